This design comes from an exercise in tuning for small area and a short achievable clock period on the open sky130 flow, not from production work. The RTL was checked by simulation tests, not by an equivalence proof against the original design. The runs stand in the order in which they began. Some may have run side by side, so a run need not build on the results above it, and the first need not be the original design. Not every run is shown, and edits may drop behaviour that the tests do not exercise. Power is estimated from default activity; no workload was simulated.

===== flow/config.mk =====
export PLATFORM = sky130hd
export DESIGN_NAME = streebog_block_packer
export DESIGN_NICKNAME = streebog_block_packer
export VERILOG_FILES = /design/flow/design.v
export SDC_FILE = /design/flow/constraint.sdc
export NUM_CORES = 4
export LEC_CHECK = 0
export CAP_MARGIN = 20
export CORE_MARGIN = 2
export CORE_UTILIZATION = 40
export SLEW_MARGIN = 20

===== flow/constraint.sdc =====
create_clock -name core_clock -period 5.5 [get_ports {clk_i}]
set_input_delay 1.1000 -clock core_clock [delete_from_list [all_inputs] [get_ports {clk_i}]]
set_output_delay 1.1000 -clock core_clock [all_outputs]
set_load 0.01 [all_outputs]

===== flow/design.v =====
package streebog_pkg;
  localparam int BLOCK_BITS = 512;
  localparam int LEN_W      = 10;
  function automatic logic [BLOCK_BITS-1:0] pad_mask(input logic [LEN_W-1:0] len);
    logic [BLOCK_BITS-1:0] ones;
    ones = '1;
    pad_mask = ~(ones << len);
  endfunction
  function automatic logic [BLOCK_BITS-1:0] pad_block(input logic [BLOCK_BITS-1:0] data,
                                                      input logic [LEN_W-1:0]      len);
    logic [BLOCK_BITS-1:0] one;
    one = BLOCK_BITS'(1);
    pad_block = (data & pad_mask(len)) | (one << len);
  endfunction
endpackage
module streebog_block_fifo #(
  parameter int DEPTH = 2,
  parameter int WIDTH = 523
) (
  input  logic             clk_i,
  input  logic             rstn_i,
  input  logic             clear_i,
  input  logic             push_i,
  input  logic [WIDTH-1:0] data_i,
  input  logic             pop_i,
  output logic [WIDTH-1:0] data_o,
  output logic             valid_o,
  output logic             full_o
);
  localparam int PTR_W = (DEPTH > 1) ? $clog2(DEPTH) : 1;
  localparam int CNT_W = $clog2(DEPTH + 1);
  logic [WIDTH-1:0] mem_q [DEPTH];
  logic [PTR_W-1:0] wr_ptr_q, rd_ptr_q;
  logic [CNT_W-1:0] count_q;
  logic             do_push, do_pop;
  function automatic logic [PTR_W-1:0] next_ptr(input logic [PTR_W-1:0] p);
    next_ptr = (p == PTR_W'(DEPTH - 1)) ? '0 : p + PTR_W'(1);
  endfunction
  assign valid_o = (count_q != '0);
  assign full_o  = (count_q == CNT_W'(DEPTH));
  assign data_o  = mem_q[rd_ptr_q];
  assign do_pop  = pop_i && valid_o;
  assign do_push = push_i && (!full_o || do_pop);
  always_ff @(posedge clk_i or negedge rstn_i) begin
    if (!rstn_i) begin
      for (int i = 0; i < DEPTH; i++) mem_q[i] <= '0;
      wr_ptr_q <= '0;
      rd_ptr_q <= '0;
      count_q  <= '0;
    end else if (clear_i) begin
      wr_ptr_q <= '0;
      rd_ptr_q <= '0;
      count_q  <= '0;
    end else begin
      if (do_push) begin
        mem_q[wr_ptr_q] <= data_i;
        wr_ptr_q        <= next_ptr(wr_ptr_q);
      end
      if (do_pop) rd_ptr_q <= next_ptr(rd_ptr_q);
      if (do_push && !do_pop)      count_q <= count_q + CNT_W'(1);
      else if (!do_push && do_pop) count_q <= count_q - CNT_W'(1);
    end
  end
endmodule
module streebog_block_packer #(
  parameter int IN_WIDTH  = 64,
  parameter int OUT_DEPTH = 2
) (
  input  logic                               clk_i,
  input  logic                               rstn_i,
  input  logic                               abort_i,
  input  logic [IN_WIDTH-1:0]                s_data_i,
  input  logic                               s_valid_i,
  output logic                               s_ready_o,
  input  logic                               s_last_i,
  input  logic [$clog2(IN_WIDTH/8+1)-1:0]    s_nbytes_i,
  output logic [511:0]                       m_data_o,
  output logic                               m_valid_o,
  input  logic                               m_ready_i,
  output logic                               m_last_o,
  output logic [9:0]                         m_last_len_o,
  output logic                               busy_o
);
  localparam int WPB     = streebog_pkg::BLOCK_BITS / IN_WIDTH;
  localparam int CNT_W   = (WPB > 1) ? $clog2(WPB) : 1;
  localparam int ENTRY_W = streebog_pkg::BLOCK_BITS + 1 + streebog_pkg::LEN_W;
  logic [CNT_W-1:0]      cnt_q, cnt_d;
  logic [streebog_pkg::BLOCK_BITS-1:0] asm_q, asm_d;
  logic                  ready_q;
  logic                  closes, accept, push;
  logic                  fifo_full, fifo_valid;
  logic [streebog_pkg::BLOCK_BITS-1:0] blk, push_data;
  logic [streebog_pkg::LEN_W-1:0]      last_len, push_len;
  logic                  push_last;
  logic [ENTRY_W-1:0]    fifo_din, fifo_dout;
  assign closes    = s_last_i || (cnt_q == CNT_W'(WPB - 1));
  assign s_ready_o = ready_q && (!closes || !fifo_full || m_ready_i);
  assign accept    = s_valid_i && s_ready_o && !abort_i;
  assign push      = accept && closes;
  always_comb begin
    blk = asm_q;
    for (int k = 0; k < WPB; k++) begin
      if (cnt_q == CNT_W'(k)) blk[k*IN_WIDTH +: IN_WIDTH] = s_data_i;
    end
    asm_d = accept ? blk : asm_q;
    last_len = streebog_pkg::LEN_W'(cnt_q) * streebog_pkg::LEN_W'(IN_WIDTH) + (streebog_pkg::LEN_W'(s_nbytes_i) << 3);
    if (s_last_i) begin
      push_data = streebog_pkg::pad_block(blk, last_len);
      push_len  = last_len;
      push_last = 1'b1;
    end else begin
      push_data = blk;
      push_len  = streebog_pkg::LEN_W'(streebog_pkg::BLOCK_BITS);
      push_last = 1'b0;
    end
    cnt_d = cnt_q;
    if (abort_i)     cnt_d = '0;
    else if (accept) cnt_d = closes ? '0 : cnt_q + CNT_W'(1);
  end
  always_ff @(posedge clk_i or negedge rstn_i) begin
    if (!rstn_i) begin
      cnt_q   <= '0;
      asm_q   <= '0;
      ready_q <= 1'b0;
    end else begin
      cnt_q   <= cnt_d;
      asm_q   <= asm_d;
      ready_q <= 1'b1;
    end
  end
  assign fifo_din = {push_last, push_len, push_data};
  streebog_block_fifo #(
    .DEPTH (OUT_DEPTH),
    .WIDTH (ENTRY_W)
  ) u_fifo (
    .clk_i   (clk_i),
    .rstn_i  (rstn_i),
    .clear_i (abort_i),
    .push_i  (push),
    .data_i  (fifo_din),
    .pop_i   (m_ready_i),
    .data_o  (fifo_dout),
    .valid_o (fifo_valid),
    .full_o  (fifo_full)
  );
  assign m_valid_o    = fifo_valid;
  assign m_data_o     = fifo_dout[streebog_pkg::BLOCK_BITS-1:0];
  assign m_last_len_o = fifo_dout[streebog_pkg::BLOCK_BITS +: streebog_pkg::LEN_W];
  assign m_last_o     = fifo_dout[ENTRY_W-1];
  assign busy_o       = (cnt_q != '0) || fifo_valid;
endmodule

===== flow/run.sh =====
#!/bin/bash
# synth_recipe.tcl (not shown) runs the flow's synth.tcl, then flattens the netlist and writes it again
# the make line also repeats each setting of config.mk as NAME=value (left out here)
make -C /OpenROAD-flow-scripts/flow DESIGN_CONFIG=/design/flow/config.mk WORK_HOME=/design/flow/orfs CLKGATE_MAP_FILE= SYNTH_SCRIPT=/design/flow/synth_recipe.tcl finish

==> summary.md, run 1 <==
| Metric | Value |
|---|---|
| Static leakage | `40.2 nW` |
| Buffer and inverter count on the worst path | `1` |
| Routed wire length | `249000 microns` |
| Slowest stage delay, CP | `0.90 ns` |
| IO Port Bufs | `a little under 600` |
| Fin worst setup slack | `approximately 0.41 ns` |
| First-pass GRT wire length | `362000 microns` |
| Largest voltage drop on the vdd net | `between 0.0002 and 0.0003 V` |
| Net count, final | `roughly 6.3k` |
| Remaining global-route overflow | `0` |
| Largest net degree at the start of global routing | `between 150 and 200` |
| Worst clock skew | `between 0.03 and 0.04 ns` |
| List of cells traversed by the critical path | `ha_4 -> or2_0 -> a21boi_0 -> clkdlybuf4s50_1` |
| Number of flops mapped to enable cells by yosys | `0` |
| Endpoint type of the worst setup path | `output pin` |
| Initial antenna violation count | `20` |
| Worst setup slack after placement | `1.05 ns` |
| Placed Instance Area | `81200 sq um` |
| PostCTS Resize Cnt | `0` |
| Result of the run | `complete, no violations` |
| Setup CP Type | `reg -> out` |
| Most common cell in the synthesized netlist | `sky130_fd_sc_hd__dfrtp_1` |
| Number of remaining DRC errors | `0` |
| Clock transition at the registers of the reported paths | `around 0.060 ns` |
| DR iter-0 viols | `approximately 3.8k` |
| Global routing usage summed across all routing layers | `26.3%` |
| CTS tree | `built` |
| Initial standard-cell utilization of the core | `40.4%` |
| Fraction of final layout cells sized beyond drive strength 1 | `a little under a third` |
| Ranking of synthesized cells by instance count | `1560 x sky130_fd_sc_hd__dfrtp_1, 1499 x sky130_fd_sc_hd__mux2_2, 567 x sky130_fd_sc_hd__nand2_1` |
| Detailed-route via count | `between 50k and 60k` |
| Register-to-register setup slack | `between 1 and 1.5 ns` |
| HPWL after DPL | `around 160000 microns` |
| Flip-flop cell with the highest count after synthesis | `sky130_fd_sc_hd__dfrtp_1` |
| Time the final worst path needs with I/O delays and setup | `approximately 5 ns` |
| Cell family with the largest share of critical-path delay | `flip-flops` |
| Via density per instance | `approximately 5.8` |
| CTS hold repair buffers | `0` |
| Clock buffers created by TritonCTS | `175` |
| Data required time at the worst endpoint | `4.40 ns` |
| Largest fanout on the critical path | `32` |
| Clock sink count | `about 1.6k` |
| Final cell area excluding filler cells | `87200 sq um` |
| Maximum buffer depth of the clock tree | `3` |
| Final-layout setup total negative slack | `0 ns` |
| Final GP Congestion | `between 0.8 and 0.9` |
| Die width | `around 430 microns` |
| IO Pins | `600` |
| Max Slew Vio Count | `0` |
| RSZ-0062 raised after global routing | `false` |
| Portion of the post-synthesis area used by sequential elements | `a little over half` |
| Distinct cell type count after synthesis | `slightly below 80` |
| Vertical die dimension | `between 400 and 500 microns` |
| Count of buffers added by post-CTS timing repair for setup | `0` |
| # rows | `156` |
| Hold Slack | `around 0.26 ns` |
| Clock insertion delay at the later pin of the skew report | `between 0.8 and 0.9 ns` |
| Core area | `about 180000 sq um` |
| Max-Cap Viols | `0` |
| Area enclosed by the die boundary | `186000 sq um` |
| Critical Path Source Type | `flop` |
| Cells after synthesis | `a little under 6k` |
| Power density over cell area | `about 320 nW/um^2` |
| Slowest cell on crit path | `sky130_fd_sc_hd__dfrtp_1` |
| Flop and latch count out of synthesis | `about 1.6k` |
| Vias in the first global route | `51.8k` |
| Least-Margin Pin Slew | `1.27 ns` |
| Max transition margin | `about 16%` |
| Avg Inst Size Synth | `about 12 sq um` |
| Area leader, netlist | `sky130_fd_sc_hd__dfrtp_1` |
| Post-route fraction of the period consumed by the critical path | `92.5%` |
| Post-Synthesis Cell Area | `about 73000 sq um` |
| Final Hold Viols | `0` |
| Post-synthesis to final-layout area growth | `19.3%` |
| Setup violators final | `0` |
| Yosys warning total | `3` |
| Area share of the largest cell type after synthesis | `between 50% and 60%` |
| Max H-tree Level | `4` |
| Synth top area cells | `sky130_fd_sc_hd__dfrtp_1 53%, sky130_fd_sc_hd__mux2_2 23%, sky130_fd_sc_hd__mux2i_1 4.4%, sky130_fd_sc_hd__a22o_1 3.4%, sky130_fd_sc_hd__nand2_1 2.9%` |
| Length of the first detailed-routing pass in iterations | `5` |
| Highest achievable clock rate | `197 MHz` |
| Number of nets still failing antenna checks after routing | `0` |
| Routed WL per cell | `approximately 28 microns` |
| Endpoint arrival time on the critical path | `roughly 4.0 ns` |
| Clock root cell | `sky130_fd_sc_hd__clkbuf_16` |
| Share of flip-flops with an asynchronous set or reset | `between 90% and 100%` |
| Worst min-delay path category | `in -> async` |
==> layout by cell type (no fill, tap or decap), drive strengths merged, types with 4 or more instances in the layout <==
cell type and count:
dfrtp 1560, and2 20, diode 10, nand3 23
nor3 15, clkdlybuf4s50 589, o31ai 34, clkbuf 264
a22o 283, a221o 31, and4 4, nand2 572
or3 7, or4 4, o21ai 206, a221oi 36
bufinv 11, nor4 23, a211oi 8, a211o 9
o22ai 4, o221ai 6, mux2i 322, or2 8
a31oi 175, o21a 5, clkinv 38, inv 15
nand4 10, buf 139, conb 4, mux2 1508
nor2 158, and3 17, a21oi 181, a31o 6
ha 8, nand2b 8, a21o 49, o31a 4
==> power by group <==
part	internal [mW]	switching, mW	total, mW	leakage [nW]
registers	12.1	0.299	12.4	21.3
clock network	7.14	4.99	12.1	2.96
logic	1.48	1.81	3.29	15.8
==> worst register-to-register path: stages (launching register included) <==
cell and delay, ns:
sky130_fd_sc_hd__dfrtp_1 0.90, sky130_fd_sc_hd__ha_4 0.81, sky130_fd_sc_hd__nor2_1 0.36, sky130_fd_sc_hd__or4_4 0.77, sky130_fd_sc_hd__a21oi_4 0.76, sky130_fd_sc_hd__buf_4 0.45
sky130_fd_sc_hd__a221o_1 0.23
==> per-layer routing <==
layer / up-vias / track usage [%] / wire [microns] / share of wire [%]
met2: 1681 / 42.0 / 117000 / 47
met1: 26800 / 34.4 / 105000 / 42
li1: 22100 / - / - / -
met3: 467 / 4.50 / 13500 / 5.4
met4: 2 / 13.6 / 14000 / 5.6
met5: - / 0 / 13 / 0.0052
==> flip-flops by register name (all words and copies together), names as in the netlist <==
register	cells
asm_q	512
u_fifo.count_q	2
ready_q	1
u_fifo.wr_ptr_q	1
u_fifo.rd_ptr_q	1
cnt_q	3
u_fifo.mem_q	1040
==> through the flow <==
stage / power (mW) / util, % / std cells
2_1_floorplan: 14.1 / - / 5877
3_3_place_gp: 15.8 / 44.8 / 8447
3_5_place_dp: 15.9 / 44.8 / 8448
4_1_cts: 28.1 / 48.1 / 8767
5_1_grt: 28.8 / 48.2 / 8774
6_report: 27.8 / 48.2 / 8777
==> area by class of cell <==
class                      count  area (sq um)
clock buffer                 264          5260
timing repair buffer         728          7420
inverter                      11          41.3
antenna                       10          25.0
sequential                  1560         39000
fill                       16100         93900
multi-input combinational   3779         31700
clock inverter                55           753
tap                         2370          2970
==> cells by family (layout without fill, tap and decap cells) <==
kind of cell	after synthesis	after routing	share of synthesized area, %
buffers and inverters	538	1058	3.66
AO/OA/AOI/OAI	1055	1055	10.0
other	2	14	0.0103
multiplexers	1830	1830	27.6
adder cells (fa/ha/maj)	8	8	0.137
flip-flops	1560	1560	53.4
XOR/XNOR	2	2	0.0240
AND/OR/NAND/NOR	880	880	5.10
==> path summary, 6_finish.rpt <==
| kind | start | endpoint | cells past startpoint |
|---|---|---|---|
| min | rstn_i | u_fifo.mem_q[1][356]$_DFFE_PN0P_ | 1 |
| min in group core_clock | u_fifo.mem_q[1][181]$_DFFE_PN0P_ | u_fifo.mem_q[1][181]$_DFFE_PN0P_ | 2 |
| max | cnt_q[2]$_DFFE_PN0P_ | s_ready_o | 4 |
| max reg2reg | cnt_q[2]$_DFFE_PN0P_ | u_fifo.mem_q[0][264]$_DFFE_PN0P_ | 6 |
| max in group asynchronous | rstn_i | u_fifo.mem_q[1][67]$_DFFE_PN0P_ | 2 |
| min reg2reg | u_fifo.mem_q[1][181]$_DFFE_PN0P_ | u_fifo.mem_q[1][181]$_DFFE_PN0P_ | 2 |
==> run 2, diff against run 1 <==
==> flow/design.v (replaced) <==
package streebog_pkg;
  localparam int BLOCK_BITS = 512;
  localparam int LEN_W      = 10;
endpackage
module streebog_block_packer #(
  parameter int IN_WIDTH  = 64,
  parameter int OUT_DEPTH = 2
) (
  input  logic                               clk_i,
  input  logic                               rstn_i,
  input  logic                               abort_i,
  input  logic [IN_WIDTH-1:0]                s_data_i,
  input  logic                               s_valid_i,
  output logic                               s_ready_o,
  input  logic                               s_last_i,
  input  logic [$clog2(IN_WIDTH/8+1)-1:0]    s_nbytes_i,
  output logic [511:0]                       m_data_o,
  output logic                               m_valid_o,
  input  logic                               m_ready_i,
  output logic                               m_last_o,
  output logic [9:0]                         m_last_len_o,
  output logic                               busy_o
);
  logic [2:0]   cnt_q;
  logic         ready_q;
  logic         hd_v_q, sc_v_q;
  logic [447:0] asm_q;
  logic [511:0] hd_q, sc_q;
  logic [6:0]   hd_len_q, sc_len_q;    
  logic         hd_last_q, sc_last_q;
  logic         cnt7, closes, accept, push, pop;
  logic [7:0]   bm;         
  logic [63:0]  wd;         
  logic         pad_next;   
  logic [511:0] pd;         
  logic [6:0]   pd_len;
  logic         pd_last;
  assign cnt7      = (cnt_q == 3'd7);
  assign closes    = s_last_i || cnt7;
  assign s_ready_o = ready_q && (!closes || !sc_v_q || m_ready_i);
  assign accept    = s_valid_i && s_ready_o && !abort_i;
  assign push      = accept && closes;
  assign pop       = hd_v_q && m_ready_i && !abort_i;
  always_comb begin
    for (int j = 0; j < 8; j++) begin
      bm[j] = !s_last_i || (s_nbytes_i > 4'(j));
      for (int b = 0; b < 8; b++) wd[8*j+b] = s_data_i[8*j+b] && bm[j];
      if (s_last_i && s_nbytes_i == 4'(j)) wd[8*j] = 1'b1;
    end
    pad_next = (s_nbytes_i == 4'd8);
    for (int k = 0; k < 7; k++) begin
      if (cnt_q > 3'(k))       pd[64*k +: 64] = asm_q[64*k +: 64];
      else if (cnt_q == 3'(k)) pd[64*k +: 64] = wd;
      else                     pd[64*k +: 64] = '0;
    end
    pd[448 +: 64] = cnt7 ? wd : 64'd0;
    for (int k = 1; k < 8; k++)
      if (cnt_q == 3'(k - 1) && pad_next) pd[64*k] = 1'b1;
    pd_last = s_last_i;
    pd_len  = s_last_i ? {cnt_q, 3'd0} + 7'(s_nbytes_i) : 7'd64;
  end
  always_ff @(posedge clk_i or negedge rstn_i) begin
    if (!rstn_i) begin
      cnt_q   <= '0;
      ready_q <= 1'b0;
      hd_v_q  <= 1'b0;
      sc_v_q  <= 1'b0;
    end else begin
      ready_q <= 1'b1;
      if (abort_i) begin
        cnt_q  <= '0;
        hd_v_q <= 1'b0;
        sc_v_q <= 1'b0;
      end else begin
        if (accept) cnt_q <= closes ? 3'd0 : cnt_q + 3'd1;
        if (push && !pop) begin
          hd_v_q <= 1'b1;
          sc_v_q <= hd_v_q;
        end else if (pop && !push) begin
          hd_v_q <= sc_v_q;
          sc_v_q <= 1'b0;
        end
      end
    end
  end
  always_ff @(posedge clk_i) begin
    for (int k = 0; k < 7; k++)
      if (cnt_q == 3'(k)) asm_q[64*k +: 64] <= s_data_i;
  end
  always_ff @(posedge clk_i) begin
    if (!sc_v_q || m_ready_i) begin
      sc_q      <= pd;
      sc_len_q  <= pd_len;
      sc_last_q <= pd_last;
    end
    if (!hd_v_q || m_ready_i) begin
      hd_q      <= sc_v_q ? sc_q      : pd;
      hd_len_q  <= sc_v_q ? sc_len_q  : pd_len;
      hd_last_q <= sc_v_q ? sc_last_q : pd_last;
    end
  end
  assign m_valid_o    = hd_v_q;
  assign m_data_o     = hd_q;
  assign m_last_len_o = {hd_len_q, 3'd0};
  assign m_last_o     = hd_last_q;
  assign busy_o       = (cnt_q != '0) || hd_v_q;
endmodule
==> run 2 against run 1 <==
Effect of this change:
- still clean on timing, DRC and antenna
- clock power is 18% lower
- global-route usage is 3.8 points lower
- setup slack better by 0.78 ns
- maximum frequency is 18% higher
- first-iteration DRC count is 11% lower
- critical endpoint unchanged
- highest routed layer unchanged
==> summary.md, run 2 <==
| Metric | Value |
|---|---|
| Power density over cell area | `341 nW/um^2` |
| Global routing usage summed across all routing layers | `around 22%` |
| Setup violators final | `0` |
| Mux cell area share after synthesis | `between 8 and 9%` |
| Area leader, netlist | `sky130_fd_sc_hd__edfxtp_1` |
| Fin worst setup slack | `around 1.2 ns` |
| Post-synthesis to final-layout area growth | `23.0%` |
| Basic-gate share of the synthesized area counting and, or, nand and nor cells | `~3.0%` |
| CTS hold repair buffers | `0` |
| Utilization after layout | `roughly 50%` |
| Max transition margin | `24.8%` |
| Core area | `141000 sq um` |
| Static leakage | `26.0 nW` |
| Maximum buffer depth of the clock tree | `3` |
| # rows | `around 140` |
| Ranking of synthesized cells by instance count | `1488 x sky130_fd_sc_hd__edfxtp_1, 449 x sky130_fd_sc_hd__mux2_2, 282 x sky130_fd_sc_hd__nand2_1` |
| Number of fill cells in the layout | `between 10k and 15k` |
| Max H-tree Level | `4` |
| Fraction of final layout cells sized beyond drive strength 1 | `about a fifth` |
| Most common cell after layout, fill and taps aside | `sky130_fd_sc_hd__edfxtp_1` |
| Largest voltage drop on the vdd net | `0.000221 V` |
| RSZ-0062 raised after global routing | `false` |
| Time the final worst path needs with I/O delays and setup | `4.31 ns` |
| Net count, final | `3867` |
| Via density per instance | `5.45` |
| Fraction of the mapped netlist area in compound gates | `around 7.5%` |
| Registers with the most flip-flops | `hd_q: 512 flops, sc_q: 512 flops, asm_q: 448 flops` |
| Hold Slack | `between 0.5 and 0.6 ns` |
| IO Pins | `600` |
| Setup CP Type | `in -> out` |
| Avg Inst Size Synth | `18.0 sq um` |
| HPWL after DPL | `about 97000 microns` |
| Flop and latch count out of synthesis | `about 1.5k` |
| Worst setup slack after placement | `1.01 ns` |
| Max Slew Vio Count | `0` |
| CTS tree | `built` |
| Clock insertion delay at the later pin of the skew report | `0.80 ns` |
| Number of flops mapped to enable cells by yosys | `approximately 1.5k` |
| Depth of the most critical reg-to-reg path | `7` |
| Vertical die dimension | `roughly 380 microns` |
| Largest net degree at the start of global routing | `~180` |
| Final GP Congestion | `a little under 0.8` |
| Area occupied by registers | `approximately 45000 sq um` |
| Endpoint type of the worst setup path | `output pin` |
| Die width | `approximately 380 microns` |
| Synth top area cells | `sky130_fd_sc_hd__edfxtp_1 79%, sky130_fd_sc_hd__mux2_2 8.9%, sky130_fd_sc_hd__a2bb2o_1 2.0%, sky130_fd_sc_hd__nand2_1 1.9%, sky130_fd_sc_hd__o21ai_0 1.7%` |
| Endpoint arrival time on the critical path | `3.21 ns` |
| Remaining global-route overflow | `0` |
| Commonest cells after routing, fill and taps aside | `1488 x sky130_fd_sc_hd__edfxtp_1, 595 x sky130_fd_sc_hd__clkdlybuf4s50_1, 449 x sky130_fd_sc_hd__mux2_2` |
| Count of buffers added by post-CTS timing repair for setup | `0` |
| Worst clock skew | `slightly above 0.05 ns` |
| Critical Path Source Type | `input port` |
| Number of remaining DRC errors | `0` |
| Area share of the largest cell type after synthesis | `78.6%` |
| Post-route fraction of the period consumed by the critical path | `a little under 80%` |
| Cells after synthesis | `3158` |
| Distinct cell type count after synthesis | `53` |
| Portion of the post-synthesis area used by sequential elements | `approximately four fifths` |
| Result of the run | `complete, no violations` |
| Final cell area excluding filler cells | `between 60000 and 70000 sq um` |
| Post-synthesis share of cell area spent on xor and xnor gates | `less than 1%` |
| Share of flip-flops with an asynchronous set or reset | `less than 1%` |
| Detailed-route via count | `31.6k` |
| Final Hold Viols | `0` |
| Placed Instance Area | `around 65000 sq um` |
| Flip-flop cell with the highest count after synthesis | `sky130_fd_sc_hd__edfxtp_1` |
| Main combinational cell family by area after synthesis | `multiplexers` |
| First-pass GRT wire length | `~230000 microns` |
| Initial antenna violation count | `15` |
| Length of the first detailed-routing pass in iterations | `6` |
| Vias in the first global route | `~31k` |
| Worst min-delay path category | `reg -> reg` |
| DR iter-0 viols | `roughly 3.4k` |
| Max-Cap Viols | `0` |
| Adder-Cell Fraction of Synth Area | `less than 1%` |
| Clock root cell | `sky130_fd_sc_hd__clkbuf_16` |
| Most common cell in the synthesized netlist | `sky130_fd_sc_hd__edfxtp_1` |
| Clock buffers created by TritonCTS | `about 160` |
| Number of nets still failing antenna checks after routing | `0` |
| Post-Synthesis Cell Area | `56900 sq um` |
| Routed WL per cell | `approximately 29 microns` |
| Multi-input gate area | `between 10000 and 15000 sq um` |
| Post-layout total power | `between 20 and 25 mW` |
| Worst hold path cell count | `2` |
| Highest achievable clock rate | `232 MHz` |
| Clock sink count | `between 1k and 1.5k` |
| Data required time at the worst endpoint | `between 4 and 5 ns` |
| Yosys warning total | `1` |
| Initial standard-cell utilization of the core | `40.2%` |
| Largest fanout on the critical path | `12` |
| Least-Margin Pin Slew | `between 1 and 1.5 ns` |
| IO Port Bufs | `596` |
| Clock transition at the registers of the reported paths | `roughly 0.06 ns` |
| Routed wire length | `between 150000 and 200000 microns` |
| Area enclosed by the die boundary | `between 100000 and 150000 sq um` |
| PostCTS Resize Cnt | `0` |
==> run 2: cell count changes in the layout (fill, tap and decap cells not counted), moves of 250 or more <==
cell	change
sky130_fd_sc_hd__a22o_1	-250
sky130_fd_sc_hd__dfrtp_1	-1554
sky130_fd_sc_hd__edfxtp_1	+1488
sky130_fd_sc_hd__mux2_2	-1050
sky130_fd_sc_hd__mux2i_1	-320
sky130_fd_sc_hd__nand2_1	-286
==> run 2: area by class of cell <==
cell class              count  share of cell area (%)
inverters                  16                   0.122
clock inverters            66                   0.741
multi-input cells        1459                    16.3
repair buffers            658                    9.40
diodes                      5                  0.0179
clock buffers             209                    5.99
flip-flops and latches   1494                    64.1
well taps                1890                    3.38
==> run 2: cells by family after synthesis <==
family / count (synthesis)
other: 2
and+or+nand+nor: 406
AOI/OAI and AO/OA: 587
xor gates and xnor gates: 1
adders and majority gates: 8
muxes: 453
buffers and inverters: 207
DFF: 1494
==> run 2: path summary, 6_finish.rpt <==
check,end,start,slack [ns]
setup / recovery,s_ready_o,s_last_i,1.19
hold reg to reg,hd_q[455]$_DFFE_PP_,sc_q[455]$_DFFE_PP_,0.52
hold / removal,hd_q[455]$_DFFE_PP_,sc_q[455]$_DFFE_PP_,0.52
max in group asynchronous,sc_v_q$_DFFE_PN0P_,rstn_i,4.57
min in group asynchronous,ready_q$_DFF_PN0_,rstn_i,0.59
setup reg to reg,hd_q[63]$_DFFE_PP_,cnt_q[1]$_DFFE_PN0P_,1.97
==> run 2: metal layers <==
layer | GRT usage, % | wire length [microns] | vias up
li1 | - | - | 13700
met1 | 31.2 | 71300 | 16300
met2 | 34.4 | 76700 | 1392
met3 | 7.27 | 15700 | 191
met4 | 5.40 | 3180 | 8
met5 | 0 | 41 | -
==> run 2: metrics by stage <==
stage	cells	setup TNS (ns)
2_1_floorplan	3160	-0.594
3_3_place_gp	5516	0
3_5_place_dp	5517	0
4_1_cts	5792	0
5_1_grt	5797	0
6_report	5797	0
==> run 2: worst max-delay path, cell delays in order <==
cell	delay, ns
sky130_fd_sc_hd__clkdlybuf4s50_1	0.73
sky130_fd_sc_hd__buf_4	0.34
sky130_fd_sc_hd__nor2_1	0.21
sky130_fd_sc_hd__o21a_1	0.24
sky130_fd_sc_hd__clkdlybuf4s50_1	0.59
==> run 2: where the power goes <==
group | switching (mW) | internal [mW]
Sequential | 0.124 | 12.8
Combinational | 0.589 | 0.441
Clock | 4.39 | 5.54
Total | 5.10 | 18.8
==> run 3, diff against run 2 <==
--- a/flow/config.mk
+++ b/flow/config.mk
@@ -7,5 +7,6 @@
 export LEC_CHECK = 0
 export CAP_MARGIN = 20
 export CORE_MARGIN = 2
-export CORE_UTILIZATION = 40
+export CORE_UTILIZATION = 55
+export SETUP_SLACK_MARGIN = 2.5
 export SLEW_MARGIN = 20
==> run 3 against run 2 <==
Effect of this change:
- final area is 0.66% lower
- combinational power hardly changed
- largest power group unchanged
- critical endpoint unchanged
- first-iteration DRC count is 21% higher
- critical path depth stayed put
- maximum frequency is 40% higher
- critical path type is now reg -> out
- core utilization is 19 points higher
- synthesized area stayed put
- synthesized cell count stayed put
- largest cell class unchanged
==> summary.md, run 3 <==
| Metric | Value |
|---|---|
| Count of non-filler cells in the finished layout | `5276` |
| Avg Inst Size Synth | `between 15 and 20 sq um` |
| Clock buffers created by TritonCTS | `150` |
| Most frequent cell on the critical path | `sky130_fd_sc_hd__ha_4` |
| Commonest cells after routing, fill and taps aside | `1488 x sky130_fd_sc_hd__edfxtp_1, 588 x sky130_fd_sc_hd__clkdlybuf4s50_1, 449 x sky130_fd_sc_hd__mux2_2` |
| Clk pwr share | `roughly two fifths` |
| Setup CP Type | `reg -> out` |
| Critical Path Source Type | `flop` |
| Share of flip-flops with an asynchronous set or reset | `0.402%` |
| Most common cell in the synthesized netlist | `sky130_fd_sc_hd__edfxtp_1` |
| Max transition margin | `between 20% and 30%` |
| Static leakage | `between 20 and 30 nW` |
| Depth of the most critical reg-to-reg path | `7` |
| Distinct cell type count after synthesis | `between 50 and 60` |
| Part of the power in combinational logic | `under 10%` |
| Share of power burned in registers | `55.0%` |
| Remaining global-route overflow | `0` |
| Slowest stage delay, CP | `between 0.4 and 0.5 ns` |
| Largest voltage drop on the vdd net | `approximately 0.00023 V` |
| Cells after synthesis | `about 3.2k` |
| Data required time at the worst endpoint | `approximately 4.4 ns` |
| Worst hold path cell count | `2` |
| Worst min-delay path category | `reg -> reg` |
| Largest net degree at the start of global routing | `a little under 200` |
| Routed wire length | `~160000 microns` |
| Clock insertion delay at the later pin of the skew report | `0.75 ns` |
| Length of the first detailed-routing pass in iterations | `5` |
| Area share of the largest cell type after synthesis | `78.6%` |
| First-pass GRT wire length | `approximately 230000 microns` |
| Result of the run | `complete, no violations` |
| Area leader, netlist | `sky130_fd_sc_hd__edfxtp_1` |
| Power density over cell area | `~340 nW/um^2` |
| Final Hold Viols | `0` |
| Endpoint type of the worst setup path | `output pin` |
| Startpoint of the worst hold path | `sc_q[481]$_DFFE_PP_` |
| Flop and latch count out of synthesis | `1494` |
| Vias in the first global route | `approximately 32k` |
| Hold Slack | `0.527 ns` |
| Ranking of synthesized cells by instance count | `1488 x sky130_fd_sc_hd__edfxtp_1, 449 x sky130_fd_sc_hd__mux2_2, 282 x sky130_fd_sc_hd__nand2_1` |
| Worst-case hold path end point | `hd_q[481]$_DFFE_PP_` |
| Maximum buffer depth of the clock tree | `3` |
| Clock transition at the registers of the reported paths | `roughly 0.060 ns` |
| Yosys warning total | `1` |
| CTS tree | `built` |
| Endpoint arrival time on the critical path | `1.97 ns` |
| Met3 track demand over resource | `under 10%` |
| Routed WL per cell | `30.6 microns` |
| HPWL after DPL | `roughly 90000 microns` |
| Register-to-register setup slack | `approximately 2.4 ns` |
| Largest fanout on the critical path | `5` |
| Post-route fraction of the period consumed by the critical path | `a little under three fifths` |
| Number of nets still failing antenna checks after routing | `0` |
| Portion of the post-synthesis area used by sequential elements | `78.8%` |
| Slowest cell on crit path | `sky130_fd_sc_hd__dfrtp_2` |
| Number of flops mapped to enable cells by yosys | `~1.5k` |
| Net count, final | `3876` |
| R2r startpoint | `cnt_q[0]$_DFFE_PN0P_` |
| Max H-tree Level | `4` |
| Synth top area cells | `sky130_fd_sc_hd__edfxtp_1 79%, sky130_fd_sc_hd__mux2_2 8.9%, sky130_fd_sc_hd__a2bb2o_1 2.0%, sky130_fd_sc_hd__nand2_1 1.9%, sky130_fd_sc_hd__o21ai_0 1.7%` |
| Destination of the worst register-to-register timing path | `hd_q[95]$_DFFE_PP_` |
| Fraction of final layout cells sized beyond drive strength 1 | `between 20% and 30%` |
| Global-route met2 utilization | `between 40% and 50%` |
| Final GP Congestion | `~0.80` |
| Net switching fraction of the power | `20.8%` |
| Switching power total | `a little under 5 mW` |
| Initial antenna violation count | `13` |
| Time the final worst path needs with I/O delays and setup | `about 3 ns` |
| RSZ-0062 raised after global routing | `true` |
| Most common cell after layout, fill and taps aside | `sky130_fd_sc_hd__edfxtp_1` |
| Highest achievable clock rate | `about 330 MHz` |
| IO Pins | `600` |
| Global routing usage summed across all routing layers | `30.1%` |
| Via density per instance | `6.15` |
| Die width | `around 330 microns` |
| Max-Cap Viols | `0` |
| Layer with the highest usage | `met2` |
| Number of remaining DRC errors | `0` |
| Number of fill cells in the layout | `~6.9k` |
| Setup violators final | `0` |
| IO Port Bufs | `596` |
| Registers with the most flip-flops | `hd_q: 512 flops, sc_q: 512 flops, asm_q: 448 flops` |
| DR iter-0 viols | `roughly 4.2k` |
| Met1 Use GR | `approximately two fifths` |
| Vertical die dimension | `about 330 microns` |
| Post-Synthesis Cell Area | `between 50000 and 60000 sq um` |
| Post-synthesis to final-layout area growth | `22.2%` |
| Core area | `between 100000 and 150000 sq um` |
| Worst clock skew | `~0.022 ns` |
| # rows | `between 100 and 150` |
| Area enclosed by the die boundary | `between 100000 and 150000 sq um` |
| Clock sink count | `~1.5k` |
| Placed cell count | `around 5k` |
| Internal power | `~19 mW` |
| Flip-flop cell with the highest count after synthesis | `sky130_fd_sc_hd__edfxtp_1` |
| Max Slew Vio Count | `0` |
| List of cells traversed by the critical path | `ha_4 -> ha_4 -> nor2_4 -> o21a_1 -> buf_6` |
| Least-Margin Pin Slew | `around 1.1 ns` |
| Clock root cell | `sky130_fd_sc_hd__clkbuf_16` |
| Initial standard-cell utilization of the core | `between 50% and 60%` |
| Detailed-route via count | `approximately 32k` |
[run 3: cell counts after synthesis]
Identical to the previous run, type by type.
[run 3: worst max path at each step]
| stage | start | depth (start not counted) | end | slack, ns |
|---|---|---|---|---|
| 6_report | cnt_q[1]$_DFFE_PN0P_ | 5 | s_ready_o | 2.43 |
| 5_1_grt | cnt_q[1]$_DFFE_PN0P_ | 5 | s_ready_o | 2.38 |
| 4_1_cts | cnt_q[1]$_DFFE_PN0P_ | 6 | busy_o | 2.32 |
| 3_5_place_dp | s_last_i | 5 | hd_q[340]$_DFFE_PP_ | 0.82 |
| 3_3_place_gp | s_last_i | 5 | hd_q[340]$_DFFE_PP_ | 0.88 |
| 2_1_floorplan | m_ready_i | 2 | s_ready_o | -0.59 |
[run 3: kinds of logic (layout without fill, tap and decap cells)]
kind of cell,after synthesis,in the layout,share of synthesized area [%]
compound gates,587,587,7.55
xor+xnor,1,1,0.0154
fa+ha+maj,8,8,0.176
buf+inv,207,947,1.45
flops,1494,1494,78.8
mux,453,453,8.99
other cells,2,9,0.0132
simple gates,406,409,2.97
[run 3: routing by layer]
| metal | up-vias | wire length [microns] |
|---|---|---|
| li1 | 13700 | - |
| met1 | 16800 | 63300 |
| met2 | 1673 | 79300 |
| met3 | 242 | 14500 |
| met4 | 6 | 4380 |
| met5 | - | 35 |
[run 3: through the flow]
stage / setup WS [ns] / area (sq um) / total power, mW / utilization [%] / setup TNS [ns]
2_1_floorplan: -0.594 / 56900 / 13.5 / - / -0.783
3_3_place_gp: 0.878 / 64500 / 14.1 / 63.1 / 0
3_5_place_dp: 0.823 / 64500 / 14.1 / 63.1 / 0
4_1_cts: 2.32 / 69300 / 23.6 / 67.8 / 0
5_1_grt: 2.38 / 69500 / 24.1 / 68.0 / 0
6_report: 2.43 / 69500 / 23.5 / 68.0 / 0
[run 3: worst max-delay path, delay by kind of cell, from the launching register on]
| family | cells | cell delay, ns |
|---|---|---|
| buffers and inverters | 1 | 0.13 |
| and+or+nand+nor | 1 | 0.10 |
| AOI/OAI and AO/OA | 1 | 0.15 |
| DFF | 1 | 0.48 |
| adders and majority gates | 2 | 0.36 |
[run 3: power by group through the flow]
stage	Sequential (mW)	Combinational, mW	Clock, mW
detailed placement	13.1	1.00	0
CTS	12.9	1.03	9.64
global placement	13.1	0.986	0
global route	12.9	1.09	10.1
floorplan	13.2	0.301	0
finish	12.9	1.03	9.53
[run 3: area by class of cell]
type | count | area (sq um) | share of cell area [%]
Sequential cell | 1494 | 44800 | 64.5
Multi-Input combinational cell | 1462 | 11500 | 16.6
Timing Repair Buffer | 670 | 6780 | 9.76
Clock buffer | 200 | 4050 | 5.82
Tap cell | 1368 | 1710 | 2.46
Clock inverter | 61 | 443 | 0.637
Inverter | 16 | 108 | 0.155
Antenna cell | 5 | 12.5 | 0.0180
[run 3: repair_timing]
item                       in CTS  in global routing
setup buffers                  15                  5
gates resized for setup        56                 21
cloned                          3                  1
setup endpoints to repair    1388                231
hold buffers                    0                  0
pin swaps                       2                  4
==> run 4, diff against run 3 <==
--- a/flow/config.mk
+++ b/flow/config.mk
@@ -8,5 +8,5 @@
 export CAP_MARGIN = 20
 export CORE_MARGIN = 2
 export CORE_UTILIZATION = 55
-export SETUP_SLACK_MARGIN = 2.5
+export SETUP_SLACK_MARGIN = 1.5
 export SLEW_MARGIN = 20
==> run 4 against run 3 <==
Effect of this change:
- clock power is 3.0% higher
- still clean
- maximum frequency decreased by 22%
- critical endpoint is now busy_o
- highest routed layer unchanged
- final area down 0.47%
- largest cell class unchanged
- total power up 1.1%
==> summary.md, run 4 <==
| Metric | Value |
|---|---|
| Result of the run | `complete, no violations` |
| Avg Inst Size Synth | `~18 sq um` |
| Ranking of synthesized cells by instance count | `1488 x sky130_fd_sc_hd__edfxtp_1, 449 x sky130_fd_sc_hd__mux2_2, 282 x sky130_fd_sc_hd__nand2_1` |
| Clock buffers created by TritonCTS | `149` |
| Initial antenna violation count | `8` |
| Max transition margin | `23.3%` |
| Die width | `326 microns` |
| Count of non-filler cells in the finished layout | `5250` |
| Clock sink count | `about 1.5k` |
| Routed wire length | `roughly 160000 microns` |
| Static leakage | `approximately 26 nW` |
| Routed WL per cell | `30.0 microns` |
| Endpoint type of the worst setup path | `output pin` |
| First-pass GRT wire length | `between 200000 and 250000 microns` |
| Global routing usage summed across all routing layers | `approximately 29%` |
| Clock insertion delay at the later pin of the skew report | `0.75 ns` |
| Worst min-delay path category | `reg -> reg` |
| Max H-tree Level | `4` |
| Number of flops mapped to enable cells by yosys | `approximately 1.5k` |
| Detailed-route via count | `between 30k and 40k` |
| Max-Cap Viols | `0` |
| Setup violators final | `0` |
| Post-route fraction of the period consumed by the critical path | `between 70% and 80%` |
| Net count, final | `roughly 3.9k` |
| Power density over cell area | `~340 nW/um^2` |
| Area share of the largest cell type after synthesis | `between 70 and 80%` |
| Number of remaining DRC errors | `0` |
| # rows | `between 100 and 150` |
| Largest fanout on the critical path | `20` |
| Post-Synthesis Cell Area | `about 57000 sq um` |
| Most common cell in the synthesized netlist | `sky130_fd_sc_hd__edfxtp_1` |
| Number of fill cells in the layout | `just under 7k` |
| Portion of the post-synthesis area used by sequential elements | `78.8%` |
| Distinct cell type count after synthesis | `between 50 and 60` |
| Number of nets still failing antenna checks after routing | `0` |
| Final GP Congestion | `~0.8` |
| Clock transition at the registers of the reported paths | `approximately 0.060 ns` |
| Commonest cells after routing, fill and taps aside | `1488 x sky130_fd_sc_hd__edfxtp_1, 594 x sky130_fd_sc_hd__clkdlybuf4s50_1, 449 x sky130_fd_sc_hd__mux2_2` |
| Largest net degree at the start of global routing | `about 200` |
| Largest voltage drop on the vdd net | `0.000294 V` |
| Most common cell after layout, fill and taps aside | `sky130_fd_sc_hd__edfxtp_1` |
| Time the final worst path needs with I/O delays and setup | `3.95 ns` |
| Registers with the most flip-flops | `hd_q: 512 flops, sc_q: 512 flops, asm_q: 448 flops` |
| Vertical die dimension | `approximately 330 microns` |
| IO Pins | `600` |
| HPWL after DPL | `between 80000 and 90000 microns` |
| Flop and latch count out of synthesis | `roughly 1.5k` |
| Hold Slack | `~0.52 ns` |
| Area enclosed by the die boundary | `106000 sq um` |
| DR iter-0 viols | `between 3k and 4k` |
| Highest achievable clock rate | `253 MHz` |
| Setup CP Type | `reg -> out` |
| Fraction of final layout cells sized beyond drive strength 1 | `around 20%` |
| Vias in the first global route | `31.9k` |
| Placed cell count | `roughly 5k` |
| Post-synthesis to final-layout area growth | `21.6%` |
| Max Slew Vio Count | `0` |
| Critical Path Source Type | `flop` |
| IO Port Bufs | `approximately 600` |
| Cells after synthesis | `between 3k and 4k` |
| Data required time at the worst endpoint | `~4.4 ns` |
| Post-layout total power | `23.7 mW` |
| Via density per instance | `around 6` |
| Worst clock skew | `between 0.015 and 0.02 ns` |
| Final-layout setup total negative slack | `0 ns` |
| Endpoint arrival time on the critical path | `between 2 and 3 ns` |
| Yosys warning total | `1` |
| Final Hold Viols | `0` |
| Share of flip-flops with an asynchronous set or reset | `0.402%` |
| Remaining global-route overflow | `0` |
| Flip-flop cell with the highest count after synthesis | `sky130_fd_sc_hd__edfxtp_1` |
| Synth top area cells | `sky130_fd_sc_hd__edfxtp_1 79%, sky130_fd_sc_hd__mux2_2 8.9%, sky130_fd_sc_hd__a2bb2o_1 2.0%, sky130_fd_sc_hd__nand2_1 1.9%, sky130_fd_sc_hd__o21ai_0 1.7%` |
| RSZ-0062 raised after global routing | `false` |
| Clock root cell | `sky130_fd_sc_hd__clkbuf_16` |
| Core area | `between 100000 and 150000 sq um` |
| Utilization after layout | `67.7%` |
| Maximum buffer depth of the clock tree | `3` |
| CTS tree | `built` |
| Length of the first detailed-routing pass in iterations | `6` |
| Initial standard-cell utilization of the core | `between 50% and 60%` |
| Area leader, netlist | `sky130_fd_sc_hd__edfxtp_1` |
| Least-Margin Pin Slew | `around 1.2 ns` |
==> run 4: cell types whose count changed in the layout (fill, tap and decap cells not counted), sizes merged <==
cell and change:
buf -25, clkbuf -10, bufinv +7, clkdlybuf4s50 +6, clkinv +4, inv -4
clkinvlp -2, diode +2, dlygate4sd2 -2, clkdlybuf4s15 -1, nand2b -1
==> run 4: cells by family (layout without fill, tap and decap cells) <==
group | Yosys count | count (layout) | synth area share, %
buffers and inverters | 207 | 920 | 1.45
xor gates and xnor gates | 1 | 1 | 0.0154
and+or+nand+nor | 406 | 408 | 2.97
AOI/OAI and AO/OA | 587 | 587 | 7.55
other | 2 | 11 | 0.0132
adders and majority gates | 8 | 8 | 0.176
DFF | 1494 | 1494 | 78.8
muxes | 453 | 453 | 8.99
==> run 4: worst max-delay path, cell delays in order, from the launching register on <==
cell and delay (ns):
sky130_fd_sc_hd__dfrtp_2 0.52, sky130_fd_sc_hd__inv_1 0.19, sky130_fd_sc_hd__ha_4 0.24, sky130_fd_sc_hd__nand2b_4 0.21, sky130_fd_sc_hd__inv_16 0.11, sky130_fd_sc_hd__nand2_1 0.22, sky130_fd_sc_hd__clkdlybuf4s50_1 0.61
==> run 4: final cells by class <==
type                            count  area, sq um  area share, %
Timing Repair Buffer              646         6480           9.37
Clock inverter                     65          593          0.857
Tap cell                         1368         1710           2.47
Clock buffer                      192         4030           5.82
Antenna cell                        7         17.5         0.0253
Inverter                           16         95.1          0.137
Multi-Input combinational cell   1461        11400           16.5
Timing Repair inverter              1         8.76         0.0127
Sequential cell                  1494        44800           64.8
==> run 4: report_power, final <==
part | internal (mW) | total [mW] | switching, mW | leakage, nW
logic | 0.437 | 1.01 | 0.571 | 7.00
registers | 12.8 | 12.9 | 0.134 | 16.7
clock network | 5.66 | 9.82 | 4.16 | 2.27
total | 18.9 | 23.7 | 4.87 | 26.0
==> run 4: final timing paths <==
check	start	end	slack, ns	depth (start not counted)
max reg2reg	cnt_q[2]$_DFFE_PN0P_	hd_q[202]$_DFFE_PP_	1.59	6
max in group asynchronous	rstn_i	sc_v_q$_DFFE_PN0P_	4.45	1
min	sc_q[484]$_DFFE_PP_	hd_q[484]$_DFFE_PP_	0.52	2
min reg2reg	sc_q[484]$_DFFE_PP_	hd_q[484]$_DFFE_PP_	0.52	2
max	cnt_q[1]$_DFFE_PN0P_	busy_o	1.55	6
min in group asynchronous	rstn_i	ready_q$_DFF_PN0_	0.69	1
==> run 4: metal layers <==
layer | global-route usage [%] | up-vias | share of wire (%)
met5 | 0 | - | 0.038
met4 | 9.94 | 10 | 3.1
met3 | 7.86 | 244 | 9.2
met2 | 46.6 | 1527 | 48
met1 | 39.7 | 16600 | 40
li1 | - | 13700 | -
==> run 4: repair_timing <==
action                     4_1_cts  5_1_grt
setup endpoints to repair        2        2
setup buffers                    1        0
hold buffers                     0        0
gates cloned                     3        0
gates resized for setup         11        2
==> run 4: per-stage QoR <==
stage / area, sq um / worst slack (ns)
floorplan: 56900 / -0.594
global placement: 64400 / 1.15
detailed placement: 64400 / 1.15
CTS: 69100 / 1.52
global route: 69200 / 1.53
finish: 69200 / 1.55
==> run 5, diff against run 4 <==
--- a/flow/design.v
+++ b/flow/design.v
@@ -24,6 +24,11 @@
   logic [2:0]   cnt_q;
   logic         ready_q;
   logic         hd_v_q, sc_v_q;
+  logic         nf_q;       
+  logic         nc_q;       
+  logic         busy_q;
+  logic [2:0]   cnt_d;
+  logic         hd_v_d, sc_v_d;
   logic [447:0] asm_q;
   logic [511:0] hd_q, sc_q;
   logic [6:0]   hd_len_q, sc_len_q;    
@@ -37,7 +42,7 @@
   logic         pd_last;
   assign cnt7      = (cnt_q == 3'd7);
   assign closes    = s_last_i || cnt7;
-  assign s_ready_o = ready_q && (!closes || !sc_v_q || m_ready_i);
+  assign s_ready_o = nf_q || (ready_q && m_ready_i) || (nc_q && !s_last_i);
   assign accept    = s_valid_i && s_ready_o && !abort_i;
   assign push      = accept && closes;
   assign pop       = hd_v_q && m_ready_i && !abort_i;
@@ -59,28 +64,42 @@
     pd_last = s_last_i;
     pd_len  = s_last_i ? {cnt_q, 3'd0} + 7'(s_nbytes_i) : 7'd64;
   end
+  always_comb begin
+    cnt_d  = cnt_q;
+    hd_v_d = hd_v_q;
+    sc_v_d = sc_v_q;
+    if (abort_i) begin
+      cnt_d  = '0;
+      hd_v_d = 1'b0;
+      sc_v_d = 1'b0;
+    end else begin
+      if (accept) cnt_d = closes ? 3'd0 : cnt_q + 3'd1;
+      if (push && !pop) begin
+        hd_v_d = 1'b1;
+        sc_v_d = hd_v_q;
+      end else if (pop && !push) begin
+        hd_v_d = sc_v_q;
+        sc_v_d = 1'b0;
+      end
+    end
+  end
   always_ff @(posedge clk_i or negedge rstn_i) begin
     if (!rstn_i) begin
       cnt_q   <= '0;
       ready_q <= 1'b0;
       hd_v_q  <= 1'b0;
       sc_v_q  <= 1'b0;
+      nf_q    <= 1'b0;
+      nc_q    <= 1'b0;
+      busy_q  <= 1'b0;
     end else begin
       ready_q <= 1'b1;
-      if (abort_i) begin
-        cnt_q  <= '0;
-        hd_v_q <= 1'b0;
-        sc_v_q <= 1'b0;
-      end else begin
-        if (accept) cnt_q <= closes ? 3'd0 : cnt_q + 3'd1;
-        if (push && !pop) begin
-          hd_v_q <= 1'b1;
-          sc_v_q <= hd_v_q;
-        end else if (pop && !push) begin
-          hd_v_q <= sc_v_q;
-          sc_v_q <= 1'b0;
-        end
-      end
+      cnt_q   <= cnt_d;
+      hd_v_q  <= hd_v_d;
+      sc_v_q  <= sc_v_d;
+      nf_q    <= !sc_v_d;
+      nc_q    <= (cnt_d != 3'd7);
+      busy_q  <= (cnt_d != 3'd0) || hd_v_d;
     end
   end
   always_ff @(posedge clk_i) begin
@@ -103,5 +122,5 @@
   assign m_data_o     = hd_q;
   assign m_last_len_o = {hd_len_q, 3'd0};
   assign m_last_o     = hd_last_q;
-  assign busy_o       = (cnt_q != '0) || hd_v_q;
+  assign busy_o       = busy_q;
 endmodule
==> flow/flow/run.sh (new file) <==
#!/bin/bash
# Standard ORFS layout (standard.sh, unchanged synthesis and steps),
# with the port buffers that global placement inserts made as the smallest
# buffer instead of the default pick; timing repair still resizes any of them.
set -euo pipefail
export BUFFER_PORTS_ARGS="-buffer_cell sky130_fd_sc_hd__buf_1"
bash standard.sh > standard_flow.log 2>&1
==> flow/standard.sh (new file) <==
#!/bin/bash
# synth_recipe.tcl (not shown) runs the flow's synth.tcl, then flattens the netlist and writes it again
# the make line also repeats each setting of config.mk as NAME=value (left out here)
make -C /OpenROAD-flow-scripts/flow DESIGN_CONFIG=/design/flow/config.mk WORK_HOME=/design/flow/orfs CLKGATE_MAP_FILE= SYNTH_SCRIPT=/design/flow/synth_recipe.tcl "${@:-finish}"
--- a/flow/config.mk
+++ b/flow/config.mk
@@ -8,5 +8,5 @@
 export CAP_MARGIN = 20
 export CORE_MARGIN = 2
 export CORE_UTILIZATION = 55
-export SETUP_SLACK_MARGIN = 1.5
+export SETUP_SLACK_MARGIN = 3.0
 export SLEW_MARGIN = 20
removed: flow/run.sh
==> run 5 against run 4 <==
Effect of this change:
- first-iteration DRC count is 13% higher
- hold slack worse by 0.22 ns
- via count is 1.9% higher
- still clean
- wire length is 6.9% higher
- non-clock buffer count is 50 higher
- sequential cell count is 3 higher
- clock skew is 0.0048 ns higher
- synthesized cell count is 0.28% higher
- sequential power hardly changed
- synthesized area is 0.32% higher
- cell count is 1.7% higher
==> summary.md, run 5 <==
| Metric | Value |
|---|---|
| Result of the run | `complete, no violations` |
| Portion of the post-synthesis area used by sequential elements | `between 70% and 80%` |
| Cells after synthesis | `3167` |
| Adder-Cell Fraction of Synth Area | `less than 1%` |
| Clock insertion delay at the later pin of the skew report | `about 0.76 ns` |
| Number of remaining DRC errors | `0` |
| Post-synthesis to final-layout area growth | `17.6%` |
| Worst clock skew | `approximately 0.021 ns` |
| Final GP Congestion | `~0.81` |
| Area share of the largest cell type after synthesis | `between 70% and 80%` |
| Clock root cell | `sky130_fd_sc_hd__clkbuf_16` |
| Net count, final | `a little under 4k` |
| Most common cell in the synthesized netlist | `sky130_fd_sc_hd__edfxtp_1` |
| Buffer and inverter count on the worst path | `2` |
| Data required time at the worst endpoint | `roughly 4.4 ns` |
| Share of power burned in registers | `about 55%` |
| Post-route fraction of the period consumed by the critical path | `approximately half` |
| Synth top area cells | `sky130_fd_sc_hd__edfxtp_1 78%, sky130_fd_sc_hd__mux2_2 8.9%, sky130_fd_sc_hd__a2bb2o_1 2.0%, sky130_fd_sc_hd__o2bb2ai_1 2.0%, sky130_fd_sc_hd__nand2_1 1.9%` |
| Number of nets still failing antenna checks after routing | `0` |
| Clock transition at the registers of the reported paths | `roughly 0.06 ns` |
| Distinct cell type count after synthesis | `56` |
| Max-Cap Viols | `0` |
| Largest fanout on the critical path | `3` |
| Placed Instance Area | `approximately 61000 sq um` |
| Commonest cells after routing, fill and taps aside | `1488 x sky130_fd_sc_hd__edfxtp_1, 529 x sky130_fd_sc_hd__buf_1, 449 x sky130_fd_sc_hd__mux2_2` |
| # rows | `~120` |
| Registers with the most flip-flops | `hd_q: 512 flops, sc_q: 512 flops, asm_q: 448 flops` |
| Time the final worst path needs with I/O delays and setup | `between 2 and 3 ns` |
| Global routing usage summed across all routing layers | `31.0%` |
| Max Slew Vio Count | `0` |
| Maximum buffer depth of the clock tree | `3` |
| Static leakage | `~25 nW` |
| Vertical die dimension | `326 microns` |
| Endpoint arrival time on the critical path | `approximately 1.7 ns` |
| Internal power | `18.7 mW` |
| Final Hold Viols | `0` |
| Share of flip-flops with an asynchronous set or reset | `less than 1%` |
| Critical Path Source Type | `input port` |
| Count of non-filler cells in the finished layout | `roughly 5.3k` |
| Clock sink count | `roughly 1.5k` |
| Routed wire length | `roughly 170000 microns` |
| Fraction of final layout cells sized beyond drive strength 1 | `23.7%` |
| Area enclosed by the die boundary | `approximately 110000 sq um` |
| Setup violators final | `0` |
| Part of the power in combinational logic | `under 10%` |
| List of cells traversed by the critical path | `buf_8 -> a21o_1 -> or2_4 -> buf_6` |
| Detailed-route via count | `32.6k` |
| Main combinational cell family by area after synthesis | `multiplexers` |
| Worst setup slack after placement | `between 1 and 1.5 ns` |
| Post-Synthesis Cell Area | `approximately 57000 sq um` |
| Number of fill cells in the layout | `between 7k and 8k` |
| Mux cell area share after synthesis | `under 10%` |
| Largest voltage drop on the vdd net | `approximately 0.00025 V` |
| CTS tree | `built` |
| First-pass GRT wire length | `around 230000 microns` |
| Switching power total | `5.17 mW` |
| DR iter-0 viols | `about 4k` |
| Cell family with the largest share of critical-path delay | `buffers and inverters` |
| Final-layout setup total negative slack | `0 ns` |
| Yosys warning total | `1` |
| Max transition margin | `27.5%` |
| Fin worst setup slack | `about 2.7 ns` |
| Number of flops mapped to enable cells by yosys | `~1.5k` |
| HPWL after DPL | `a little over 90000 microns` |
| Power density over cell area | `around 360 nW/um^2` |
| Most common cell after layout, fill and taps aside | `sky130_fd_sc_hd__edfxtp_1` |
| Routed WL per cell | `about 32 microns` |
| Least-Margin Pin Slew | `1.09 ns` |
| Core area | `~100000 sq um` |
| Worst min-delay path category | `in -> async` |
| Net switching fraction of the power | `21.6%` |
| Max H-tree Level | `4` |
| Basic-gate share of the synthesized area counting and, or, nand and nor cells | `between 2 and 3%` |
| Area leader, netlist | `sky130_fd_sc_hd__edfxtp_1` |
| Clk pwr share | `between 40 and 50%` |
| Initial antenna violation count | `20` |
| Die width | `between 300 and 400 microns` |
| Slowest cell on crit path | `sky130_fd_sc_hd__or2_4` |
| Initial standard-cell utilization of the core | `about 55%` |
| Highest achievable clock rate | `between 300 and 400 MHz` |
| Placed cell count | `about 5.0k` |
| IO Port Bufs | `approximately 600` |
| IO Pins | `600` |
| Slowest stage delay, CP | `0.23 ns` |
| RSZ-0062 raised after global routing | `true` |
| Clock buffers created by TritonCTS | `150` |
| Largest net degree at the start of global routing | `~160` |
| Final cell area excluding filler cells | `67100 sq um` |
| Length of the first detailed-routing pass in iterations | `5` |
| Flop and latch count out of synthesis | `between 1k and 1.5k` |
| Via density per instance | `6.11` |
| Post-synthesis share of cell area spent on xor and xnor gates | `0.0154%` |
| Ranking of synthesized cells by instance count | `1488 x sky130_fd_sc_hd__edfxtp_1, 449 x sky130_fd_sc_hd__mux2_2, 291 x sky130_fd_sc_hd__nand2_1` |
| Setup CP Type | `in -> out` |
| Fraction of the mapped netlist area in compound gates | `under 10%` |
| Endpoint type of the worst setup path | `output pin` |
| Avg Inst Size Synth | `roughly 18 sq um` |
| Vias in the first global route | `about 32k` |
| Remaining global-route overflow | `0` |
| Flip-flop cell with the highest count after synthesis | `sky130_fd_sc_hd__edfxtp_1` |
## run 5: cells by family (layout without fill, tap and decap cells)
kind of cell	Yosys count	count (layout)
buffers and inverters	208	974
XOR/XNOR	1	1
AO/OA/AOI/OAI	588	590
other	2	16
multiplexers	454	454
adder cells (fa/ha/maj)	8	8
flip-flops	1497	1497
AND/OR/NAND/NOR	409	421
## run 5: area by class of cell
type	instances	area (sq um)	area share [%]
well taps	1380	1730	2.57
clock inverters	63	382	0.569
repair inverters	2	13.8	0.0205
diodes	12	30.0	0.0448
flip-flops and latches	1497	44900	67.0
repair buffers	696	3600	5.37
clock buffers	199	4130	6.16
inverters	14	168	0.250
multi-input cells	1478	12100	18.0
## run 5: worst register-to-register path, delay by kind of cell, from the launching register on
kind / cells / cell delay, ns
buffers and inverters: 2 / 0.58
flip-flops: 1 / 0.52
AO/OA/AOI/OAI: 1 / 0.45
adder cells (fa/ha/maj): 1 / 0.28
multiplexers: 1 / 0.27
AND/OR/NAND/NOR: 1 / 0.16
## run 5: routing by layer
layer	global-route usage, %	routed length (microns)
met1	41.5	65200
met5	0	68
met4	11.7	6000
met2	49.3	81500
met3	8.03	16000
## run 5: power groups by stage
stage | registers [mW] | clock network [mW] | logic (mW)
4_1_cts | 13.2 | 9.71 | 1.15
3_3_place_gp | 13.4 | 0 | 1.05
6_report | 13.1 | 9.59 | 1.17
2_1_floorplan | 13.4 | 0 | 0.433
5_1_grt | 13.2 | 10.1 | 1.24
3_5_place_dp | 13.4 | 0 | 1.06
## run 5: worst paths after layout
kind	from	to	slack [ns]	cells after the start
setup / recovery	m_ready_i	s_ready_o	2.66	4
setup reg to reg	cnt_q[1]$_DFF_PN0_	hd_q[321]$_DFFE_PP_	2.98	6
min in group core_clock	sc_q[473]$_DFFE_PP_	hd_q[473]$_DFFE_PP_	0.51	2
hold / removal	rstn_i	cnt_q[1]$_DFF_PN0_	0.30	1
hold reg to reg	sc_q[473]$_DFFE_PP_	hd_q[473]$_DFFE_PP_	0.51	2
max in group asynchronous	rstn_i	sc_v_q$_DFF_PN0_	4.81	1
## run 5: timing repair
item	4_1_cts	5_1_grt
gates cloned	14	4
pin swaps	13	4
setup endpoints to repair	2053	558
gates resized for setup	167	48
setup buffers	33	14
hold buffers	0	0
## run 5: through the flow
stage / total power, mW / utilization [%] / hold slack [ns]
2_1_floorplan: 13.9 / - / 0.498
3_3_place_gp: 14.4 / 59.3 / 0.508
3_5_place_dp: 14.4 / 59.3 / 0.507
4_1_cts: 24.0 / 64.7 / 0.259
5_1_grt: 24.6 / 65.0 / 0.306
6_report: 23.9 / 65.0 / 0.300
==> run 6, diff against run 5 <==
--- a/flow/config.mk
+++ b/flow/config.mk
@@ -8,5 +8,7 @@
 export CAP_MARGIN = 20
 export CORE_MARGIN = 2
 export CORE_UTILIZATION = 55
+export CTS_BUF_LIST = sky130_fd_sc_hd__clkbuf_8
+export CTS_CLUSTER_SIZE = 30
 export SETUP_SLACK_MARGIN = 3.0
 export SLEW_MARGIN = 20
==> run 6 against run 5 <==
Effect of this change:
- synthesized cell count unchanged
- via count grew 2.5%
- cell count increased by 2.7%
- sequential cell count did not move
- setup slack lost 0.099 ns
- largest cell class unchanged
==> summary.md, run 6 <==
| Metric | Value |
|---|---|
| Result of the run | `complete, no violations` |
| Max-Cap Viols | `0` |
| Register-to-register setup slack | `2.99 ns` |
| Area share of the largest cell type after synthesis | `roughly 78%` |
| Distinct cell type count after synthesis | `56` |
| Core area | `around 100000 sq um` |
| Clock insertion delay at the later pin of the skew report | `0.90 ns` |
| Post-route fraction of the period consumed by the critical path | `a little over half` |
| Global routing usage summed across all routing layers | `a little under a third` |
| Commonest cells after routing, fill and taps aside | `1488 x sky130_fd_sc_hd__edfxtp_1, 449 x sky130_fd_sc_hd__mux2_2, 372 x sky130_fd_sc_hd__clkbuf_2` |
| IO Pins | `600` |
| Area leader, netlist | `sky130_fd_sc_hd__edfxtp_1` |
| Final Hold Viols | `0` |
| Worst clock skew | `0.0320 ns` |
| First-pass GRT wire length | `between 200000 and 250000 microns` |
| Post-layout total power | `22.7 mW` |
| Final GP Congestion | `about 0.81` |
| Die width | `around 330 microns` |
| Count of non-filler cells in the finished layout | `approximately 5.5k` |
| Routed wire length | `~170000 microns` |
| RSZ-0062 raised after global routing | `true` |
| Data required time at the worst endpoint | `4.40 ns` |
| Setup CP Type | `in -> out` |
| Most common cell after layout, fill and taps aside | `sky130_fd_sc_hd__edfxtp_1` |
| Remaining global-route overflow | `0` |
| Endpoint arrival time on the critical path | `1.84 ns` |
| Cells after synthesis | `approximately 3.2k` |
| Max Slew Vio Count | `0` |
| Most common cell in the synthesized netlist | `sky130_fd_sc_hd__edfxtp_1` |
| Clock sink count | `~1.5k` |
| Initial antenna violation count | `20` |
| Largest net degree at the start of global routing | `around 160` |
| Synth top area cells | `sky130_fd_sc_hd__edfxtp_1 78%, sky130_fd_sc_hd__mux2_2 8.9%, sky130_fd_sc_hd__a2bb2o_1 2.0%, sky130_fd_sc_hd__o2bb2ai_1 2.0%, sky130_fd_sc_hd__nand2_1 1.9%` |
| Placed cell count | `~5k` |
| Net count, final | `roughly 4.0k` |
| Static leakage | `26.7 nW` |
| Post-synthesis to final-layout area growth | `18.3%` |
| Fin worst setup slack | `between 2 and 3 ns` |
| Yosys warning total | `1` |
| Final-layout setup total negative slack | `0 ns` |
| Vias in the first global route | `approximately 33k` |
| Flop and latch count out of synthesis | `1497` |
| Power density over cell area | `around 340 nW/um^2` |
| # rows | `roughly 120` |
| Time the final worst path needs with I/O delays and setup | `~3 ns` |
| Share of flip-flops with an asynchronous set or reset | `less than 1%` |
| Largest voltage drop on the vdd net | `0.000219 V` |
| Number of nets still failing antenna checks after routing | `0` |
| Number of flops mapped to enable cells by yosys | `1488` |
| Setup violators final | `0` |
| Clock buffers created by TritonCTS | `229` |
| DR iter-0 viols | `4345` |
| Largest fanout on the critical path | `24` |
| Detailed-route via count | `between 30k and 40k` |
| Via density per instance | `just over 6` |
| Ranking of synthesized cells by instance count | `1488 x sky130_fd_sc_hd__edfxtp_1, 449 x sky130_fd_sc_hd__mux2_2, 291 x sky130_fd_sc_hd__nand2_1` |
| Area enclosed by the die boundary | `between 100000 and 150000 sq um` |
| Slowest cell on crit path | `sky130_fd_sc_hd__or2_4` |
| Routed WL per cell | `between 30 and 40 microns` |
| Portion of the post-synthesis area used by sequential elements | `roughly four fifths` |
| Slowest stage delay, CP | `0.25 ns` |
| Endpoint type of the worst setup path | `output pin` |
| Worst setup slack after placement | `around 1.4 ns` |
| Max H-tree Level | `4` |
| Avg Inst Size Synth | `18.0 sq um` |
| Initial standard-cell utilization of the core | `55.3%` |
| Cell family with the largest share of critical-path delay | `buffers and inverters` |
| CTS tree | `built` |
| Worst min-delay path category | `in -> async` |
| Registers with the most flip-flops | `hd_q: 512 flops, sc_q: 512 flops, asm_q: 448 flops` |
| Post-Synthesis Cell Area | `approximately 57000 sq um` |
| Number of remaining DRC errors | `0` |
| Max transition margin | `between 20% and 30%` |
| Maximum buffer depth of the clock tree | `3` |
| Highest achievable clock rate | `~340 MHz` |
| Length of the first detailed-routing pass in iterations | `5` |
| Clock transition at the registers of the reported paths | `~0.060 ns` |
| List of cells traversed by the critical path | `clkbuf_8 -> nor2b_4 -> or2_4 -> buf_6` |
| Least-Margin Pin Slew | `approximately 1.1 ns` |
| Utilization after layout | `between 60 and 70%` |
| IO Port Bufs | `roughly 600` |
| Fraction of final layout cells sized beyond drive strength 1 | `roughly a third` |
| HPWL after DPL | `approximately 90000 microns` |
| Clock root cell | `sky130_fd_sc_hd__clkbuf_8` |
| Flip-flop cell with the highest count after synthesis | `sky130_fd_sc_hd__edfxtp_1` |
| Buffer and inverter count on the worst path | `2` |
| Vertical die dimension | `around 330 microns` |
| Critical Path Source Type | `input port` |
-- run 6: cell counts after synthesis --
Identical to the previous run, type by type.
-- run 6: layout make-up --
class                           instances  area [sq um]
Clock buffer                          233          3210
Inverter                               14           190
Timing Repair inverter                  4          33.8
Sequential cell                      1497         44900
Tap cell                             1380          1730
Timing Repair Buffer                  694          4520
Clock inverter                        176           786
Fill cell                            7347         35700
Antenna cell                           11          27.5
Multi-Input combinational cell       1476         12100
-- run 6: worst paths after layout --
path / end / depth (start not counted) / startpoint
worst max-delay path: s_ready_o / 4 / s_last_i
worst min-delay path: nc_q$_DFF_PN0_ / 1 / rstn_i
worst max register to register: hd_q[129]$_DFFE_PP_ / 8 / cnt_q[1]$_DFF_PN0_
worst min register to register: hd_q[473]$_DFFE_PP_ / 2 / sc_q[473]$_DFFE_PP_
max in group asynchronous: sc_v_q$_DFF_PN0_ / 1 / rstn_i
min in group core_clock: hd_q[473]$_DFFE_PP_ / 2 / sc_q[473]$_DFFE_PP_
-- run 6: worst reg2reg max path, delay by kind of cell (launching register included) --
family,cells,cell delay [ns]
compound gates,2,0.39
buf+inv,4,1.01
flops,1,0.50
fa+ha+maj,1,0.22
mux,1,0.25
-- run 6: stage by stage --
stage	cell area [sq um]	hold slack, ns
2_1_floorplan	57500	0.498
3_3_place_gp	61200	0.508
3_5_place_dp	61200	0.507
4_1_cts	66600	0.0923
5_1_grt	67500	0.143
6_report	67500	0.154
-- run 6: metal layers --
metal / wire length, microns / up-vias / part of all wire (%) / track usage (%)
met5: 57 / - / 0.033 / 0
met4: 5440 / 10 / 3.2 / 11.2
met3: 16100 / 281 / 9.3 / 7.62
met2: 83900 / 1840 / 49 / 50.3
met1: 67200 / 17200 / 39 / 42.5
li1: - / 14100 / - / -
-- run 6: what timing repair did --
action                     4_1_cts  5_1_grt
resized for setup              317      427
setup endpoints to repair     2161     1211
pin swaps                       10        2
cloned                          14        6
hold buffers                     0        0
setup buffers                   27       16
-- run 6: cell families (layout without fill, tap and decap cells) --
| kind of cell | after synthesis | after routing | synth area share, % |
|---|---|---|---|
| adders and majority gates | 8 | 8 | 0.175 |
| xor gates and xnor gates | 1 | 1 | 0.0154 |
| other | 2 | 15 | 0.0132 |
| DFF | 1497 | 1497 | 78.7 |
| muxes | 454 | 454 | 8.98 |
| and+or+nand+nor | 409 | 420 | 2.93 |
| buffers and inverters | 208 | 1121 | 1.48 |
| AOI/OAI and AO/OA | 588 | 589 | 7.68 |
-- run 6: power breakdown --
part	switching [mW]	internal [mW]	leakage [nW]
combinational	0.826	0.410	7.75
sequential	0.186	13.0	16.6
clock	4.23	4.04	2.35
==> run 7, diff against run 6 <==
--- a/flow/design.v
+++ b/flow/design.v
@@ -30,10 +30,10 @@
   logic [2:0]   cnt_d;
   logic         hd_v_d, sc_v_d;
   logic [447:0] asm_q;
-  logic [511:0] hd_q, sc_q;
+  logic [511:0] hd_q, sc_q;    
   logic [6:0]   hd_len_q, sc_len_q;    
   logic         hd_last_q, sc_last_q;
-  logic         cnt7, closes, accept, push, pop;
+  logic         cnt7, closes, accept, push, pop, keep, clr;
   logic [7:0]   bm;         
   logic [63:0]  wd;         
   logic         pad_next;   
@@ -53,11 +53,8 @@
       if (s_last_i && s_nbytes_i == 4'(j)) wd[8*j] = 1'b1;
     end
     pad_next = (s_nbytes_i == 4'd8);
-    for (int k = 0; k < 7; k++) begin
-      if (cnt_q > 3'(k))       pd[64*k +: 64] = asm_q[64*k +: 64];
-      else if (cnt_q == 3'(k)) pd[64*k +: 64] = wd;
-      else                     pd[64*k +: 64] = '0;
-    end
+    for (int k = 0; k < 7; k++)
+      pd[64*k +: 64] = asm_q[64*k +: 64] | (cnt_q == 3'(k) ? wd : 64'd0);
     pd[448 +: 64] = cnt7 ? wd : 64'd0;
     for (int k = 1; k < 8; k++)
       if (cnt_q == 3'(k - 1) && pad_next) pd[64*k] = 1'b1;
@@ -102,18 +99,20 @@
       busy_q  <= (cnt_d != 3'd0) || hd_v_d;
     end
   end
+  assign keep = accept && !closes;
+  assign clr  = !ready_q || abort_i || push;
   always_ff @(posedge clk_i) begin
     for (int k = 0; k < 7; k++)
-      if (cnt_q == 3'(k)) asm_q[64*k +: 64] <= s_data_i;
+      if (clr || cnt_q == 3'(k)) asm_q[64*k +: 64] <= keep ? s_data_i : 64'd0;
   end
   always_ff @(posedge clk_i) begin
     if (!sc_v_q || m_ready_i) begin
-      sc_q      <= pd;
+      sc_q      <= ~pd;    
       sc_len_q  <= pd_len;
       sc_last_q <= pd_last;
     end
     if (!hd_v_q || m_ready_i) begin
-      hd_q      <= sc_v_q ? sc_q      : pd;
+      hd_q      <= sc_v_q ? ~sc_q     : pd;
       hd_len_q  <= sc_v_q ? sc_len_q  : pd_len;
       hd_last_q <= sc_v_q ? sc_last_q : pd_last;
     end
--- a/flow/config.mk
+++ b/flow/config.mk
@@ -8,7 +8,5 @@
 export CAP_MARGIN = 20
 export CORE_MARGIN = 2
 export CORE_UTILIZATION = 55
-export CTS_BUF_LIST = sky130_fd_sc_hd__clkbuf_8
-export CTS_CLUSTER_SIZE = 30
 export SETUP_SLACK_MARGIN = 3.0
 export SLEW_MARGIN = 20
==> run 7 against run 6 <==
Effect of this change:
- sequential power up 5%
- register-to-register slack improved by 0.02 ns
- first-iteration DRC count down 29%
- count of clock-buffer cells in the layout decreased by 59
- via count decreased by 12%
- core utilization down 0.30 points
- sequential share of layout area increased by 2.6 points
- largest cell class unchanged
==> summary.md, run 7 <==
| Metric | Value |
|---|---|
| Least-Margin Pin Slew | `slightly above 1 ns` |
| Registers with the most flip-flops | `hd_q: 512 flops, sc_q: 512 flops, asm_q: 448 flops` |
| Slowest cell on crit path | `sky130_fd_sc_hd__nand2b_4` |
| Global routing usage summed across all routing layers | `between 20% and 30%` |
| Most common cell after layout, fill and taps aside | `sky130_fd_sc_hd__edfxtp_1` |
| Area share of the largest cell type after synthesis | `81.2%` |
| Remaining global-route overflow | `0` |
| Largest voltage drop on the vdd net | `around 0.00026 V` |
| Placed Instance Area | `59000 sq um` |
| Vias in the first global route | `29.4k` |
| List of cells traversed by the critical path | `buf_8 -> buf_8 -> nand2b_4 -> nand2_4 -> buf_6` |
| IO Port Bufs | `596` |
| Number of flops mapped to enable cells by yosys | `1488` |
| Post-route fraction of the period consumed by the critical path | `about half` |
| DR iter-0 viols | `a little over 3k` |
| Post-synthesis to final-layout area growth | `17.9%` |
| Endpoint arrival time on the critical path | `approximately 1.7 ns` |
| HPWL after DPL | `around 85000 microns` |
| Critical Path Source Type | `input port` |
| Endpoint type of the worst setup path | `output pin` |
| Setup CP Type | `in -> out` |
| Detailed-route via count | `about 30k` |
| Max transition margin | `31.8%` |
| Worst clock skew | `between 0.02 and 0.03 ns` |
| Depth of the most critical reg-to-reg path | `5` |
| Clock buffers created by TritonCTS | `around 150` |
| Length of the first detailed-routing pass in iterations | `5` |
| Flip-flop cell with the highest count after synthesis | `sky130_fd_sc_hd__edfxtp_1` |
| Data required time at the worst endpoint | `4.40 ns` |
| RSZ-0062 raised after global routing | `true` |
| Destination of the worst register-to-register timing path | `asm_q[120]$_DFFE_PP_` |
| Portion of the post-synthesis area used by sequential elements | `slightly above 80%` |
| Highest achievable clock rate | `358 MHz` |
| Final GP Congestion | `0.845` |
| Final-layout setup total negative slack | `0 ns` |
| Core area | `around 100000 sq um` |
| Result of the run | `complete, no violations` |
| Power density over cell area | `a little under 400 nW/um^2` |
| Maximum buffer depth of the clock tree | `3` |
| Synth top area cells | `sky130_fd_sc_hd__edfxtp_1 81%, sky130_fd_sc_hd__mux2i_1 9.2%, sky130_fd_sc_hd__a21oi_1 4.0%, sky130_fd_sc_hd__and2_1 0.80%, sky130_fd_sc_hd__clkbuf_1 0.77%` |
| Clock sink count | `1497` |
| Largest fanout on the critical path | `4` |
| CTS hold repair buffers | `0` |
| Routed wire length | `147000 microns` |
| Via density per instance | `slightly below 6` |
| Slowest stage delay, CP | `between 0.1 and 0.15 ns` |
| Net count, final | `approximately 3.7k` |
| Initial antenna violation count | `13` |
| Number of remaining DRC errors | `0` |
| First-pass GRT wire length | `~210000 microns` |
| Initial standard-cell utilization of the core | `~55%` |
| Die width | `around 320 microns` |
| Clock transition at the registers of the reported paths | `about 0.060 ns` |
| IO Pins | `600` |
| Most common cell in the synthesized netlist | `sky130_fd_sc_hd__edfxtp_1` |
| Avg Inst Size Synth | `about 19 sq um` |
| Max Slew Vio Count | `0` |
| Share of flip-flops with an asynchronous set or reset | `less than 1%` |
| Most frequent cell on the critical path | `sky130_fd_sc_hd__buf_8` |
| Routed WL per cell | `~29 microns` |
| Largest net degree at the start of global routing | `about 110` |
| Max H-tree Level | `4` |
| Register-to-register setup slack | `about 3.0 ns` |
| Clock insertion delay at the later pin of the skew report | `0.75 ns` |
| CTS tree | `built` |
| Number of nets still failing antenna checks after routing | `0` |
| Max-Cap Viols | `0` |
| Commonest cells after routing, fill and taps aside | `1488 x sky130_fd_sc_hd__edfxtp_1, 543 x sky130_fd_sc_hd__buf_1, 505 x sky130_fd_sc_hd__mux2i_1` |
| Static leakage | `~23 nW` |
| Time the final worst path needs with I/O delays and setup | `between 2 and 3 ns` |
| Area leader, netlist | `sky130_fd_sc_hd__edfxtp_1` |
| Setup violators final | `0` |
| Area enclosed by the die boundary | `slightly above 100000 sq um` |
| Worst min-delay path category | `in -> async` |
| Post-layout total power | `approximately 26 mW` |
| Flop and latch count out of synthesis | `around 1.5k` |
| Cells after synthesis | `2922` |
| Distinct cell type count after synthesis | `53` |
| Yosys warning total | `1` |
| Clock root cell | `sky130_fd_sc_hd__clkbuf_16` |
| Vertical die dimension | `approximately 320 microns` |
| Final Hold Viols | `0` |
| Post-Synthesis Cell Area | `roughly 55000 sq um` |
| Final cell area excluding filler cells | `between 60000 and 70000 sq um` |
| Ranking of synthesized cells by instance count | `1488 x sky130_fd_sc_hd__edfxtp_1, 507 x sky130_fd_sc_hd__mux2i_1, 444 x sky130_fd_sc_hd__a21oi_1` |
| R2r startpoint | `cnt_q[0]$_DFF_PN0_` |
| Fraction of final layout cells sized beyond drive strength 1 | `approximately an eighth` |
| # rows | `between 100 and 150` |
## run 7: cells by family after synthesis
group	after synthesis	synth area share (%)
flip-flops	1497	81.6
multiplexers	519	9.46
AO/OA/AOI/OAI	518	5.36
AND/OR/NAND/NOR	205	2.08
buffers and inverters	172	1.30
adder cells (fa/ha/maj)	8	0.182
other	2	0.0136
XOR/XNOR	1	0.0159
## run 7: how the worst max path moves through the flow
stage	from	slack [ns]	to	depth (start not counted)
finish	s_last_i	2.71	s_ready_o	5
CTS	s_last_i	2.71	s_ready_o	5
global route	s_last_i	2.70	s_ready_o	5
detailed placement	s_last_i	1.52	asm_q[388]$_DFFE_PP_	7
global placement	s_last_i	1.54	asm_q[387]$_DFFE_PP_	7
floorplan	m_ready_i	1.76	hd_last_q$_DFFE_PP_	2
## run 7: where the power goes
| part | internal [mW] | leakage, nW | switching, mW | total [mW] |
|---|---|---|---|---|
| sequential | 13.6 | 15.9 | 0.318 | 13.9 |
| combinational | 0.538 | 4.31 | 1.26 | 1.80 |
| clock | 5.93 | 2.36 | 4.17 | 10.1 |
| total | 20.0 | 22.6 | 5.75 | 25.8 |
## run 7: area by class of cell
class,instances,area [sq um]
inverters,9,37.5
clock inverters,88,885
well taps,1298,1620
clock buffers,174,3930
repair buffers,694,3640
flip-flops and latches,1497,44900
fillers,6937,34800
diodes,7,17.5
multi-input cells,1270,9860
## run 7: what timing repair did
| item | 4_1_cts | 5_1_grt |
|---|---|---|
| resized for setup | 105 | 47 |
| setup endpoints to repair | 2249 | 872 |
| setup buffers | 35 | 6 |
| cloned | 15 | 1 |
| pin swaps | 5 | 2 |
## run 7: metrics by stage
stage	hold slack, ns	setup slack, ns	utilization (%)	cells
floorplan	0.512	1.76	-	2924
global placement	0.514	1.54	59.1	4711
detailed placement	0.520	1.52	59.1	4711
CTS	0.280	2.71	64.9	5023
global route	0.325	2.70	65.1	5031
finish	0.326	2.71	65.1	5037
## run 7: metal layers
metal,global-route usage (%),wire [microns]
met1,38.1,59200
met5,0,104
met3,7.88,12600
met2,45.7,71000
met4,8.66,4040
## run 7: worst max-delay path: cells and delay by family
kind | cells | cell delay (ns)
buffers and inverters | 3 | 0.34
AND/OR/NAND/NOR | 2 | 0.24
==> run 8, diff against run 7 <==
--- a/flow/design.v
+++ b/flow/design.v
@@ -2,6 +2,27 @@
   localparam int BLOCK_BITS = 512;
   localparam int LEN_W      = 10;
 endpackage
+module streebog_hsel (
+  input  logic hold,
+  input  logic sel_s,
+  input  logic sel_p,
+  input  logic h,
+  input  logic s_n,
+  input  logic p_n,
+  output logic d
+);
+  assign d = ~((hold & ~h) | (sel_s & s_n) | (sel_p & p_n));
+endmodule
+module streebog_rdy (
+  input  logic sl,
+  input  logic m,
+  input  logic r,
+  input  logic nf,
+  input  logic nfc,
+  output logic y
+);
+  assign y = sl ? (nf | (r & m)) : (nfc | (r & m));
+endmodule
 module streebog_block_packer #(
   parameter int IN_WIDTH  = 64,
   parameter int OUT_DEPTH = 2
@@ -25,8 +46,8 @@
   logic         ready_q;
   logic         hd_v_q, sc_v_q;
   logic         nf_q;       
-  logic         nc_q;       
   logic         busy_q;
+  logic         nfc_q;      
   logic [2:0]   cnt_d;
   logic         hd_v_d, sc_v_d;
   logic [447:0] asm_q;
@@ -34,6 +55,8 @@
   logic [6:0]   hd_len_q, sc_len_q;    
   logic         hd_last_q, sc_last_q;
   logic         cnt7, closes, accept, push, pop, keep, clr;
+  logic         hd_hold, hd_sc, hd_pd;
+  logic [511:0] pd_n, hd_d;
   logic [7:0]   bm;         
   logic [63:0]  wd;         
   logic         pad_next;   
@@ -42,7 +65,14 @@
   logic         pd_last;
   assign cnt7      = (cnt_q == 3'd7);
   assign closes    = s_last_i || cnt7;
-  assign s_ready_o = nf_q || (ready_q && m_ready_i) || (nc_q && !s_last_i);
+  streebog_rdy u_rdy (
+    .sl (s_last_i),
+    .m  (m_ready_i),
+    .r  (ready_q),
+    .nf (nf_q),
+    .nfc(nfc_q),
+    .y  (s_ready_o)
+  );
   assign accept    = s_valid_i && s_ready_o && !abort_i;
   assign push      = accept && closes;
   assign pop       = hd_v_q && m_ready_i && !abort_i;
@@ -87,7 +117,7 @@
       hd_v_q  <= 1'b0;
       sc_v_q  <= 1'b0;
       nf_q    <= 1'b0;
-      nc_q    <= 1'b0;
+      nfc_q   <= 1'b0;
       busy_q  <= 1'b0;
     end else begin
       ready_q <= 1'b1;
@@ -95,7 +125,7 @@
       hd_v_q  <= hd_v_d;
       sc_v_q  <= sc_v_d;
       nf_q    <= !sc_v_d;
-      nc_q    <= (cnt_d != 3'd7);
+      nfc_q   <= !sc_v_d || (cnt_d != 3'd7);
       busy_q  <= (cnt_d != 3'd0) || hd_v_d;
     end
   end
@@ -107,16 +137,31 @@
   end
   always_ff @(posedge clk_i) begin
     if (!sc_v_q || m_ready_i) begin
-      sc_q      <= ~pd;    
+      sc_q      <= pd_n;    
       sc_len_q  <= pd_len;
       sc_last_q <= pd_last;
     end
     if (!hd_v_q || m_ready_i) begin
-      hd_q      <= sc_v_q ? ~sc_q     : pd;
       hd_len_q  <= sc_v_q ? sc_len_q  : pd_len;
       hd_last_q <= sc_v_q ? sc_last_q : pd_last;
     end
   end
+  assign hd_hold = hd_v_q && !m_ready_i;
+  assign hd_sc   = !hd_hold && sc_v_q;
+  assign hd_pd   = !hd_hold && !sc_v_q;
+  assign pd_n    = ~pd;
+  for (genvar i = 0; i < 512; i++) begin : g_hd
+    streebog_hsel u_hsel (
+      .hold (hd_hold),
+      .sel_s(hd_sc),
+      .sel_p(hd_pd),
+      .h    (hd_q[i]),
+      .s_n  (sc_q[i]),
+      .p_n  (pd_n[i]),
+      .d    (hd_d[i])
+    );
+  end
+  always_ff @(posedge clk_i) hd_q <= hd_d;
   assign m_valid_o    = hd_v_q;
   assign m_data_o     = hd_q;
   assign m_last_len_o = {hd_len_q, 3'd0};
==> flow/flow/run.sh (replaced) <==
#!/bin/bash
# Layout flow: the standard ORFS flow (standard.sh) with two changes.
#  1. Synthesis keeps the bit-level helper modules streebog_hsel and
#     streebog_rdy as black boxes; Yosys then fills them in with the gates of
#     flow/cells_map.v (an inverter and an a222oi per head bit, and a
#     two-level s_ready_o). Every register comes from the standard synthesis
#     unchanged.
#  2. The port buffers of global placement are made as the smallest buffer
#     (timing repair still resizes any of them).
set -euo pipefail
export BUFFER_PORTS_ARGS="-buffer_cell sky130_fd_sc_hd__buf_1"
export SYNTH_BLACKBOXES="streebog_hsel streebog_rdy"
R="$PWD/orfs/results/${FLOW_PLATFORM}/streebog_block_packer/base"
LIB="$FLOW_HOME/platforms/${FLOW_PLATFORM}/lib/sky130_fd_sc_hd__tt_025C_1v80.lib"

bash standard.sh "$R/1_2_yosys.v" > synth.log 2>&1
cp "$R/1_2_yosys.v" netlist_synth.v
yosys -p "read_liberty -lib -ignore_miss_func $LIB; read_verilog netlist_synth.v; techmap -map flow/cells_map.v; opt_clean -purge; stat -liberty $LIB; write_verilog -noattr -noexpr -nohex -nodec netlist_mapped.v" > map_cells.log 2>&1
cp netlist_mapped.v "$R/1_2_yosys.v"
bash standard.sh > standard_flow.log 2>&1
==> flow/flow/cells_map.v (new file) <==
// Gate-level bodies for the helper modules that synthesis keeps as black
// boxes (see run.sh). Same functions as in rtl/streebog_block_fifo.sv.
module streebog_hsel (hold, sel_s, sel_p, h, s_n, p_n, d);
  input hold, sel_s, sel_p, h, s_n, p_n;
  output d;
  wire h_n;
  sky130_fd_sc_hd__inv_1 u_inv (.A(h), .Y(h_n));
  sky130_fd_sc_hd__a222oi_1 u_aoi (.A1(hold), .A2(h_n), .B1(sel_s), .B2(s_n),
                                   .C1(sel_p), .C2(p_n), .Y(d));
endmodule

module streebog_rdy (sl, m, r, nf, nfc, y);
  input sl, m, r, nf, nfc;
  output y;
  wire y0_n, y1_n;
  sky130_fd_sc_hd__a21oi_1 u_y0 (.A1(r), .A2(m), .B1(nfc), .Y(y0_n));
  sky130_fd_sc_hd__a21oi_1 u_y1 (.A1(r), .A2(m), .B1(nf), .Y(y1_n));
  sky130_fd_sc_hd__mux2i_1 u_mux (.A0(y0_n), .A1(y1_n), .S(sl), .Y(y));
endmodule
==> run 8 against run 7 <==
Effect of this change:
- cell count is 9.1% higher
- wire length is 7.7% higher
- synthesized cell count is 16% higher
- final area shrank 5.3%
- register-to-register slack got worse by 0.06 ns
- critical path depth fell by 1
- via count up 17%
- non-clock buffer count is 2 lower
- clock power about the same
- critical path type unchanged
- critical endpoint unchanged
==> summary.md, run 8 <==
| Metric | Value |
|---|---|
| Time the final worst path needs with I/O delays and setup | `roughly 2.8 ns` |
| RSZ-0062 raised after global routing | `true` |
| Largest voltage drop on the vdd net | `~0.00030 V` |
| Part of the power in combinational logic | `around 7.9%` |
| Max H-tree Level | `4` |
| Vias in the first global route | `33.5k` |
| Clock transition at the registers of the reported paths | `0.06 ns` |
| IO Port Bufs | `between 500 and 600` |
| Largest fanout on the critical path | `3` |
| Fin worst setup slack | `between 2 and 3 ns` |
| Number of fill cells in the layout | `just under 7k` |
| Final Hold Viols | `0` |
| Max transition margin | `40.7%` |
| Worst min-delay path category | `in -> async` |
| Data required time at the worst endpoint | `between 4 and 5 ns` |
| Endpoint type of the worst setup path | `output pin` |
| Power density over cell area | `416 nW/um^2` |
| Die width | `310 microns` |
| HPWL after DPL | `~90000 microns` |
| Count of non-filler cells in the finished layout | `5497` |
| Routed wire length | `approximately 160000 microns` |
| Cells after synthesis | `~3.4k` |
| Clock insertion delay at the later pin of the skew report | `between 0.7 and 0.8 ns` |
| Vertical die dimension | `roughly 310 microns` |
| Number of nets still failing antenna checks after routing | `0` |
| Post-route fraction of the period consumed by the critical path | `roughly half` |
| # rows | `~110` |
| Final GP Congestion | `0.836` |
| Most common cell after layout, fill and taps aside | `sky130_fd_sc_hd__edfxtp_1` |
| Post-Synthesis Cell Area | `approximately 51000 sq um` |
| Post-synthesis to final-layout area growth | `19.7%` |
| Placed cell count | `5180` |
| Clock root cell | `sky130_fd_sc_hd__clkbuf_16` |
| Initial antenna violation count | `4` |
| Share of power burned in registers | `52.9%` |
| Net count, final | `4199` |
| Number of remaining DRC errors | `0` |
| Detailed-route via count | `about 35k` |
| Static leakage | `roughly 24 nW` |
| CTS tree | `built` |
| Initial standard-cell utilization of the core | `55.3%` |
| Area enclosed by the die boundary | `95800 sq um` |
| Setup violators final | `0` |
| Routed WL per cell | `around 29 microns` |
| Avg Inst Size Synth | `around 15 sq um` |
| Final-layout setup total negative slack | `0 ns` |
| Critical Path Source Type | `input port` |
| Least-Margin Pin Slew | `approximately 0.89 ns` |
| IO Pins | `600` |
| Max-Cap Viols | `0` |
| DR iter-0 viols | `a little over 6k` |
| Remaining global-route overflow | `0` |
| Worst setup slack after placement | `roughly 1.0 ns` |
| Length of the first detailed-routing pass in iterations | `15` |
| First-pass GRT wire length | `approximately 220000 microns` |
| Switching power total | `a little over 6 mW` |
| Endpoint arrival time on the critical path | `1.69 ns` |
| Clock buffers created by TritonCTS | `around 150` |
| Worst clock skew | `between 0.015 and 0.02 ns` |
| Registers with the most flip-flops | `hd_q: 512 flops, sc_q: 512 flops, asm_q: 448 flops` |
| Fraction of final layout cells sized beyond drive strength 1 | `11.2%` |
| Via density per instance | `about 6.3` |
| Setup CP Type | `in -> out` |
| Maximum buffer depth of the clock tree | `3` |
| Clk pwr share | `roughly two fifths` |
| Highest achievable clock rate | `~360 MHz` |
| Internal power | `about 20 mW` |
| CTS hold repair buffers | `0` |
| Largest net degree at the start of global routing | `between 200 and 250` |
| Commonest cells after routing, fill and taps aside | `976 x sky130_fd_sc_hd__edfxtp_1, 569 x sky130_fd_sc_hd__buf_1, 518 x sky130_fd_sc_hd__inv_1` |
| Max Slew Vio Count | `0` |
| Yosys warning total | `1` |
| Clock sink count | `between 1k and 1.5k` |
| Core area | `about 93000 sq um` |
| Result of the run | `complete, no violations` |
| Net switching fraction of the power | `24.0%` |
| Global routing usage summed across all routing layers | `approximately a third` |
[run 8: cell count changes in the layout (fill, tap and decap cells not counted), moves of 36 or more]
cell,delta
sky130_fd_sc_hd__a222oi_1,+512
sky130_fd_sc_hd__dfxtp_1,+457
sky130_fd_sc_hd__dfxtp_2,+55
sky130_fd_sc_hd__and2_1,+39
sky130_fd_sc_hd__edfxtp_1,-512
sky130_fd_sc_hd__inv_1,+510
sky130_fd_sc_hd__mux2i_1,-505
sky130_fd_sc_hd__a21boi_2,-36
[run 8: worst paths after layout]
| check | depth (start not counted) | start | slack, ns | to |
|---|---|---|---|---|
| worst max-delay path | 4 | s_last_i | 2.71 | s_ready_o |
| worst min-delay path | 1 | rstn_i | 0.32 | busy_q$_DFF_PN0_ |
| worst max register to register | 9 | cnt_q[1]$_DFF_PN0_ | 2.95 | asm_q[173]$_DFFE_PP_ |
| worst min register to register | 1 | sc_q[433]$_DFFE_PP_ | 0.44 | hd_q[433]$_DFF_P_ |
| max in group asynchronous | 1 | rstn_i | 4.77 | cnt_q[2]$_DFF_PN0_ |
| min in group core_clock | 1 | sc_q[433]$_DFFE_PP_ | 0.44 | hd_q[433]$_DFF_P_ |
[run 8: final cells by class]
type                    instances  area, sq um  share of cell area [%]
flip-flops and latches       1497        39900                    64.8
multi-input cells            1256         9420                    15.3
clock buffers                 222         4370                    7.10
repair buffers                692         3820                    6.22
inverters                     521         1970                    3.21
well taps                    1254         1570                    2.55
clock inverters                54          453                   0.737
diodes                          1         2.50                 0.00407
[run 8: critical path, stage by stage]
cell	delay [ns]
sky130_fd_sc_hd__buf_6	0.07
sky130_fd_sc_hd__buf_6	0.10
sky130_fd_sc_hd__mux2i_4	0.26
sky130_fd_sc_hd__buf_6	0.15
[run 8: routing by layer]
| metal | vias to the layer above | wire length, microns | track usage (%) |
|---|---|---|---|
| met4 | 0 | 5610 | 12.9 |
| met1 | 17400 | 61000 | 43.1 |
| li1 | 14800 | - | - |
| met5 | - | 0 | 0 |
| met2 | 2160 | 75000 | 50.1 |
| met3 | 246 | 16700 | 7.19 |
[run 8: per-stage QoR]
step           power, mW  utilization [%]  hold slack (ns)  area, sq um
2_1_floorplan       14.8                -            0.426        51400
3_3_place_gp        15.6             59.8            0.434        55500
3_5_place_dp        15.7             59.8            0.436        55500
4_1_cts             25.6             65.7            0.276        61000
5_1_grt             26.3             66.2            0.321        61500
6_report            25.6             66.2            0.322        61500
[run 8: power groups by stage]
stage | logic, mW | clock network, mW | registers (mW)
after floorplan | 1.03 | 0 | 13.8
after global placement | 1.87 | 0 | 13.7
after detailed placement | 1.91 | 0 | 13.7
after CTS | 1.99 | 10.1 | 13.5
after global routing | 2.20 | 10.5 | 13.6
final | 2.02 | 10.0 | 13.5
[run 8: what timing repair did]
action,CTS,global route
cloned,8,4
pin swaps,4,3
endpoints found under the setup margin,1777,982
setup buffers,18,10
resized for setup,134,79
==> run 9, diff against run 8 <==
--- a/flow/design.v
+++ b/flow/design.v
@@ -59,6 +59,7 @@
   logic [511:0] pd_n, hd_d;
   logic [7:0]   bm;         
   logic [63:0]  wd;         
+  logic [3:0]   nb_eff;
   logic         pad_next;   
   logic [511:0] pd;         
   logic [6:0]   pd_len;
@@ -77,19 +78,20 @@
   assign push      = accept && closes;
   assign pop       = hd_v_q && m_ready_i && !abort_i;
   always_comb begin
+    nb_eff = s_last_i ? s_nbytes_i : 4'd8;
     for (int j = 0; j < 8; j++) begin
-      bm[j] = !s_last_i || (s_nbytes_i > 4'(j));
+      bm[j] = (nb_eff > 4'(j));
       for (int b = 0; b < 8; b++) wd[8*j+b] = s_data_i[8*j+b] && bm[j];
-      if (s_last_i && s_nbytes_i == 4'(j)) wd[8*j] = 1'b1;
+      if (nb_eff == 4'(j)) wd[8*j] = 1'b1;
     end
-    pad_next = (s_nbytes_i == 4'd8);
+    pad_next = (nb_eff == 4'd8);
     for (int k = 0; k < 7; k++)
       pd[64*k +: 64] = asm_q[64*k +: 64] | (cnt_q == 3'(k) ? wd : 64'd0);
     pd[448 +: 64] = cnt7 ? wd : 64'd0;
     for (int k = 1; k < 8; k++)
       if (cnt_q == 3'(k - 1) && pad_next) pd[64*k] = 1'b1;
     pd_last = s_last_i;
-    pd_len  = s_last_i ? {cnt_q, 3'd0} + 7'(s_nbytes_i) : 7'd64;
+    pd_len  = {cnt_q, 3'd0} + 7'(nb_eff);
   end
   always_comb begin
     cnt_d  = cnt_q;
--- a/flow/config.mk
+++ b/flow/config.mk
@@ -7,6 +7,6 @@
 export LEC_CHECK = 0
 export CAP_MARGIN = 20
 export CORE_MARGIN = 2
-export CORE_UTILIZATION = 55
+export CORE_UTILIZATION = 45
 export SETUP_SLACK_MARGIN = 3.0
 export SLEW_MARGIN = 20
==> run 9 against run 8 <==
Effect of this change:
- total power is 0.97% higher
- via count is 1.6% lower
- die area is 22% higher
- setup slack better by 0.064 ns
- highest routed layer is now met5
- cell count up 5.1%
==> summary.md, run 9 <==
| Metric | Value |
|---|---|
| Least-Margin Pin Slew | `~1.2 ns` |
| Static leakage | `roughly 24 nW` |
| Register-to-register setup slack | `3.05 ns` |
| Post-route fraction of the period consumed by the critical path | `between 40% and 50%` |
| Max-Cap Viols | `0` |
| Routed WL per cell | `roughly 28 microns` |
| Post-Synthesis Cell Area | `approximately 50000 sq um` |
| Endpoint arrival time on the critical path | `between 1.5 and 2 ns` |
| Clock transition at the registers of the reported paths | `~0.06 ns` |
| R2r startpoint | `hd_v_q$_DFF_PN0_` |
| RSZ-0062 raised after global routing | `true` |
| Time the final worst path needs with I/O delays and setup | `2.72 ns` |
| Initial standard-cell utilization of the core | `45.5%` |
| Largest net degree at the start of global routing | `roughly 180` |
| IO Port Bufs | `596` |
| Cells after synthesis | `approximately 3.4k` |
| Final Hold Viols | `0` |
| Routed wire length | `162000 microns` |
| CTS hold repair buffers | `0` |
| Avg Inst Size Synth | `around 15 sq um` |
| Number of remaining DRC errors | `0` |
| Detailed-route via count | `34.0k` |
| Die width | `approximately 340 microns` |
| Result of the run | `complete, no violations` |
| Setup violators final | `0` |
| Registers with the most flip-flops | `hd_q: 512 flops, sc_q: 512 flops, asm_q: 448 flops` |
| Max Slew Vio Count | `0` |
| Remaining global-route overflow | `0` |
| Critical Path Source Type | `input port` |
| Worst min-delay path category | `in -> async` |
| Post-layout total power | `between 20 and 30 mW` |
| Final-layout setup total negative slack | `0 ns` |
| First-pass GRT wire length | `227000 microns` |
| Clock sink count | `between 1k and 1.5k` |
| Maximum buffer depth of the clock tree | `3` |
| Core area | `between 100000 and 150000 sq um` |
| Largest fanout on the critical path | `4` |
| Hold Slack | `approximately 0.28 ns` |
| Vias in the first global route | `between 30k and 40k` |
| Post-synthesis to final-layout area growth | `20.9%` |
| Data required time at the worst endpoint | `between 4 and 5 ns` |
| Setup CP Type | `in -> out` |
| Most common cell after layout, fill and taps aside | `sky130_fd_sc_hd__edfxtp_1` |
| Critical Path Source | `m_ready_i` |
| Worst clock skew | `between 0.02 and 0.025 ns` |
| Power density over cell area | `between 400 and 500 nW/um^2` |
| DR iter-0 viols | `~5.3k` |
| Endpoint type of the worst setup path | `output pin` |
| Max H-tree Level | `4` |
| Largest voltage drop on the vdd net | `0.000262 V` |
| Net count, final | `about 4.2k` |
| Area enclosed by the die boundary | `about 120000 sq um` |
| Final GP Congestion | `approximately 0.77` |
| Via density per instance | `around 6` |
| Max transition margin | `about a fifth` |
| Number of nets still failing antenna checks after routing | `0` |
| Destination of the worst register-to-register timing path | `hd_q[15]$_DFF_P_` |
| # rows | `~120` |
| Vertical die dimension | `roughly 340 microns` |
| Initial antenna violation count | `12` |
| Global routing usage summed across all routing layers | `a little over a quarter` |
| CTS tree | `built` |
| Clock insertion delay at the later pin of the skew report | `0.76 ns` |
| Depth of the most critical reg-to-reg path | `5` |
| Fraction of final layout cells sized beyond drive strength 1 | `between 10 and 15%` |
| HPWL after DPL | `between 80000 and 90000 microns` |
| Length of the first detailed-routing pass in iterations | `17` |
| Clock root cell | `sky130_fd_sc_hd__clkbuf_16` |
| Yosys warning total | `1` |
| Highest achievable clock rate | `~370 MHz` |
| Clock buffers created by TritonCTS | `about 150` |
| Commonest cells after routing, fill and taps aside | `976 x sky130_fd_sc_hd__edfxtp_1, 520 x sky130_fd_sc_hd__inv_1, 518 x sky130_fd_sc_hd__buf_1` |
| IO Pins | `600` |
## run 9: worst max-delay path, cell delays in order
cell and delay, ns:
sky130_fd_sc_hd__buf_12 0.12, sky130_fd_sc_hd__a21oi_4 0.16, sky130_fd_sc_hd__mux2i_4 0.09, sky130_fd_sc_hd__buf_6 0.14
## run 9: how the worst max path moves through the flow
stage	end	slack, ns	cells after the start
final	s_ready_o	2.78	4
after global routing	s_ready_o	2.76	3
after CTS	s_ready_o	2.75	4
after detailed placement	hd_q[200]$_DFF_P_	1.06	7
after global placement	hd_q[264]$_DFF_P_	1.20	7
after floorplan	hd_q[0]$_DFF_P_	-20.34	5
## run 9: per-layer routing
layer	wire (microns)	up-vias	global-route usage, %	share of wire (%)
met1	66000	17200	36.7	41
met3	15900	268	6.62	9.8
met5	114	-	0	0.070
met2	75900	1653	42.0	47
li1	-	14900	-	-
met4	4570	16	8.65	2.8
## run 9: cell type report
cell class                      instances  area, sq um
Antenna cell                            2         5.00
Timing Repair Buffer                  713         3860
Fill cell                            9379        50700
Multi-Input combinational cell       1258         9530
Clock inverter                         56          582
Inverter                              522         1970
Clock buffer                          232         4430
Sequential cell                      1497        39800
Tap cell                             1500         1880
## run 9: stage by stage
stage,util [%],setup slack [ns],cell area (sq um),cells
after floorplan,-,-20.34,51300,3397
after global placement,49.4,1.20,55700,5412
after detailed placement,49.4,1.06,55700,5412
after CTS,54.7,2.75,61700,5767
after global routing,55.0,2.76,62100,5780
final,55.0,2.78,62100,5780
## run 9: what timing repair did
item / in CTS / in global routing
setup endpoints to repair: 2374 / 938
pin swaps: 7 / 4
resized for setup: 156 / 75
setup buffers: 52 / 9
gates cloned: 15 / 2
## run 9: power breakdown
| group | leakage [nW] | internal (mW) | switching (mW) |
|---|---|---|---|
| clock network | 2.45 | 5.94 | 4.34 |
| logic | 7.46 | 0.665 | 1.44 |
| registers | 14.3 | 13.0 | 0.474 |
==> run 10, diff against run 9 <==
--- a/flow/design.v
+++ b/flow/design.v
@@ -17,11 +17,11 @@
   input  logic sl,
   input  logic m,
   input  logic r,
-  input  logic nf,
-  input  logic nfc,
+  input  logic nf_n,
+  input  logic nc_n,
   output logic y
 );
-  assign y = sl ? (nf | (r & m)) : (nfc | (r & m));
+  assign y = ~(~(r & m) & ((nc_n | sl) & nf_n));
 endmodule
 module streebog_block_packer #(
   parameter int IN_WIDTH  = 64,
@@ -45,9 +45,10 @@
   logic [2:0]   cnt_q;
   logic         ready_q;
   logic         hd_v_q, sc_v_q;
-  logic         nf_q;       
+  logic         full_q;     
+  logic         cnt7_q;     
+  logic         s_rdy;
   logic         busy_q;
-  logic         nfc_q;      
   logic [2:0]   cnt_d;
   logic         hd_v_d, sc_v_d;
   logic [447:0] asm_q;
@@ -67,14 +68,15 @@
   assign cnt7      = (cnt_q == 3'd7);
   assign closes    = s_last_i || cnt7;
   streebog_rdy u_rdy (
-    .sl (s_last_i),
-    .m  (m_ready_i),
-    .r  (ready_q),
-    .nf (nf_q),
-    .nfc(nfc_q),
-    .y  (s_ready_o)
+    .sl  (s_last_i),
+    .m   (m_ready_i),
+    .r   (ready_q),
+    .nf_n(full_q),
+    .nc_n(cnt7_q),
+    .y   (s_ready_o)
   );
-  assign accept    = s_valid_i && s_ready_o && !abort_i;
+  assign s_rdy = ready_q && (!closes || !sc_v_q || m_ready_i);
+  assign accept    = s_valid_i && s_rdy && !abort_i;
   assign push      = accept && closes;
   assign pop       = hd_v_q && m_ready_i && !abort_i;
   always_comb begin
@@ -118,17 +120,22 @@
       ready_q <= 1'b0;
       hd_v_q  <= 1'b0;
       sc_v_q  <= 1'b0;
-      nf_q    <= 1'b0;
-      nfc_q   <= 1'b0;
       busy_q  <= 1'b0;
     end else begin
       ready_q <= 1'b1;
       cnt_q   <= cnt_d;
       hd_v_q  <= hd_v_d;
       sc_v_q  <= sc_v_d;
-      nf_q    <= !sc_v_d;
-      nfc_q   <= !sc_v_d || (cnt_d != 3'd7);
       busy_q  <= (cnt_d != 3'd0) || hd_v_d;
+    end
+  end
+  always_ff @(posedge clk_i or negedge rstn_i) begin
+    if (!rstn_i) begin
+      full_q <= 1'b1;
+      cnt7_q <= 1'b1;
+    end else begin
+      full_q <= sc_v_d;
+      cnt7_q <= (cnt_d == 3'd7);
     end
   end
   assign keep = accept && !closes;
--- a/flow/flow/run.sh
+++ b/flow/flow/run.sh
@@ -1,15 +1,18 @@
 #!/bin/bash
-# Layout flow: the standard ORFS flow (standard.sh) with two changes.
+# Layout flow: the standard ORFS flow (standard.sh) with three changes.
 #  1. Synthesis keeps the bit-level helper modules streebog_hsel and
 #     streebog_rdy as black boxes; Yosys then fills them in with the gates of
-#     flow/cells_map.v (an inverter and an a222oi per head bit, and a
-#     two-level s_ready_o). Every register comes from the standard synthesis
-#     unchanged.
+#     flow/cells_map.v (an inverter and an a222oi per head bit, and
+#     nand2(nand2, o21a) for s_ready_o). Every register comes from the
+#     standard synthesis unchanged.
 #  2. The port buffers of global placement are made as the smallest buffer
 #     (timing repair still resizes any of them).
+#  3. Pin placement keeps s_last_i, s_ready_o and m_ready_i together
+#     (flow/io.tcl).
 set -euo pipefail
 export BUFFER_PORTS_ARGS="-buffer_cell sky130_fd_sc_hd__buf_1"
 export SYNTH_BLACKBOXES="streebog_hsel streebog_rdy"
+export PRE_IO_PLACEMENT_TCL="$PWD/flow/io.tcl"
 R="$PWD/orfs/results/${FLOW_PLATFORM}/streebog_block_packer/base"
 LIB="$FLOW_HOME/platforms/${FLOW_PLATFORM}/lib/sky130_fd_sc_hd__tt_025C_1v80.lib"
 
--- a/flow/flow/cells_map.v
+++ b/flow/flow/cells_map.v
@@ -9,11 +9,11 @@
                                    .C1(sel_p), .C2(p_n), .Y(d));
 endmodule
 
-module streebog_rdy (sl, m, r, nf, nfc, y);
-  input sl, m, r, nf, nfc;
+module streebog_rdy (sl, m, r, nf_n, nc_n, y);
+  input sl, m, r, nf_n, nc_n;
   output y;
-  wire y0_n, y1_n;
-  sky130_fd_sc_hd__a21oi_1 u_y0 (.A1(r), .A2(m), .B1(nfc), .Y(y0_n));
-  sky130_fd_sc_hd__a21oi_1 u_y1 (.A1(r), .A2(m), .B1(nf), .Y(y1_n));
-  sky130_fd_sc_hd__mux2i_1 u_mux (.A0(y0_n), .A1(y1_n), .S(sl), .Y(y));
+  wire a_n, b;
+  sky130_fd_sc_hd__nand2_1 u_a (.A(r), .B(m), .Y(a_n));
+  sky130_fd_sc_hd__o21a_1 u_b (.A1(nc_n), .A2(sl), .B1(nf_n), .X(b));
+  sky130_fd_sc_hd__nand2_1 u_y (.A(a_n), .B(b), .Y(y));
 endmodule
==> flow/flow/io.tcl (new file) <==
# Keep the ports of the only input-to-output path (s_last_i and m_ready_i to
# s_ready_o) next to each other on the die's edge.
set_io_pin_constraint -group -order -pin_names {s_last_i s_ready_o m_ready_i}
--- a/flow/config.mk
+++ b/flow/config.mk
@@ -8,5 +8,8 @@
 export CAP_MARGIN = 20
 export CORE_MARGIN = 2
 export CORE_UTILIZATION = 45
+export CTS_BUF_LIST = sky130_fd_sc_hd__clkbuf_16
+export CTS_CLUSTER_DIAMETER = 100
+export CTS_CLUSTER_SIZE = 20
 export SETUP_SLACK_MARGIN = 3.0
 export SLEW_MARGIN = 20
==> run 10 against run 9 <==
Effect of this change:
- die area is essentially flat
- critical endpoint unchanged
- first-iteration DRC count increased by 5.1%
- final area fell by 4.2%
- setup slack gained 0.032 ns
- hold slack better by 0.039 ns
- clock power is 36% lower
- count of clock-buffer cells in the layout fell by 145
- sequential share of layout area grew 2.8 points
- cell count decreased by 2.5%
- critical path type unchanged
==> summary.md, run 10 <==
| Metric | Value |
|---|---|
| Count of non-filler cells in the finished layout | `5638` |
| Initial antenna violation count | `19` |
| Via density per instance | `~6` |
| Post-Synthesis Cell Area | `around 51000 sq um` |
| Post-synthesis to final-layout area growth | `15.8%` |
| Slowest cell on crit path | `sky130_fd_sc_hd__o21a_1` |
| RSZ-0062 raised after global routing | `true` |
| Post-layout total power | `between 20 and 25 mW` |
| Max-Cap Viols | `0` |
| Max transition margin | `a little under a quarter` |
| CTS hold repair buffers | `0` |
| Final-layout setup total negative slack | `0 ns` |
| Setup violators final | `0` |
| Commonest cells after routing, fill and taps aside | `976 x sky130_fd_sc_hd__edfxtp_1, 585 x sky130_fd_sc_hd__inv_1, 566 x sky130_fd_sc_hd__buf_1` |
| Clock insertion delay at the later pin of the skew report | `~0.7 ns` |
| Largest net degree at the start of global routing | `167` |
| Routed wire length | `167000 microns` |
| Global routing usage summed across all routing layers | `27.3%` |
| Worst min-delay path category | `in -> async` |
| Core area | `around 110000 sq um` |
| Most common cell after layout, fill and taps aside | `sky130_fd_sc_hd__edfxtp_1` |
| Number of remaining DRC errors | `0` |
| Hold Slack | `approximately 0.32 ns` |
| IO Port Bufs | `just under 600` |
| Cells after synthesis | `approximately 3.4k` |
| Area enclosed by the die boundary | `between 100000 and 150000 sq um` |
| Post-route fraction of the period consumed by the critical path | `between 40% and 50%` |
| Avg Inst Size Synth | `about 15 sq um` |
| Maximum buffer depth of the clock tree | `3` |
| Least-Margin Pin Slew | `between 1 and 1.5 ns` |
| Largest fanout on the critical path | `2` |
| Slowest stage delay, CP | `between 0.15 and 0.2 ns` |
| Time the final worst path needs with I/O delays and setup | `approximately 2.7 ns` |
| Largest voltage drop on the vdd net | `~0.00023 V` |
| Yosys warning total | `1` |
| Net count, final | `around 4.1k` |
| List of cells traversed by the critical path | `buf_12 -> o21a_1 -> nand2_1 -> buf_6` |
| Vias in the first global route | `between 30k and 40k` |
| Final GP Congestion | `approximately 0.77` |
| Detailed-route via count | `between 30k and 40k` |
| Length of the first detailed-routing pass in iterations | `14` |
| Clock root cell | `sky130_fd_sc_hd__clkbuf_16` |
| Critical Path Source Type | `input port` |
| Remaining global-route overflow | `0` |
| Result of the run | `complete, no violations` |
| Clock buffers created by TritonCTS | `85` |
| IO Pins | `600` |
| # rows | `123` |
| First-pass GRT wire length | `roughly 230000 microns` |
| Max Slew Vio Count | `0` |
| Registers with the most flip-flops | `hd_q: 512 flops, sc_q: 512 flops, asm_q: 448 flops` |
| Setup CP Type | `in -> out` |
| Utilization after layout | `a little over half` |
| CTS tree | `built` |
| Clock sink count | `~1.5k` |
| Clock transition at the registers of the reported paths | `0.09 ns` |
| Data required time at the worst endpoint | `roughly 4.4 ns` |
| Placed Instance Area | `roughly 56000 sq um` |
| Vertical die dimension | `about 340 microns` |
| Highest achievable clock rate | `~370 MHz` |
| Routed WL per cell | `29.6 microns` |
| Initial standard-cell utilization of the core | `45.5%` |
| Placed cell count | `5408` |
| Worst clock skew | `roughly 0.024 ns` |
| Number of fill cells in the layout | `approximately 9.6k` |
| Die width | `342 microns` |
| DR iter-0 viols | `~5.6k` |
| Final cell area excluding filler cells | `59400 sq um` |
| Final Hold Viols | `0` |
| Power density over cell area | `355 nW/um^2` |
| Number of nets still failing antenna checks after routing | `0` |
| Endpoint type of the worst setup path | `output pin` |
| Max H-tree Level | `3` |
| Fraction of final layout cells sized beyond drive strength 1 | `a little over 7%` |
| Fin worst setup slack | `between 2 and 3 ns` |
| Worst setup slack after placement | `approximately 1.5 ns` |
| HPWL after DPL | `86500 microns` |
| Endpoint arrival time on the critical path | `roughly 1.6 ns` |
| Static leakage | `23.5 nW` |
run 10: cell count changes in the layout (fill, tap and decap cells not counted), moves of 38 or more:
cell	change
sky130_fd_sc_hd__and2_1	-38
sky130_fd_sc_hd__and3_1	+63
sky130_fd_sc_hd__buf_1	+48
sky130_fd_sc_hd__clkbuf_1	-53
sky130_fd_sc_hd__clkbuf_16	-68
sky130_fd_sc_hd__inv_1	+65
run 10: area by class of cell:
| class | instances | area [sq um] | area share, % |
|---|---|---|---|
| Sequential cell | 1497 | 39800 | 66.9 |
| Multi-Input combinational cell | 1256 | 9400 | 15.8 |
| Timing Repair Buffer | 694 | 3870 | 6.51 |
| Clock buffer | 87 | 2180 | 3.66 |
| Inverter | 525 | 1990 | 3.35 |
| Tap cell | 1500 | 1880 | 3.16 |
| Clock inverter | 70 | 308 | 0.518 |
| Antenna cell | 9 | 22.5 | 0.0379 |
run 10: metal layers:
layer | vias to the layer above | part of all wire [%] | global-route usage, %
li1 | 14700 | - | -
met1 | 17300 | 40 | 37.6
met2 | 1766 | 47 | 43.2
met3 | 208 | 11 | 6.23
met4 | 8 | 2.6 | 8.50
met5 | - | 0.032 | 0
run 10: where the power goes:
part / leakage (nW) / internal (mW) / switching [mW]
combinational: 7.73 / 0.466 / 1.04
sequential: 14.3 / 12.7 / 0.340
clock: 1.44 / 2.90 / 3.65
total: 23.5 / 16.1 / 5.03
run 10: final timing paths:
| path | from | to | slack [ns] | cells past startpoint |
|---|---|---|---|---|
| max in group asynchronous | rstn_i | cnt_q[2]$_DFF_PN0_ | 4.82 | 1 |
| worst max-delay path | s_last_i | s_ready_o | 2.81 | 4 |
| min in group core_clock | sc_q[500]$_DFFE_PP_ | hd_q[500]$_DFF_P_ | 0.44 | 1 |
| worst min register to register | sc_q[500]$_DFFE_PP_ | hd_q[500]$_DFF_P_ | 0.44 | 1 |
| worst min-delay path | rstn_i | cnt_q[1]$_DFF_PN0_ | 0.32 | 1 |
| worst max register to register | cnt_q[1]$_DFF_PN0_ | asm_q[90]$_DFFE_PP_ | 3.08 | 8 |
run 10: critical path, delay by kind of cell:
kind / cells / cell delay, ns
compound gates: 1 / 0.18
simple gates: 1 / 0.07
buf+inv: 2 / 0.23
run 10: repair_timing:
| action | CTS | global route |
|---|---|---|
| setup endpoints to repair | 2195 | 697 |
| gates resized for setup | 93 | 31 |
| pin swaps | 4 | 1 |
| cloned | 22 | 4 |
| setup buffers | 26 | 12 |
==> run 11, diff against run 10 <==
--- a/flow/design.v
+++ b/flow/design.v
@@ -16,12 +16,12 @@
 module streebog_rdy (
   input  logic sl,
   input  logic m,
-  input  logic r,
-  input  logic nf_n,
-  input  logic nc_n,
+  input  logic nf,
+  input  logic fr,
+  input  logic nc,
   output logic y
 );
-  assign y = ~(~(r & m) & ((nc_n | sl) & nf_n));
+  assign y = nf | (fr & m) | (nc & ~sl);
 endmodule
 module streebog_block_packer #(
   parameter int IN_WIDTH  = 64,
@@ -45,8 +45,9 @@
   logic [2:0]   cnt_q;
   logic         ready_q;
   logic         hd_v_q, sc_v_q;
-  logic         full_q;     
-  logic         cnt7_q;     
+  logic         rdy_nf_q;   
+  logic         rdy_fr_q;   
+  logic         rdy_nc_q;   
   logic         s_rdy;
   logic         busy_q;
   logic [2:0]   cnt_d;
@@ -68,12 +69,12 @@
   assign cnt7      = (cnt_q == 3'd7);
   assign closes    = s_last_i || cnt7;
   streebog_rdy u_rdy (
-    .sl  (s_last_i),
-    .m   (m_ready_i),
-    .r   (ready_q),
-    .nf_n(full_q),
-    .nc_n(cnt7_q),
-    .y   (s_ready_o)
+    .sl(s_last_i),
+    .m (m_ready_i),
+    .nf(rdy_nf_q),
+    .fr(rdy_fr_q),
+    .nc(rdy_nc_q),
+    .y (s_ready_o)
   );
   assign s_rdy = ready_q && (!closes || !sc_v_q || m_ready_i);
   assign accept    = s_valid_i && s_rdy && !abort_i;
@@ -131,11 +132,13 @@
   end
   always_ff @(posedge clk_i or negedge rstn_i) begin
     if (!rstn_i) begin
-      full_q <= 1'b1;
-      cnt7_q <= 1'b1;
+      rdy_nf_q <= 1'b0;
+      rdy_fr_q <= 1'b0;
+      rdy_nc_q <= 1'b0;
     end else begin
-      full_q <= sc_v_d;
-      cnt7_q <= (cnt_d == 3'd7);
+      rdy_nf_q <= !sc_v_d;
+      rdy_fr_q <= sc_v_d || (cnt_d == 3'd7);
+      rdy_nc_q <= (cnt_d != 3'd7);
     end
   end
   assign keep = accept && !closes;
--- a/flow/flow/run.sh
+++ b/flow/flow/run.sh
@@ -3,7 +3,7 @@
 #  1. Synthesis keeps the bit-level helper modules streebog_hsel and
 #     streebog_rdy as black boxes; Yosys then fills them in with the gates of
 #     flow/cells_map.v (an inverter and an a222oi per head bit, and
-#     nand2(nand2, o21a) for s_ready_o). Every register comes from the
+#     nand2(a21oi, nand2b) for s_ready_o). Every register comes from the
 #     standard synthesis unchanged.
 #  2. The port buffers of global placement are made as the smallest buffer
 #     (timing repair still resizes any of them).
--- a/flow/flow/cells_map.v
+++ b/flow/flow/cells_map.v
@@ -9,11 +9,11 @@
                                    .C1(sel_p), .C2(p_n), .Y(d));
 endmodule
 
-module streebog_rdy (sl, m, r, nf_n, nc_n, y);
-  input sl, m, r, nf_n, nc_n;
+module streebog_rdy (sl, m, nf, fr, nc, y);
+  input sl, m, nf, fr, nc;
   output y;
-  wire a_n, b;
-  sky130_fd_sc_hd__nand2_1 u_a (.A(r), .B(m), .Y(a_n));
-  sky130_fd_sc_hd__o21a_1 u_b (.A1(nc_n), .A2(sl), .B1(nf_n), .X(b));
-  sky130_fd_sc_hd__nand2_1 u_y (.A(a_n), .B(b), .Y(y));
+  wire t1, t2;
+  sky130_fd_sc_hd__a21oi_1 u_t1 (.A1(fr), .A2(m), .B1(nf), .Y(t1));
+  sky130_fd_sc_hd__nand2b_1 u_t2 (.A_N(sl), .B(nc), .Y(t2));
+  sky130_fd_sc_hd__nand2_1 u_y (.A(t1), .B(t2), .Y(y));
 endmodule
==> run 11 against run 10 <==
Effect of this change:
- register-to-register slack got worse by 0.17 ns
- sequential cell count increased by 1
- synthesized cell count increased by 0.26%
- total power decreased by 0.39%
- sequential power about the same
- combinational power decreased by 3%
- setup slack got worse by 0.056 ns
- synthesized area increased by 0.38%
- sequential share of layout area decreased by 0.33 points
- die area increased by 0.38%
- hold slack improved by 0.078 ns
- count of clock-buffer cells in the layout decreased by 1
==> summary.md, run 11 <==
| Metric | Value |
|---|---|
| Clock root cell | `sky130_fd_sc_hd__clkbuf_16` |
| Multi-input gate area | `~9600 sq um` |
| Remaining global-route overflow | `0` |
| Number of fill cells in the layout | `a little under 10k` |
| Critical Path Source Type | `input port` |
| Worst setup slack after placement | `1.31 ns` |
| Endpoint arrival time on the critical path | `1.65 ns` |
| Routed WL per cell | `between 20 and 30 microns` |
| Cell family with the largest share of critical-path delay | `buffers and inverters` |
| Max H-tree Level | `3` |
| List of cells traversed by the critical path | `buf_6 -> buf_6 -> nand2b_4 -> nand2_4 -> buf_6` |
| Fin worst setup slack | `roughly 2.8 ns` |
| CTS hold repair buffers | `0` |
| Initial standard-cell utilization of the core | `between 40% and 50%` |
| Max-Cap Viols | `0` |
| Vias in the first global route | `approximately 32k` |
| Final Hold Viols | `0` |
| Net count, final | `between 4k and 5k` |
| HPWL after DPL | `slightly below 90000 microns` |
| # rows | `between 100 and 150` |
| First-pass GRT wire length | `226000 microns` |
| Worst min-delay path category | `in -> async` |
| Setup violators final | `0` |
| R2r startpoint | `hd_v_q$_DFF_PN0_` |
| RSZ-0062 raised after global routing | `true` |
| Post-synthesis to final-layout area growth | `16.0%` |
| Max transition margin | `about 14%` |
| DR iter-0 viols | `~5.6k` |
| Maximum buffer depth of the clock tree | `3` |
| Clock buffers created by TritonCTS | `84` |
| Slowest stage delay, CP | `0.14 ns` |
| Initial antenna violation count | `11` |
| Number of remaining DRC errors | `0` |
| Post-route fraction of the period consumed by the critical path | `roughly 50%` |
| Most common cell after layout, fill and taps aside | `sky130_fd_sc_hd__edfxtp_1` |
| Most frequent cell on the critical path | `sky130_fd_sc_hd__buf_6` |
| Static leakage | `between 20 and 25 nW` |
| Commonest cells after routing, fill and taps aside | `976 x sky130_fd_sc_hd__edfxtp_1, 586 x sky130_fd_sc_hd__inv_1, 575 x sky130_fd_sc_hd__buf_1` |
| Largest fanout on the critical path | `2` |
| Clock insertion delay at the later pin of the skew report | `0.69 ns` |
| Largest voltage drop on the vdd net | `0.000250 V` |
| Largest net degree at the start of global routing | `204` |
| Core area | `about 110000 sq um` |
| Area enclosed by the die boundary | `117000 sq um` |
| IO Pins | `600` |
| Via density per instance | `~6` |
| Fraction of final layout cells sized beyond drive strength 1 | `7.27%` |
| CTS tree | `built` |
| IO Port Bufs | `~600` |
| Least-Margin Pin Slew | `between 1 and 1.5 ns` |
| Worst clock skew | `around 0.019 ns` |
| Global routing usage summed across all routing layers | `around a quarter` |
| Final GP Congestion | `between 0.7 and 0.8` |
| Critical Path Source | `s_last_i` |
| Die width | `roughly 340 microns` |
| Final cell area excluding filler cells | `approximately 60000 sq um` |
| Detailed-route via count | `roughly 34k` |
| Time the final worst path needs with I/O delays and setup | `approximately 2.7 ns` |
| Buffer and inverter count on the worst path | `3` |
| Highest achievable clock rate | `about 360 MHz` |
| Setup CP Type | `in -> out` |
| Data required time at the worst endpoint | `4.40 ns` |
| Cells after synthesis | `about 3.4k` |
| Endpoint type of the worst setup path | `output pin` |
| Area occupied by registers | `about 40000 sq um` |
| Length of the first detailed-routing pass in iterations | `14` |
| Yosys warning total | `1` |
| Routed wire length | `around 170000 microns` |
| Post-Synthesis Cell Area | `between 50000 and 60000 sq um` |
| Registers with the most flip-flops | `hd_q: 512 flops, sc_q: 512 flops, asm_q: 448 flops` |
| Avg Inst Size Synth | `15.1 sq um` |
| Clock transition at the registers of the reported paths | `0.09 ns` |
| Placed cell count | `about 5.4k` |
| Result of the run | `complete, no violations` |
| Utilization after layout | `between 50% and 60%` |
| Power density over cell area | `roughly 350 nW/um^2` |
| Vertical die dimension | `342 microns` |
| Count of non-filler cells in the finished layout | `around 5.7k` |
| Final-layout setup total negative slack | `0 ns` |
| Placed Instance Area | `55700 sq um` |
| Number of nets still failing antenna checks after routing | `0` |
| Slowest cell on crit path | `sky130_fd_sc_hd__nand2b_4` |
| Clock sink count | `1498` |
| Max Slew Vio Count | `0` |
-- run 11: layout make-up --
cell class                 count  area share (%)
multi-input combinational   1258            16.0
sequential                  1498            66.6
timing repair buffer         701            6.77
clock inverter                68           0.482
antenna                        7          0.0293
tap                         1512            3.17
timing repair inverter         1         0.00838
clock buffer                  86            3.60
inverter                     526            3.34
-- run 11: worst register-to-register path, cell delays in order, from the launching register on --
cell and delay [ns]:
sky130_fd_sc_hd__dfrtp_2 0.48, sky130_fd_sc_hd__buf_12 0.16, sky130_fd_sc_hd__nand2_8 0.11, sky130_fd_sc_hd__clkinvlp_4 0.27
sky130_fd_sc_hd__buf_12 0.24, sky130_fd_sc_hd__buf_12 0.25, sky130_fd_sc_hd__a222oi_1 0.98
-- run 11: what timing repair did --
action / in CTS / in global routing
setup buffers: 32 / 16
pin swaps: 7 / 3
gates cloned: 20 / 5
gates resized for setup: 100 / 69
setup endpoints to repair: 2102 / 736
-- run 11: path summary, 6_finish.rpt --
| check | endpoint | slack, ns | depth (start not counted) |
|---|---|---|---|
| setup reg to reg | hd_q[340]$_DFF_P_ | 2.91 | 6 |
| min in group core_clock | hd_q[364]$_DFF_P_ | 0.44 | 1 |
| hold reg to reg | hd_q[364]$_DFF_P_ | 0.44 | 1 |
| hold / removal | cnt_q[0]$_DFF_PN0_ | 0.40 | 1 |
| max in group asynchronous | cnt_q[2]$_DFF_PN0_ | 4.66 | 1 |
| setup / recovery | s_ready_o | 2.75 | 5 |
-- run 11: metal layers --
layer / global-route usage (%) / up-vias / share of wire (%)
li1: - / 14700 / -
met1: 36.6 / 17300 / 40
met2: 42.6 / 1715 / 47
met3: 5.07 / 239 / 9.1
met4: 9.24 / 10 / 3.5
met5: 0 / - / 0.046
-- run 11: stage by stage --
stage	hold slack (ns)	power, mW
after floorplan	0.426	14.0
after global placement	0.432	14.7
after detailed placement	0.440	14.7
after CTS	0.359	21.1
after global routing	0.410	21.7
final	0.401	21.0
-- run 11: power breakdown --
group          total (mW)  switching [mW]  internal [mW]
clock                6.47            3.61           2.86
sequential           13.1           0.374           12.7
combinational        1.47           0.998          0.473
==> run 12, diff against run 11 <==
--- a/flow/design.v
+++ b/flow/design.v
@@ -22,6 +22,12 @@
   output logic y
 );
   assign y = nf | (fr & m) | (nc & ~sl);
+endmodule
+module streebog_inv (
+  input  logic a,
+  output logic y
+);
+  assign y = ~a;
 endmodule
 module streebog_block_packer #(
   parameter int IN_WIDTH  = 64,
@@ -56,6 +62,7 @@
   logic [511:0] hd_q, sc_q;    
   logic [6:0]   hd_len_q, sc_len_q;    
   logic         hd_last_q, sc_last_q;
+  logic         s_last_n, s_last;
   logic         cnt7, closes, accept, push, pop, keep, clr;
   logic         hd_hold, hd_sc, hd_pd;
   logic [511:0] pd_n, hd_d;
@@ -66,8 +73,13 @@
   logic [511:0] pd;         
   logic [6:0]   pd_len;
   logic         pd_last;
+  streebog_inv u_last_inv (
+    .a(s_last_i),
+    .y(s_last_n)
+  );
+  assign s_last = ~s_last_n;
   assign cnt7      = (cnt_q == 3'd7);
-  assign closes    = s_last_i || cnt7;
+  assign closes    = s_last || cnt7;
   streebog_rdy u_rdy (
     .sl(s_last_i),
     .m (m_ready_i),
@@ -81,7 +93,7 @@
   assign push      = accept && closes;
   assign pop       = hd_v_q && m_ready_i && !abort_i;
   always_comb begin
-    nb_eff = s_last_i ? s_nbytes_i : 4'd8;
+    nb_eff = s_last ? s_nbytes_i : 4'd8;
     for (int j = 0; j < 8; j++) begin
       bm[j] = (nb_eff > 4'(j));
       for (int b = 0; b < 8; b++) wd[8*j+b] = s_data_i[8*j+b] && bm[j];
@@ -93,7 +105,7 @@
     pd[448 +: 64] = cnt7 ? wd : 64'd0;
     for (int k = 1; k < 8; k++)
       if (cnt_q == 3'(k - 1) && pad_next) pd[64*k] = 1'b1;
-    pd_last = s_last_i;
+    pd_last = s_last;
     pd_len  = {cnt_q, 3'd0} + 7'(nb_eff);
   end
   always_comb begin
==> flow/flow/run.sh (replaced) <==
#!/bin/bash
# Layout flow: the standard ORFS flow (standard.sh) with three changes.
#  1. Synthesis keeps the bit-level helper modules streebog_hsel,
#     streebog_rdy and streebog_inv as black boxes; Yosys then fills them in
#     with the gates of flow/cells_map.v (an inverter and an a222oi per head
#     bit, nand2(a21oi, nand2b) for s_ready_o, and an inverter that isolates
#     s_last_i's other loads). Every register comes from the standard
#     synthesis unchanged.
#  2. The port buffers of global placement are made as the smallest buffer
#     (timing repair still resizes any of them).
#  3. Pin placement keeps s_last_i, s_ready_o and m_ready_i together
#     (flow/io.tcl).
set -euo pipefail
export BUFFER_PORTS_ARGS="-buffer_cell sky130_fd_sc_hd__buf_1"
export SYNTH_BLACKBOXES="streebog_hsel streebog_rdy streebog_inv"
export PRE_IO_PLACEMENT_TCL="$PWD/flow/io.tcl"
R="$PWD/orfs/results/${FLOW_PLATFORM}/streebog_block_packer/base"
LIB="$FLOW_HOME/platforms/${FLOW_PLATFORM}/lib/sky130_fd_sc_hd__tt_025C_1v80.lib"

bash standard.sh "$R/1_2_yosys.v" > synth.log 2>&1
cp "$R/1_2_yosys.v" netlist_synth.v
yosys -p "read_liberty -lib -ignore_miss_func $LIB; read_verilog netlist_synth.v; techmap -map flow/cells_map.v; opt_clean -purge; stat -liberty $LIB; write_verilog -noattr -noexpr -nohex -nodec netlist_mapped.v" > map_cells.log 2>&1
cp netlist_mapped.v "$R/1_2_yosys.v"
bash standard.sh > standard_flow.log 2>&1
--- a/flow/flow/cells_map.v
+++ b/flow/flow/cells_map.v
@@ -17,3 +17,9 @@
   sky130_fd_sc_hd__nand2b_1 u_t2 (.A_N(sl), .B(nc), .Y(t2));
   sky130_fd_sc_hd__nand2_1 u_y (.A(t1), .B(t2), .Y(y));
 endmodule
+
+module streebog_inv (a, y);
+  input a;
+  output y;
+  sky130_fd_sc_hd__inv_2 u_inv (.A(a), .Y(y));
+endmodule
==> run 12 against run 11 <==
Effect of this change:
- setup slack improved by 0.12 ns
- combinational power about the same
- largest cell class unchanged
- cell count fell by 0.12%
- highest routed layer unchanged
- sequential share of layout area up 0.20 points
- final area down 0.28%
- sequential cell count is the same
- core utilization down 0.15 points
- critical endpoint unchanged
- synthesized area about the same
==> summary.md, run 12 <==
| Metric | Value |
|---|---|
| Clock insertion delay at the later pin of the skew report | `approximately 0.7 ns` |
| First-pass GRT wire length | `around 220000 microns` |
| CTS tree | `built` |
| Worst clock skew | `between 0.03 and 0.04 ns` |
| Via density per instance | `between 5 and 6` |
| Static leakage | `about 24 nW` |
| HPWL after DPL | `88300 microns` |
| Largest voltage drop on the vdd net | `0.000205 V` |
| Time the final worst path needs with I/O delays and setup | `2.63 ns` |
| Global routing usage summed across all routing layers | `between 20% and 30%` |
| Initial antenna violation count | `20` |
| Power density over cell area | `roughly 360 nW/um^2` |
| Data required time at the worst endpoint | `~4.4 ns` |
| Cells after synthesis | `around 3.4k` |
| Max-Cap Viols | `0` |
| Highest achievable clock rate | `around 380 MHz` |
| Least-Margin Pin Slew | `between 0.9 and 1 ns` |
| Number of remaining DRC errors | `0` |
| Utilization after layout | `a little over half` |
| Critical Path Source Type | `input port` |
| Slowest cell on crit path | `sky130_fd_sc_hd__buf_6` |
| Detailed-route via count | `33.8k` |
| Post-synthesis to final-layout area growth | `15.8%` |
| Setup violators final | `0` |
| Avg Inst Size Synth | `15.1 sq um` |
| Met1 Use GR | `35.9%` |
| Final Hold Viols | `0` |
| Post-Synthesis Cell Area | `51500 sq um` |
| Initial standard-cell utilization of the core | `between 40% and 50%` |
| Registers with the most flip-flops | `hd_q: 512 flops, sc_q: 512 flops, asm_q: 448 flops` |
| Cell family with the largest share of critical-path delay | `buffers and inverters` |
| Clock root cell | `sky130_fd_sc_hd__clkbuf_16` |
| Maximum buffer depth of the clock tree | `3` |
| Vertical die dimension | `roughly 340 microns` |
| Max Slew Vio Count | `0` |
| DR iter-0 viols | `around 6k` |
| R2r startpoint | `cnt_q[0]$_DFF_PN0_` |
| Buffer and inverter count on the worst path | `2` |
| Global-route met2 utilization | `just over 40%` |
| Clock buffers created by TritonCTS | `86` |
| Commonest cells after routing, fill and taps aside | `976 x sky130_fd_sc_hd__edfxtp_1, 586 x sky130_fd_sc_hd__inv_1, 569 x sky130_fd_sc_hd__buf_1` |
| Final cell area excluding filler cells | `roughly 60000 sq um` |
| Layer with the highest usage | `met2` |
| Length of the first detailed-routing pass in iterations | `15` |
| Post-route fraction of the period consumed by the critical path | `between 40% and 50%` |
| Clock sink count | `around 1.5k` |
| IO Pins | `600` |
| Setup CP Type | `in -> out` |
| Placed Instance Area | `roughly 56000 sq um` |
| IO Port Bufs | `596` |
| Critical Path Source | `m_ready_i` |
| RSZ-0062 raised after global routing | `true` |
| Area enclosed by the die boundary | `between 100000 and 150000 sq um` |
| # rows | `between 100 and 150` |
| Net count, final | `4140` |
| Routed WL per cell | `roughly 29 microns` |
| Clock transition at the registers of the reported paths | `approximately 0.09 ns` |
| Worst min-delay path category | `in -> async` |
| Remaining global-route overflow | `0` |
| Fraction of final layout cells sized beyond drive strength 1 | `7.36%` |
| Yosys warning total | `1` |
| Largest net degree at the start of global routing | `138` |
| List of cells traversed by the critical path | `buf_12 -> a21oi_4 -> nand2_2 -> buf_6` |
| Max transition margin | `a little under 40%` |
| Met3 track demand over resource | `approximately 6.5%` |
| Max H-tree Level | `3` |
| Vias in the first global route | `about 32k` |
| Die width | `between 300 and 400 microns` |
| Number of nets still failing antenna checks after routing | `0` |
| Largest fanout on the critical path | `3` |
| Final GP Congestion | `0.759` |
| Final-layout setup total negative slack | `0 ns` |
| Endpoint type of the worst setup path | `output pin` |
| Most common cell after layout, fill and taps aside | `sky130_fd_sc_hd__edfxtp_1` |
| Result of the run | `complete, no violations` |
| Endpoint arrival time on the critical path | `about 1.5 ns` |
| Routed wire length | `~160000 microns` |
| Slowest stage delay, CP | `0.14 ns` |
| Core area | `approximately 110000 sq um` |
==> run 12: changes by cell type in the layout (fill, tap and decap cells not counted), moves of 5 or more <==
cell,previous run,this run
sky130_fd_sc_hd__buf_16,21,12
sky130_fd_sc_hd__or2b_4,7,0
sky130_fd_sc_hd__and2_1,42,20
sky130_fd_sc_hd__nor2b_2,5,18
sky130_fd_sc_hd__buf_1,575,569
sky130_fd_sc_hd__buf_2,7,19
sky130_fd_sc_hd__buf_4,38,29
sky130_fd_sc_hd__nor2b_1,5,19
sky130_fd_sc_hd__clkbuf_2,10,5
==> run 12: layout make-up <==
class	instances	area, sq um
Fill cell	9832	54300
Sequential cell	1498	39800
Multi-Input combinational cell	1255	9480
Timing Repair Buffer	690	3850
Clock buffer	88	2200
Inverter	527	2000
Tap cell	1512	1890
Clock inverter	73	335
Antenna cell	7	17.5
==> run 12: stage by stage <==
step           hold slack, ns  setup slack, ns  total power, mW  cells
2_1_floorplan           0.426           -20.27             14.0   3409
3_3_place_gp            0.434             1.22             14.7   5429
3_5_place_dp            0.440             1.18             14.7   5430
4_1_cts                 0.335             2.87             21.3   5633
5_1_grt                 0.395             2.85             21.9   5648
6_report                0.382             2.87             21.2   5650
==> run 12: worst reg2reg max path, stage by stage (launching register included) <==
cell                       delay (ns)
sky130_fd_sc_hd__dfrtp_2         0.47
sky130_fd_sc_hd__inv_1           0.13
sky130_fd_sc_hd__ha_1            0.18
sky130_fd_sc_hd__and2_4          0.55
sky130_fd_sc_hd__buf_8           0.48
sky130_fd_sc_hd__a21oi_1         0.29
sky130_fd_sc_hd__a222oi_1        0.26
==> run 12: per-layer routing <==
metal  up-vias  wire length [microns]
met2      1708                  75900
met4        16                   4870
met1     17100                  64500
met5         -                     97
met3       226                  16900
li1      14700                      -
==> run 12: final timing paths <==
path | to | slack, ns | cells past startpoint
setup / recovery | s_ready_o | 2.87 | 4
hold / removal | rdy_nf_q$_DFF_PN0_ | 0.38 | 1
setup reg to reg | hd_q[292]$_DFF_P_ | 3.00 | 6
hold reg to reg | hd_q[482]$_DFF_P_ | 0.43 | 1
max in group asynchronous | cnt_q[2]$_DFF_PN0_ | 4.64 | 1
min in group core_clock | hd_q[482]$_DFF_P_ | 0.43 | 1
==> run 12: power by group <==
part	total (mW)	switching [mW]	internal [mW]
logic	1.48	1.02	0.463
registers	13.1	0.339	12.7
clock network	6.63	3.70	2.94
==> run 12: what timing repair did <==
action,in CTS,in global routing
pin swaps,5,2
gates cloned,13,4
gates resized for setup,116,35
setup endpoints to repair,2025,445
setup buffers,29,6
hold buffers,0,0
==> run 13, diff against run 12 <==
--- a/flow/design.v
+++ b/flow/design.v
@@ -16,12 +16,12 @@
 module streebog_rdy (
   input  logic sl,
   input  logic m,
-  input  logic nf,
+  input  logic nf_n,
   input  logic fr,
   input  logic nc,
   output logic y
 );
-  assign y = nf | (fr & m) | (nc & ~sl);
+  assign y = ~nf_n | (fr & m) | (nc & ~sl);
 endmodule
 module streebog_inv (
   input  logic a,
@@ -51,9 +51,9 @@
   logic [2:0]   cnt_q;
   logic         ready_q;
   logic         hd_v_q, sc_v_q;
-  logic         rdy_nf_q;   
-  logic         rdy_fr_q;   
-  logic         rdy_nc_q;   
+  logic         rdy_full_q;  
+  logic         rdy_fr_q;    
+  logic         rdy_nc_q;    
   logic         s_rdy;
   logic         busy_q;
   logic [2:0]   cnt_d;
@@ -62,7 +62,7 @@
   logic [511:0] hd_q, sc_q;    
   logic [6:0]   hd_len_q, sc_len_q;    
   logic         hd_last_q, sc_last_q;
-  logic         s_last_n, s_last;
+  logic         s_last_n, s_last, m_ready_n, m_ready;
   logic         cnt7, closes, accept, push, pop, keep, clr;
   logic         hd_hold, hd_sc, hd_pd;
   logic [511:0] pd_n, hd_d;
@@ -78,20 +78,25 @@
     .y(s_last_n)
   );
   assign s_last = ~s_last_n;
+  streebog_inv u_ready_inv (
+    .a(m_ready_i),
+    .y(m_ready_n)
+  );
+  assign m_ready = ~m_ready_n;
   assign cnt7      = (cnt_q == 3'd7);
   assign closes    = s_last || cnt7;
   streebog_rdy u_rdy (
-    .sl(s_last_i),
-    .m (m_ready_i),
-    .nf(rdy_nf_q),
-    .fr(rdy_fr_q),
-    .nc(rdy_nc_q),
-    .y (s_ready_o)
+    .sl  (s_last_i),
+    .m   (m_ready_i),
+    .nf_n(rdy_full_q),
+    .fr  (rdy_fr_q),
+    .nc  (rdy_nc_q),
+    .y   (s_ready_o)
   );
-  assign s_rdy = ready_q && (!closes || !sc_v_q || m_ready_i);
+  assign s_rdy = ready_q && (!closes || !sc_v_q || m_ready);
   assign accept    = s_valid_i && s_rdy && !abort_i;
   assign push      = accept && closes;
-  assign pop       = hd_v_q && m_ready_i && !abort_i;
+  assign pop       = hd_v_q && m_ready && !abort_i;
   always_comb begin
     nb_eff = s_last ? s_nbytes_i : 4'd8;
     for (int j = 0; j < 8; j++) begin
@@ -144,14 +149,16 @@
   end
   always_ff @(posedge clk_i or negedge rstn_i) begin
     if (!rstn_i) begin
-      rdy_nf_q <= 1'b0;
       rdy_fr_q <= 1'b0;
       rdy_nc_q <= 1'b0;
     end else begin
-      rdy_nf_q <= !sc_v_d;
       rdy_fr_q <= sc_v_d || (cnt_d == 3'd7);
       rdy_nc_q <= (cnt_d != 3'd7);
     end
+  end
+  always_ff @(posedge clk_i or negedge rstn_i) begin
+    if (!rstn_i) rdy_full_q <= 1'b1;
+    else         rdy_full_q <= sc_v_d;
   end
   assign keep = accept && !closes;
   assign clr  = !ready_q || abort_i || push;
@@ -160,17 +167,17 @@
       if (clr || cnt_q == 3'(k)) asm_q[64*k +: 64] <= keep ? s_data_i : 64'd0;
   end
   always_ff @(posedge clk_i) begin
-    if (!sc_v_q || m_ready_i) begin
+    if (!sc_v_q || m_ready) begin
       sc_q      <= pd_n;    
       sc_len_q  <= pd_len;
       sc_last_q <= pd_last;
     end
-    if (!hd_v_q || m_ready_i) begin
+    if (!hd_v_q || m_ready) begin
       hd_len_q  <= sc_v_q ? sc_len_q  : pd_len;
       hd_last_q <= sc_v_q ? sc_last_q : pd_last;
     end
   end
-  assign hd_hold = hd_v_q && !m_ready_i;
+  assign hd_hold = hd_v_q && !m_ready;
   assign hd_sc   = !hd_hold && sc_v_q;
   assign hd_pd   = !hd_hold && !sc_v_q;
   assign pd_n    = ~pd;
--- a/flow/flow/run.sh
+++ b/flow/flow/run.sh
@@ -3,9 +3,9 @@
 #  1. Synthesis keeps the bit-level helper modules streebog_hsel,
 #     streebog_rdy and streebog_inv as black boxes; Yosys then fills them in
 #     with the gates of flow/cells_map.v (an inverter and an a222oi per head
-#     bit, nand2(a21oi, nand2b) for s_ready_o, and an inverter that isolates
-#     s_last_i's other loads). Every register comes from the standard
-#     synthesis unchanged.
+#     bit, nand3(nand2, nand2b) for s_ready_o, and inverters that isolate
+#     the other loads of s_last_i and m_ready_i). Every register comes from
+#     the standard synthesis unchanged.
 #  2. The port buffers of global placement are made as the smallest buffer
 #     (timing repair still resizes any of them).
 #  3. Pin placement keeps s_last_i, s_ready_o and m_ready_i together
--- a/flow/flow/cells_map.v
+++ b/flow/flow/cells_map.v
@@ -9,13 +9,13 @@
                                    .C1(sel_p), .C2(p_n), .Y(d));
 endmodule
 
-module streebog_rdy (sl, m, nf, fr, nc, y);
-  input sl, m, nf, fr, nc;
+module streebog_rdy (sl, m, nf_n, fr, nc, y);
+  input sl, m, nf_n, fr, nc;
   output y;
   wire t1, t2;
-  sky130_fd_sc_hd__a21oi_1 u_t1 (.A1(fr), .A2(m), .B1(nf), .Y(t1));
+  sky130_fd_sc_hd__nand2_1 u_t1 (.A(fr), .B(m), .Y(t1));
   sky130_fd_sc_hd__nand2b_1 u_t2 (.A_N(sl), .B(nc), .Y(t2));
-  sky130_fd_sc_hd__nand2_1 u_y (.A(t1), .B(t2), .Y(y));
+  sky130_fd_sc_hd__nand3_1 u_y (.A(t1), .B(t2), .C(nf_n), .Y(y));
 endmodule
 
 module streebog_inv (a, y);
==> run 13 against run 12 <==
Effect of this change:
- still clean on timing, DRC and antenna
- die area shrank 0.17%
- total power grew 0.40%
- synthesized cell count is essentially flat
- hold slack lost 0.011 ns
- register-to-register slack gained 0.02 ns
- via count grew 0.22%
- sequential share of layout area shrank 0.059 points
- setup slack gained 0.018 ns
- sequential cell count is the same
- core utilization grew 0.54 points
- final area is essentially flat
- critical path type unchanged
==> summary.md, run 13 <==
| Metric | Value |
|---|---|
| Final GP Congestion | `between 0.7 and 0.8` |
| Vertical die dimension | `approximately 340 microns` |
| DR iter-0 viols | `between 5k and 6k` |
| Area enclosed by the die boundary | `about 120000 sq um` |
| Final-layout setup total negative slack | `0 ns` |
| Time the final worst path needs with I/O delays and setup | `2.61 ns` |
| Power density over cell area | `357 nW/um^2` |
| Cells after synthesis | `approximately 3.4k` |
| Clock transition at the registers of the reported paths | `0.09 ns` |
| Largest fanout on the critical path | `2` |
| CTS tree | `built` |
| Placed Instance Area | `approximately 56000 sq um` |
| Length of the first detailed-routing pass in iterations | `15` |
| Data required time at the worst endpoint | `between 4 and 5 ns` |
| Endpoint arrival time on the critical path | `approximately 1.5 ns` |
| Depth of the most critical reg-to-reg path | `8` |
| Clock sink count | `between 1k and 1.5k` |
| R2r startpoint | `cnt_q[2]$_DFF_PN0_` |
| Clock insertion delay at the later pin of the skew report | `a little under 0.7 ns` |
| Destination of the worst register-to-register timing path | `asm_q[124]$_DFFE_PP_` |
| Number of nets still failing antenna checks after routing | `0` |
| Fraction of final layout cells sized beyond drive strength 1 | `roughly 7.5%` |
| IO Pins | `600` |
| Worst min-delay path category | `in -> async` |
| Most common cell after layout, fill and taps aside | `sky130_fd_sc_hd__edfxtp_1` |
| First-pass GRT wire length | `roughly 230000 microns` |
| Static leakage | `roughly 24 nW` |
| Via density per instance | `6.00` |
| Clock buffers created by TritonCTS | `86` |
| Endpoint type of the worst setup path | `output pin` |
| Least-Margin Pin Slew | `approximately 1.1 ns` |
| Initial antenna violation count | `18` |
| RSZ-0062 raised after global routing | `true` |
| Die width | `342 microns` |
| Initial standard-cell utilization of the core | `~46%` |
| Maximum buffer depth of the clock tree | `3` |
| Clock root cell | `sky130_fd_sc_hd__clkbuf_16` |
| Register-to-register setup slack | `3.02 ns` |
| Utilization after layout | `between 50 and 60%` |
| Setup CP Type | `in -> out` |
| Routed wire length | `about 170000 microns` |
| Worst clock skew | `0.0319 ns` |
| Detailed-route via count | `about 34k` |
| Yosys warning total | `1` |
| Highest achievable clock rate | `about 380 MHz` |
| # rows | `123` |
| Final Hold Viols | `0` |
| Commonest cells after routing, fill and taps aside | `976 x sky130_fd_sc_hd__edfxtp_1, 585 x sky130_fd_sc_hd__inv_1, 574 x sky130_fd_sc_hd__buf_1` |
| Max transition margin | `around 28%` |
| IO Port Bufs | `slightly below 600` |
| Registers with the most flip-flops | `hd_q: 512 flops, sc_q: 512 flops, asm_q: 448 flops` |
| Final cell area excluding filler cells | `59600 sq um` |
| Max H-tree Level | `3` |
| HPWL after DPL | `~90000 microns` |
| Global routing usage summed across all routing layers | `approximately 27%` |
| Largest net degree at the start of global routing | `approximately 210` |
| Setup violators final | `0` |
| Max-Cap Viols | `0` |
| Count of non-filler cells in the finished layout | `around 5.6k` |
| Vias in the first global route | `~32k` |
| Net count, final | `a little over 4k` |
| Avg Inst Size Synth | `between 15 and 20 sq um` |
| Number of remaining DRC errors | `0` |
| CTS hold repair buffers | `0` |
| Remaining global-route overflow | `0` |
| Result of the run | `complete, no violations` |
| Core area | `between 100000 and 150000 sq um` |
| Routed WL per cell | `roughly 30 microns` |
| Placed cell count | `between 5k and 6k` |
| Post-synthesis to final-layout area growth | `16.1%` |
| Post-Synthesis Cell Area | `between 50000 and 60000 sq um` |
| Post-route fraction of the period consumed by the critical path | `between 40% and 50%` |
| Max Slew Vio Count | `0` |
| Largest voltage drop on the vdd net | `0.000306 V` |
| Critical Path Source Type | `input port` |
==> run 13: worst max path at each step <==
stage | end | from | depth (start not counted) | slack, ns
after floorplan | hd_q[0]$_DFF_P_ | m_ready_i | 5 | -18.75
after global placement | asm_q[444]$_DFFE_PP_ | abort_i | 6 | 1.45
after detailed placement | hd_q[384]$_DFF_P_ | s_last_i | 9 | 1.39
after CTS | hd_q[307]$_DFF_P_ | s_nbytes_i[0] | 6 | 2.80
after global routing | s_ready_o | s_last_i | 4 | 2.88
final | s_ready_o | s_last_i | 4 | 2.89
==> run 13: routing by layer <==
layer,global-route usage (%),part of all wire [%],vias up
met1,37.4,41,17200
li1,-,-,14700
met5,0,0.072,-
met4,8.90,3.3,14
met3,5.21,9.2,235
met2,43.1,47,1684
==> run 13: timing repair <==
action	4_1_cts	5_1_grt
setup buffers	28	6
gates resized for setup	86	58
endpoints found under the setup margin	2112	663
gates cloned	16	7
pin swaps	5	1
==> run 13: per-stage QoR <==
step / hold WS, ns / power, mW / setup WS, ns
after global routing: 0.403 / 22.0 / 2.88
after global placement: 0.434 / 14.8 / 1.45
final: 0.371 / 21.3 / 2.89
after floorplan: 0.430 / 14.1 / -18.75
after CTS: 0.334 / 21.4 / 2.80
after detailed placement: 0.440 / 14.8 / 1.39
==> run 13: critical path: stages <==
cell                       delay, ns
sky130_fd_sc_hd__buf_6          0.10
sky130_fd_sc_hd__nand2b_4       0.13
sky130_fd_sc_hd__nand3_2        0.06
sky130_fd_sc_hd__buf_6          0.13
==> run 13: cell type report <==
| class | count | area (sq um) |
|---|---|---|
| fillers | 9525 | 53200 |
| flip-flops and latches | 1498 | 39800 |
| multi-input cells | 1255 | 9490 |
| repair buffers | 695 | 3910 |
| clock buffers | 88 | 2200 |
| inverters | 527 | 2000 |
| well taps | 1500 | 1880 |
| clock inverters | 71 | 329 |
| diodes | 5 | 12.5 |
==> run 13: report_power, final <==
| group | internal (mW) | total [mW] | switching (mW) |
|---|---|---|---|
| logic | 0.491 | 1.58 | 1.09 |
| clock network | 2.94 | 6.61 | 3.67 |
| registers | 12.7 | 13.1 | 0.341 |
| total | 16.2 | 21.3 | 5.09 |
==> run 14, diff against run 13 <==
--- a/flow/config.mk
+++ b/flow/config.mk
@@ -11,5 +11,5 @@
 export CTS_BUF_LIST = sky130_fd_sc_hd__clkbuf_16
 export CTS_CLUSTER_DIAMETER = 100
 export CTS_CLUSTER_SIZE = 20
-export SETUP_SLACK_MARGIN = 3.0
+export SETUP_SLACK_MARGIN = 3.2
 export SLEW_MARGIN = 20
==> run 14 against run 13 <==
Effect of this change:
- clock skew shrank 0.00057 ns
- synthesized area is the same
- register-to-register slack gained 0.17 ns
- non-clock buffer count grew 70
- clock power is essentially flat
- global-route usage grew 0.41 points
- total power grew 2.2%
- maximum frequency is essentially flat
- via count grew 1.2%
- critical path type unchanged
- critical endpoint unchanged
- highest routed layer unchanged
==> summary.md, run 14 <==
| Metric | Value |
|---|---|
| Result of the run | `complete, no violations` |
| Placed Instance Area | `55800 sq um` |
| Clock insertion delay at the later pin of the skew report | `0.70 ns` |
| Final Hold Viols | `0` |
| Time the final worst path needs with I/O delays and setup | `2.61 ns` |
| Via density per instance | `around 6.0` |
| Register-to-register setup slack | `around 3.2 ns` |
| Share of power burned in registers | `approximately three fifths` |
| Post-synthesis to final-layout area growth | `24.1%` |
| Largest voltage drop on the vdd net | `around 0.0003 V` |
| Placed cell count | `about 5.4k` |
| First-pass GRT wire length | `about 230000 microns` |
| DR iter-0 viols | `5729` |
| Number of nets still failing antenna checks after routing | `0` |
| Critical Path Source Type | `input port` |
| Vertical die dimension | `about 340 microns` |
| Die width | `approximately 340 microns` |
| Destination of the worst register-to-register timing path | `asm_q[65]$_DFFE_PP_` |
| Worst clock skew | `0.0313 ns` |
| Highest achievable clock rate | `between 300 and 400 MHz` |
| # rows | `approximately 120` |
| Power density over cell area | `341 nW/um^2` |
| RSZ-0062 raised after global routing | `true` |
| Final GP Congestion | `roughly 0.79` |
| Final cell area excluding filler cells | `around 64000 sq um` |
| Clock root cell | `sky130_fd_sc_hd__clkbuf_16` |
| Most common cell after layout, fill and taps aside | `sky130_fd_sc_hd__edfxtp_1` |
| Setup CP Type | `in -> out` |
| Global routing usage summed across all routing layers | `27.5%` |
| Max H-tree Level | `3` |
| Detailed-route via count | `~34k` |
| Final-layout setup total negative slack | `0 ns` |
| Vias in the first global route | `roughly 33k` |
| Area enclosed by the die boundary | `between 100000 and 150000 sq um` |
| Largest net degree at the start of global routing | `between 200 and 250` |
| Number of remaining DRC errors | `0` |
| Endpoint arrival time on the critical path | `between 1.5 and 2 ns` |
| IO Pins | `600` |
| Clk pwr share | `a little over 30%` |
| IO Port Bufs | `596` |
| Core area | `113000 sq um` |
| Length of the first detailed-routing pass in iterations | `15` |
| Fraction of final layout cells sized beyond drive strength 1 | `about a third` |
| Clock buffers created by TritonCTS | `86` |
| Data required time at the worst endpoint | `4.40 ns` |
| Initial standard-cell utilization of the core | `a little under half` |
| Setup violators final | `0` |
| Routed WL per cell | `around 29 microns` |
| Commonest cells after routing, fill and taps aside | `976 x sky130_fd_sc_hd__edfxtp_1, 585 x sky130_fd_sc_hd__inv_1, 512 x sky130_fd_sc_hd__a222oi_1` |
| Maximum buffer depth of the clock tree | `3` |
| Net switching fraction of the power | `23.7%` |
| Internal power | `about 17 mW` |
| Initial antenna violation count | `15` |
| Worst min-delay path category | `in -> async` |
| Least-Margin Pin Slew | `1.02 ns` |
| Critical Path Source | `s_last_i` |
| Post-Synthesis Cell Area | `slightly above 50000 sq um` |
| Depth of the most critical reg-to-reg path | `6` |
| Routed wire length | `about 170000 microns` |
| Endpoint type of the worst setup path | `output pin` |
| Yosys warning total | `1` |
| CTS tree | `built` |
| Max transition margin | `between 30% and 40%` |
| R2r startpoint | `ready_q$_DFF_PN0_` |
| Switching power total | `about 5 mW` |
| Registers with the most flip-flops | `hd_q: 512 flops, sc_q: 512 flops, asm_q: 448 flops` |
| Count of non-filler cells in the finished layout | `5709` |
| Max-Cap Viols | `0` |
| HPWL after DPL | `just under 90000 microns` |
| Clock sink count | `1498` |
| Max Slew Vio Count | `0` |
| Net count, final | `4216` |
| Part of the power in combinational logic | `roughly 9.0%` |
| Largest fanout on the critical path | `2` |
| Post-route fraction of the period consumed by the critical path | `around 47%` |
| Static leakage | `~26 nW` |
| Cells after synthesis | `approximately 3.4k` |
| Remaining global-route overflow | `0` |
| Clock transition at the registers of the reported paths | `0.10 ns` |
| Avg Inst Size Synth | `roughly 15 sq um` |
[run 14: worst max-delay path by stage]
| stage | endpoint | depth (start not counted) |
|---|---|---|
| CTS | s_ready_o | 4 |
| global placement | asm_q[444]$_DFFE_PP_ | 6 |
| detailed placement | hd_q[384]$_DFF_P_ | 9 |
| finish | s_ready_o | 4 |
| floorplan | hd_q[0]$_DFF_P_ | 5 |
| global route | s_ready_o | 4 |
[run 14: what timing repair did]
action | 4_1_cts | 5_1_grt
endpoints found under the setup margin | 2838 | 1021
pin swaps | 11 | 6
hold buffers | 0 | 0
setup buffers | 81 | 24
resized for setup | 1570 | 96
gates cloned | 19 | 5
[run 14: critical path, cell delays in order]
cell	delay (ns)
sky130_fd_sc_hd__buf_6	0.10
sky130_fd_sc_hd__nand2b_4	0.13
sky130_fd_sc_hd__nand3_2	0.06
sky130_fd_sc_hd__buf_6	0.12
[run 14: layout make-up]
class | instances | area [sq um]
clock buffers | 88 | 2200
inverters | 527 | 2000
repair buffers | 765 | 7240
diodes | 4 | 10.0
multi-input cells | 1256 | 9610
well taps | 1500 | 1880
clock inverters | 71 | 329
flip-flops and latches | 1498 | 40500
fillers | 9083 | 49000
[run 14: metal layers]
| metal | vias up | wire [microns] | share of wire (%) | track usage, % |
|---|---|---|---|---|
| met4 | 12 | 4890 | 2.9 | 8.53 |
| met3 | 226 | 14800 | 8.8 | 5.39 |
| met5 | - | 71 | 0.042 | 0 |
| met2 | 1633 | 80200 | 48 | 44.2 |
| li1 | 14800 | - | - | - |
| met1 | 17500 | 68100 | 40 | 37.8 |
[run 14: metrics by stage]
step | setup WS [ns] | hold slack [ns] | utilization [%] | power (mW)
after floorplan | -18.75 | 0.430 | - | 14.1
after global placement | 1.45 | 0.434 | 49.4 | 14.8
after detailed placement | 1.39 | 0.440 | 49.4 | 14.8
after CTS | 2.89 | 0.334 | 56.0 | 21.8
after global routing | 2.88 | 0.400 | 56.5 | 22.5
final | 2.89 | 0.368 | 56.5 | 21.7
[run 14: power by group through the flow]
stage	Sequential, mW	Combinational, mW	Clock [mW]
after floorplan	13.4	0.689	0
after global placement	13.3	1.45	0
after detailed placement	13.3	1.47	0
after CTS	13.2	1.91	6.76
after global routing	13.2	2.09	7.16
final	13.2	1.96	6.61
==> run 15, diff against run 14 <==
--- a/flow/flow/run.sh
+++ b/flow/flow/run.sh
@@ -3,7 +3,7 @@
 #  1. Synthesis keeps the bit-level helper modules streebog_hsel,
 #     streebog_rdy and streebog_inv as black boxes; Yosys then fills them in
 #     with the gates of flow/cells_map.v (an inverter and an a222oi per head
-#     bit, nand3(nand2, nand2b) for s_ready_o, and inverters that isolate
+#     bit, nand3(nand2, nand2(inv)) for s_ready_o, and inverters that isolate
 #     the other loads of s_last_i and m_ready_i). Every register comes from
 #     the standard synthesis unchanged.
 #  2. The port buffers of global placement are made as the smallest buffer
--- a/flow/flow/cells_map.v
+++ b/flow/flow/cells_map.v
@@ -12,9 +12,10 @@
 module streebog_rdy (sl, m, nf_n, fr, nc, y);
   input sl, m, nf_n, fr, nc;
   output y;
-  wire t1, t2;
+  wire t1, t2, sl_n;
   sky130_fd_sc_hd__nand2_1 u_t1 (.A(fr), .B(m), .Y(t1));
-  sky130_fd_sc_hd__nand2b_1 u_t2 (.A_N(sl), .B(nc), .Y(t2));
+  sky130_fd_sc_hd__inv_1 u_sl (.A(sl), .Y(sl_n));
+  sky130_fd_sc_hd__nand2_1 u_t2 (.A(sl_n), .B(nc), .Y(t2));
   sky130_fd_sc_hd__nand3_1 u_y (.A(t1), .B(t2), .C(nf_n), .Y(y));
 endmodule
 
--- a/flow/config.mk
+++ b/flow/config.mk
@@ -11,5 +11,5 @@
 export CTS_BUF_LIST = sky130_fd_sc_hd__clkbuf_16
 export CTS_CLUSTER_DIAMETER = 100
 export CTS_CLUSTER_SIZE = 20
-export SETUP_SLACK_MARGIN = 3.2
+export SETUP_SLACK_MARGIN = 3.0
 export SLEW_MARGIN = 20
==> run 15 against run 14 <==
Effect of this change:
- core utilization is 3.8 points lower
- clock power is 2% lower
- die area hardly changed
- combinational power is 23% lower
- count of clock-buffer cells in the layout is 1 lower
- sequential cell count stayed put
- final area is 6.7% lower
==> summary.md, run 15 <==
| Metric | Value |
|---|---|
| Result of the run | `complete, no violations` |
| Final-layout setup total negative slack | `0 ns` |
| # rows | `123` |
| IO Port Bufs | `596` |
| Initial standard-cell utilization of the core | `a little under half` |
| Via density per instance | `5.96` |
| Largest net degree at the start of global routing | `228` |
| Length of the first detailed-routing pass in iterations | `17` |
| Post-route fraction of the period consumed by the critical path | `roughly 47%` |
| Routed wire length | `161000 microns` |
| Worst min-delay path category | `in -> async` |
| Hold Slack | `roughly 0.36 ns` |
| Critical Path Source Type | `input port` |
| IO Pins | `600` |
| Clock insertion delay at the later pin of the skew report | `about 0.69 ns` |
| Final GP Congestion | `0.768` |
| Max Slew Vio Count | `0` |
| Count of non-filler cells in the finished layout | `5652` |
| HPWL after DPL | `approximately 90000 microns` |
| Registers with the most flip-flops | `hd_q: 512 flops, sc_q: 512 flops, asm_q: 448 flops` |
| Endpoint type of the worst setup path | `output pin` |
| Least-Margin Pin Slew | `0.906 ns` |
| Power density over cell area | `around 360 nW/um^2` |
| Max transition margin | `39.6%` |
| Clock buffers created by TritonCTS | `85` |
| Register-to-register setup slack | `between 3 and 4 ns` |
| Endpoint arrival time on the critical path | `about 1.5 ns` |
| Cells after synthesis | `3407` |
| Highest achievable clock rate | `~380 MHz` |
| Post-layout total power | `21.1 mW` |
| R2r startpoint | `cnt_q[0]$_DFF_PN0_` |
| CTS hold repair buffers | `0` |
| Avg Inst Size Synth | `~15 sq um` |
| Core area | `113000 sq um` |
| Worst clock skew | `just over 0.02 ns` |
| Number of nets still failing antenna checks after routing | `0` |
| Vias in the first global route | `31.5k` |
| CTS tree | `built` |
| Largest fanout on the critical path | `2` |
| Net count, final | `roughly 4.2k` |
| First-pass GRT wire length | `~220000 microns` |
| Final Hold Viols | `0` |
| Detailed-route via count | `about 34k` |
| Yosys warning total | `1` |
| Post-Synthesis Cell Area | `51400 sq um` |
| Placed cell count | `approximately 5.4k` |
| Number of remaining DRC errors | `0` |
| Initial antenna violation count | `20` |
| Global routing usage summed across all routing layers | `26.4%` |
| Clock transition at the registers of the reported paths | `0.08 ns` |
| Setup violators final | `0` |
| Area enclosed by the die boundary | `between 100000 and 150000 sq um` |
| Commonest cells after routing, fill and taps aside | `976 x sky130_fd_sc_hd__edfxtp_1, 588 x sky130_fd_sc_hd__inv_1, 572 x sky130_fd_sc_hd__buf_1` |
| Time the final worst path needs with I/O delays and setup | `between 2 and 3 ns` |
| Most common cell after layout, fill and taps aside | `sky130_fd_sc_hd__edfxtp_1` |
| Setup CP Type | `in -> out` |
| Destination of the worst register-to-register timing path | `busy_q$_DFF_PN0_` |
| Data required time at the worst endpoint | `approximately 4.4 ns` |
| Max H-tree Level | `3` |
| Routed WL per cell | `28.5 microns` |
| Max-Cap Viols | `0` |
| Die width | `342 microns` |
| Maximum buffer depth of the clock tree | `3` |
| Clock sink count | `1498` |
| RSZ-0062 raised after global routing | `true` |
| Depth of the most critical reg-to-reg path | `9` |
| Number of fill cells in the layout | `around 9.6k` |
| Largest voltage drop on the vdd net | `0.000254 V` |
| Vertical die dimension | `between 300 and 400 microns` |
| Static leakage | `~24 nW` |
| Post-synthesis to final-layout area growth | `15.8%` |
| Clock root cell | `sky130_fd_sc_hd__clkbuf_16` |
| DR iter-0 viols | `roughly 5.6k` |
| Fraction of final layout cells sized beyond drive strength 1 | `8.03%` |
| Remaining global-route overflow | `0` |
run 15: worst max-delay path by stage:
| stage | start | to | slack [ns] | cells after the start |
|---|---|---|---|---|
| after floorplan | m_ready_i | hd_q[0]$_DFF_P_ | -18.75 | 5 |
| after global placement | s_last_i | hd_q[320]$_DFF_P_ | 1.60 | 9 |
| after detailed placement | s_last_i | hd_q[64]$_DFF_P_ | 1.49 | 9 |
| after CTS | hd_len_q[5]$_DFFE_PN_ | m_last_len_o[8] | 2.90 | 1 |
| after global routing | s_last_i | s_ready_o | 2.88 | 5 |
| final | s_last_i | s_ready_o | 2.89 | 5 |
run 15: stage by stage:
step | setup WS, ns | utilization, % | area (sq um)
2_1_floorplan | -18.75 | - | 51400
3_3_place_gp | 1.60 | 49.4 | 55800
3_5_place_dp | 1.49 | 49.4 | 55800
4_1_cts | 2.90 | 52.4 | 59100
5_1_grt | 2.88 | 52.7 | 59500
6_report | 2.89 | 52.7 | 59500
run 15: routing by layer:
layer  vias to the layer above  wire (microns)  track usage, %  part of all wire, %
met5                         -             129               0                0.080
met4                        20            5060            9.05                  3.1
met3                       227           15400            5.56                  9.6
met2                      1694           76100            41.5                   47
met1                     17000           64700            36.7                   40
li1                      14700               -               -                    -
run 15: what timing repair did:
| item | CTS | global route |
|---|---|---|
| pin swaps | 6 | 1 |
| endpoints found under the setup margin | 2099 | 467 |
| gates resized for setup | 94 | 56 |
| cloned | 12 | 2 |
| setup buffers | 36 | 18 |
run 15: area by class of cell:
type / count / area (sq um) / area share [%]
flip-flops and latches: 1498 / 39800 / 66.9
multi-input cells: 1254 / 9490 / 15.9
repair buffers: 710 / 3840 / 6.46
clock buffers: 87 / 2180 / 3.66
inverters: 528 / 2010 / 3.37
well taps: 1500 / 1880 / 3.15
clock inverters: 69 / 279 / 0.469
diodes: 6 / 15.0 / 0.0252
run 15: worst max-delay path, cell delays in order:
cell and delay (ns):
sky130_fd_sc_hd__buf_12 0.10, sky130_fd_sc_hd__clkinv_4 0.05, sky130_fd_sc_hd__nand2_4 0.05, sky130_fd_sc_hd__nand3_2 0.06, sky130_fd_sc_hd__buf_6 0.14
run 15: power breakdown:
part / switching [mW] / internal (mW)
registers: 0.397 / 12.7
clock network: 3.61 / 2.89
logic: 1.02 / 0.486
total: 5.03 / 16.1
==> run 16, diff against run 15 <==
--- a/flow/config.mk
+++ b/flow/config.mk
@@ -7,7 +7,7 @@
 export LEC_CHECK = 0
 export CAP_MARGIN = 20
 export CORE_MARGIN = 2
-export CORE_UTILIZATION = 45
+export CORE_UTILIZATION = 55
 export CTS_BUF_LIST = sky130_fd_sc_hd__clkbuf_16
 export CTS_CLUSTER_DIAMETER = 100
 export CTS_CLUSTER_SIZE = 20
==> run 16 against run 15 <==
Effect of this change:
- setup slack better by 0.022 ns
- combinational power is 3% higher
- global-route usage rose by 5.4 points
- wire length shrank 0.60%
- cell count shrank 4.5%
- core utilization increased by 11 points
- synthesized cell count unchanged
- maximum frequency grew 0.86%
- first-iteration DRC count rose by 19%
- final area down 0.46%
- clock power down 1%
- hold slack improved by 0.0037 ns
- critical endpoint unchanged
- largest cell class unchanged
- largest power group unchanged
==> summary.md, run 16 <==
| Metric | Value |
|---|---|
| IO Pins | `600` |
| Internal power | `~16 mW` |
| Fraction of final layout cells sized beyond drive strength 1 | `under 10%` |
| Number of remaining DRC errors | `0` |
| Cell family with the largest share of critical-path delay | `buffers and inverters` |
| Area enclosed by the die boundary | `95900 sq um` |
| Power density over cell area | `356 nW/um^2` |
| Detailed-route via count | `34.6k` |
| Max Slew Vio Count | `0` |
| Clock sink count | `1498` |
| WP depth | `5` |
| Die width | `between 300 and 400 microns` |
| RSZ-0062 raised after global routing | `true` |
| Net switching fraction of the power | `23.8%` |
| Share of power burned in registers | `62.3%` |
| CTS tree | `built` |
| Final Hold Viols | `0` |
| Commonest cells after routing, fill and taps aside | `976 x sky130_fd_sc_hd__edfxtp_1, 587 x sky130_fd_sc_hd__inv_1, 578 x sky130_fd_sc_hd__buf_1` |
| Max-Cap Viols | `0` |
| Data required time at the worst endpoint | `between 4 and 5 ns` |
| Critical Path Source Type | `input port` |
| Hold Slack | `0.368 ns` |
| Setup CP Type | `in -> out` |
| Placed cell count | `5171` |
| Final-layout setup total negative slack | `0 ns` |
| Fin worst setup slack | `between 2 and 3 ns` |
| Worst setup slack after placement | `about 1.4 ns` |
| Initial standard-cell utilization of the core | `roughly 55%` |
| IO Port Bufs | `a little under 600` |
| Clock root cell | `sky130_fd_sc_hd__clkbuf_16` |
| Destination of the worst register-to-register timing path | `asm_q[12]$_DFFE_PP_` |
| Remaining global-route overflow | `0` |
| Clock buffers created by TritonCTS | `84` |
| Clk pwr share | `between 30% and 40%` |
| Worst min-delay path category | `in -> async` |
| Setup violators final | `0` |
| Maximum buffer depth of the clock tree | `3` |
| Largest voltage drop on the vdd net | `roughly 0.00022 V` |
| Time the final worst path needs with I/O delays and setup | `approximately 2.6 ns` |
| Routed wire length | `between 150000 and 200000 microns` |
| Initial antenna violation count | `14` |
| Max H-tree Level | `3` |
| Destination of the critical timing path | `s_ready_o` |
| Clock transition at the registers of the reported paths | `roughly 0.09 ns` |
| CTS hold repair buffers | `0` |
| Number of fill cells in the layout | `7121` |
| Core area | `around 93000 sq um` |
| Post-route fraction of the period consumed by the critical path | `a little under half` |
| Via density per instance | `~6.4` |
| Post-layout total power | `21.1 mW` |
| List of cells traversed by the critical path | `buf_8 -> inv_2 -> nand2_2 -> nand3_2 -> buf_6` |
| Yosys warning total | `1` |
| Global routing usage summed across all routing layers | `around a third` |
| Worst clock skew | `0.0392 ns` |
| Registers with the most flip-flops | `hd_q: 512 flops, sc_q: 512 flops, asm_q: 448 flops` |
| Critical Path Source | `s_last_i` |
| Area occupied by registers | `39800 sq um` |
| Count of non-filler cells in the finished layout | `between 5k and 6k` |
| Result of the run | `complete, no violations` |
| Routed WL per cell | `a little under 30 microns` |
| Highest achievable clock rate | `between 300 and 400 MHz` |
| Post-Synthesis Cell Area | `roughly 51000 sq um` |
| Clock insertion delay at the later pin of the skew report | `0.69 ns` |
| Vertical die dimension | `approximately 310 microns` |
| Net count, final | `a little over 4k` |
| Endpoint type of the worst setup path | `output pin` |
| Avg Inst Size Synth | `around 15 sq um` |
| Switching power total | `about 5 mW` |
| Endpoint arrival time on the critical path | `1.48 ns` |
| Final GP Congestion | `0.839` |
| Part of the power in combinational logic | `7.3%` |
| Least-Margin Pin Slew | `about 0.76 ns` |
| # rows | `about 110` |
| Post-synthesis to final-layout area growth | `15.3%` |
| Depth of the most critical reg-to-reg path | `8` |
| Vias in the first global route | `between 30k and 40k` |
| Slowest cell on crit path | `sky130_fd_sc_hd__buf_6` |
| Multi-input gate area | `9580 sq um` |
| Largest fanout on the critical path | `2` |
| Register-to-register setup slack | `slightly above 3 ns` |
| HPWL after DPL | `around 90000 microns` |
| Most common cell after layout, fill and taps aside | `sky130_fd_sc_hd__edfxtp_1` |
| Cells after synthesis | `between 3k and 4k` |
| Slowest stage delay, CP | `roughly 0.12 ns` |
| Buffer and inverter count on the worst path | `3` |
| DR iter-0 viols | `around 6.6k` |
| Static leakage | `between 20 and 25 nW` |
| Max transition margin | `around 49%` |
| Largest net degree at the start of global routing | `106` |
| Number of nets still failing antenna checks after routing | `0` |
| Length of the first detailed-routing pass in iterations | `15` |
| R2r startpoint | `cnt_q[1]$_DFF_PN0_` |
| First-pass GRT wire length | `223000 microns` |
run 16: how the worst min path moves through the flow:
| stage | slack [ns] | startpoint | cells past startpoint | endpoint |
|---|---|---|---|---|
| 6_report | 0.37 | rstn_i | 1 | busy_q$_DFF_PN0_ |
| 5_1_grt | 0.39 | rstn_i | 1 | cnt_q[2]$_DFF_PN0_ |
| 4_1_cts | 0.34 | rstn_i | 1 | busy_q$_DFF_PN0_ |
| 3_5_place_dp | 0.44 | sc_q[37]$_DFFE_PP_ | 1 | hd_q[37]$_DFF_P_ |
| 3_3_place_gp | 0.44 | sc_q[219]$_DFFE_PP_ | 1 | hd_q[219]$_DFF_P_ |
| 2_1_floorplan | 0.43 | sc_q[492]$_DFFE_PP_ | 1 | hd_q[492]$_DFF_P_ |
run 16: area by class of cell:
type	instances	share of cell area, %
Inverter	528	3.38
Clock inverter	70	0.499
Clock buffer	86	3.63
Sequential cell	1498	67.2
Timing Repair Buffer	693	6.41
Tap cell	1254	2.65
Multi-Input combinational cell	1260	16.2
Antenna cell	7	0.0296
run 16: per-stage QoR:
stage          area [sq um]  util [%]
3_5_place_dp          55400      59.6
6_report              59200      63.7
4_1_cts               58700      63.2
5_1_grt               59200      63.7
2_1_floorplan         51400         -
3_3_place_gp          55400      59.6
run 16: power groups by stage:
| stage | Combinational (mW) | Clock, mW | Sequential [mW] |
|---|---|---|---|
| floorplan | 0.689 | 0 | 13.4 |
| finish | 1.55 | 6.42 | 13.1 |
| global placement | 1.38 | 0 | 13.4 |
| CTS | 1.50 | 6.51 | 13.1 |
| detailed placement | 1.43 | 0 | 13.4 |
| global route | 1.68 | 6.92 | 13.2 |
run 16: what timing repair did:
| action | CTS | global route |
|---|---|---|
| resized for setup | 87 | 76 |
| setup endpoints to repair | 2064 | 876 |
| cloned | 16 | 7 |
| setup buffers | 29 | 9 |
| pin swaps | 5 | 3 |
run 16: per-layer routing:
metal | track usage [%] | part of all wire [%] | wire length (microns) | up-vias
li1 | - | - | - | 14700
met1 | 43.5 | 38 | 60800 | 17400
met2 | 49.7 | 46 | 74400 | 2127
met3 | 7.19 | 12 | 18500 | 283
met4 | 13.2 | 4.1 | 6640 | 10
met5 | 0 | 0.044 | 71 | -
==> run 17, diff against run 16 <==
--- a/flow/design.v
+++ b/flow/design.v
@@ -18,10 +18,10 @@
   input  logic m,
   input  logic nf_n,
   input  logic fr,
-  input  logic nc,
+  input  logic nc_n,
   output logic y
 );
-  assign y = ~nf_n | (fr & m) | (nc & ~sl);
+  assign y = ~nf_n | (fr & m) | (~nc_n & ~sl);
 endmodule
 module streebog_inv (
   input  logic a,
@@ -53,15 +53,14 @@
   logic         hd_v_q, sc_v_q;
   logic         rdy_full_q;  
   logic         rdy_fr_q;    
-  logic         rdy_nc_q;    
+  logic         rdy_c7_q;    
   logic         s_rdy;
   logic         busy_q;
   logic [2:0]   cnt_d;
   logic         hd_v_d, sc_v_d;
   logic [447:0] asm_q;
   logic [511:0] hd_q, sc_q;    
-  logic [6:0]   hd_len_q, sc_len_q;    
-  logic         hd_last_q, sc_last_q;
+  logic [7:0]   hd_md_q, sc_md_q, hd_md_d, pd_md_n;
   logic         s_last_n, s_last, m_ready_n, m_ready;
   logic         cnt7, closes, accept, push, pop, keep, clr;
   logic         hd_hold, hd_sc, hd_pd;
@@ -90,7 +89,7 @@
     .m   (m_ready_i),
     .nf_n(rdy_full_q),
     .fr  (rdy_fr_q),
-    .nc  (rdy_nc_q),
+    .nc_n(rdy_c7_q),
     .y   (s_ready_o)
   );
   assign s_rdy = ready_q && (!closes || !sc_v_q || m_ready);
@@ -148,17 +147,17 @@
     end
   end
   always_ff @(posedge clk_i or negedge rstn_i) begin
+    if (!rstn_i) rdy_fr_q <= 1'b0;
+    else         rdy_fr_q <= sc_v_d || (cnt_d == 3'd7);
+  end
+  always_ff @(posedge clk_i or negedge rstn_i) begin
     if (!rstn_i) begin
-      rdy_fr_q <= 1'b0;
-      rdy_nc_q <= 1'b0;
+      rdy_full_q <= 1'b1;
+      rdy_c7_q   <= 1'b1;
     end else begin
-      rdy_fr_q <= sc_v_d || (cnt_d == 3'd7);
-      rdy_nc_q <= (cnt_d != 3'd7);
-    end
-  end
-  always_ff @(posedge clk_i or negedge rstn_i) begin
-    if (!rstn_i) rdy_full_q <= 1'b1;
-    else         rdy_full_q <= sc_v_d;
+      rdy_full_q <= sc_v_d;
+      rdy_c7_q   <= (cnt_d == 3'd7);
+    end
   end
   assign keep = accept && !closes;
   assign clr  = !ready_q || abort_i || push;
@@ -168,13 +167,8 @@
   end
   always_ff @(posedge clk_i) begin
     if (!sc_v_q || m_ready) begin
-      sc_q      <= pd_n;    
-      sc_len_q  <= pd_len;
-      sc_last_q <= pd_last;
-    end
-    if (!hd_v_q || m_ready) begin
-      hd_len_q  <= sc_v_q ? sc_len_q  : pd_len;
-      hd_last_q <= sc_v_q ? sc_last_q : pd_last;
+      sc_q    <= pd_n;       
+      sc_md_q <= pd_md_n;    
     end
   end
   assign hd_hold = hd_v_q && !m_ready;
@@ -193,9 +187,22 @@
     );
   end
   always_ff @(posedge clk_i) hd_q <= hd_d;
+  assign pd_md_n = ~{pd_last, pd_len};
+  for (genvar i = 0; i < 8; i++) begin : g_hm
+    streebog_hsel u_hsel (
+      .hold (hd_hold),
+      .sel_s(hd_sc),
+      .sel_p(hd_pd),
+      .h    (hd_md_q[i]),
+      .s_n  (sc_md_q[i]),
+      .p_n  (pd_md_n[i]),
+      .d    (hd_md_d[i])
+    );
+  end
+  always_ff @(posedge clk_i) hd_md_q <= hd_md_d;
   assign m_valid_o    = hd_v_q;
   assign m_data_o     = hd_q;
-  assign m_last_len_o = {hd_len_q, 3'd0};
-  assign m_last_o     = hd_last_q;
+  assign m_last_len_o = {hd_md_q[6:0], 3'd0};
+  assign m_last_o     = hd_md_q[7];
   assign busy_o       = busy_q;
 endmodule
--- a/flow/flow/run.sh
+++ b/flow/flow/run.sh
@@ -1,19 +1,22 @@
 #!/bin/bash
-# Layout flow: the standard ORFS flow (standard.sh) with three changes.
+# Layout flow: the standard ORFS flow (standard.sh) with these changes.
 #  1. Synthesis keeps the bit-level helper modules streebog_hsel,
 #     streebog_rdy and streebog_inv as black boxes; Yosys then fills them in
 #     with the gates of flow/cells_map.v (an inverter and an a222oi per head
-#     bit, nand3(nand2, nand2(inv)) for s_ready_o, and inverters that isolate
+#     bit, o211ai(nand2) for s_ready_o, and inverters that isolate
 #     the other loads of s_last_i and m_ready_i). Every register comes from
 #     the standard synthesis unchanged.
 #  2. The port buffers of global placement are made as the smallest buffer
 #     (timing repair still resizes any of them).
 #  3. Pin placement keeps s_last_i, s_ready_o and m_ready_i together
 #     (flow/io.tcl).
+#  4. Clock tree synthesis with the cluster settings of config.mk and without
+#     dummy loads.
 set -euo pipefail
 export BUFFER_PORTS_ARGS="-buffer_cell sky130_fd_sc_hd__buf_1"
 export SYNTH_BLACKBOXES="streebog_hsel streebog_rdy streebog_inv"
 export PRE_IO_PLACEMENT_TCL="$PWD/flow/io.tcl"
+export CTS_ARGS="-sink_clustering_enable -repair_clock_nets -sink_clustering_size 20 -sink_clustering_max_diameter 100 -buf_list sky130_fd_sc_hd__clkbuf_16 -dont_use_dummy_load"
 R="$PWD/orfs/results/${FLOW_PLATFORM}/streebog_block_packer/base"
 LIB="$FLOW_HOME/platforms/${FLOW_PLATFORM}/lib/sky130_fd_sc_hd__tt_025C_1v80.lib"
 
--- a/flow/flow/cells_map.v
+++ b/flow/flow/cells_map.v
@@ -9,14 +9,12 @@
                                    .C1(sel_p), .C2(p_n), .Y(d));
 endmodule
 
-module streebog_rdy (sl, m, nf_n, fr, nc, y);
-  input sl, m, nf_n, fr, nc;
+module streebog_rdy (sl, m, nf_n, fr, nc_n, y);
+  input sl, m, nf_n, fr, nc_n;
   output y;
-  wire t1, t2, sl_n;
+  wire t1;
   sky130_fd_sc_hd__nand2_1 u_t1 (.A(fr), .B(m), .Y(t1));
-  sky130_fd_sc_hd__inv_1 u_sl (.A(sl), .Y(sl_n));
-  sky130_fd_sc_hd__nand2_1 u_t2 (.A(sl_n), .B(nc), .Y(t2));
-  sky130_fd_sc_hd__nand3_1 u_y (.A(t1), .B(t2), .C(nf_n), .Y(y));
+  sky130_fd_sc_hd__o211ai_1 u_y (.A1(sl), .A2(nc_n), .B1(t1), .C1(nf_n), .Y(y));
 endmodule
 
 module streebog_inv (a, y);
==> run 17 against run 16 <==
Effect of this change:
- die area decreased by 0.17%
- cell count decreased by 1.2%
- clock skew decreased by 0.0051 ns
- combinational power decreased by 3%
- critical path depth decreased by 1
- non-clock buffer count increased by 7
- setup slack got worse by 0.047 ns
- critical path type unchanged
==> summary.md, run 17 <==
| Metric | Value |
|---|---|
| IO Port Bufs | `~600` |
| Maximum buffer depth of the clock tree | `3` |
| Number of nets still failing antenna checks after routing | `0` |
| Yosys warning total | `1` |
| Clock transition at the registers of the reported paths | `around 0.080 ns` |
| Via density per instance | `6.42` |
| Most common cell after layout, fill and taps aside | `sky130_fd_sc_hd__edfxtp_1` |
| Clock insertion delay at the later pin of the skew report | `0.66 ns` |
| Remaining global-route overflow | `0` |
| Max H-tree Level | `3` |
| Least-Margin Pin Slew | `~1.2 ns` |
| Vias in the first global route | `32.7k` |
| Number of remaining DRC errors | `0` |
| Endpoint type of the worst setup path | `output pin` |
| Vertical die dimension | `309 microns` |
| Area occupied by registers | `39700 sq um` |
| Max-Cap Viols | `0` |
| Result of the run | `complete, no violations` |
| Largest net degree at the start of global routing | `190` |
| Final-layout setup total negative slack | `0 ns` |
| Worst clock skew | `between 0.03 and 0.04 ns` |
| Data required time at the worst endpoint | `between 4 and 5 ns` |
| Endpoint arrival time on the critical path | `around 1.5 ns` |
| Global routing usage summed across all routing layers | `32.0%` |
| Core area | `about 93000 sq um` |
| Power density over cell area | `between 300 and 400 nW/um^2` |
| # rows | `approximately 110` |
| Final GP Congestion | `around 0.83` |
| CTS tree | `built` |
| Initial antenna violation count | `19` |
| Commonest cells after routing, fill and taps aside | `968 x sky130_fd_sc_hd__edfxtp_1, 585 x sky130_fd_sc_hd__buf_1, 530 x sky130_fd_sc_hd__inv_1` |
| Clock sink count | `1498` |
| Avg Inst Size Synth | `approximately 15 sq um` |
| Max transition margin | `approximately a fifth` |
| Largest fanout on the critical path | `2` |
| RSZ-0062 raised after global routing | `true` |
| Clock buffers created by TritonCTS | `84` |
| Initial standard-cell utilization of the core | `between 50% and 60%` |
| Depth of the most critical reg-to-reg path | `8` |
| Multi-input gate area | `around 9600 sq um` |
| IO Pins | `600` |
| DR iter-0 viols | `between 6k and 7k` |
| First-pass GRT wire length | `roughly 220000 microns` |
| Cells after synthesis | `3402` |
| Number of fill cells in the layout | `slightly above 7k` |
| Max Slew Vio Count | `0` |
| Area enclosed by the die boundary | `roughly 96000 sq um` |
| Net count, final | `about 4.2k` |
| Worst min-delay path category | `in -> async` |
| Setup CP Type | `in -> out` |
| Routed WL per cell | `30.2 microns` |
| Clock root cell | `sky130_fd_sc_hd__clkbuf_16` |
| CTS hold repair buffers | `0` |
| Worst setup slack after placement | `between 1 and 1.5 ns` |
| HPWL after DPL | `88600 microns` |
| Fin worst setup slack | `2.87 ns` |
| Post-Synthesis Cell Area | `between 50000 and 60000 sq um` |
| Length of the first detailed-routing pass in iterations | `15` |
| Post-synthesis to final-layout area growth | `14.4%` |
| Detailed-route via count | `34.2k` |
| Fraction of final layout cells sized beyond drive strength 1 | `roughly 7.6%` |
| Die width | `~310 microns` |
| Time the final worst path needs with I/O delays and setup | `approximately 2.6 ns` |
| Utilization after layout | `between 60 and 70%` |
| Routed wire length | `approximately 160000 microns` |
| Setup violators final | `0` |
| Critical Path Source Type | `input port` |
| Registers with the most flip-flops | `hd_q: 512 flops, sc_q: 512 flops, asm_q: 448 flops` |
| Static leakage | `around 23 nW` |
| Largest voltage drop on the vdd net | `around 0.00024 V` |
| Post-route fraction of the period consumed by the critical path | `between 40% and 50%` |
| Final Hold Viols | `0` |
| Highest achievable clock rate | `~380 MHz` |
-- run 17: cell types whose count changed in the layout (fill, tap and decap cells not counted), sizes merged, moves of 10 or more --
cell / before / now
buf: 675 / 694
clkbuf: 99 / 89
inv: 594 / 533
nor2b: 33 / 49
-- run 17: timing repair --
item | 4_1_cts | 5_1_grt
pin swaps | 8 | 4
resized for setup | 83 | 62
gates cloned | 15 | 5
setup endpoints to repair | 2269 | 670
endpoints found under the hold margin | 0 | 0
setup buffers | 42 | 9
-- run 17: through the flow --
step                cells  hold WS, ns  power, mW  cell area (sq um)
detailed placement   5167        0.440       14.7              55300
global placement     5167        0.436       14.6              55300
finish               5331        0.397       20.6              58700
global route         5327        0.435       21.3              58700
CTS                  5308        0.391       20.7              58300
floorplan            3404        0.430       14.0              51300
-- run 17: critical path: stages --
cell                       delay (ns)
sky130_fd_sc_hd__buf_6           0.11
sky130_fd_sc_hd__nand2_2         0.06
sky130_fd_sc_hd__o211ai_1        0.08
sky130_fd_sc_hd__buf_4           0.17
-- run 17: area by class of cell --
type                    count  area share (%)
diodes                      9          0.0384
clock buffers              84            3.58
inverters                 533            3.42
multi-input cells        1253            16.3
flip-flops and latches   1498            67.7
well taps                1254            2.67
repair buffers            700            6.30
-- run 17: final timing paths --
kind,end,slack [ns],start
worst max-delay path,s_ready_o,2.87,m_ready_i
worst min register to register,hd_q[393]$_DFF_P_,0.43,sc_q[393]$_DFFE_PP_
max in group asynchronous,cnt_q[2]$_DFF_PN0_,4.70,rstn_i
min in group core_clock,hd_q[393]$_DFF_P_,0.43,sc_q[393]$_DFFE_PP_
worst max register to register,busy_q$_DFF_PN0_,3.03,cnt_q[0]$_DFF_PN0_
worst min-delay path,busy_q$_DFF_PN0_,0.40,rstn_i
-- run 17: routing by layer --
| layer | wire length (microns) | track usage, % |
|---|---|---|
| met1 | 59700 | 42.6 |
| met2 | 75400 | 50.4 |
| met3 | 18600 | 7.97 |
| met4 | 7240 | 14.1 |
| met5 | 68 | 0 |
-- run 17: power breakdown --
part           internal [mW]  leakage (nW)  switching, mW  total [mW]
clock                   2.72          1.04           3.39        6.11
sequential              12.7          14.3          0.316        13.0
combinational          0.460          7.73           1.05        1.51
==> run 18, diff against run 17 <==
--- a/flow/config.mk
+++ b/flow/config.mk
@@ -11,5 +11,5 @@
 export CTS_BUF_LIST = sky130_fd_sc_hd__clkbuf_16
 export CTS_CLUSTER_DIAMETER = 100
 export CTS_CLUSTER_SIZE = 20
-export SETUP_SLACK_MARGIN = 3.0
+export SETUP_SLACK_MARGIN = 2.95
 export SLEW_MARGIN = 20
==> run 18 against run 17 <==
Effect of this change:
- largest cell class unchanged
- still clean on timing, DRC and antenna
- highest routed layer unchanged
- largest power group unchanged
- clock power hardly changed
- final area hardly changed
- sequential cell count stayed put
- non-clock buffer count is 2 lower
==> summary.md, run 18 <==
| Metric | Value |
|---|---|
| Result of the run | `complete, no violations` |
| Die width | `309 microns` |
| Endpoint type of the worst setup path | `flop` |
| Routed wire length | `about 160000 microns` |
| Critical Path Source Type | `input port` |
| Maximum buffer depth of the clock tree | `3` |
| Worst clock skew | `about 0.035 ns` |
| CTS tree | `built` |
| Avg Inst Size Synth | `roughly 15 sq um` |
| Yosys warning total | `1` |
| List of cells traversed by the critical path | `buf_6 -> inv_2 -> nor2_2 -> inv_4 -> nor2_4 -> buf_4 -> nor2b_1 -> a21oi_1 -> a222oi_1` |
| First-pass GRT wire length | `223000 microns` |
| Post-route fraction of the period consumed by the critical path | `a little under half` |
| Setup violators final | `0` |
| RSZ-0062 raised after global routing | `true` |
| Clock buffers created by TritonCTS | `84` |
| Final GP Congestion | `0.826` |
| Max-Cap Viols | `0` |
| Number of remaining DRC errors | `0` |
| Multi-input gate area | `9510 sq um` |
| Routed WL per cell | `about 30 microns` |
| Data required time at the worst endpoint | `roughly 6.1 ns` |
| Final-layout setup total negative slack | `0 ns` |
| Commonest cells after routing, fill and taps aside | `968 x sky130_fd_sc_hd__edfxtp_1, 587 x sky130_fd_sc_hd__buf_1, 530 x sky130_fd_sc_hd__inv_1` |
| Slowest stage delay, CP | `0.50 ns` |
| Remaining global-route overflow | `0` |
| Slowest cell on crit path | `sky130_fd_sc_hd__nor2b_1` |
| Time the final worst path needs with I/O delays and setup | `around 2.6 ns` |
| Power density over cell area | `approximately 350 nW/um^2` |
| Largest voltage drop on the vdd net | `about 0.00024 V` |
| Detailed-route via count | `between 30k and 40k` |
| IO Port Bufs | `596` |
| Clock transition at the registers of the reported paths | `0.08 ns` |
| HPWL after DPL | `88600 microns` |
| Highest achievable clock rate | `about 380 MHz` |
| Clock insertion delay at the later pin of the skew report | `around 0.66 ns` |
| Utilization after layout | `between 60 and 70%` |
| Largest net degree at the start of global routing | `190` |
| Buffer and inverter count on the worst path | `4` |
| Vertical die dimension | `309 microns` |
| Via density per instance | `between 6 and 7` |
| Least-Margin Pin Slew | `approximately 1.2 ns` |
| Post-Synthesis Cell Area | `around 51000 sq um` |
| Final Hold Viols | `0` |
| Clock sink count | `between 1k and 1.5k` |
| Vias in the first global route | `roughly 33k` |
| Net count, final | `around 4.1k` |
| Fraction of final layout cells sized beyond drive strength 1 | `under 10%` |
| Core area | `slightly above 90000 sq um` |
| Number of fill cells in the layout | `7076` |
| IO Pins | `600` |
| Setup CP Type | `in -> reg` |
| Static leakage | `~23 nW` |
| Max H-tree Level | `3` |
| Number of nets still failing antenna checks after routing | `0` |
| # rows | `between 100 and 150` |
| Registers with the most flip-flops | `hd_q: 512 flops, sc_q: 512 flops, asm_q: 448 flops` |
| Worst min-delay path category | `in -> async` |
| Cell family with the largest share of critical-path delay | `buffers and inverters` |
| Initial antenna violation count | `14` |
| Clock root cell | `sky130_fd_sc_hd__clkbuf_16` |
| Max Slew Vio Count | `0` |
| Global routing usage summed across all routing layers | `between 30% and 40%` |
| Area enclosed by the die boundary | `approximately 96000 sq um` |
| Initial standard-cell utilization of the core | `between 50% and 60%` |
| Most common cell after layout, fill and taps aside | `sky130_fd_sc_hd__edfxtp_1` |
| Length of the first detailed-routing pass in iterations | `15` |
| Endpoint arrival time on the critical path | `between 3 and 4 ns` |
| Max transition margin | `approximately 22%` |
| Post-synthesis to final-layout area growth | `14.3%` |
| Largest fanout on the critical path | `19` |
| Hold Slack | `approximately 0.41 ns` |
| Area occupied by registers | `a little under 40000 sq um` |
| DR iter-0 viols | `between 6k and 7k` |
| Cells after synthesis | `3402` |
[run 18: final timing paths]
check / from / to / cells past startpoint / slack [ns]
max in group asynchronous: rstn_i / cnt_q[2]$_DFF_PN0_ / 1 / 4.66
min in group core_clock: sc_q[393]$_DFFE_PP_ / hd_q[393]$_DFF_P_ / 1 / 0.44
min reg2reg: sc_q[393]$_DFFE_PP_ / hd_q[393]$_DFF_P_ / 1 / 0.44
max: s_last_i / hd_q[155]$_DFF_P_ / 9 / 2.87
min: rstn_i / busy_q$_DFF_PN0_ / 1 / 0.41
max reg2reg: cnt_q[1]$_DFF_PN0_ / busy_q$_DFF_PN0_ / 8 / 2.98
[run 18: where the power goes]
group / total, mW / internal [mW] / switching (mW)
logic: 1.51 / 0.462 / 1.05
registers: 13.0 / 12.7 / 0.317
clock network: 6.12 / 2.72 / 3.40
total: 20.6 / 15.9 / 4.76
[run 18: final cells by class]
class / instances / share of cell area (%)
inverters: 533 / 3.42
flip-flops and latches: 1498 / 67.8
repair buffers: 698 / 6.32
multi-input cells: 1252 / 16.2
clock buffers: 84 / 3.58
diodes: 6 / 0.0256
well taps: 1254 / 2.68
[run 18: what timing repair did]
action | CTS | global route
hold buffers | 0 | 0
endpoints found under the setup margin | 2260 | 729
gates resized for setup | 68 | 58
hold endpoints to repair | 0 | 0
setup buffers | 32 | 15
pin swaps | 7 | 2
gates cloned | 16 | 5
[run 18: worst register-to-register path, cell delays in order, from the launching register on]
cell and delay [ns]:
sky130_fd_sc_hd__dfrtp_2 0.46, sky130_fd_sc_hd__ha_4 0.20, sky130_fd_sc_hd__ha_4 0.20, sky130_fd_sc_hd__and2b_4 0.29, sky130_fd_sc_hd__buf_4 0.16, sky130_fd_sc_hd__o21ai_1 0.12, sky130_fd_sc_hd__a22o_1 0.27, sky130_fd_sc_hd__and2_4 0.17
sky130_fd_sc_hd__or4_4 0.52
[run 18: per-stage QoR]
stage	total power, mW	instance area [sq um]	instances	setup WS (ns)
6_report	20.6	58600	5325	2.87
5_1_grt	21.3	58600	5323	2.80
4_1_cts	20.7	58200	5299	2.87
3_5_place_dp	14.7	55300	5167	1.49
3_3_place_gp	14.6	55300	5167	1.50
2_1_floorplan	14.0	51300	3404	-14.84
[run 18: per-layer routing]
metal,up-vias,global-route usage (%),part of all wire (%)
met5,-,0,0.044
met4,12,13.4,4.4
met3,298,7.95,11
met2,2124,50.7,47
met1,17300,42.5,37
li1,14600,-,-
==> run 19, diff against run 18 <==
--- a/flow/design.v
+++ b/flow/design.v
@@ -18,10 +18,10 @@
   input  logic m,
   input  logic nf_n,
   input  logic fr,
-  input  logic nc_n,
+  input  logic nc,
   output logic y
 );
-  assign y = ~nf_n | (fr & m) | (~nc_n & ~sl);
+  assign y = ~nf_n | (fr & m) | (nc & ~sl);
 endmodule
 module streebog_inv (
   input  logic a,
@@ -53,7 +53,7 @@
   logic         hd_v_q, sc_v_q;
   logic         rdy_full_q;  
   logic         rdy_fr_q;    
-  logic         rdy_c7_q;    
+  logic         rdy_nc_q;    
   logic         s_rdy;
   logic         busy_q;
   logic [2:0]   cnt_d;
@@ -89,7 +89,7 @@
     .m   (m_ready_i),
     .nf_n(rdy_full_q),
     .fr  (rdy_fr_q),
-    .nc_n(rdy_c7_q),
+    .nc  (rdy_nc_q),
     .y   (s_ready_o)
   );
   assign s_rdy = ready_q && (!closes || !sc_v_q || m_ready);
@@ -147,17 +147,17 @@
     end
   end
   always_ff @(posedge clk_i or negedge rstn_i) begin
-    if (!rstn_i) rdy_fr_q <= 1'b0;
-    else         rdy_fr_q <= sc_v_d || (cnt_d == 3'd7);
+    if (!rstn_i) begin
+      rdy_fr_q <= 1'b0;
+      rdy_nc_q <= 1'b0;
+    end else begin
+      rdy_fr_q <= sc_v_d || (cnt_d == 3'd7);
+      rdy_nc_q <= (cnt_d != 3'd7);
+    end
   end
   always_ff @(posedge clk_i or negedge rstn_i) begin
-    if (!rstn_i) begin
-      rdy_full_q <= 1'b1;
-      rdy_c7_q   <= 1'b1;
-    end else begin
-      rdy_full_q <= sc_v_d;
-      rdy_c7_q   <= (cnt_d == 3'd7);
-    end
+    if (!rstn_i) rdy_full_q <= 1'b1;
+    else         rdy_full_q <= sc_v_d;
   end
   assign keep = accept && !closes;
   assign clr  = !ready_q || abort_i || push;
--- a/flow/flow/run.sh
+++ b/flow/flow/run.sh
@@ -3,7 +3,7 @@
 #  1. Synthesis keeps the bit-level helper modules streebog_hsel,
 #     streebog_rdy and streebog_inv as black boxes; Yosys then fills them in
 #     with the gates of flow/cells_map.v (an inverter and an a222oi per head
-#     bit, o211ai(nand2) for s_ready_o, and inverters that isolate
+#     bit, nand3(nand2, nand2(inv)) for s_ready_o, and inverters that isolate
 #     the other loads of s_last_i and m_ready_i). Every register comes from
 #     the standard synthesis unchanged.
 #  2. The port buffers of global placement are made as the smallest buffer
--- a/flow/flow/cells_map.v
+++ b/flow/flow/cells_map.v
@@ -9,12 +9,14 @@
                                    .C1(sel_p), .C2(p_n), .Y(d));
 endmodule
 
-module streebog_rdy (sl, m, nf_n, fr, nc_n, y);
-  input sl, m, nf_n, fr, nc_n;
+module streebog_rdy (sl, m, nf_n, fr, nc, y);
+  input sl, m, nf_n, fr, nc;
   output y;
-  wire t1;
+  wire t1, t2, sl_n;
   sky130_fd_sc_hd__nand2_1 u_t1 (.A(fr), .B(m), .Y(t1));
-  sky130_fd_sc_hd__o211ai_1 u_y (.A1(sl), .A2(nc_n), .B1(t1), .C1(nf_n), .Y(y));
+  sky130_fd_sc_hd__inv_1 u_sl (.A(sl), .Y(sl_n));
+  sky130_fd_sc_hd__nand2_1 u_t2 (.A(sl_n), .B(nc), .Y(t2));
+  sky130_fd_sc_hd__nand3_1 u_y (.A(t1), .B(t2), .C(nf_n), .Y(y));
 endmodule
 
 module streebog_inv (a, y);
--- a/flow/config.mk
+++ b/flow/config.mk
@@ -11,5 +11,5 @@
 export CTS_BUF_LIST = sky130_fd_sc_hd__clkbuf_16
 export CTS_CLUSTER_DIAMETER = 100
 export CTS_CLUSTER_SIZE = 20
-export SETUP_SLACK_MARGIN = 2.95
+export SETUP_SLACK_MARGIN = 3.0
 export SLEW_MARGIN = 20
==> run 19 against run 18 <==
Effect of this change:
- still clean
- sequential power about the same
- clock skew increased by 0.0054 ns
- core utilization is 0.078 points higher
- critical endpoint is now s_ready_o
==> summary.md, run 19 <==
| Metric | Value |
|---|---|
| Result of the run | `complete, no violations` |
| Least-Margin Pin Slew | `~0.95 ns` |
| Max transition margin | `around 36%` |
| Post-synthesis to final-layout area growth | `14.5%` |
| IO Pins | `600` |
| First-pass GRT wire length | `221000 microns` |
| Routed wire length | `between 150000 and 200000 microns` |
| HPWL after DPL | `87600 microns` |
| Final-layout setup total negative slack | `0 ns` |
| Part of the power in combinational logic | `7.3%` |
| Power density over cell area | `352 nW/um^2` |
| Via density per instance | `approximately 6.5` |
| Largest fanout on the critical path | `2` |
| Max Slew Vio Count | `0` |
| Time the final worst path needs with I/O delays and setup | `2.58 ns` |
| Endpoint arrival time on the critical path | `1.48 ns` |
| Net count, final | `4144` |
| Clock buffers created by TritonCTS | `84` |
| Length of the first detailed-routing pass in iterations | `15` |
| Worst min-delay path category | `in -> async` |
| Worst setup slack after placement | `approximately 1.4 ns` |
| Die width | `between 300 and 400 microns` |
| Global routing usage summed across all routing layers | `31.7%` |
| Commonest cells after routing, fill and taps aside | `968 x sky130_fd_sc_hd__edfxtp_1, 582 x sky130_fd_sc_hd__buf_1, 530 x sky130_fd_sc_hd__inv_1` |
| Endpoint type of the worst setup path | `output pin` |
| Area enclosed by the die boundary | `around 96000 sq um` |
| Final cell area excluding filler cells | `between 50000 and 60000 sq um` |
| Maximum buffer depth of the clock tree | `3` |
| Setup violators final | `0` |
| Number of remaining DRC errors | `0` |
| Clock insertion delay at the later pin of the skew report | `between 0.6 and 0.7 ns` |
| Share of power burned in registers | `a little over three fifths` |
| Largest voltage drop on the vdd net | `0.000213 V` |
| Clock transition at the registers of the reported paths | `roughly 0.090 ns` |
| Static leakage | `23.1 nW` |
| Highest achievable clock rate | `between 300 and 400 MHz` |
| Max-Cap Viols | `0` |
| Hold Slack | `approximately 0.38 ns` |
| Cells after synthesis | `3404` |
| CTS hold repair buffers | `0` |
| Clk pwr share | `29.7%` |
| Placed Instance Area | `roughly 55000 sq um` |
| Registers with the most flip-flops | `hd_q: 512 flops, sc_q: 512 flops, asm_q: 448 flops` |
| Largest net degree at the start of global routing | `about 240` |
| RSZ-0062 raised after global routing | `true` |
| Internal power | `around 16 mW` |
| Register-to-register setup slack | `~3 ns` |
| Remaining global-route overflow | `0` |
| Initial antenna violation count | `16` |
| Fraction of final layout cells sized beyond drive strength 1 | `slightly above 7%` |
| CTS tree | `built` |
| Worst clock skew | `just over 0.04 ns` |
| Vertical die dimension | `a little over 300 microns` |
| Routed WL per cell | `about 30 microns` |
| Max H-tree Level | `3` |
| Fin worst setup slack | `slightly below 3 ns` |
| Utilization after layout | `a little over three fifths` |
| Final Hold Viols | `0` |
| Depth of the most critical reg-to-reg path | `8` |
| IO Port Bufs | `between 500 and 600` |
| Clock sink count | `roughly 1.5k` |
| Most common cell after layout, fill and taps aside | `sky130_fd_sc_hd__edfxtp_1` |
| Net switching fraction of the power | `23.1%` |
| DR iter-0 viols | `between 6k and 7k` |
| Destination of the worst register-to-register timing path | `asm_q[290]$_DFFE_PP_` |
| Detailed-route via count | `~34k` |
| Data required time at the worst endpoint | `4.40 ns` |
| # rows | `roughly 110` |
| Post-Synthesis Cell Area | `between 50000 and 60000 sq um` |
| Critical Path Source Type | `input port` |
| Core area | `92900 sq um` |
| Post-route fraction of the period consumed by the critical path | `between 40% and 50%` |
| Number of nets still failing antenna checks after routing | `0` |
| Yosys warning total | `1` |
| Vias in the first global route | `between 30k and 40k` |
| Avg Inst Size Synth | `15.1 sq um` |
| R2r startpoint | `cnt_q[1]$_DFF_PN0_` |
| Setup CP Type | `in -> out` |
| Final GP Congestion | `about 0.84` |
| Initial standard-cell utilization of the core | `55.2%` |
| Switching power total | `4.77 mW` |
| Clock root cell | `sky130_fd_sc_hd__clkbuf_16` |
## run 19: cell types whose count changed in the layout (fill, tap and decap cells not counted), sizes merged, moves of 2 or more
| cell | previous run | this run |
|---|---|---|
| buf | 691 | 681 |
| nand3 | 2 | 4 |
| clkbuf | 89 | 93 |
| nand2b | 15 | 17 |
## run 19: cell type report
class / instances / area (sq um)
diodes: 6 / 15.0
clock buffers: 84 / 2100
fillers: 7149 / 34200
inverters: 534 / 2010
multi-input cells: 1253 / 9510
flip-flops and latches: 1498 / 39700
well taps: 1254 / 1570
repair buffers: 691 / 3780
## run 19: how the worst max path moves through the flow
stage                                  start  depth (start not counted)              endpoint
after floorplan                    m_ready_i                          4    hd_md_q[0]$_DFF_P_
after global placement              s_last_i                          8   asm_q[46]$_DFFE_PP_
after detailed placement            s_last_i                          9     hd_q[272]$_DFF_P_
after CTS                 cnt_q[0]$_DFF_PN0_                          8  asm_q[185]$_DFFE_PP_
after global routing               m_ready_i                          4             s_ready_o
final                              m_ready_i                          4             s_ready_o
## run 19: repair_timing
item / 4_1_cts / 5_1_grt
endpoints found under the hold margin: 0 / 0
gates cloned: 16 / 6
resized for setup: 95 / 56
endpoints found under the setup margin: 1909 / 1297
setup buffers: 23 / 20
pin swaps: 8 / 1
## run 19: power by group through the flow
stage | clock network [mW] | logic [mW] | registers (mW)
floorplan | 0 | 0.655 | 13.4
global placement | 0 | 1.37 | 13.2
detailed placement | 0 | 1.41 | 13.3
CTS | 6.22 | 1.47 | 13.0
global route | 6.60 | 1.62 | 13.1
finish | 6.13 | 1.50 | 13.0
## run 19: layer usage
metal	routed length [microns]	GRT usage, %	share of wire, %
met1	60900	42.6	38
met2	75300	50.5	47
met3	17600	7.59	11
met4	6270	12.1	3.9
met5	125	0	0.078
## run 19: stage by stage
step,std cells,total power [mW]
after detailed placement,5164,14.7
after global routing,5316,21.3
after floorplan,3406,14.0
final,5320,20.7
after global placement,5164,14.6
after CTS,5287,20.7
## run 19: critical path, cell delays in order
cell                      delay [ns]
sky130_fd_sc_hd__buf_2          0.12
sky130_fd_sc_hd__nand2_2        0.06
sky130_fd_sc_hd__nand3_2        0.07
sky130_fd_sc_hd__buf_6          0.14
==> run 20, diff against run 19 <==
--- a/flow/design.v
+++ b/flow/design.v
@@ -18,10 +18,10 @@
   input  logic m,
   input  logic nf_n,
   input  logic fr,
-  input  logic nc,
+  input  logic nc_n,
   output logic y
 );
-  assign y = ~nf_n | (fr & m) | (nc & ~sl);
+  assign y = ~nf_n | (fr & m) | (~nc_n & ~sl);
 endmodule
 module streebog_inv (
   input  logic a,
@@ -53,7 +53,7 @@
   logic         hd_v_q, sc_v_q;
   logic         rdy_full_q;  
   logic         rdy_fr_q;    
-  logic         rdy_nc_q;    
+  logic         rdy_c7_q;    
   logic         s_rdy;
   logic         busy_q;
   logic [2:0]   cnt_d;
@@ -89,7 +89,7 @@
     .m   (m_ready_i),
     .nf_n(rdy_full_q),
     .fr  (rdy_fr_q),
-    .nc  (rdy_nc_q),
+    .nc_n(rdy_c7_q),
     .y   (s_ready_o)
   );
   assign s_rdy = ready_q && (!closes || !sc_v_q || m_ready);
@@ -147,17 +147,17 @@
     end
   end
   always_ff @(posedge clk_i or negedge rstn_i) begin
+    if (!rstn_i) rdy_fr_q <= 1'b0;
+    else         rdy_fr_q <= sc_v_d || (cnt_d == 3'd7);
+  end
+  always_ff @(posedge clk_i or negedge rstn_i) begin
     if (!rstn_i) begin
-      rdy_fr_q <= 1'b0;
-      rdy_nc_q <= 1'b0;
+      rdy_full_q <= 1'b1;
+      rdy_c7_q   <= 1'b1;
     end else begin
-      rdy_fr_q <= sc_v_d || (cnt_d == 3'd7);
-      rdy_nc_q <= (cnt_d != 3'd7);
-    end
-  end
-  always_ff @(posedge clk_i or negedge rstn_i) begin
-    if (!rstn_i) rdy_full_q <= 1'b1;
-    else         rdy_full_q <= sc_v_d;
+      rdy_full_q <= sc_v_d;
+      rdy_c7_q   <= (cnt_d == 3'd7);
+    end
   end
   assign keep = accept && !closes;
   assign clr  = !ready_q || abort_i || push;
--- a/flow/flow/run.sh
+++ b/flow/flow/run.sh
@@ -3,7 +3,7 @@
 #  1. Synthesis keeps the bit-level helper modules streebog_hsel,
 #     streebog_rdy and streebog_inv as black boxes; Yosys then fills them in
 #     with the gates of flow/cells_map.v (an inverter and an a222oi per head
-#     bit, nand3(nand2, nand2(inv)) for s_ready_o, and inverters that isolate
+#     bit, o211ai(nand2) for s_ready_o, and inverters that isolate
 #     the other loads of s_last_i and m_ready_i). Every register comes from
 #     the standard synthesis unchanged.
 #  2. The port buffers of global placement are made as the smallest buffer
--- a/flow/flow/cells_map.v
+++ b/flow/flow/cells_map.v
@@ -9,14 +9,12 @@
                                    .C1(sel_p), .C2(p_n), .Y(d));
 endmodule
 
-module streebog_rdy (sl, m, nf_n, fr, nc, y);
-  input sl, m, nf_n, fr, nc;
+module streebog_rdy (sl, m, nf_n, fr, nc_n, y);
+  input sl, m, nf_n, fr, nc_n;
   output y;
-  wire t1, t2, sl_n;
-  sky130_fd_sc_hd__nand2_1 u_t1 (.A(fr), .B(m), .Y(t1));
-  sky130_fd_sc_hd__inv_1 u_sl (.A(sl), .Y(sl_n));
-  sky130_fd_sc_hd__nand2_1 u_t2 (.A(sl_n), .B(nc), .Y(t2));
-  sky130_fd_sc_hd__nand3_1 u_y (.A(t1), .B(t2), .C(nf_n), .Y(y));
+  wire t1;
+  sky130_fd_sc_hd__nand2_2 u_t1 (.A(fr), .B(m), .Y(t1));
+  sky130_fd_sc_hd__o211ai_4 u_y (.A1(sl), .A2(nc_n), .B1(t1), .C1(nf_n), .Y(y));
 endmodule
 
 module streebog_inv (a, y);
==> run 20 against run 19 <==
Effect of this change:
- core utilization about the same
- sequential cell count unchanged
- total power about the same
- wire length increased by 0.40%
- final area about the same
- hold slack got worse by 0.0083 ns
- maximum frequency decreased by 0.98%
- sequential share of layout area about the same
- first-iteration DRC count decreased by 1.3%
- sequential power about the same
- register-to-register slack about the same
- critical endpoint unchanged
==> summary.md, run 20 <==
| Metric | Value |
|---|---|
| Setup violators final | `0` |
| Final Hold Viols | `0` |
| Clock sink count | `1498` |
| Post-synthesis to final-layout area growth | `14.5%` |
| Power density over cell area | `about 350 nW/um^2` |
| Remaining global-route overflow | `0` |
| Final GP Congestion | `slightly above 0.8` |
| Die width | `around 310 microns` |
| Registers with the most flip-flops | `hd_q: 512 flops, sc_q: 512 flops, asm_q: 448 flops` |
| Register-to-register setup slack | `around 3.0 ns` |
| Hold Slack | `around 0.37 ns` |
| Final-layout setup total negative slack | `0 ns` |
| Most common cell after layout, fill and taps aside | `sky130_fd_sc_hd__edfxtp_1` |
| Post-layout total power | `~21 mW` |
| Worst min-delay path category | `in -> async` |
| Cell family with the largest share of critical-path delay | `buffers and inverters` |
| List of cells traversed by the critical path | `buf_8 -> o211ai_4 -> buf_6` |
| Setup CP Type | `in -> out` |
| IO Pins | `600` |
| R2r startpoint | `cnt_q[0]$_DFF_PN0_` |
| Depth of the most critical reg-to-reg path | `6` |
| Routed WL per cell | `30.3 microns` |
| Worst clock skew | `roughly 0.032 ns` |
| Buffer and inverter count on the worst path | `2` |
| Largest net degree at the start of global routing | `210` |
| Max transition margin | `between 15 and 20%` |
| Largest voltage drop on the vdd net | `about 0.00021 V` |
| Vias in the first global route | `between 30k and 40k` |
| Slowest stage delay, CP | `0.15 ns` |
| Data required time at the worst endpoint | `about 4.4 ns` |
| CTS hold repair buffers | `0` |
| Highest achievable clock rate | `383 MHz` |
| Routed wire length | `roughly 160000 microns` |
| Number of remaining DRC errors | `0` |
| Destination of the worst register-to-register timing path | `hd_q[312]$_DFF_P_` |
| Commonest cells after routing, fill and taps aside | `968 x sky130_fd_sc_hd__edfxtp_1, 584 x sky130_fd_sc_hd__buf_1, 530 x sky130_fd_sc_hd__inv_1` |
| CTS tree | `built` |
| Clock insertion delay at the later pin of the skew report | `about 0.67 ns` |
| Time the final worst path needs with I/O delays and setup | `~2.6 ns` |
| Length of the first detailed-routing pass in iterations | `17` |
| IO Port Bufs | `between 500 and 600` |
| Via density per instance | `between 6 and 7` |
| Clock transition at the registers of the reported paths | `roughly 0.08 ns` |
| Area enclosed by the die boundary | `roughly 96000 sq um` |
| Critical Path Source Type | `input port` |
| RSZ-0062 raised after global routing | `true` |
| Largest fanout on the critical path | `2` |
| Endpoint type of the worst setup path | `output pin` |
| Result of the run | `complete, no violations` |
| Net count, final | `just over 4k` |
| Initial antenna violation count | `20` |
| Post-Synthesis Cell Area | `between 50000 and 60000 sq um` |
| Utilization after layout | `around 63%` |
| Number of nets still failing antenna checks after routing | `0` |
| Slowest cell on crit path | `sky130_fd_sc_hd__o211ai_4` |
| Static leakage | `roughly 23 nW` |
| First-pass GRT wire length | `224000 microns` |
| Clock root cell | `sky130_fd_sc_hd__clkbuf_16` |
| Core area | `a little over 90000 sq um` |
| Max H-tree Level | `3` |
| Cells after synthesis | `approximately 3.4k` |
| Yosys warning total | `1` |
| Fraction of final layout cells sized beyond drive strength 1 | `under 10%` |
| HPWL after DPL | `between 80000 and 90000 microns` |
| # rows | `112` |
| Max-Cap Viols | `0` |
| Post-route fraction of the period consumed by the critical path | `47.4%` |
| Avg Inst Size Synth | `~15 sq um` |
| Initial standard-cell utilization of the core | `55.2%` |
| Vertical die dimension | `between 300 and 400 microns` |
| Endpoint arrival time on the critical path | `~1.5 ns` |
| Clock buffers created by TritonCTS | `84` |
| Global routing usage summed across all routing layers | `between 30% and 40%` |
| DR iter-0 viols | `6504` |
| Max Slew Vio Count | `0` |
| Least-Margin Pin Slew | `between 1 and 1.5 ns` |
| Detailed-route via count | `~34k` |
| Maximum buffer depth of the clock tree | `3` |
run 20: layout make-up:
| type | count | area [sq um] |
|---|---|---|
| Timing Repair Buffer | 692 | 3700 |
| Clock buffer | 84 | 2100 |
| Antenna cell | 6 | 15.0 |
| Sequential cell | 1498 | 39700 |
| Fill cell | 7049 | 34200 |
| Tap cell | 1254 | 1570 |
| Inverter | 533 | 2030 |
| Multi-Input combinational cell | 1250 | 9600 |
run 20: metrics by stage:
stage	cells	worst slack (ns)	instance area [sq um]
2_1_floorplan	3404	-14.84	51300
3_3_place_gp	5158	1.65	55200
3_5_place_dp	5158	1.47	55200
4_1_cts	5291	2.90	58200
5_1_grt	5312	2.89	58700
6_report	5317	2.89	58700
run 20: power breakdown:
group	switching [mW]	total [mW]	internal, mW
Combinational	1.01	1.47	0.466
Clock	3.40	6.12	2.72
Sequential	0.358	13.1	12.7
run 20: what timing repair did:
action                     in CTS  in global routing
pin swaps                       9                  5
setup endpoints to repair    1893                891
gates cloned                   16                  5
gates resized for setup        75                 84
setup buffers                  33                 14
run 20: how the worst max path moves through the flow:
| stage | start | slack (ns) | depth (start not counted) | endpoint |
|---|---|---|---|---|
| after floorplan | m_ready_i | -14.84 | 4 | hd_md_q[0]$_DFF_P_ |
| after global placement | s_last_i | 1.65 | 8 | hd_q[200]$_DFF_P_ |
| after detailed placement | s_last_i | 1.47 | 8 | hd_q[200]$_DFF_P_ |
| after CTS | s_last_i | 2.90 | 3 | s_ready_o |
| after global routing | s_last_i | 2.89 | 3 | s_ready_o |
| final | s_last_i | 2.89 | 3 | s_ready_o |
run 20: routing by layer:
| layer | global-route usage [%] | wire length (microns) | vias up |
|---|---|---|---|
| met5 | 0 | 136 | - |
| met4 | 13.3 | 6850 | 24 |
| met3 | 9.21 | 19300 | 296 |
| met2 | 51.0 | 75300 | 2086 |
| met1 | 42.0 | 59200 | 17300 |
| li1 | - | - | 14600 |
run 20: worst register-to-register path: cells and delay by family, from the launching register on:
family / cells / cell delay (ns)
AO/OA/AOI/OAI: 2 / 0.51
adder cells (fa/ha/maj): 1 / 0.19
buffers and inverters: 2 / 0.62
flip-flops: 1 / 0.47
AND/OR/NAND/NOR: 1 / 0.60
==> run 21, diff against run 20 <==
--- a/flow/design.v
+++ b/flow/design.v
@@ -18,10 +18,10 @@
   input  logic m,
   input  logic nf_n,
   input  logic fr,
-  input  logic nc_n,
+  input  logic nc,
   output logic y
 );
-  assign y = ~nf_n | (fr & m) | (~nc_n & ~sl);
+  assign y = ~nf_n | (fr & m) | (nc & ~sl);
 endmodule
 module streebog_inv (
   input  logic a,
@@ -53,7 +53,7 @@
   logic         hd_v_q, sc_v_q;
   logic         rdy_full_q;  
   logic         rdy_fr_q;    
-  logic         rdy_c7_q;    
+  logic         rdy_nc_q;    
   logic         s_rdy;
   logic         busy_q;
   logic [2:0]   cnt_d;
@@ -89,7 +89,7 @@
     .m   (m_ready_i),
     .nf_n(rdy_full_q),
     .fr  (rdy_fr_q),
-    .nc_n(rdy_c7_q),
+    .nc  (rdy_nc_q),
     .y   (s_ready_o)
   );
   assign s_rdy = ready_q && (!closes || !sc_v_q || m_ready);
@@ -147,17 +147,17 @@
     end
   end
   always_ff @(posedge clk_i or negedge rstn_i) begin
-    if (!rstn_i) rdy_fr_q <= 1'b0;
-    else         rdy_fr_q <= sc_v_d || (cnt_d == 3'd7);
+    if (!rstn_i) begin
+      rdy_fr_q <= 1'b0;
+      rdy_nc_q <= 1'b0;
+    end else begin
+      rdy_fr_q <= sc_v_d || (cnt_d == 3'd7);
+      rdy_nc_q <= (cnt_d != 3'd7);
+    end
   end
   always_ff @(posedge clk_i or negedge rstn_i) begin
-    if (!rstn_i) begin
-      rdy_full_q <= 1'b1;
-      rdy_c7_q   <= 1'b1;
-    end else begin
-      rdy_full_q <= sc_v_d;
-      rdy_c7_q   <= (cnt_d == 3'd7);
-    end
+    if (!rstn_i) rdy_full_q <= 1'b1;
+    else         rdy_full_q <= sc_v_d;
   end
   assign keep = accept && !closes;
   assign clr  = !ready_q || abort_i || push;
--- a/flow/flow/run.sh
+++ b/flow/flow/run.sh
@@ -3,7 +3,7 @@
 #  1. Synthesis keeps the bit-level helper modules streebog_hsel,
 #     streebog_rdy and streebog_inv as black boxes; Yosys then fills them in
 #     with the gates of flow/cells_map.v (an inverter and an a222oi per head
-#     bit, o211ai(nand2) for s_ready_o, and inverters that isolate
+#     bit, nand3(nand2, nand2(inv)) for s_ready_o, and inverters that isolate
 #     the other loads of s_last_i and m_ready_i). Every register comes from
 #     the standard synthesis unchanged.
 #  2. The port buffers of global placement are made as the smallest buffer
--- a/flow/flow/cells_map.v
+++ b/flow/flow/cells_map.v
@@ -9,12 +9,14 @@
                                    .C1(sel_p), .C2(p_n), .Y(d));
 endmodule
 
-module streebog_rdy (sl, m, nf_n, fr, nc_n, y);
-  input sl, m, nf_n, fr, nc_n;
+module streebog_rdy (sl, m, nf_n, fr, nc, y);
+  input sl, m, nf_n, fr, nc;
   output y;
-  wire t1;
-  sky130_fd_sc_hd__nand2_2 u_t1 (.A(fr), .B(m), .Y(t1));
-  sky130_fd_sc_hd__o211ai_4 u_y (.A1(sl), .A2(nc_n), .B1(t1), .C1(nf_n), .Y(y));
+  wire t1, t2, sl_n;
+  sky130_fd_sc_hd__nand2_1 u_t1 (.A(fr), .B(m), .Y(t1));
+  sky130_fd_sc_hd__inv_1 u_sl (.A(sl), .Y(sl_n));
+  sky130_fd_sc_hd__nand2_1 u_t2 (.A(sl_n), .B(nc), .Y(t2));
+  sky130_fd_sc_hd__nand3_1 u_y (.A(t1), .B(t2), .C(nf_n), .Y(y));
 endmodule
 
 module streebog_inv (a, y);
--- a/flow/config.mk
+++ b/flow/config.mk
@@ -7,7 +7,7 @@
 export LEC_CHECK = 0
 export CAP_MARGIN = 20
 export CORE_MARGIN = 2
-export CORE_UTILIZATION = 55
+export CORE_UTILIZATION = 62
 export CTS_BUF_LIST = sky130_fd_sc_hd__clkbuf_16
 export CTS_CLUSTER_DIAMETER = 100
 export CTS_CLUSTER_SIZE = 20
==> run 21 against run 20 <==
Effect of this change:
- cell count down 3.4%
- synthesized cell count about the same
- sequential share of layout area is 0.55 points higher
- core utilization is 7.9 points higher
- clock power fell by 0.7%
- hold slack better by 0.032 ns
- still clean on timing, DRC and antenna
- critical endpoint unchanged
- critical path depth rose by 2
- first-iteration DRC count is 5.3% lower
==> summary.md, run 21 <==
| Metric | Value |
|---|---|
| IO Port Bufs | `596` |
| Yosys warning total | `1` |
| CTS tree | `built` |
| Registers with the most flip-flops | `hd_q: 512 flops, sc_q: 512 flops, asm_q: 448 flops` |
| Cells after synthesis | `3404` |
| Length of the first detailed-routing pass in iterations | `17` |
| Clock root cell | `sky130_fd_sc_hd__clkbuf_16` |
| Commonest cells after routing, fill and taps aside | `968 x sky130_fd_sc_hd__edfxtp_1, 587 x sky130_fd_sc_hd__buf_1, 530 x sky130_fd_sc_hd__inv_1` |
| Least-Margin Pin Slew | `about 1.2 ns` |
| Fraction of final layout cells sized beyond drive strength 1 | `between 7 and 8%` |
| Net count, final | `roughly 4.1k` |
| Share of power burned in registers | `between 60% and 70%` |
| RSZ-0062 raised after global routing | `true` |
| Remaining global-route overflow | `0` |
| HPWL after DPL | `between 80000 and 90000 microns` |
| Time the final worst path needs with I/O delays and setup | `between 2 and 3 ns` |
| Initial antenna violation count | `17` |
| Max Slew Vio Count | `0` |
| Utilization after layout | `approximately 71%` |
| Final-layout setup total negative slack | `0 ns` |
| Global routing usage summed across all routing layers | `between 30% and 40%` |
| Clock transition at the registers of the reported paths | `0.09 ns` |
| Largest voltage drop on the vdd net | `0.000323 V` |
| Endpoint type of the worst setup path | `output pin` |
| Post-route fraction of the period consumed by the critical path | `46.8%` |
| Core area | `around 82000 sq um` |
| Setup violators final | `0` |
| Vias in the first global route | `roughly 33k` |
| Static leakage | `between 20 and 25 nW` |
| Largest fanout on the critical path | `2` |
| Clock buffers created by TritonCTS | `84` |
| Slowest stage delay, CP | `between 0.1 and 0.15 ns` |
| Highest achievable clock rate | `slightly below 400 MHz` |
| Buffer and inverter count on the worst path | `3` |
| Clk pwr share | `29.5%` |
| Endpoint arrival time on the critical path | `between 1 and 1.5 ns` |
| Slowest cell on crit path | `sky130_fd_sc_hd__buf_6` |
| Worst clock skew | `approximately 0.035 ns` |
| R2r startpoint | `cnt_q[0]$_DFF_PN0_` |
| Post-layout total power | `between 20 and 25 mW` |
| Worst min-delay path category | `in -> async` |
| Via density per instance | `between 6 and 7` |
| Power density over cell area | `353 nW/um^2` |
| List of cells traversed by the critical path | `buf_8 -> inv_4 -> nand2_2 -> nand3_2 -> buf_6` |
| Clock insertion delay at the later pin of the skew report | `0.65 ns` |
| DR iter-0 viols | `about 6.2k` |
| Final GP Congestion | `0.848` |
| Die width | `between 200 and 300 microns` |
| Final Hold Viols | `0` |
| Max H-tree Level | `3` |
| Post-synthesis to final-layout area growth | `13.6%` |
| Number of remaining DRC errors | `0` |
| First-pass GRT wire length | `222000 microns` |
| Result of the run | `complete, no violations` |
| Hold Slack | `0.399 ns` |
| Largest net degree at the start of global routing | `slightly above 200` |
| Post-Synthesis Cell Area | `roughly 50000 sq um` |
| Critical Path Source | `s_last_i` |
| Number of nets still failing antenna checks after routing | `0` |
| Cell family with the largest share of critical-path delay | `buffers and inverters` |
| Detailed-route via count | `about 35k` |
| Area enclosed by the die boundary | `about 85000 sq um` |
| Initial standard-cell utilization of the core | `between 60% and 70%` |
| IO Pins | `600` |
| Avg Inst Size Synth | `between 15 and 20 sq um` |
| Switching power total | `~4.7 mW` |
| Internal power | `approximately 16 mW` |
| Vertical die dimension | `slightly below 300 microns` |
| Critical Path Source Type | `input port` |
| Number of fill cells in the layout | `roughly 5.6k` |
| Setup CP Type | `in -> out` |
| Most common cell after layout, fill and taps aside | `sky130_fd_sc_hd__edfxtp_1` |
| Max transition margin | `between 20% and 30%` |
| Routed wire length | `between 150000 and 200000 microns` |
| Data required time at the worst endpoint | `between 4 and 5 ns` |
| Maximum buffer depth of the clock tree | `3` |
| Clock sink count | `about 1.5k` |
| # rows | `roughly 110` |
| Routed WL per cell | `30.3 microns` |
| Part of the power in combinational logic | `7.2%` |
| Net switching fraction of the power | `22.9%` |
| Max-Cap Viols | `0` |
-- run 21: worst paths after layout --
path,to,slack [ns],cells after the start
max,s_ready_o,2.93,5
min,rdy_nc_q$_DFF_PN0_,0.40,1
max reg2reg,hd_q[311]$_DFF_P_,2.99,6
min reg2reg,hd_q[115]$_DFF_P_,0.44,1
max in group asynchronous,cnt_q[2]$_DFF_PN0_,4.67,1
min in group core_clock,hd_q[115]$_DFF_P_,0.44,1
-- run 21: layer usage --
metal / vias to the layer above / share of wire [%] / wire length [microns] / GRT usage [%]
met5: - / 0.082 / 128 / 0
met4: 20 / 4.4 / 6870 / 14.8
met3: 341 / 12 / 19400 / 9.89
met2: 2279 / 47 / 72900 / 55.5
met1: 17400 / 36 / 56100 / 47.1
li1: 14600 / - / - / -
-- run 21: per-stage QoR --
stage	cells	area, sq um	setup WS (ns)
3_3_place_gp	4979	55000	1.47
6_report	5135	58300	2.93
3_5_place_dp	4979	55000	1.34
5_1_grt	5132	58300	2.91
4_1_cts	5121	58000	2.92
2_1_floorplan	3406	51300	-14.84
-- run 21: area by class of cell --
class,count,area (sq um),share of cell area [%]
diodes,8,20.0,0.0344
clock buffers,84,2100,3.61
inverters,534,2010,3.45
multi-input cells,1256,9580,16.4
flip-flops and latches,1498,39700,68.2
well taps,1070,1340,2.30
repair buffers,685,3490,5.99
-- run 21: what timing repair did --
| action | in CTS | in global routing |
|---|---|---|
| gates resized for setup | 89 | 47 |
| hold buffers | 0 | 0 |
| pin swaps | 7 | 2 |
| cloned | 20 | 3 |
| setup buffers | 38 | 3 |
| endpoints found under the setup margin | 1967 | 817 |
-- run 21: power groups by stage --
stage / clock, mW / combinational [mW] / sequential (mW)
CTS: 6.14 / 1.46 / 13.0
detailed placement: 0 / 1.39 / 13.3
floorplan: 0 / 0.655 / 13.4
finish: 6.08 / 1.49 / 13.0
global route: 6.53 / 1.59 / 13.1
global placement: 0 / 1.35 / 13.2
==> run 22, diff against run 21 <==
--- a/flow/config.mk
+++ b/flow/config.mk
@@ -7,9 +7,10 @@
 export LEC_CHECK = 0
 export CAP_MARGIN = 20
 export CORE_MARGIN = 2
-export CORE_UTILIZATION = 62
+export CORE_UTILIZATION = 55
 export CTS_BUF_LIST = sky130_fd_sc_hd__clkbuf_16
 export CTS_CLUSTER_DIAMETER = 100
 export CTS_CLUSTER_SIZE = 20
+export PLACE_DENSITY = 0.8
 export SETUP_SLACK_MARGIN = 3.0
 export SLEW_MARGIN = 20
==> run 22 against run 21 <==
Effect of this change:
- still clean
- sequential cell count unchanged
- final area up 1.2%
- combinational power about the same
- largest cell class unchanged
==> summary.md, run 22 <==
| Metric | Value |
|---|---|
| Via density per instance | `roughly 6.6` |
| Max H-tree Level | `3` |
| Depth of the most critical reg-to-reg path | `8` |
| CTS tree | `built` |
| Post-synthesis to final-layout area growth | `15.0%` |
| Least-Margin Pin Slew | `roughly 1.3 ns` |
| Endpoint arrival time on the critical path | `1.51 ns` |
| Max-Cap Viols | `0` |
| Highest achievable clock rate | `around 380 MHz` |
| Register-to-register setup slack | `roughly 3 ns` |
| # rows | `between 100 and 150` |
| IO Port Bufs | `approximately 600` |
| Clock transition at the registers of the reported paths | `0.09 ns` |
| Routed wire length | `roughly 160000 microns` |
| Clock insertion delay at the later pin of the skew report | `about 0.67 ns` |
| Cell family with the largest share of critical-path delay | `buffers and inverters` |
| Maximum buffer depth of the clock tree | `3` |
| Static leakage | `approximately 23 nW` |
| Initial standard-cell utilization of the core | `between 50% and 60%` |
| Max Slew Vio Count | `0` |
| Routed WL per cell | `29.8 microns` |
| Registers with the most flip-flops | `hd_q: 512 flops, sc_q: 512 flops, asm_q: 448 flops` |
| Avg Inst Size Synth | `~15 sq um` |
| List of cells traversed by the critical path | `buf_12 -> inv_2 -> nand2_2 -> nand3_2 -> buf_6` |
| Clock buffers created by TritonCTS | `85` |
| Hold Slack | `0.398 ns` |
| Max transition margin | `a little over an eighth` |
| Vias in the first global route | `between 30k and 40k` |
| Initial antenna violation count | `12` |
| Final-layout setup total negative slack | `0 ns` |
| Global routing usage summed across all routing layers | `between 30% and 40%` |
| Setup CP Type | `in -> out` |
| Data required time at the worst endpoint | `~4.4 ns` |
| Detailed-route via count | `35.4k` |
| HPWL after DPL | `86200 microns` |
| Remaining global-route overflow | `0` |
| Result of the run | `complete, no violations` |
| Final GP Congestion | `between 0.8 and 0.9` |
| Die width | `around 310 microns` |
| Time the final worst path needs with I/O delays and setup | `2.61 ns` |
| Buffer and inverter count on the worst path | `3` |
| Post-route fraction of the period consumed by the critical path | `47.4%` |
| Number of fill cells in the layout | `6678` |
| Cells after synthesis | `~3.4k` |
| Fraction of final layout cells sized beyond drive strength 1 | `roughly 7.7%` |
| First-pass GRT wire length | `219000 microns` |
| Yosys warning total | `1` |
| Slowest stage delay, CP | `~0.13 ns` |
| RSZ-0062 raised after global routing | `true` |
| Largest fanout on the critical path | `2` |
| Worst min-delay path category | `in -> async` |
| IO Pins | `600` |
| Largest voltage drop on the vdd net | `~0.00027 V` |
| Slowest cell on crit path | `sky130_fd_sc_hd__buf_6` |
| Number of remaining DRC errors | `0` |
| Final Hold Viols | `0` |
| Number of nets still failing antenna checks after routing | `0` |
| Endpoint type of the worst setup path | `output pin` |
| Power density over cell area | `351 nW/um^2` |
| Commonest cells after routing, fill and taps aside | `968 x sky130_fd_sc_hd__edfxtp_1, 588 x sky130_fd_sc_hd__buf_1, 530 x sky130_fd_sc_hd__inv_1` |
| Vertical die dimension | `roughly 310 microns` |
| Placed cell count | `5175` |
| Length of the first detailed-routing pass in iterations | `17` |
| Setup violators final | `0` |
| Utilization after layout | `a little under two thirds` |
| Net count, final | `~4.2k` |
| Count of non-filler cells in the finished layout | `5345` |
| Core area | `about 93000 sq um` |
| Most common cell after layout, fill and taps aside | `sky130_fd_sc_hd__edfxtp_1` |
| Critical Path Source Type | `input port` |
| Post-layout total power | `20.7 mW` |
| Largest net degree at the start of global routing | `approximately 170` |
| DR iter-0 viols | `~8.3k` |
| Clock root cell | `sky130_fd_sc_hd__clkbuf_16` |
| Area enclosed by the die boundary | `95700 sq um` |
| Clock sink count | `around 1.5k` |
| R2r startpoint | `cnt_q[1]$_DFF_PN0_` |
| Destination of the worst register-to-register timing path | `asm_q[369]$_DFFE_PP_` |
| Worst clock skew | `roughly 0.065 ns` |
| Post-Synthesis Cell Area | `between 50000 and 60000 sq um` |
-- run 22: final cells by class --
type	instances	area, sq um	share of cell area, %
Sequential cell	1498	39700	67.4
Multi-Input combinational cell	1256	9580	16.2
Timing Repair Buffer	714	3960	6.72
Clock buffer	85	2130	3.61
Inverter	534	2010	3.40
Tap cell	1254	1570	2.66
Antenna cell	4	10.0	0.0170
-- run 22: worst max path at each step --
| stage | from | depth (start not counted) | slack [ns] | endpoint |
|---|---|---|---|---|
| detailed placement | s_last_i | 9 | 1.44 | hd_q[400]$_DFF_P_ |
| finish | s_last_i | 5 | 2.89 | s_ready_o |
| CTS | m_ready_i | 6 | 2.85 | hd_q[438]$_DFF_P_ |
| floorplan | m_ready_i | 4 | -14.84 | hd_md_q[0]$_DFF_P_ |
| global route | s_last_i | 5 | 2.88 | s_ready_o |
| global placement | s_last_i | 9 | 1.64 | hd_q[80]$_DFF_P_ |
-- run 22: power breakdown --
group          internal (mW)  switching, mW
combinational          0.471          0.994
clock                   2.75           3.38
sequential              12.7          0.392
-- run 22: what timing repair did --
item / in CTS / in global routing
setup endpoints to repair: 2135 / 707
pin swaps: 9 / 2
hold buffers: 0 / 0
cloned: 18 / 10
endpoints found under the hold margin: 0 / 0
gates resized for setup: 99 / 56
setup buffers: 35 / 18
-- run 22: stage by stage --
| stage | instance area [sq um] | worst slack (ns) |
|---|---|---|
| 2_1_floorplan | 51300 | -14.84 |
| 3_3_place_gp | 55300 | 1.64 |
| 4_1_cts | 58400 | 2.85 |
| 3_5_place_dp | 55300 | 1.44 |
| 6_report | 59000 | 2.89 |
| 5_1_grt | 59000 | 2.88 |
-- run 22: metal layers --
| metal | GRT usage [%] | wire, microns | vias to the layer above |
|---|---|---|---|
| met2 | 48.9 | 74400 | 2864 |
| met4 | 14.0 | 6960 | 10 |
| li1 | - | - | 14700 |
| met3 | 5.98 | 19700 | 362 |
| met1 | 43.2 | 57900 | 17400 |
| met5 | 0 | 66 | - |

==> static timing again, ports no longer ideal <==
Ports are ideal in the flow. The routed layouts listed here were re-timed in OpenROAD.
Step 1, drivers: a clkbuf_16 drives clk_i and a buf_2 each remaining input, both assumed.
Step 2, shift: input delay + t, output delay - t, t = (earliest + latest rising clock arrival at the registers) / 2. This alone moves slack from input paths to output paths.
a / b / c = no drivers / after step 1 / after step 2; a / b = the first two.
run	t (ns)	setup WS [ns]	worst setup path after step 2	clock arrival spread, ns	cell pins on the clock port's net
run 1	0.907	0.414 / 0.321 / 0.783	input to register	0.049 / 0.049	1
run 2	0.861	1.193 / 1.162 / 0.899	input to register	0.052 / 0.052	1
run 3	0.816	2.427 / 2.352 / 1.745	input to register	0.027 / 0.027	1
run 4	0.819	1.553 / 1.476 / 1.147	input to register	0.020 / 0.020	1
run 5	0.818	2.662 / 2.508 / 2.121	input to register	0.028 / 0.028	1
run 6	0.955	2.563 / 2.479 / 2.012	input to register	0.036 / 0.036	1
run 7	0.805	2.708 / 2.636 / 2.217	input to register	0.031 / 0.031	1
run 8	0.812	2.712 / 2.661 / 2.089	input to register	0.029 / 0.029	1
run 9	0.819	2.776 / 2.726 / 2.147	input to register	0.027 / 0.027	1
run 10	0.762	2.808 / 2.689 / 2.226	input to register	0.024 / 0.025	1
run 11	0.756	2.752 / 2.697 / 2.144	input to register	0.025 / 0.025	1
run 12	0.760	2.872 / 2.776 / 2.182	input to register	0.040 / 0.040	1
run 13	0.748	2.890 / 2.801 / 2.210	input to register	0.032 / 0.032	1
run 14	0.754	2.891 / 2.789 / 2.402	input to register	0.032 / 0.033	1
run 15	0.766	2.895 / 2.791 / 2.215	input to register	0.033 / 0.033	1
run 16	0.738	2.917 / 2.825 / 2.211	input to register	0.039 / 0.039	1
run 17	0.712	2.870 / 2.777 / 2.297	input to register	0.037 / 0.037	1
run 18	0.714	2.869 / 2.788 / 2.143	input to register	0.038 / 0.038	1
run 19	0.718	2.917 / 2.845 / 2.274	input to register	0.041 / 0.041	1
run 20	0.730	2.892 / 2.803 / 2.282	input to register	0.037 / 0.036	1
run 21	0.712	2.926 / 2.871 / 2.225	input to register	0.035 / 0.035	1
run 22	0.713	2.894 / 2.837 / 2.227	input to register	0.074 / 0.073	1
After both steps every run listed still meets setup and hold. For run 18, which loses most, drivers alone change the setup slack by -0.081 ns; drivers and shift together by -0.726 ns.
